Source: an optimization exercise on an open RTL-to-GDS flow (aim: small area and a short achievable clock period). Production flows keep margins and buffers that such runs may drop.
At most, simulation tests tie the RTL to the original design; equivalence was not proved.
Runs are listed by start time; runs that overlapped did not see each other's results, and the first one shown may already differ from the original design.
Some runs may be left out. An edit can pass the tests and still lose a function that they never use.
Function not checked in run 3: the RTL went through the layout flow alone.
Power figures rest on the tool's default switching activity, not on a simulated workload.

==> flow/design.v <==
`default_nettype none
package cpuPkg;
  localparam int dataWidth    = 16;   
  localparam int instWidth    = 32;   
  localparam int regCount     = 16;
  localparam int regAddrWidth = 4;    
  localparam int memDepth     = 64;   
  localparam int memAddrWidth = 6;    
  localparam int shamtWidth   = 5;
  localparam int regResetStep = 10;
  typedef enum logic [5:0] {
    opRtype = 6'b000000,
    opLh    = 6'b100001,
    opSh    = 6'b101001,
    opAddi  = 6'b001000,
    opAndi  = 6'b001100,
    opOri   = 6'b001101,
    opSlti  = 6'b001010,
    opLui   = 6'b001111
  } opcodeT;
  typedef enum logic [5:0] {
    fnAdd = 6'b100000,
    fnSub = 6'b100010,
    fnAnd = 6'b100100,
    fnOr  = 6'b100101,
    fnNor = 6'b100111,
    fnSlt = 6'b101010,
    fnSll = 6'b000000,
    fnSrl = 6'b000010
  } functT;
  typedef enum logic [3:0] {
    aluAdd,
    aluSub,
    aluAnd,
    aluOr,
    aluNor,
    aluSlt,
    aluSll,
    aluSrl,
    aluPassB   
  } aluOpT;
endpackage
`default_nettype wire
`timescale 1ns/10ps
`default_nettype none
module aluCore (
  input  wire logic [cpuPkg::dataWidth-1:0]   opA,
  input  wire logic [cpuPkg::dataWidth-1:0]   opB,
  input  cpuPkg::aluOpT                       aluOp,
  input  wire logic [cpuPkg::shamtWidth-1:0]  shamt,
  output logic      [cpuPkg::dataWidth-1:0]   aluResult,
  output logic                                aluOverflow
);
  localparam int msb = cpuPkg::dataWidth - 1;
  logic [cpuPkg::dataWidth-1:0] sum;
  logic [cpuPkg::dataWidth-1:0] diff;
  logic                         addOvf, subOvf;
  logic                         lessThan;
  assign sum  = opA + opB;
  assign diff = opA - opB;
  assign addOvf = (opA[msb] == opB[msb]) && (sum[msb] != opA[msb]);
  assign subOvf = (opA[msb] != opB[msb]) && (diff[msb] != opA[msb]);
  assign lessThan = opA < opB;   
  always_comb begin
    case (aluOp)
      cpuPkg::aluAdd:   aluResult = sum;
      cpuPkg::aluSub:   aluResult = diff;
      cpuPkg::aluAnd:   aluResult = opA & opB;
      cpuPkg::aluOr:    aluResult = opA | opB;
      cpuPkg::aluNor:   aluResult = ~(opA | opB);
      cpuPkg::aluSlt:   aluResult = {{msb{1'b0}}, lessThan};
      cpuPkg::aluSll:   aluResult = opB << shamt;   
      cpuPkg::aluSrl:   aluResult = opB >> shamt;
      cpuPkg::aluPassB: aluResult = opB;
      default:          aluResult = '0;
    endcase
  end
  always_comb begin
    case (aluOp)
      cpuPkg::aluAdd: aluOverflow = addOvf;
      cpuPkg::aluSub: aluOverflow = subOvf;
      default:        aluOverflow = 1'b0;
    endcase
  end
endmodule
`default_nettype wire
`timescale 1ns/10ps
`default_nettype none
module regFile (
  input  wire logic                              clk,
  input  wire logic                              arstN,
  input  wire logic [cpuPkg::regAddrWidth-1:0]   rs,
  input  wire logic [cpuPkg::regAddrWidth-1:0]   rt,
  output logic      [cpuPkg::dataWidth-1:0]      rdA,
  output logic      [cpuPkg::dataWidth-1:0]      rdB,
  input  wire logic                              wrEn,
  input  wire logic [cpuPkg::regAddrWidth-1:0]   wrAddr,
  input  wire logic [cpuPkg::dataWidth-1:0]      wrData
);
  logic [cpuPkg::dataWidth-1:0] regs [cpuPkg::regCount];
  always_ff @(posedge clk or negedge arstN) begin
    if (!arstN) begin
      for (int i = 0; i < cpuPkg::regCount; i++) begin
        regs[i] <= cpuPkg::dataWidth'(i * cpuPkg::regResetStep);
      end
    end else if (wrEn && (wrAddr != '0)) begin
      regs[wrAddr] <= wrData;   
    end
  end
  assign rdA = regs[rs];
  assign rdB = regs[rt];
endmodule
`default_nettype wire
`timescale 1ns/10ps
`default_nettype none
module dataMem (
  input  wire logic                              clk,
  input  wire logic                              arstN,
  input  wire logic [cpuPkg::memAddrWidth-1:0]   memAddr,
  input  wire logic [cpuPkg::dataWidth-1:0]      memWrData,
  input  wire logic                              memWe,
  output logic      [cpuPkg::dataWidth-1:0]      memRdData
);
  logic [cpuPkg::dataWidth-1:0] mem [cpuPkg::memDepth];
  always_ff @(posedge clk or negedge arstN) begin
    if (!arstN) begin
      for (int i = 0; i < cpuPkg::memDepth; i++) begin
        mem[i] <= '0;
      end
    end else if (memWe) begin
      mem[memAddr] <= memWrData;   
    end
  end
  assign memRdData = mem[memAddr];   
endmodule
`default_nettype wire
`timescale 1ns/10ps
`default_nettype none
module instDecoder (
  input  wire logic                              clk,
  input  wire logic                              arstN,
  input  wire logic [cpuPkg::instWidth-1:0]      inst,
  input  wire logic                              instValid,
  output cpuPkg::aluOpT                          decAluOp,
  output logic                                   decValid,
  output logic                                   decUseImm,
  output logic      [cpuPkg::dataWidth-1:0]      decImm,
  output logic      [cpuPkg::regAddrWidth-1:0]   decRs,
  output logic      [cpuPkg::regAddrWidth-1:0]   decRt,
  output logic      [cpuPkg::regAddrWidth-1:0]   decRd,
  output logic      [cpuPkg::shamtWidth-1:0]     decShamt,
  output logic                                   decRegWrite,
  output logic                                   decDestIsRd,
  output logic                                   decMemRead,
  output logic                                   decMemWrite,
  output logic                                   decIllegal,
  output logic                                   decCheckOvf
);
  logic [5:0] opcode;
  logic [5:0] funct;
  cpuPkg::aluOpT aluOp;
  logic useImm, regWrite, destIsRd, memRead, memWrite, illegalOp, checkOvf;
  assign opcode = inst[31:26];
  assign funct  = inst[5:0];
  always_comb begin
    aluOp     = cpuPkg::aluAdd;   
    useImm    = 1'b0;
    regWrite  = 1'b0;
    destIsRd  = 1'b0;
    memRead   = 1'b0;
    memWrite  = 1'b0;
    illegalOp = 1'b0;
    checkOvf  = 1'b0;
    case (opcode)
      cpuPkg::opRtype: begin
        regWrite = 1'b1;
        destIsRd = 1'b1;
        case (funct)
          cpuPkg::fnAdd: begin
            aluOp    = cpuPkg::aluAdd;
            checkOvf = 1'b1;
          end
          cpuPkg::fnSub: begin
            aluOp    = cpuPkg::aluSub;
            checkOvf = 1'b1;
          end
          cpuPkg::fnAnd: aluOp = cpuPkg::aluAnd;
          cpuPkg::fnOr:  aluOp = cpuPkg::aluOr;
          cpuPkg::fnNor: aluOp = cpuPkg::aluNor;
          cpuPkg::fnSlt: aluOp = cpuPkg::aluSlt;
          cpuPkg::fnSll: aluOp = cpuPkg::aluSll;   
          cpuPkg::fnSrl: aluOp = cpuPkg::aluSrl;
          default: begin
            illegalOp = 1'b1;   
            regWrite  = 1'b0;
            destIsRd  = 1'b0;
          end
        endcase
      end
      cpuPkg::opLh: begin
        useImm   = 1'b1;
        regWrite = 1'b1;
        memRead  = 1'b1;
      end
      cpuPkg::opSh: begin
        useImm   = 1'b1;
        memWrite = 1'b1;   
      end
      cpuPkg::opAddi: begin
        useImm   = 1'b1;
        regWrite = 1'b1;
        checkOvf = 1'b1;
      end
      cpuPkg::opAndi: begin
        aluOp    = cpuPkg::aluAnd;
        useImm   = 1'b1;
        regWrite = 1'b1;
      end
      cpuPkg::opOri: begin
        aluOp    = cpuPkg::aluOr;
        useImm   = 1'b1;
        regWrite = 1'b1;
      end
      cpuPkg::opSlti: begin
        aluOp    = cpuPkg::aluSlt;
        useImm   = 1'b1;
        regWrite = 1'b1;
      end
      cpuPkg::opLui: begin
        aluOp    = cpuPkg::aluPassB;   
        useImm   = 1'b1;
        regWrite = 1'b1;
      end
      default: illegalOp = 1'b1;
    endcase
  end
  always_ff @(posedge clk or negedge arstN) begin
    if (!arstN) begin
      decValid    <= 1'b0;
      decRegWrite <= 1'b0;
      decMemWrite <= 1'b0;
      decMemRead  <= 1'b0;
      decIllegal  <= 1'b0;
      decCheckOvf <= 1'b0;
    end else begin
      decValid <= instValid;   
      if (instValid) begin
        decRegWrite <= regWrite;
        decMemWrite <= memWrite;
        decMemRead  <= memRead;
        decIllegal  <= illegalOp;
        decCheckOvf <= checkOvf;
      end
    end
  end
  always_ff @(posedge clk) begin
    if (instValid) begin
      decAluOp    <= aluOp;
      decUseImm   <= useImm;
      decDestIsRd <= destIsRd;
      decImm      <= inst[15:0];
      decRs       <= inst[24:21];   
      decRt       <= inst[19:16];
      decRd       <= inst[14:11];
      decShamt    <= inst[10:6];
    end
  end
endmodule
`default_nettype wire
`timescale 1ns/10ps
`default_nettype none
module execStage (
  input  wire logic                              clk,
  input  wire logic                              arstN,
  input  wire logic                              decValid,
  input  cpuPkg::aluOpT                          decAluOp,
  input  wire logic                              decUseImm,
  input  wire logic [cpuPkg::dataWidth-1:0]      decImm,
  input  wire logic [cpuPkg::regAddrWidth-1:0]   decRs,
  input  wire logic [cpuPkg::regAddrWidth-1:0]   decRt,
  input  wire logic [cpuPkg::regAddrWidth-1:0]   decRd,
  input  wire logic [cpuPkg::shamtWidth-1:0]     decShamt,
  input  wire logic                              decRegWrite,
  input  wire logic                              decDestIsRd,
  input  wire logic                              decMemRead,
  input  wire logic                              decMemWrite,
  input  wire logic                              decIllegal,
  input  wire logic                              decCheckOvf,
  output logic                                   resultValid,
  output logic      [cpuPkg::dataWidth-1:0]      result,
  output logic                                   overflow,
  output logic                                   illegal
);
  logic [cpuPkg::dataWidth-1:0]    rdA, rdB;
  logic [cpuPkg::dataWidth-1:0]    opB;
  logic [cpuPkg::dataWidth-1:0]    aluResult;
  logic                            aluOverflow;
  logic [cpuPkg::dataWidth-1:0]    memRdData;
  logic [cpuPkg::dataWidth-1:0]    wbData;
  logic [cpuPkg::regAddrWidth-1:0] wrAddr;
  logic                            wrEn, memWe;
  assign opB    = decUseImm ? decImm : rdB;              
  assign wbData = decMemRead ? memRdData : aluResult;    
  assign wrAddr = decDestIsRd ? decRd : decRt;           
  assign wrEn   = decValid & decRegWrite;
  assign memWe  = decValid & decMemWrite;
  regFile regs (
    .clk(clk), .arstN(arstN),
    .rs(decRs), .rt(decRt), .rdA(rdA), .rdB(rdB),
    .wrEn(wrEn), .wrAddr(wrAddr), .wrData(wbData)
  );
  aluCore alu (
    .opA(rdA), .opB(opB), .aluOp(decAluOp), .shamt(decShamt),
    .aluResult(aluResult), .aluOverflow(aluOverflow)
  );
  dataMem mem (
    .clk(clk), .arstN(arstN),
    .memAddr(aluResult[cpuPkg::memAddrWidth-1:0]),   
    .memWrData(rdB), .memWe(memWe), .memRdData(memRdData)
  );
  always_ff @(posedge clk or negedge arstN) begin
    if (!arstN) begin
      resultValid <= 1'b0;
      overflow    <= 1'b0;
      illegal     <= 1'b0;
    end else begin
      resultValid <= decValid;
      if (decValid) begin
        overflow <= decCheckOvf & aluOverflow;   
        illegal  <= decIllegal;
      end
    end
  end
  always_ff @(posedge clk) begin
    if (decValid) result <= decIllegal ? '0 : wbData;
  end
endmodule
`default_nettype wire
`timescale 1ns/10ps
`default_nettype none
module cpuTop (
  input  wire logic                          clk,
  input  wire logic                          arstN,
  input  wire logic [cpuPkg::instWidth-1:0]  inst,
  input  wire logic                          instValid,
  output logic                               resultValid,
  output logic      [cpuPkg::dataWidth-1:0]  result,
  output logic                               overflow,
  output logic                               illegal
);
  cpuPkg::aluOpT                     decAluOp;
  logic                              decValid, decUseImm;
  logic [cpuPkg::dataWidth-1:0]      decImm;
  logic [cpuPkg::regAddrWidth-1:0]   decRs, decRt, decRd;
  logic [cpuPkg::shamtWidth-1:0]     decShamt;
  logic                              decRegWrite, decDestIsRd;
  logic                              decMemRead, decMemWrite;
  logic                              decIllegal, decCheckOvf;
  instDecoder dec (
    .clk(clk), .arstN(arstN), .inst(inst), .instValid(instValid),
    .decValid(decValid), .decAluOp(decAluOp), .decUseImm(decUseImm),
    .decImm(decImm), .decRs(decRs), .decRt(decRt), .decRd(decRd),
    .decShamt(decShamt), .decRegWrite(decRegWrite), .decDestIsRd(decDestIsRd),
    .decMemRead(decMemRead), .decMemWrite(decMemWrite),
    .decIllegal(decIllegal), .decCheckOvf(decCheckOvf)
  );
  execStage exec (
    .clk(clk), .arstN(arstN),
    .decValid(decValid), .decAluOp(decAluOp), .decUseImm(decUseImm),
    .decImm(decImm), .decRs(decRs), .decRt(decRt), .decRd(decRd),
    .decShamt(decShamt), .decRegWrite(decRegWrite), .decDestIsRd(decDestIsRd),
    .decMemRead(decMemRead), .decMemWrite(decMemWrite),
    .decIllegal(decIllegal), .decCheckOvf(decCheckOvf),
    .resultValid(resultValid), .result(result),
    .overflow(overflow), .illegal(illegal)
  );
endmodule
`default_nettype wire
==> flow/run.sh <==
#!/bin/bash
# synth_recipe.tcl (not shown) runs the flow's synth.tcl, then flattens the netlist and writes it again
# the make line also repeats each setting of config.mk as NAME=value (left out here)
make -C /OpenROAD-flow-scripts/flow DESIGN_CONFIG=/design/flow/config.mk WORK_HOME=/design/flow/orfs CLKGATE_MAP_FILE= SYNTH_SCRIPT=/design/flow/synth_recipe.tcl finish
==> flow/config.mk <==
export PLATFORM = sky130hd
export DESIGN_NAME = cpuTop
export DESIGN_NICKNAME = cpuTop
export VERILOG_FILES = /design/flow/design.v
export SDC_FILE = /design/flow/constraint.sdc
export NUM_CORES = 4
export LEC_CHECK = 0
export CAP_MARGIN = 20
export CORE_MARGIN = 2
export CORE_UTILIZATION = 35
export SETUP_SLACK_MARGIN = 0.2
export SLEW_MARGIN = 20
==> flow/constraint.sdc <==
create_clock -name core_clock -period 8.5 [get_ports {clk}]
set_input_delay 1.7000 -clock core_clock [delete_from_list [all_inputs] [get_ports {clk}]]
set_output_delay 1.7000 -clock core_clock [all_outputs]
set_load 0.01 [all_outputs]
==> flow_summary.json, run 1 <==
{
  "outcome": "complete, no violations",
  "maxCapViolations": 0,
  "antenna_found_initial": 11,
  "syn_area_per_cell_um2": 9.14,
  "critPathMostFrequentCell": "buf_4",
  "grt_pass1_wl_um": 429000,
  "dpl.hpwl_um": 208000,
  "place_inst": 9628,
  "endpoint_kind": "flop",
  "cp_max_fo": 27,
  "cp_data_required_time_ns": 9.06,
  "critPathKind": "reg2reg",
  "syn_area_um2": 64600,
  "clk_latency_ns": 0.83,
  "root_buffer": "clkbuf_16",
  "die_w_um": 434,
  "slew_headroom": 0.128,
  "start_kind": "flop",
  "pin_count": 54,
  "worst_pin_slew_ns": 1.30,
  "hold_end": "exec.regs.regs[0][8]",
  "hold_path.class": "reg2reg",
  "wl_met2_um": 126000,
  "r2r_cells": 28,
  "synthTopCellsByCount": "1460 x nand2_1, 1242 x dfrtp_1, 1229 x o21ai_0, 524 x clkbuf_1, 259 x nand3_1",
  "drt_iter0_markers": 8014,
  "viasPerCell": 6.11,
  "grt_pass1_vias": 57600,
  "dp_slack_ns": 0.0399,
  "wl_met3_um": 32000,
  "die_area_um2": 188000,
  "wire_per_inst_um": 30.3,
  "synth_nets": 7157,
  "period_share": 0.973,
  "slew_violations": 0,
  "synth-main-ff-cell": "dfrtp_1",
  "power_density_nw_per_um2": 232,
  "rsz0062_at_grt": "true",
  "grt_max_degree": 205,
  "clk_pin_slew_ns": 0.06,
  "yosysWarningCount": 7,
  "clock_skew_ns": 0.0626,
  "met1_length_um": 121000,
  "min_path_cells": 0,
  "utilization": 0.423,
  "r2r-end": "exec.result[1]",
  "p_total_mw": 18.0,
  "clockBufferDepth": 3,
  "r2r_slack_ns": 0.23,
  "drive_gt1_frac": 0.158,
  "vias": 60600,
  "yosysSeqAreaShare": 0.521,
  "async_flop_share": 0.966,
  "synthTopCellsByArea": "dfrtp_1 48%, o21ai_0 9.5%, nand2_1 8.5%",
  "synth_edf_count": 46,
  "routed_wl_um": 301000,
  "grt_usage": 0.317,
  "fin_cells": 9912,
  "finalSetupTns_ns": 0,
  "clock-sinks": 1335,
  "vdd_ir_drop_max_v": 0.000238,
  "cts_tree": "done",
  "setup_viol_count_final": 0,
  "drt-pass1-iter-count": 6,
  "globalplace.congestion": 1.01,
  "drc": 0,
  "cp_slowest_stage_delay_ns": 0.63,
  "grt_overflow": 0,
  "r2r_start": "dec.decRt[3]",
  "place.port_buffers": 51,
  "nNetsFinal": 7410,
  "ys_types": 112,
  "area.growth.synth_to_final_pct": 19.9,
  "fmaxAchievable_mhz": 121,
  "yosys.area.top_type": "dfrtp_1",
  "setup_slack_ns": 0.228,
  "worst_path_max_delay_cell": "or4_1",
  "rows": 157,
  "ys_seq_elements": 1335,
  "coreArea_um2": 183000,
  "hold_path.startpoint": "exec.regs.regs[0][8]",
  "die_y_um": 434,
  "synth_top_area_share": 0.481,
  "p_leak_nw": 33.1,
  "top_layer": "met5",
  "min_period_ns": 8.27,
  "hold_violations": 0,
  "postSynthCellCount": 7072,
  "synth_most_common_cell": "nand2_1",
  "crit_arrival_ns": 8.83,
  "antenna_left": 0,
  "numCtsBuffers": 149,
  "htree_levels": 4,
  "start_util": 0.353
}
==> sequential cells by signal, indices dropped and copies added, names as in the netlist <==
signal	flops
dec.decAluOp	4
dec.decCheckOvf	1
dec.decDestIsRd	1
dec.decIllegal	1
dec.decImm	9
dec.decMemRead	1
dec.decMemWrite	1
dec.decRd	3
dec.decRegWrite	1
dec.decRs	4
dec.decRt	4
dec.decShamt	4
dec.decUseImm	1
dec.decValid	1
exec.illegal	1
exec.mem.mem	1024
exec.overflow	1
exec.regs.regs	256
exec.result	16
exec.resultValid	1
==> stage by stage <==
stage / hold WS, ns / instance area [um2]
final: 0.400 / 77500
after CTS: 0.399 / 77300
after detailed placement: 0.386 / 72100
after global placement: 0.387 / 72100
after global routing: 0.415 / 77500
after floorplan: 0.442 / 64600
==> power breakdown <==
| group | switching, mW | total, mW | internal [mW] |
|---|---|---|---|
| clock | 2.88 | 6.87 | 3.99 |
| sequential | 0.244 | 6.93 | 6.68 |
| combinational | 2.95 | 4.19 | 1.24 |
| total | 6.08 | 18.0 | 11.9 |
==> timing repair <==
action | 4_1_cts | 5_1_grt
pin swaps | 1 | 1
resized for setup | 3 | 14
hold buffers | 0 | 0
setup buffers | 4 | 4
gates cloned | 0 | 0
setup endpoints to repair | 136 | 189
==> worst max-delay path by stage <==
stage	startpoint	to	slack [ns]	depth (start not counted)
2_1_floorplan	dec.decRt[1]	exec.result[5]	1.79	28
6_report	dec.decRt[3]	exec.result[1]	0.23	28
4_1_cts	dec.decRt[0]	exec.result[10]	0.29	28
3_5_place_dp	dec.decRt[1]	exec.result[5]	0.04	28
3_3_place_gp	dec.decRt[1]	exec.result[15]	0.04	27
5_1_grt	dec.decRt[3]	exec.result[10]	0.17	29
==> kinds of logic after synthesis <==
logic type	synth area share
AO/OA/AOI/OAI	0.215
buffers and inverters	0.0449
AND/OR/NAND/NOR	0.184
adder cells (fa/ha/maj)	0.00991
flip-flops	0.521
XOR/XNOR	0.00108
multiplexers	0.0233
==> cells in the final DEF (no fill, tap or decap), drive strengths merged, types with 23 or more instances in the layout <==
cell type      netlist  routed
a2111oi             50      50
a21oi              143     143
a221oi              63      63
a222oi              26      26
a22o                59      59
a22oi              250     250
a31oi               72      72
a32oi               35      35
and2                54      54
and3               111     111
and4                29      29
buf                111     688
clkbuf             524     230
clkdlybuf4s50        0      49
clkinv               2      25
dfrtp             1242    1242
dfstp               47      47
edfxtp              46      46
ha                  48      48
inv                 72      76
mux2                67      67
mux2i               55      55
nand2             1461    1461
nand2b              34      34
nand3              259     259
nand3b              32      32
nand4              142     142
nor2               242     242
nor3               102     102
nor4                33      33
o211ai              31      31
o21ai             1239    1239
o22ai               23      23
or4                 26      26
==> worst max-delay path, delay by kind of cell (launching register included) <==
family                   cells  cell delay (ns)
multiplexers                 1             0.19
buffers and inverters        7             1.33
flip-flops                   1             0.42
adder cells (fa/ha/maj)      2             0.59
AO/OA/AOI/OAI               10             2.70
AND/OR/NAND/NOR              8             2.70
==> routing by layer <==
metal | vias to the layer above | track usage
li1 | 26000 | -
met5 | - | 0
met1 | 30200 | 0.427
met3 | 902 | 0.0779
met2 | 3483 | 0.459
met4 | 6 | 0.190
==> cell type report <==
class / instances / area (um2)
Clock inverter: 42 / 771
Multi-Input combinational cell: 5028 / 28700
Clock buffer: 230 / 4400
Antenna cell: 2 / 5.00
Inverter: 74 / 278
Sequential cell: 1335 / 33700
Fill cell: 18000 / 106000
Timing Repair Buffer: 737 / 6570
Tap cell: 2464 / 3080
==> inputs of run 2 (changes only) <==
==> flow/design.v (replaced) <==
`default_nettype none
package cpuPkg;
  localparam int dataWidth    = 16;   
  localparam int instWidth    = 32;   
  localparam int regCount     = 16;
  localparam int regAddrWidth = 4;    
  localparam int memDepth     = 64;   
  localparam int memAddrWidth = 6;    
  localparam int shamtWidth   = 5;
  localparam int regResetStep = 10;
  localparam logic [5:0] opRtype = 6'b000000;
  localparam logic [5:0] opLh    = 6'b100001;
  localparam logic [5:0] opSh    = 6'b101001;
  localparam logic [5:0] opAddi  = 6'b001000;
  localparam logic [5:0] opAndi  = 6'b001100;
  localparam logic [5:0] opOri   = 6'b001101;
  localparam logic [5:0] opSlti  = 6'b001010;
  localparam logic [5:0] opLui   = 6'b001111;
  localparam logic [5:0] fnAdd = 6'b100000;
  localparam logic [5:0] fnSub = 6'b100010;
  localparam logic [5:0] fnAnd = 6'b100100;
  localparam logic [5:0] fnOr  = 6'b100101;
  localparam logic [5:0] fnNor = 6'b100111;
  localparam logic [5:0] fnSlt = 6'b101010;
  localparam logic [5:0] fnSll = 6'b000000;
  localparam logic [5:0] fnSrl = 6'b000010;
  localparam int selAdd = 0;   
  localparam int selSub = 1;
  localparam int selAnd = 2;   
  localparam int selOr  = 3;   
  localparam int selNor = 4;
  localparam int selSlt = 5;   
  localparam int selSll = 6;
  localparam int selSrl = 7;
  localparam int selLui = 8;   
  localparam int selMem = 9;   
  localparam int selCount = 10;
endpackage
`default_nettype wire
`timescale 1ns/10ps
`default_nettype none
module aluCore (
  input  wire logic [cpuPkg::dataWidth-1:0]   opA,
  input  wire logic [cpuPkg::dataWidth-1:0]   opB,
  input  wire logic [cpuPkg::selCount-1:0]    resSel,
  input  wire logic [cpuPkg::shamtWidth-1:0]  shamt,
  input  wire logic [cpuPkg::dataWidth-1:0]   memRdData,
  input  wire logic                           ovfAdd,
  input  wire logic                           ovfSub,
  output logic      [cpuPkg::dataWidth-1:0]   result,
  output logic                                overflow
);
  localparam int msb = cpuPkg::dataWidth - 1;
  localparam int w   = cpuPkg::dataWidth;
  logic [w-1:0] sum, diff;
  logic         lessThan;
  assign sum = opA + opB;
  assign {lessThan, diff} = {1'b0, opA} - {1'b0, opB};   
  always_comb begin
    result = ({w{resSel[cpuPkg::selAdd]}} & sum)
           | ({w{resSel[cpuPkg::selSub]}} & diff)
           | ({w{resSel[cpuPkg::selAnd]}} & (opA & opB))
           | ({w{resSel[cpuPkg::selOr]}}  & (opA | opB))
           | ({w{resSel[cpuPkg::selNor]}} & ~(opA | opB))
           | ({w{resSel[cpuPkg::selSlt]}} & {{msb{1'b0}}, lessThan})
           | ({w{resSel[cpuPkg::selSll]}} & (opB << shamt))
           | ({w{resSel[cpuPkg::selSrl]}} & (opB >> shamt))
           | ({w{resSel[cpuPkg::selLui]}} & opB)
           | ({w{resSel[cpuPkg::selMem]}} & memRdData);
  end
  assign overflow = (ovfAdd & (opA[msb] == opB[msb]) & (sum[msb] != opA[msb]))
                  | (ovfSub & (opA[msb] != opB[msb]) & (diff[msb] != opA[msb]));
endmodule
`default_nettype wire
`timescale 1ns/10ps
`default_nettype none
module regFile (
  input  wire logic                              clk,
  input  wire logic                              arstN,
  input  wire logic [cpuPkg::regAddrWidth-1:0]   rs,
  input  wire logic [cpuPkg::regAddrWidth-1:0]   rt,
  input  wire logic                              useImm,
  input  wire logic [cpuPkg::dataWidth-1:0]      imm,
  output logic      [cpuPkg::dataWidth-1:0]      rdA,
  output logic      [cpuPkg::dataWidth-1:0]      rdB,    
  output logic      [cpuPkg::dataWidth-1:0]      rdX,    
  input  wire logic                              wrEn,
  input  wire logic [cpuPkg::regAddrWidth-1:0]   wrAddr,
  input  wire logic [cpuPkg::dataWidth-1:0]      wrData
);
  localparam int n = cpuPkg::regCount;
  localparam int w = cpuPkg::dataWidth;
  logic [w-1:0] regs [n];
  assign regs[0] = '0;
  for (genvar i = 1; i < n; i++) begin : g_reg
    always_ff @(posedge clk or negedge arstN) begin
      if (!arstN)
        regs[i] <= w'(i * cpuPkg::regResetStep);
      else if (wrEn && (wrAddr == i))
        regs[i] <= wrData;
    end
  end
  always_comb begin
    rdA = '0;
    rdB = '0;
    rdX = useImm ? imm : '0;
    for (int i = 1; i < n; i++) begin
      rdA = rdA | (regs[i] & {w{rs == i}});
      rdB = rdB | (regs[i] & {w{rt == i}});
      rdX = rdX | (regs[i] & {w{!useImm && (rt == i)}});
    end
  end
endmodule
`default_nettype wire
`timescale 1ns/10ps
`default_nettype none
module dataMem (
  input  wire logic                              clk,
  input  wire logic                              arstN,
  input  wire logic [cpuPkg::memAddrWidth-1:0]   memAddr,
  input  wire logic [cpuPkg::dataWidth-1:0]      memWrData,
  input  wire logic                              memWe,
  output logic      [cpuPkg::dataWidth-1:0]      memRdData
);
  localparam int n = cpuPkg::memDepth;
  localparam int w = cpuPkg::dataWidth;
  logic [w-1:0] mem [n];
  logic [n-1:0] written;
  logic [n-1:0] hit;
  for (genvar i = 0; i < n; i++) begin : g_word
    assign hit[i] = (memAddr == i);
    always_ff @(posedge clk or negedge arstN) begin
      if (!arstN)
        written[i] <= 1'b0;
      else if (memWe && hit[i])
        written[i] <= 1'b1;
    end
    always_ff @(posedge clk) begin
      if (memWe && hit[i])
        mem[i] <= memWrData;
    end
  end
  always_comb begin
    memRdData = '0;
    for (int i = 0; i < n; i++)
      memRdData = memRdData | (mem[i] & {w{hit[i] && written[i]}});
  end
endmodule
`default_nettype wire
`timescale 1ns/10ps
`default_nettype none
module instDecoder (
  input  wire logic [cpuPkg::instWidth-1:0]  inst,
  output logic      [cpuPkg::selCount-1:0]   resSel,      
  output logic                               useImm,      
  output logic                               regWrite,
  output logic                               destIsRd,
  output logic                               memWrite,
  output logic                               illegalOp,
  output logic                               ovfAdd,
  output logic                               ovfSub
);
  logic [5:0] opcode;
  logic [5:0] funct;
  assign opcode = inst[31:26];
  assign funct  = inst[5:0];
  always_comb begin
    resSel    = '0;
    useImm    = 1'b0;
    regWrite  = 1'b0;
    destIsRd  = 1'b0;
    memWrite  = 1'b0;
    illegalOp = 1'b0;
    ovfAdd    = 1'b0;
    ovfSub    = 1'b0;
    case (opcode)
      cpuPkg::opRtype: begin
        regWrite = 1'b1;
        destIsRd = 1'b1;
        case (funct)
          cpuPkg::fnAdd: begin
            resSel[cpuPkg::selAdd] = 1'b1;
            ovfAdd = 1'b1;
          end
          cpuPkg::fnSub: begin
            resSel[cpuPkg::selSub] = 1'b1;
            ovfSub = 1'b1;
          end
          cpuPkg::fnAnd: resSel[cpuPkg::selAnd] = 1'b1;
          cpuPkg::fnOr:  resSel[cpuPkg::selOr]  = 1'b1;
          cpuPkg::fnNor: resSel[cpuPkg::selNor] = 1'b1;
          cpuPkg::fnSlt: resSel[cpuPkg::selSlt] = 1'b1;
          cpuPkg::fnSll: resSel[cpuPkg::selSll] = 1'b1;
          cpuPkg::fnSrl: resSel[cpuPkg::selSrl] = 1'b1;
          default: begin
            illegalOp = 1'b1;
            regWrite  = 1'b0;
            destIsRd  = 1'b0;
          end
        endcase
      end
      cpuPkg::opLh: begin
        resSel[cpuPkg::selMem] = 1'b1;
        useImm   = 1'b1;
        regWrite = 1'b1;
      end
      cpuPkg::opSh: begin
        resSel[cpuPkg::selAdd] = 1'b1;   
        useImm   = 1'b1;
        memWrite = 1'b1;
      end
      cpuPkg::opAddi: begin
        resSel[cpuPkg::selAdd] = 1'b1;
        useImm   = 1'b1;
        regWrite = 1'b1;
        ovfAdd   = 1'b1;
      end
      cpuPkg::opAndi: begin
        resSel[cpuPkg::selAnd] = 1'b1;
        useImm   = 1'b1;
        regWrite = 1'b1;
      end
      cpuPkg::opOri: begin
        resSel[cpuPkg::selOr] = 1'b1;
        useImm   = 1'b1;
        regWrite = 1'b1;
      end
      cpuPkg::opSlti: begin
        resSel[cpuPkg::selSlt] = 1'b1;
        useImm   = 1'b1;
        regWrite = 1'b1;
      end
      cpuPkg::opLui: begin
        resSel[cpuPkg::selLui] = 1'b1;
        useImm   = 1'b1;
        regWrite = 1'b1;
      end
      default: illegalOp = 1'b1;
    endcase
  end
endmodule
`default_nettype wire
`timescale 1ns/10ps
`default_nettype none
module execStage (
  input  wire logic                              clk,
  input  wire logic                              arstN,
  input  wire logic [cpuPkg::instWidth-1:0]      inst,
  input  wire logic                              instValid,
  input  wire logic [cpuPkg::selCount-1:0]       resSel,
  input  wire logic                              useImm,
  input  wire logic                              regWrite,
  input  wire logic                              destIsRd,
  input  wire logic                              memWrite,
  input  wire logic                              illegalOp,
  input  wire logic                              ovfAdd,
  input  wire logic                              ovfSub,
  output logic                                   resultValid,
  output logic      [cpuPkg::dataWidth-1:0]      result,
  output logic                                   overflow,
  output logic                                   illegal
);
  localparam int w = cpuPkg::dataWidth;
  logic [cpuPkg::regAddrWidth-1:0] rs, rt, wa;
  logic [w-1:0]                    rdA, rdB, rdX;
  assign rs = inst[24:21];   
  assign rt = inst[19:16];
  assign wa = destIsRd ? inst[14:11] : rt;
  logic                            dValid, dRegWr, dMemWr;
  logic [cpuPkg::regAddrWidth-1:0] dWa;
  logic [cpuPkg::selCount-1:0]     dSel;
  logic                            dOvfAdd, dOvfSub, dIllegal;
  logic [w-1:0]                    pA, pX, pS;
  logic                            bA, bX, bS;
  logic [w-1:0]                    wbData;
  logic                            aluOvf;
  always_ff @(posedge clk or negedge arstN) begin
    if (!arstN) begin
      dValid <= 1'b0;
      dRegWr <= 1'b0;
      dMemWr <= 1'b0;
    end else begin
      dValid <= instValid;
      dRegWr <= instValid & regWrite & (wa != '0);   
      dMemWr <= instValid & memWrite;
    end
  end
  always_ff @(posedge clk) begin
    dWa      <= wa;
    dSel     <= resSel;
    dOvfAdd  <= ovfAdd;
    dOvfSub  <= ovfSub;
    dIllegal <= illegalOp;
    pA       <= rdA;
    pX       <= rdX;
    pS       <= memWrite ? rdB : w'(inst[10:6]);   
    bA       <= dRegWr && (dWa == rs);
    bX       <= dRegWr && (dWa == rt) && !useImm;
    bS       <= dRegWr && (dWa == rt) && memWrite;
  end
  logic [w-1:0]                    opA, opX, stData;
  logic [cpuPkg::memAddrWidth-1:0] memAddr;
  logic [w-1:0]                    memRdData;
  assign opA    = bA ? result : pA;
  assign opX    = bX ? result : pX;
  assign stData = bS ? result : pS;
  assign memAddr = opA[cpuPkg::memAddrWidth-1:0] + opX[cpuPkg::memAddrWidth-1:0];
  regFile regs (
    .clk(clk), .arstN(arstN),
    .rs(rs), .rt(rt), .useImm(useImm), .imm(inst[15:0]),
    .rdA(rdA), .rdB(rdB), .rdX(rdX),
    .wrEn(dRegWr), .wrAddr(dWa), .wrData(wbData)
  );
  dataMem mem (
    .clk(clk), .arstN(arstN),
    .memAddr(memAddr), .memWrData(stData), .memWe(dMemWr),
    .memRdData(memRdData)
  );
  aluCore alu (
    .opA(opA), .opB(opX), .resSel(dSel), .shamt(pS[cpuPkg::shamtWidth-1:0]),
    .memRdData(memRdData), .ovfAdd(dOvfAdd), .ovfSub(dOvfSub),
    .result(wbData), .overflow(aluOvf)
  );
  always_ff @(posedge clk or negedge arstN) begin
    if (!arstN) resultValid <= 1'b0;
    else        resultValid <= dValid;
  end
  always_ff @(posedge clk) begin
    result   <= wbData;   
    overflow <= aluOvf;
    illegal  <= dIllegal;
  end
endmodule
`default_nettype wire
`timescale 1ns/10ps
`default_nettype none
module cpuTop (
  input  wire logic                          clk,
  input  wire logic                          arstN,
  input  wire logic [cpuPkg::instWidth-1:0]  inst,
  input  wire logic                          instValid,
  output logic                               resultValid,
  output logic      [cpuPkg::dataWidth-1:0]  result,
  output logic                               overflow,
  output logic                               illegal
);
  logic [cpuPkg::selCount-1:0] resSel;
  logic useImm, regWrite, destIsRd, memWrite, illegalOp, ovfAdd, ovfSub;
  instDecoder dec (
    .inst(inst), .resSel(resSel), .useImm(useImm), .regWrite(regWrite),
    .destIsRd(destIsRd), .memWrite(memWrite), .illegalOp(illegalOp),
    .ovfAdd(ovfAdd), .ovfSub(ovfSub)
  );
  execStage exec (
    .clk(clk), .arstN(arstN), .inst(inst), .instValid(instValid),
    .resSel(resSel), .useImm(useImm), .regWrite(regWrite),
    .destIsRd(destIsRd), .memWrite(memWrite), .illegalOp(illegalOp),
    .ovfAdd(ovfAdd), .ovfSub(ovfSub),
    .resultValid(resultValid), .result(result),
    .overflow(overflow), .illegal(illegal)
  );
endmodule
`default_nettype wire
==> flow_summary.json, run 2 <==
{
  "outcome": "complete, no violations",
  "hold_violations": 0,
  "critPathMostFrequentCell": "buf_4",
  "reg_top3": "exec.mem.mem (1024), exec.regs.regs (240), exec.mem.written (64)",
  "yosysSeqAreaShare": 0.660,
  "ys_seq_elements": 1417,
  "die_w_um": 421,
  "min_period_ns": 7.45,
  "clock_skew_ns": 0.0618,
  "endpoint_kind": "flop",
  "antenna_left": 0,
  "die_area_um2": 178000,
  "utilization": 0.409,
  "worst_pin_slew_ns": 1.31,
  "final_area_um2": 70900,
  "largest_register": "exec.mem.mem",
  "drt_iter0_markers": 7957,
  "coreArea_um2": 173000,
  "synth-main-ff-cell": "edfxtp_1",
  "grt_pass1_wl_um": 344000,
  "synthTopCellsByCount": "1024 x edfxtp_1, 321 x a22oi_1, 303 x nor2_1, 261 x dfrtp_1, 245 x nand2_1",
  "maxCapViolations": 0,
  "grt_overflow": 0,
  "synth_fa_ha_area_frac": 0.0105,
  "setup_viol_count_final": 0,
  "synth_compound_area_frac": 0.164,
  "crit_chain": "buf_4 -> mux2i_1 -> buf_4 -> ha_1 -> nor2_2 -> o21ai_4 -> buf_4 -> a211oi_2 -> buf_4 -> a2111o_1 -> o31ai_1 -> o2111ai_1 -> o41ai_1 -> buf_4 -> o211a_1 -> buf_4 -> o21ai_0",
  "yosys.area.top_type": "edfxtp_1",
  "muxShareOfSynthArea": 0.0467,
  "synth_edf_count": 1024,
  "wire_per_inst_um": 34.6,
  "numCtsBuffers": 149,
  "cp_max_fo": 28,
  "dpl.hpwl_um": 159000,
  "fmaxAchievable_mhz": 134,
  "place.port_buffers": 51,
  "start_kind": "flop",
  "period_share": 0.876,
  "final_cell_mix": "1024 x edfxtp_1, 321 x a22oi_1, 279 x buf_4",
  "routed_wl_um": 248000,
  "worst_path_max_delay_cell": "o21ai_4",
  "drc": 0,
  "antenna_found_initial": 6,
  "synth-xor-area-share": 0.00355,
  "synth_comb_area_leader": "compound AO/OA/AOI/OAI gates",
  "pin_count": 54,
  "postCtsHoldBufs": 0,
  "drive_gt1_frac": 0.191,
  "critPathKind": "reg2reg",
  "cts_tree": "done",
  "slew_headroom": 0.129,
  "cp_slowest_stage_delay_ns": 0.96,
  "async_flop_share": 0.217,
  "finalSetupTns_ns": 0,
  "post_cts_buffers": 0,
  "clock-sinks": 1417,
  "globalplace.congestion": 0.982,
  "rows": 153,
  "syn_area_um2": 61000,
  "largest_reg_flops": 1024,
  "synth_most_common_cell": "edfxtp_1",
  "crit_arrival_ns": 8.13,
  "rsz0062_at_grt": "false",
  "htree_levels": 4,
  "power_density_nw_per_um2": 225,
  "placed_cell_area_um2": 65700,
  "synthTopCellsByArea": "edfxtp_1 50%, dfrtp_1 11%, a22oi_1 4.0%",
  "cts_resized": 0,
  "grt_max_degree": 108,
  "slew_violations": 0,
  "clk_pin_slew_ns": 0.06,
  "start_util": 0.352,
  "vias": 45800,
  "yosysWarningCount": 7,
  "synth_top_area_share": 0.504,
  "clk_latency_ns": 0.83,
  "cp_data_required_time_ns": 9.18,
  "p_leak_nw": 23.1,
  "grt_usage": 0.271,
  "ys_types": 105,
  "synth-simple-area-share": 0.0868,
  "nNetsFinal": 4807,
  "drt-pass1-iter-count": 8,
  "hold_path.class": "reg2reg",
  "postSynthCellCount": 4545,
  "root_buffer": "clkbuf_16",
  "final_common_cell": "edfxtp_1",
  "area.growth.synth_to_final_pct": 16.2,
  "grt_pass1_vias": 43300,
  "die_y_um": 421,
  "synth_nets": 4630,
  "p_total_mw": 15.9,
  "syn_area_per_cell_um2": 13.4,
  "clockBufferDepth": 3,
  "viasPerCell": 6.39,
  "vdd_ir_drop_max_v": 0.000239
}
-- run 2: cell types whose count changed in the layout (fill, tap and decap cells not counted), sizes merged, moves of 71 or more --
cell,before,now
a222oi,26,107
a22oi,250,321
buf,688,287
dfrtp,1242,261
dfxtp,0,85
edfxtp,46,1024
mux2,67,146
nand2,1461,247
nand3,259,118
o21ai,1239,115
-- run 2: path summary, 6_finish.rpt --
check | startpoint | end | slack [ns] | cells after the start
max in group asynchronous | arstN | exec.regs.regs[1][5] | 6.21 | 2
hold / removal | exec.dIllegal | exec.illegal | 0.33 | 0
hold reg to reg | exec.dIllegal | exec.illegal | 0.33 | 0
min in group asynchronous | arstN | exec.regs.regs[14][0] | 0.84 | 1
setup / recovery | exec.bX | exec.regs.regs[7][15] | 1.05 | 17
setup reg to reg | exec.bX | exec.regs.regs[7][15] | 1.05 | 17
-- run 2: critical path: cells and delay by family, from the launching register on --
kind,cells,cell delay (ns)
multiplexers,1,0.14
AND/OR/NAND/NOR,1,0.29
AO/OA/AOI/OAI,8,3.76
buffers and inverters,6,1.94
flip-flops,1,0.34
adder cells (fa/ha/maj),1,0.82
-- run 2: metrics by stage --
stage | std cells | setup WS, ns | hold slack [ns]
final | 7172 | 1.05 | 0.332
after global routing | 7171 | 1.15 | 0.345
after CTS | 7166 | 1.46 | 0.334
after detailed placement | 6892 | 1.44 | 0.320
after global placement | 6891 | 1.55 | 0.314
after floorplan | 4545 | 3.46 | 0.310
-- run 2: logic make-up (layout without fill, tap and decap cells) --
kind of cell	count (synthesis)	count (layout)
xor gates and xnor gates	23	23
and+or+nand+nor	1081	1081
AOI/OAI and AO/OA	1328	1328
buffers and inverters	408	708
muxes	238	238
DFF	1417	1417
adders and majority gates	50	50
other	0	2
-- run 2: final cells by class --
type	instances	area [um2]
diodes	2	5.00
clock buffers	188	4030
clock inverters	86	1040
fillers	16100	103000
inverters	96	360
multi-input cells	2720	19600
flip-flops and latches	1417	40200
well taps	2325	2910
repair buffers	338	2720
-- run 2: layer usage --
layer	GRT usage	wire length (um)
met5	0	216
met3	0.0868	32500
met2	0.390	105000
met4	0.159	17000
met1	0.358	93700
-- run 2: power breakdown --
| part | internal (mW) | switching, mW | leakage, nW | total, mW |
|---|---|---|---|---|
| registers | 7.51 | 0.141 | 12.7 | 7.65 |
| logic | 0.413 | 1.07 | 7.94 | 1.48 |
| clock network | 3.87 | 2.92 | 2.47 | 6.79 |
| total | 11.8 | 4.13 | 23.1 | 15.9 |
==> inputs of run 3 (changes only) <==
--- a/flow/design.v
+++ b/flow/design.v
@@ -80,9 +80,6 @@
   input  wire logic [cpuPkg::regAddrWidth-1:0]   rs,
   input  wire logic [cpuPkg::regAddrWidth-1:0]   rt,
-  input  wire logic                              useImm,
-  input  wire logic [cpuPkg::dataWidth-1:0]      imm,
   output logic      [cpuPkg::dataWidth-1:0]      rdA,
-  output logic      [cpuPkg::dataWidth-1:0]      rdB,    
-  output logic      [cpuPkg::dataWidth-1:0]      rdX,    
+  output logic      [cpuPkg::dataWidth-1:0]      rdB,
   input  wire logic                              wrEn,
   input  wire logic [cpuPkg::regAddrWidth-1:0]   wrAddr,
@@ -92,11 +89,17 @@
   localparam int w = cpuPkg::dataWidth;
   logic [w-1:0] regs [n];
-  assign regs[0] = '0;
+  logic [n-1:0] written;
+  assign regs[0]    = '0;
+  assign written[0] = 1'b1;
   for (genvar i = 1; i < n; i++) begin : g_reg
     always_ff @(posedge clk or negedge arstN) begin
       if (!arstN)
-        regs[i] <= w'(i * cpuPkg::regResetStep);
+        written[i] <= 1'b0;
       else if (wrEn && (wrAddr == i))
-        regs[i] <= wrData;
+        written[i] <= 1'b1;
+    end
+    always_ff @(posedge clk) begin
+      if (wrEn && (wrAddr == i))
+        regs[i] <= wrData;   
     end
   end
@@ -104,9 +107,9 @@
     rdA = '0;
     rdB = '0;
-    rdX = useImm ? imm : '0;
     for (int i = 1; i < n; i++) begin
-      rdA = rdA | (regs[i] & {w{rs == i}});
-      rdB = rdB | (regs[i] & {w{rt == i}});
-      rdX = rdX | (regs[i] & {w{!useImm && (rt == i)}});
+      rdA = rdA | (regs[i] & {w{(rs == i) && written[i]}})
+                | (w'(i * cpuPkg::regResetStep) & {w{(rs == i) && !written[i]}});
+      rdB = rdB | (regs[i] & {w{(rt == i) && written[i]}})
+                | (w'(i * cpuPkg::regResetStep) & {w{(rt == i) && !written[i]}});
     end
   end
@@ -263,5 +266,5 @@
   localparam int w = cpuPkg::dataWidth;
   logic [cpuPkg::regAddrWidth-1:0] rs, rt, wa;
-  logic [w-1:0]                    rdA, rdB, rdX;
+  logic [w-1:0]                    rdA, rdB;
   assign rs = inst[24:21];   
   assign rt = inst[19:16];
@@ -293,5 +296,5 @@
     dIllegal <= illegalOp;
     pA       <= rdA;
-    pX       <= rdX;
+    pX       <= useImm ? inst[15:0] : rdB;
     pS       <= memWrite ? rdB : w'(inst[10:6]);   
     bA       <= dRegWr && (dWa == rs);
@@ -308,6 +311,5 @@
   regFile regs (
     .clk(clk), .arstN(arstN),
-    .rs(rs), .rt(rt), .useImm(useImm), .imm(inst[15:0]),
-    .rdA(rdA), .rdB(rdB), .rdX(rdX),
+    .rs(rs), .rt(rt), .rdA(rdA), .rdB(rdB),
     .wrEn(dRegWr), .wrAddr(dWa), .wrData(wbData)
   );
--- a/flow/config.mk
+++ b/flow/config.mk
@@ -9,4 +9,4 @@
 export CORE_MARGIN = 2
 export CORE_UTILIZATION = 35
-export SETUP_SLACK_MARGIN = 0.2
+export SETUP_SLACK_MARGIN = 4.5
 export SLEW_MARGIN = 20
==> flow_summary.json, run 3 <==
{
  "synth_fa_ha_area_frac": 0.0111,
  "placed_cell_area_um2": 62500,
  "r2r_slack_ns": 2.92,
  "root_buffer": "clkbuf_16",
  "setup_viol_count_final": 0,
  "power_density_nw_per_um2": 217,
  "area.growth.synth_to_final_pct": 28.3,
  "syn_area_per_cell_um2": 15.1,
  "dpl.hpwl_um": 136000,
  "numCtsBuffers": 145,
  "yosys.area.top_type": "edfxtp_1",
  "p_seq_frac": 0.482,
  "final_common_cell": "edfxtp_1",
  "clkPwrFrac": 0.407,
  "globalplace.congestion": 0.956,
  "final_area_um2": 73900,
  "cp_data_required_time_ns": 9.02,
  "drt_iter0_markers": 8051,
  "grt_pass1_wl_um": 318000,
  "critPathMostFrequentCell": "buf_6",
  "finalSetupTns_ns": 0,
  "crit_chain": "mux2i_4 -> inv_2 -> ha_4 -> fa_2 -> buf_6 -> xnor2_4 -> a211oi_1 -> nand2_2 -> o22ai_1 -> a22o_1 -> a221oi_4 -> nand4_1 -> or4_4 -> o41ai_4 -> nand4b_1 -> buf_6 -> buf_6",
  "outcome": "complete, no violations",
  "largest_reg_flops": 1024,
  "worst_pin_slew_ns": 1.37,
  "hold_violations": 0,
  "clk_latency_ns": 0.79,
  "die_w_um": 410,
  "wire_per_inst_um": 35.9,
  "pwr-share-comb": 0.110,
  "start_util": 0.353,
  "crit_arrival_ns": 6.10,
  "pin_count": 54,
  "vias": 42800,
  "grt_usage": 0.270,
  "reg_top3": "exec.mem.mem (1024), exec.regs.regs (240), exec.mem.written (64)",
  "grt_overflow": 0,
  "worst_path_max_delay_cell": "o41ai_4",
  "synth_edf_count": 1264,
  "switchingPower_mw": 4.01,
  "clk_pin_slew_ns": 0.06,
  "slew_headroom": 0.0776,
  "min_period_ns": 5.58,
  "coreArea_um2": 163000,
  "worstSetupStartpoint": "exec.bX",
  "drc": 0,
  "cts_tree": "done",
  "clock-sinks": 1432,
  "sw_frac_of_total": 0.250,
  "muxShareOfSynthArea": 0.0209,
  "ys_types": 96,
  "fmaxAchievable_mhz": 179,
  "synthTopCellsByArea": "edfxtp_1 66%, a22oi_1 3.7%, dfrtp_1 3.6%",
  "final_cell_mix": "1264 x edfxtp_1, 333 x buf_4, 272 x a22oi_1",
  "synth-xor-area-share": 0.00439,
  "rsz0062_at_grt": "true",
  "synth-simple-area-share": 0.0725,
  "syn_area_um2": 57600,
  "die_area_um2": 168000,
  "postSynthCellCount": 3817,
  "synth-main-ff-cell": "edfxtp_1",
  "drive_gt1_frac": 0.281,
  "die_y_um": 410,
  "routed_wl_um": 239000,
  "yosysSeqAreaShare": 0.724,
  "endpoint_kind": "flop",
  "hold_path.class": "reg2reg",
  "nNetsFinal": 4444,
  "cp_slowest_stage_delay_ns": 0.61,
  "cp_max_fo": 8,
  "ys_seq_elements": 1432,
  "synth_most_common_cell": "edfxtp_1",
  "slew_violations": 0,
  "drt-pass1-iter-count": 10,
  "rows": 148,
  "yosysWarningCount": 7,
  "synth_top_area_share": 0.659,
  "r2r_cells": 17,
  "clockBufferDepth": 3,
  "async_flop_share": 0.0580,
  "maxCapViolations": 0,
  "place.port_buffers": 51,
  "clock_skew_ns": 0.0631,
  "htree_levels": 4,
  "grt_max_degree": 65,
  "synth_comb_area_leader": "compound AO/OA/AOI/OAI gates",
  "critPathKind": "reg2reg",
  "vdd_ir_drop_max_v": 0.000222,
  "start_kind": "flop",
  "intPower_mw": 12.0,
  "endpoint": "exec.regs.regs[7][15]",
  "period_share": 0.657,
  "synth_compound_area_frac": 0.145,
  "antenna_left": 0,
  "synthTopCellsByCount": "1264 x edfxtp_1, 281 x a22oi_1, 199 x nor2_1, 174 x clkbuf_1, 161 x a221oi_1",
  "viasPerCell": 6.42,
  "largest_register": "exec.mem.mem",
  "antenna_found_initial": 15,
  "p_leak_nw": 24.3,
  "grt_pass1_vias": 39400,
  "r2r-end": "exec.regs.regs[7][15]",
  "synth_nets": 3902,
  "r2r_start": "exec.bX"
}
[run 3: cell types whose count changed after synthesis, moves of 68 or more]
cell	delta
a31oi_1	-92
mux2_2	-83
a22o_1	+68
dfrtp_1	-178
edfxtp_1	+240
a221oi_1	+100
nor2_1	-104
nand2_1	-85
[run 3: cell families (layout without fill, tap and decap cells)]
kind of cell	count (synthesis)	count (layout)
buffers and inverters	306	966
other	0	5
AOI/OAI and AO/OA	1068	1070
DFF	1432	1432
and+or+nand+nor	822	824
adders and majority gates	50	50
muxes	111	111
xor gates and xnor gates	28	28
[run 3: final cells by class]
cell class	count	area [um2]
diodes	5	12.5
inverters	87	330
repair buffers	610	7000
flip-flops and latches	1432	41700
fillers	13900	89200
clock buffers	197	4050
multi-input cells	2083	17300
clock inverters	72	792
well taps	2175	2720
[run 3: through the flow]
step | utilization | power [mW] | worst slack (ns) | hold WS, ns | instances
after global placement | 0.383 | 9.09 | 1.26 | 0.315 | 6017
after floorplan | - | 8.61 | 3.93 | 0.310 | 3817
after detailed placement | 0.383 | 9.10 | 1.25 | 0.315 | 6019
after global routing | 0.453 | 16.3 | 3.01 | 0.346 | 6658
after CTS | 0.446 | 15.9 | 3.29 | 0.329 | 6591
final | 0.453 | 16.0 | 2.92 | 0.329 | 6661
[run 3: power groups by stage]
stage	logic [mW]	clock network (mW)	registers, mW
after floorplan	0.766	0	7.85
after global placement	1.22	0	7.87
after detailed placement	1.23	0	7.87
after CTS	1.62	6.52	7.72
after global routing	1.80	6.80	7.72
final	1.76	6.52	7.72
[run 3: what timing repair did]
action | CTS | global route
gates resized for setup | 432 | 65
hold buffers | 0 | 0
setup buffers | 288 | 49
endpoints found under the hold margin | 0 | 0
gates cloned | 15 | 16
pin swaps | 168 | 41
setup endpoints to repair | 1386 | 854
[run 3: worst min path at each step]
stage / from / endpoint / slack, ns / cells after the start
2_1_floorplan: exec.dIllegal / exec.illegal / 0.31 / 0
3_3_place_gp: exec.dIllegal / exec.illegal / 0.32 / 0
3_5_place_dp: exec.dIllegal / exec.illegal / 0.32 / 0
4_1_cts: exec.dIllegal / exec.illegal / 0.33 / 0
5_1_grt: exec.dIllegal / exec.illegal / 0.35 / 0
6_report: exec.dIllegal / exec.illegal / 0.33 / 0
[run 3: routing by layer]
| metal | vias to the layer above | wire length, um | global-route usage |
|---|---|---|---|
| met1 | 21500 | 84500 | 0.353 |
| met3 | 876 | 34000 | 0.0782 |
| met4 | 14 | 16400 | 0.139 |
| met2 | 3646 | 104000 | 0.406 |
| li1 | 16700 | - | - |
| met5 | - | 98 | 0 |
[run 3: critical path: cells and delay by family (launching register included)]
kind	cells	cell delay (ns)
compound gates	5	1.68
xor+xnor	1	0.24
simple gates	4	1.46
mux	1	0.33
flops	1	0.44
buf+inv	4	0.56
fa+ha+maj	2	0.60
==> inputs of run 4 (changes only) <==
--- a/flow/design.v
+++ b/flow/design.v
@@ -45,5 +45,4 @@
   input  wire logic [cpuPkg::selCount-1:0]    resSel,
   input  wire logic [cpuPkg::shamtWidth-1:0]  shamt,
-  input  wire logic [cpuPkg::dataWidth-1:0]   memRdData,
   input  wire logic                           ovfAdd,
   input  wire logic                           ovfSub,
@@ -66,6 +65,5 @@
            | ({w{resSel[cpuPkg::selSll]}} & (opB << shamt))
            | ({w{resSel[cpuPkg::selSrl]}} & (opB >> shamt))
-           | ({w{resSel[cpuPkg::selLui]}} & opB)
-           | ({w{resSel[cpuPkg::selMem]}} & memRdData);
+           | ({w{resSel[cpuPkg::selLui]}} & opB);   
   end
   assign overflow = (ovfAdd & (opA[msb] == opB[msb]) & (sum[msb] != opA[msb]))
@@ -80,4 +78,6 @@
   input  wire logic [cpuPkg::regAddrWidth-1:0]   rs,
   input  wire logic [cpuPkg::regAddrWidth-1:0]   rt,
+  input  wire logic                              rdAEn,    
+  input  wire logic                              rdBEn,
   output logic      [cpuPkg::dataWidth-1:0]      rdA,
   output logic      [cpuPkg::dataWidth-1:0]      rdB,
@@ -108,8 +108,8 @@
     rdB = '0;
     for (int i = 1; i < n; i++) begin
-      rdA = rdA | (regs[i] & {w{(rs == i) && written[i]}})
-                | (w'(i * cpuPkg::regResetStep) & {w{(rs == i) && !written[i]}});
-      rdB = rdB | (regs[i] & {w{(rt == i) && written[i]}})
-                | (w'(i * cpuPkg::regResetStep) & {w{(rt == i) && !written[i]}});
+      rdA = rdA | (regs[i] & {w{rdAEn && (rs == i) && written[i]}})
+                | (w'(i * cpuPkg::regResetStep) & {w{rdAEn && (rs == i) && !written[i]}});
+      rdB = rdB | (regs[i] & {w{rdBEn && (rt == i) && written[i]}})
+                | (w'(i * cpuPkg::regResetStep) & {w{rdBEn && (rt == i) && !written[i]}});
     end
   end
@@ -121,16 +121,43 @@
   input  wire logic                              clk,
   input  wire logic                              arstN,
-  input  wire logic [cpuPkg::memAddrWidth-1:0]   memAddr,
+  input  wire logic [cpuPkg::memAddrWidth-1:0]   addrA,
+  input  wire logic [cpuPkg::memAddrWidth-1:0]   addrB,
   input  wire logic [cpuPkg::dataWidth-1:0]      memWrData,
   input  wire logic                              memWe,
+  input  wire logic                              memRe,     
   output logic      [cpuPkg::dataWidth-1:0]      memRdData
 );
-  localparam int n = cpuPkg::memDepth;
-  localparam int w = cpuPkg::dataWidth;
-  logic [w-1:0] mem [n];
-  logic [n-1:0] written;
-  logic [n-1:0] hit;
+  localparam int n  = cpuPkg::memDepth;
+  localparam int w  = cpuPkg::dataWidth;
+  localparam int aw = cpuPkg::memAddrWidth;
+  logic [w-1:0]  mem [n];
+  logic [n-1:0]  written;
+  logic [aw-1:0] p;
+  logic [1:0]    bitOk [aw][2];
+  logic [7:0]    loHit;        
+  logic [7:0]    hiHit [2];    
+  logic [n-1:0]  hit;
+  assign p = addrA ^ addrB;
+  always_comb begin
+    bitOk[0][0] = {p[0], ~p[0]};
+    bitOk[0][1] = {p[0], ~p[0]};
+    for (int i = 1; i < aw; i++) begin
+      bitOk[i][0] = {  (addrA[i-1] | addrB[i-1]) ^ p[i],
+                     ~((addrA[i-1] | addrB[i-1]) ^ p[i])};
+      bitOk[i][1] = {  (addrA[i-1] & addrB[i-1]) ^ p[i],
+                     ~((addrA[i-1] & addrB[i-1]) ^ p[i])};
+    end
+  end
+  for (genvar k = 0; k < 8; k++) begin : g_dec
+    localparam logic [2:0] kb = k;
+    assign loHit[k] = bitOk[0][0][kb[0]] & bitOk[1][kb[0]][kb[1]]
+                    & bitOk[2][kb[1]][kb[2]];
+    for (genvar h = 0; h < 2; h++) begin : g_hi
+      assign hiHit[h][k] = bitOk[3][h][kb[0]] & bitOk[4][kb[0]][kb[1]]
+                         & bitOk[5][kb[1]][kb[2]];
+    end
+  end
   for (genvar i = 0; i < n; i++) begin : g_word
-    assign hit[i] = (memAddr == i);
+    assign hit[i] = hiHit[(i / 4) % 2][i / 8] & loHit[i % 8];
     always_ff @(posedge clk or negedge arstN) begin
       if (!arstN)
@@ -144,8 +171,13 @@
     end
   end
+  logic [w-1:0] half [16];
   always_comb begin
     memRdData = '0;
-    for (int i = 0; i < n; i++)
-      memRdData = memRdData | (mem[i] & {w{hit[i] && written[i]}});
+    for (int j = 0; j < 16; j++) begin
+      half[j] = '0;
+      for (int k = 0; k < 4; k++)
+        half[j] = half[j] | (mem[4*j+k] & {w{loHit[(4*j+k) % 8] && written[4*j+k]}});
+      memRdData = memRdData | (half[j] & {w{hiHit[j % 2][j / 2] && memRe}});
+    end
   end
 endmodule
@@ -289,4 +321,8 @@
     end
   end
+  logic nextBA, nextBX, nextBS;
+  assign nextBA = dRegWr && (dWa == rs);
+  assign nextBX = dRegWr && (dWa == rt) && !useImm;
+  assign nextBS = dRegWr && (dWa == rt) && memWrite;
   always_ff @(posedge clk) begin
     dWa      <= wa;
@@ -298,29 +334,31 @@
     pX       <= useImm ? inst[15:0] : rdB;
     pS       <= memWrite ? rdB : w'(inst[10:6]);   
-    bA       <= dRegWr && (dWa == rs);
-    bX       <= dRegWr && (dWa == rt) && !useImm;
-    bS       <= dRegWr && (dWa == rt) && memWrite;
+    bA       <= nextBA;
+    bX       <= nextBX;
+    bS       <= nextBS;
   end
   logic [w-1:0]                    opA, opX, stData;
-  logic [cpuPkg::memAddrWidth-1:0] memAddr;
-  logic [w-1:0]                    memRdData;
-  assign opA    = bA ? result : pA;
-  assign opX    = bX ? result : pX;
-  assign stData = bS ? result : pS;
-  assign memAddr = opA[cpuPkg::memAddrWidth-1:0] + opX[cpuPkg::memAddrWidth-1:0];
+  logic [w-1:0]                    memRdData;   
+  logic [w-1:0]                    aluData;
+  assign wbData = aluData | memRdData;
+  assign opA    = pA | (result & {w{bA}});
+  assign opX    = pX | (result & {w{bX}});
+  assign stData = pS | (result & {w{bS}});
   regFile regs (
     .clk(clk), .arstN(arstN),
-    .rs(rs), .rt(rt), .rdA(rdA), .rdB(rdB),
+    .rs(rs), .rt(rt), .rdAEn(!nextBA), .rdBEn(!nextBX && !nextBS),
+    .rdA(rdA), .rdB(rdB),
     .wrEn(dRegWr), .wrAddr(dWa), .wrData(wbData)
   );
   dataMem mem (
     .clk(clk), .arstN(arstN),
-    .memAddr(memAddr), .memWrData(stData), .memWe(dMemWr),
+    .addrA(opA[cpuPkg::memAddrWidth-1:0]), .addrB(opX[cpuPkg::memAddrWidth-1:0]),
+    .memWrData(stData), .memWe(dMemWr), .memRe(dSel[cpuPkg::selMem]),
     .memRdData(memRdData)
   );
   aluCore alu (
     .opA(opA), .opB(opX), .resSel(dSel), .shamt(pS[cpuPkg::shamtWidth-1:0]),
-    .memRdData(memRdData), .ovfAdd(dOvfAdd), .ovfSub(dOvfSub),
-    .result(wbData), .overflow(aluOvf)
+    .ovfAdd(dOvfAdd), .ovfSub(dOvfSub),
+    .result(aluData), .overflow(aluOvf)
   );
   always_ff @(posedge clk or negedge arstN) begin
==> flow_summary.json, run 4 <==
{
  "final_common_cell": "edfxtp_1",
  "endpoint": "exec.regs.regs[8][5]",
  "rows": 149,
  "clockBufferDepth": 3,
  "start_kind": "flop",
  "cp_max_fo": 16,
  "synth_fa_ha_area_frac": 0.0124,
  "cts_tree": "done",
  "postCtsHoldBufs": 0,
  "r2r_start": "exec.bX",
  "maxCapViolations": 0,
  "numCtsBuffers": 146,
  "routed_wl_um": 213000,
  "hold_violations": 0,
  "finalSetupTns_ns": 0,
  "fin_cells": 6489,
  "synthTopCellsByArea": "edfxtp_1 65%, dfrtp_1 3.6%, dfxtp_1 2.9%",
  "r2r-end": "exec.regs.regs[8][5]",
  "die_area_um2": 169000,
  "rsz0062_at_grt": "true",
  "clock_skew_ns": 0.0860,
  "pin_count": 54,
  "grt_overflow": 0,
  "cp_data_required_time_ns": 9.01,
  "area.growth.synth_to_final_pct": 22.9,
  "p_leak_nw": 22.5,
  "synthTopCellsByCount": "1264 x edfxtp_1, 232 x clkbuf_1, 223 x nand2_1, 193 x a221oi_1, 175 x a22o_1",
  "path_buf_inv": 2,
  "die_w_um": 412,
  "muxShareOfSynthArea": 0.0138,
  "final_cell_mix": "1264 x edfxtp_1, 251 x buf_4, 219 x nand2_1",
  "drt-pass1-iter-count": 25,
  "place_inst": 6054,
  "grt_max_degree": 65,
  "dpl.hpwl_um": 129000,
  "fmaxAchievable_mhz": 217,
  "globalplace.congestion": 0.977,
  "fill_cells": 14500,
  "r2r_cells": 12,
  "hold_path.class": "reg2reg",
  "yosysSeqAreaShare": 0.718,
  "worst_pin_slew_ns": 1.20,
  "nNetsFinal": 4263,
  "cp_slowest_stage_delay_ns": 0.68,
  "power_density_nw_per_um2": 219,
  "min_period_ns": 4.61,
  "postSynthCellCount": 3915,
  "placed_cell_area_um2": 61900,
  "utilization": 0.433,
  "r2r_slack_ns": 3.89,
  "cp.depth": 12,
  "synth_compound_area_frac": 0.155,
  "crit_arrival_ns": 5.12,
  "critPathKind": "reg2reg",
  "worst_path_max_delay_cell": "or4_4",
  "reg_top3": "exec.mem.mem (1024), exec.regs.regs (240), exec.mem.written (64)",
  "htree_levels": 4,
  "outcome": "complete, no violations",
  "crit_chain": "a21o_4 -> buf_4 -> fa_2 -> nor3b_4 -> buf_6 -> and2_4 -> a22o_1 -> a221oi_4 -> o22ai_2 -> nor4_4 -> o2111ai_4 -> or4_4",
  "coreArea_um2": 165000,
  "synth-main-ff-cell": "edfxtp_1",
  "vdd_ir_drop_max_v": 0.000161,
  "final_area_um2": 71400,
  "synth_comb_area_leader": "compound AO/OA/AOI/OAI gates",
  "drc": 0,
  "setup_viol_count_final": 0,
  "grt_usage": 0.245,
  "grt_pass1_vias": 38100,
  "synth_edf_count": 1264,
  "clk_pin_slew_ns": 0.06,
  "start_util": 0.352,
  "die_y_um": 412,
  "grt_pass1_wl_um": 295000,
  "syn_area_um2": 58100,
  "largest_register": "exec.mem.mem",
  "vias": 40400,
  "drt_iter0_markers": 7103,
  "wire_per_inst_um": 32.9,
  "ys_seq_elements": 1432,
  "hold_path.startpoint": "exec.dIllegal",
  "antenna_left": 0,
  "synth_top_area_share": 0.653,
  "endpoint_kind": "flop",
  "place.port_buffers": 51,
  "synth-simple-area-share": 0.0733,
  "async_flop_share": 0.0580,
  "root_buffer": "clkbuf_16",
  "clk_latency_ns": 0.83,
  "drive_gt1_frac": 0.257,
  "yosys.area.top_type": "edfxtp_1",
  "cp_top_family": "simple AND/OR/NAND/NOR gates",
  "synth_nets": 4004,
  "slew_headroom": 0.189,
  "synth-xor-area-share": 0.00527,
  "worstSetupStartpoint": "exec.bX",
  "period_share": 0.543,
  "synth_most_common_cell": "edfxtp_1",
  "clock-sinks": 1432,
  "slew_violations": 0,
  "viasPerCell": 6.23,
  "largest_reg_flops": 1024,
  "ys_types": 85,
  "yosysWarningCount": 10,
  "antenna_found_initial": 8,
  "syn_area_per_cell_um2": 14.8
}
run 4: cell types whose count changed after synthesis, moves of 30 or more:
cell      change
a22oi_1     -181
o22ai_1      +80
nand2_1      +63
clkbuf_1     +58
nand4_1      -58
a222oi_1     +56
a21oi_1      +48
a22o_1       +45
a21o_1       +42
a21boi_0     +38
o21ai_0      -36
nor2_1       -34
a221oi_1     +32
mux2i_1      -30
run 4: timing repair:
item,in CTS,in global routing
setup buffers,122,25
endpoints found under the setup margin,1102,434
cloned,11,3
pin swaps,124,59
resized for setup,508,125
run 4: layout make-up:
class                           instances  area [um2]  area share
Sequential cell                      1432       41800       0.585
Multi-Input combinational cell       2154       18300       0.257
Clock buffer                          204        4110      0.0576
Timing Repair Buffer                  375        3440      0.0482
Tap cell                             2189        2740      0.0383
Clock inverter                         67         798      0.0112
Inverter                               65         244     0.00342
Antenna cell                            3        7.51    0.000105
run 4: per-stage QoR:
step | hold slack [ns] | power [mW] | worst slack [ns]
4_1_cts | 0.333 | 15.6 | 3.96
3_3_place_gp | 0.313 | 8.95 | 2.09
3_5_place_dp | 0.319 | 8.95 | 2.04
5_1_grt | 0.344 | 16.0 | 3.88
2_1_floorplan | 0.310 | 8.42 | 4.50
6_report | 0.336 | 15.6 | 3.89
run 4: power breakdown:
group | internal (mW) | switching [mW]
Combinational | 0.444 | 0.919
Sequential | 7.65 | 0.0597
Clock | 3.71 | 2.84
run 4: cells by family (layout without fill, tap and decap cells):
| group | after synthesis | after routing |
|---|---|---|
| buffers and inverters | 336 | 711 |
| flip-flops | 1432 | 1432 |
| other | 0 | 3 |
| adder cells (fa/ha/maj) | 54 | 54 |
| multiplexers | 66 | 66 |
| AND/OR/NAND/NOR | 844 | 850 |
| AO/OA/AOI/OAI | 1148 | 1149 |
| XOR/XNOR | 35 | 35 |
run 4: worst min path at each step:
stage	depth (start not counted)	slack, ns	end
2_1_floorplan	0	0.31	exec.illegal
3_3_place_gp	0	0.31	exec.illegal
3_5_place_dp	0	0.32	exec.illegal
4_1_cts	0	0.33	exec.illegal
5_1_grt	0	0.34	exec.illegal
6_report	0	0.34	exec.illegal
run 4: layer usage:
layer	wire length [um]	vias to the layer above	track usage	share of wire
li1	-	16500	-	-
met1	82000	20500	0.334	0.38
met2	93200	2857	0.364	0.44
met3	26200	567	0.0642	0.12
met4	11800	4	0.114	0.055
met5	27	-	0	0.00013
==> inputs of run 5 (changes only) <==
--- a/flow/design.v
+++ b/flow/design.v
@@ -308,6 +308,9 @@
   logic [w-1:0]                    pA, pX, pS;
   logic                            bA, bX, bS;
-  logic [w-1:0]                    wbData;
   logic                            aluOvf;
+  logic [w-1:0]                    aluR, memR;
+  logic                            wWr;
+  logic [cpuPkg::regAddrWidth-1:0] wWa;
+  assign result = aluR | memR;   
   always_ff @(posedge clk or negedge arstN) begin
     if (!arstN) begin
@@ -315,14 +318,20 @@
       dRegWr <= 1'b0;
       dMemWr <= 1'b0;
+      wWr    <= 1'b0;
     end else begin
       dValid <= instValid;
       dRegWr <= instValid & regWrite & (wa != '0);   
       dMemWr <= instValid & memWrite;
+      wWr    <= dRegWr;
     end
   end
-  logic nextBA, nextBX, nextBS;
+  logic nextBA, nextBX, nextBS, pendA, pendB;
   assign nextBA = dRegWr && (dWa == rs);
   assign nextBX = dRegWr && (dWa == rt) && !useImm;
   assign nextBS = dRegWr && (dWa == rt) && memWrite;
+  assign pendA  = wWr && (wWa == rs) && !nextBA;
+  assign pendB  = wWr && (wWa == rt) && !(dRegWr && (dWa == rt));
+  logic [w-1:0] opBReg;
+  assign opBReg = rdB | (result & {w{pendB}});
   always_ff @(posedge clk) begin
     dWa      <= wa;
@@ -331,7 +340,7 @@
     dOvfSub  <= ovfSub;
     dIllegal <= illegalOp;
-    pA       <= rdA;
-    pX       <= useImm ? inst[15:0] : rdB;
-    pS       <= memWrite ? rdB : w'(inst[10:6]);   
+    pA       <= rdA | (result & {w{pendA}});
+    pX       <= useImm ? inst[15:0] : opBReg;
+    pS       <= memWrite ? opBReg : w'(inst[10:6]);   
     bA       <= nextBA;
     bX       <= nextBX;
@@ -341,13 +350,14 @@
   logic [w-1:0]                    memRdData;   
   logic [w-1:0]                    aluData;
-  assign wbData = aluData | memRdData;
-  assign opA    = pA | (result & {w{bA}});
-  assign opX    = pX | (result & {w{bX}});
-  assign stData = pS | (result & {w{bS}});
+  assign opA    = pA | (aluR & {w{bA}}) | (memR & {w{bA}});
+  assign opX    = pX | (aluR & {w{bX}}) | (memR & {w{bX}});
+  assign stData = pS | (aluR & {w{bS}}) | (memR & {w{bS}});
   regFile regs (
     .clk(clk), .arstN(arstN),
-    .rs(rs), .rt(rt), .rdAEn(!nextBA), .rdBEn(!nextBX && !nextBS),
+    .rs(rs), .rt(rt),
+    .rdAEn(!nextBA && !pendA),
+    .rdBEn(!(dRegWr && (dWa == rt)) && !pendB),
     .rdA(rdA), .rdB(rdB),
-    .wrEn(dRegWr), .wrAddr(dWa), .wrData(wbData)
+    .wrEn(wWr), .wrAddr(wWa), .wrData(result)
   );
   dataMem mem (
@@ -367,5 +377,7 @@
   end
   always_ff @(posedge clk) begin
-    result   <= wbData;   
+    aluR     <= aluData;
+    memR     <= memRdData;
+    wWa      <= dWa;
     overflow <= aluOvf;
     illegal  <= dIllegal;
--- a/flow/config.mk
+++ b/flow/config.mk
@@ -9,4 +9,6 @@
 export CORE_MARGIN = 2
 export CORE_UTILIZATION = 35
+export CTS_CLUSTER_DIAMETER = 80
+export CTS_CLUSTER_SIZE = 22
 export SETUP_SLACK_MARGIN = 4.5
 export SLEW_MARGIN = 20
==> flow_summary.json, run 5 <==
{
  "utilization": 0.405,
  "finalSetupTns_ns": 0,
  "slew_headroom": 0.298,
  "rows": 150,
  "largest_reg_flops": 1024,
  "vias": 39700,
  "yosysWarningCount": 10,
  "start_util": 0.353,
  "synth-xor-area-share": 0.00669,
  "path_buf_inv": 4,
  "yosys.area.top_type": "edfxtp_1",
  "die_area_um2": 172000,
  "syn_area_um2": 58900,
  "critPathMostFrequentCell": "buf_12",
  "r2r-end": "exec.memR[1]",
  "ys_seq_elements": 1453,
  "synth_nets": 4191,
  "hold_violations": 0,
  "r2r_start": "exec.aluR[1]",
  "wire_per_inst_um": 30.6,
  "period_share": 0.479,
  "ys_types": 93,
  "grt_pass1_vias": 37000,
  "gr-usage-met2": 0.339,
  "synth-main-ff-cell": "edfxtp_1",
  "antenna_left": 0,
  "p_leak_nw": 20.5,
  "fin_cells": 6495,
  "numCtsBuffers": 87,
  "cts_tree": "done",
  "grt_overflow": 0,
  "viasPerCell": 6.10,
  "hold_path.startpoint": "exec.dIllegal",
  "die_y_um": 414,
  "muxShareOfSynthArea": 0.0129,
  "clk_latency_ns": 0.77,
  "nNetsFinal": 4299,
  "min_period_ns": 4.07,
  "outcome": "complete, no violations",
  "hold_end": "exec.illegal",
  "crit_chain": "or2_4 -> buf_12 -> a21o_4 -> ha_4 -> fa_2 -> nor3b_4 -> buf_6 -> buf_12 -> and2_4 -> buf_12 -> a222oi_1 -> a21oi_2 -> nor4_4 -> nand4_1",
  "async_flop_share": 0.0578,
  "hold_path.class": "reg2reg",
  "grt_use_met1": 0.322,
  "setup_viol_count_final": 0,
  "min_path_cells": 0,
  "synth_edf_count": 1264,
  "r2r_slack_ns": 4.43,
  "synth_comb_area_leader": "compound AO/OA/AOI/OAI gates",
  "die_w_um": 414,
  "drt_iter0_markers": 7200,
  "setup_slack_ns": 4.43,
  "grt_usage": 0.224,
  "globalplace.congestion": 0.997,
  "place_inst": 6241,
  "syn_area_per_cell_um2": 14.4,
  "r2r_cells": 14,
  "place.port_buffers": 51,
  "clockBufferDepth": 3,
  "critPathKind": "reg2reg",
  "coreArea_um2": 167000,
  "rsz0062_at_grt": "true",
  "worst_path_max_delay_cell": "fa_2",
  "timing.hold.ws_ns": 0.273,
  "synth_fa_ha_area_frac": 0.0122,
  "clock-sinks": 1453,
  "final_cell_mix": "1264 x edfxtp_1, 387 x nand2_1, 292 x a222oi_1",
  "vdd_ir_drop_max_v": 0.000165,
  "drt-pass1-iter-count": 10,
  "dp_slack_ns": 2.48,
  "cp_top_family": "simple AND/OR/NAND/NOR gates",
  "area.growth.synth_to_final_pct": 15.0,
  "start_kind": "flop",
  "dpl.hpwl_um": 123000,
  "postSynthCellCount": 4102,
  "synthTopCellsByCount": "1264 x edfxtp_1, 391 x nand2_1, 312 x a21oi_1, 292 x a222oi_1, 213 x clkbuf_1",
  "worst_pin_slew_ns": 1.05,
  "synth_compound_area_frac": 0.133,
  "clk_pin_slew_ns": 0.09,
  "cp_slowest_stage_delay_ns": 0.65,
  "fmaxAchievable_mhz": 246,
  "reg_top3": "exec.mem.mem (1024), exec.regs.regs (240), exec.mem.written (64)",
  "grt_pass1_wl_um": 280000,
  "pin_count": 54,
  "final_common_cell": "edfxtp_1",
  "crit_arrival_ns": 4.56,
  "largest_register": "exec.mem.mem",
  "cp_max_fo": 6,
  "htree_levels": 3,
  "grt_max_degree": 65,
  "antenna_found_initial": 17,
  "yosysSeqAreaShare": 0.716,
  "endpoint_kind": "flop",
  "postCtsHoldBufs": 0,
  "drive_gt1_frac": 0.188,
  "cp_data_required_time_ns": 8.99,
  "root_buffer": "clkbuf_16",
  "power_density_nw_per_um2": 204,
  "routed_wl_um": 199000,
  "synth-simple-area-share": 0.0944,
  "maxCapViolations": 0,
  "synth_most_common_cell": "edfxtp_1",
  "synth_top_area_share": 0.645,
  "met3_usage": 0.0390,
  "clock_skew_ns": 0.0879,
  "slew_violations": 0,
  "busiest_layer": "met2",
  "drc": 0,
  "synthTopCellsByArea": "edfxtp_1 64%, a222oi_1 5.0%, dfrtp_1 3.6%"
}
run 5: worst max path at each step:
stage	slack [ns]	depth (start not counted)	end	start
after floorplan	4.72	9	exec.mem.mem[11][0]	exec.memR[0]
after global routing	4.34	13	exec.memR[7]	exec.aluR[1]
after CTS	4.34	10	exec.pX[2]	inst[17]
after global placement	2.50	9	exec.pA[9]	inst[22]
after detailed placement	2.48	9	exec.pA[9]	inst[22]
final	4.43	14	exec.memR[1]	exec.aluR[1]
run 5: cell families (layout without fill, tap and decap cells):
group	Yosys count	count (layout)
multiplexers	66	66
AO/OA/AOI/OAI	1036	1036
buffers and inverters	351	530
other	0	7
flip-flops	1453	1453
XOR/XNOR	45	45
AND/OR/NAND/NOR	1097	1100
adder cells (fa/ha/maj)	54	54
run 5: cell type report:
class,count,area (um2)
Timing Repair Buffer,305,2750
Antenna cell,7,17.5
Inverter,62,236
Sequential cell,1453,42200
Clock buffer,135,2420
Clock inverter,28,497
Tap cell,2204,2760
Multi-Input combinational cell,2301,16800
Fill cell,15400,99300
run 5: worst register-to-register path, delay by kind of cell, from the launching register on:
kind / cells / cell delay (ns)
AO/OA/AOI/OAI: 3 / 0.87
flip-flops: 1 / 0.32
buffers and inverters: 4 / 0.56
AND/OR/NAND/NOR: 5 / 1.29
adder cells (fa/ha/maj): 2 / 0.82
run 5: timing repair:
action	4_1_cts	5_1_grt
setup buffers	55	23
cloned	4	2
pin swaps	48	63
endpoints found under the setup margin	735	113
resized for setup	270	83
run 5: power breakdown:
part	internal (mW)	leakage [nW]	switching, mW	total, mW
logic	0.443	6.79	0.856	1.30
clock network	2.12	1.39	2.56	4.68
registers	7.75	12.4	0.0656	7.81
run 5: metrics by stage:
step / total power, mW / area, um2
3_5_place_dp: 9.06 / 62500
2_1_floorplan: 8.56 / 58900
6_report: 13.8 / 67700
4_1_cts: 13.8 / 67100
5_1_grt: 14.1 / 67700
3_3_place_gp: 9.06 / 62500
run 5: per-layer routing:
metal,vias to the layer above,wire (um)
met5,-,27
met4,4,7950
met3,364,21800
met2,2538,89000
met1,20200,80300
li1,16600,-
==> inputs of run 6 (changes only) <==
--- a/flow/design.v
+++ b/flow/design.v
@@ -108,9 +108,11 @@
     rdB = '0;
     for (int i = 1; i < n; i++) begin
-      rdA = rdA | (regs[i] & {w{rdAEn && (rs == i) && written[i]}})
-                | (w'(i * cpuPkg::regResetStep) & {w{rdAEn && (rs == i) && !written[i]}});
-      rdB = rdB | (regs[i] & {w{rdBEn && (rt == i) && written[i]}})
-                | (w'(i * cpuPkg::regResetStep) & {w{rdBEn && (rt == i) && !written[i]}});
+      rdA = rdA | (regs[i] & {w{(rs == i) && written[i]}})
+                | (w'(i * cpuPkg::regResetStep) & {w{(rs == i) && !written[i]}});
+      rdB = rdB | (regs[i] & {w{(rt == i) && written[i]}})
+                | (w'(i * cpuPkg::regResetStep) & {w{(rt == i) && !written[i]}});
     end
+    rdA = rdA & {w{rdAEn}};
+    rdB = rdB & {w{rdBEn}};
   end
 endmodule
@@ -171,13 +173,15 @@
     end
   end
-  logic [w-1:0] half [16];
+  logic [w:0] half [16];
+  logic [w:0] rdWord;
   always_comb begin
-    memRdData = '0;
+    rdWord = '0;
     for (int j = 0; j < 16; j++) begin
       half[j] = '0;
       for (int k = 0; k < 4; k++)
-        half[j] = half[j] | (mem[4*j+k] & {w{loHit[(4*j+k) % 8] && written[4*j+k]}});
-      memRdData = memRdData | (half[j] & {w{hiHit[j % 2][j / 2] && memRe}});
+        half[j] = half[j] | ({written[4*j+k], mem[4*j+k]} & {(w+1){loHit[(4*j+k) % 8]}});
+      rdWord = rdWord | (half[j] & {(w+1){hiHit[j % 2][j / 2] && memRe}});
     end
+    memRdData = rdWord[w-1:0] & {w{rdWord[w]}};
   end
 endmodule
@@ -363,5 +367,5 @@
   dataMem mem (
     .clk(clk), .arstN(arstN),
-    .addrA(opA[cpuPkg::memAddrWidth-1:0]), .addrB(opX[cpuPkg::memAddrWidth-1:0]),
+    .addrA(opA[cpuPkg::memAddrWidth-1:0]), .addrB(pX[cpuPkg::memAddrWidth-1:0]),   
     .memWrData(stData), .memWe(dMemWr), .memRe(dSel[cpuPkg::selMem]),
     .memRdData(memRdData)
==> flow/flow/run.sh (new file) <==
#!/bin/bash
# The standard layout (standard.sh, ORFS on the standard flow's config) with two changes:
# the port buffers are buf_4 cells rather than buffer_ports' default pick
# (a slow delay buffer that the timing repair, held to the same footprint,
# could not replace), and the timing repair may change a cell's footprint.
# make's output goes to make_finish.log here; ORFS keeps each step's log
# under orfs/logs.
set -euo pipefail
export BUFFER_PORTS_ARGS="-buffer_cell sky130_fd_sc_hd__buf_4"
bash standard.sh MATCH_CELL_FOOTPRINT=0 finish > make_finish.log 2>&1
==> flow/standard.sh (new file) <==
#!/bin/bash
# synth_recipe.tcl (not shown) runs the flow's synth.tcl, then flattens the netlist and writes it again
# the make line also repeats each setting of config.mk as NAME=value (left out here)
make -C /OpenROAD-flow-scripts/flow DESIGN_CONFIG=/design/flow/config.mk WORK_HOME=/design/flow/orfs CLKGATE_MAP_FILE= SYNTH_SCRIPT=/design/flow/synth_recipe.tcl "${@:-finish}"
removed: flow/run.sh
==> flow_summary.json, run 6 <==
{
  "outcome": "complete, no violations",
  "power_density_nw_per_um2": 230,
  "grt_pass1_wl_um": 282000,
  "die_w_um": 416,
  "cp_max_fo": 51,
  "viasPerCell": 6.09,
  "cp_top_family": "simple AND/OR/NAND/NOR gates",
  "synth_top_area_share": 0.640,
  "dpl.hpwl_um": 120000,
  "root_buffer": "clkbuf_16",
  "hold_violations": 0,
  "final_cell_mix": "1264 x edfxtp_1, 770 x a22oi_1, 377 x nand2_1",
  "hold_path.class": "reg2reg",
  "rsz0062_at_grt": "true",
  "start_util": 0.351,
  "drt-pass1-iter-count": 9,
  "numCtsBuffers": 82,
  "grt_usage": 0.225,
  "coreArea_um2": 169000,
  "synthTopCellsByCount": "1264 x edfxtp_1, 792 x a22oi_1, 384 x nand2_1, 198 x clkbuf_1, 171 x nor2_1",
  "antenna_found_initial": 6,
  "grt_max_degree": 103,
  "postCtsHoldBufs": 0,
  "syn_area_per_cell_um2": 14.3,
  "reg_top3": "exec.mem.mem (1024), exec.regs.regs (240), exec.mem.written (64)",
  "synthTopCellsByArea": "edfxtp_1 64%, a22oi_1 10%, dfrtp_1 3.5%",
  "worst_path_max_delay_cell": "dfxtp_1",
  "cp_data_required_time_ns": 9.08,
  "die_area_um2": 173000,
  "setup_slack_ns": 4.47,
  "clk_latency_ns": 0.74,
  "postSynthCellCount": 4139,
  "yosys.area.top_type": "edfxtp_1",
  "path_buf_inv": 2,
  "area.growth.synth_to_final_pct": 11.8,
  "cts_tree": "done",
  "syn_area_um2": 59300,
  "min_period_ns": 4.03,
  "endpoint_kind": "flop",
  "vias": 39400,
  "die_y_um": 416,
  "worst_pin_slew_ns": 1.31,
  "dp_slack_ns": 3.56,
  "pin_count": 54,
  "globalplace.congestion": 0.946,
  "async_flop_share": 0.0578,
  "largest_register": "exec.mem.mem",
  "slew_violations": 0,
  "place.port_buffers": 51,
  "vdd_ir_drop_max_v": 0.000178,
  "start_kind": "flop",
  "maxCapViolations": 0,
  "p_leak_nw": 22.9,
  "drive_gt1_frac": 0.149,
  "final_area_um2": 66300,
  "fmaxAchievable_mhz": 248,
  "critPathKind": "reg2reg",
  "yosysSeqAreaShare": 0.711,
  "clock_skew_ns": 0.0820,
  "crit_arrival_ns": 4.61,
  "synth-main-ff-cell": "edfxtp_1",
  "crit_chain": "or2_4 -> a21o_1 -> inv_1 -> ha_4 -> xor2_4 -> nor3_4 -> clkbuf_16 -> a22oi_1 -> nand2_1 -> a22oi_2 -> nand4_1 -> or2_4 -> o21a_1",
  "clock-sinks": 1453,
  "ys_seq_elements": 1453,
  "setup_viol_count_final": 0,
  "final_common_cell": "edfxtp_1",
  "critPathMostFrequentCell": "or2_4",
  "finalSetupTns_ns": 0,
  "slew_headroom": 0.127,
  "antenna_left": 0,
  "routed_wl_um": 202000,
  "period_share": 0.475,
  "clockBufferDepth": 3,
  "synth_nets": 4234,
  "yosysWarningCount": 10,
  "placed_cell_area_um2": 62700,
  "largest_reg_flops": 1024,
  "grt_pass1_vias": 37000,
  "synth_most_common_cell": "edfxtp_1",
  "ys_types": 79,
  "rows": 151,
  "drc": 0,
  "nNetsFinal": 4285,
  "drt_iter0_markers": 6008,
  "grt_overflow": 0,
  "cp_slowest_stage_delay_ns": 0.38,
  "htree_levels": 3,
  "wire_per_inst_um": 31.2,
  "synth_edf_count": 1264,
  "clk_pin_slew_ns": 0.09
}
-- run 6: cell types whose count changed in the layout (fill, tap and decap cells not counted), moves of 26 or more --
cell,previous run,this run
a22oi_1,74,770
clkdlybuf4s50_1,46,0
a222oi_1,292,35
nor4_4,34,0
and2_2,26,0
a21oi_2,63,1
a21oi_1,247,80
-- run 6: metal layers --
metal	up-vias	part of all wire	track usage
met3	456	0.11	0.0501
met2	2501	0.45	0.349
met5	-	0	0
met4	0	0.046	0.0879
met1	20000	0.40	0.308
li1	16500	-	-
-- run 6: metrics by stage --
stage               std cells  power, mW   util  hold WS (ns)
floorplan                4139       9.61      -         0.310
global route             6476       15.7  0.392         0.341
finish                   6478       15.2  0.392         0.331
CTS                      6465       15.1  0.391         0.329
detailed placement       6290       10.7  0.371         0.314
global placement         6290       10.7  0.371         0.315
-- run 6: layout make-up --
cell class / count / area [um2]
Fill cell: 15700 / 103000
Inverter: 68 / 255
Sequential cell: 1453 / 42200
Clock inverter: 21 / 274
Antenna cell: 4 / 10.0
Clock buffer: 129 / 2280
Tap cell: 2218 / 2780
Timing Repair Buffer: 235 / 2080
Multi-Input combinational cell: 2350 / 16500
-- run 6: logic make-up after synthesis --
family | after synthesis | synth area share
xor+xnor | 52 | 0.00870
flops | 1453 | 0.711
mux | 63 | 0.0150
buf+inv | 341 | 0.0231
simple gates | 916 | 0.0724
fa+ha+maj | 60 | 0.0129
compound gates | 1254 | 0.157
-- run 6: path summary, 6_finish.rpt --
kind / from / end / slack [ns] / cells after the start
hold / removal: exec.dIllegal / exec.illegal / 0.33 / 0
setup reg to reg: exec.memR[2] / exec.memR[1] / 4.47 / 13
setup / recovery: exec.memR[2] / exec.memR[1] / 4.47 / 13
min in group asynchronous: arstN / exec.dRegWr / 1.10 / 1
hold reg to reg: exec.dIllegal / exec.illegal / 0.33 / 0
max in group asynchronous: arstN / exec.mem.written[10] / 6.18 / 2
-- run 6: timing repair --
item / 4_1_cts / 5_1_grt
setup buffers: 16 / 4
pin swaps: 21 / 10
gates resized for setup: 108 / 22
gates cloned: 9 / 5
hold endpoints to repair: 0 / 0
setup endpoints to repair: 913 / 203
-- run 6: worst register-to-register path, stage by stage, from the launching register on --
cell and delay, ns:
dfxtp_1 0.38, or2_4 0.32, a21o_1 0.26, inv_1 0.12
ha_4 0.38, xor2_4 0.30, nor3_4 0.12, clkbuf_16 0.28
a22oi_1 0.34, nand2_1 0.15, a22oi_2 0.35, nand4_1 0.30
or2_4 0.39, o21a_1 0.19
-- run 6: where the power goes --
group          internal [mW]  switching [mW]  total [mW]
logic                  0.919            2.15        3.07
registers               7.77          0.0487        7.82
clock network           1.95            2.40        4.35
==> inputs of run 7 (changes only) <==
--- a/flow/config.mk
+++ b/flow/config.mk
@@ -11,4 +11,4 @@
 export CTS_CLUSTER_DIAMETER = 80
 export CTS_CLUSTER_SIZE = 22
-export SETUP_SLACK_MARGIN = 4.5
+export SETUP_SLACK_MARGIN = 5
 export SLEW_MARGIN = 20
==> flow_summary.json, run 7 <==
{
  "outcome": "complete, no violations",
  "worstSetupStartpoint": "exec.memR[1]",
  "p_leak_nw": 23.9,
  "place.port_buffers": 51,
  "postCtsHoldBufs": 0,
  "synth_edf_count": 1264,
  "viasPerCell": 6.16,
  "timing.hold.ws_ns": 0.335,
  "finalSetupTns_ns": 0,
  "slew_violations": 0,
  "grt_max_degree": 65,
  "antenna_left": 0,
  "htree_levels": 3,
  "synthTopCellsByArea": "edfxtp_1 64%, a22oi_1 10%, dfrtp_1 3.5%",
  "power_density_nw_per_um2": 228,
  "drt_iter0_markers": 6646,
  "wire_per_inst_um": 32.1,
  "final_cell_mix": "1264 x edfxtp_1, 737 x a22oi_1, 367 x nand2_1",
  "yosysSeqAreaShare": 0.711,
  "min_period_ns": 3.58,
  "globalplace.congestion": 0.955,
  "p_seq_frac": 0.496,
  "clk_pin_slew_ns": 0.09,
  "slew_headroom": 0.301,
  "pin_count": 54,
  "switchingPower_mw": 4.93,
  "async_flop_share": 0.0578,
  "synthTopCellsByCount": "1264 x edfxtp_1, 792 x a22oi_1, 384 x nand2_1, 198 x clkbuf_1, 171 x nor2_1",
  "fin_cells": 6594,
  "coreArea_um2": 169000,
  "area.growth.synth_to_final_pct": 16.6,
  "cp_data_required_time_ns": 8.93,
  "syn_area_per_cell_um2": 14.3,
  "root_buffer": "clkbuf_16",
  "endpoint": "exec.mem.mem[36][1]",
  "crit_chain": "or2_4 -> a21o_4 -> inv_6 -> ha_4 -> buf_12 -> xnor2_4 -> nor3_4 -> buf_4 -> buf_6 -> nand2_2 -> nor2_4 -> buf_12",
  "r2r-end": "exec.mem.mem[36][1]",
  "drt-pass1-iter-count": 9,
  "clkPwrFrac": 0.277,
  "endpoint_kind": "flop",
  "sw_frac_of_total": 0.313,
  "rows": 151,
  "placed_cell_area_um2": 62800,
  "start_kind": "flop",
  "die_w_um": 416,
  "drc": 0,
  "routed_wl_um": 212000,
  "grt_pass1_vias": 37600,
  "final_common_cell": "edfxtp_1",
  "clock-sinks": 1453,
  "clockBufferDepth": 3,
  "drive_gt1_frac": 0.203,
  "r2r_start": "exec.memR[1]",
  "fill_cells": 15400,
  "nNetsFinal": 4404,
  "die_y_um": 416,
  "synth_nets": 4234,
  "setup_viol_count_final": 0,
  "clock_skew_ns": 0.0690,
  "fmaxAchievable_mhz": 280,
  "hold_path.class": "reg2reg",
  "rsz0062_at_grt": "true",
  "yosysWarningCount": 10,
  "pwr-share-comb": 0.227,
  "vias": 40600,
  "cp_max_fo": 24,
  "period_share": 0.421,
  "critPathKind": "reg2reg",
  "start_util": 0.351,
  "grt_pass1_wl_um": 291000,
  "dpl.hpwl_um": 116000,
  "synth_most_common_cell": "edfxtp_1",
  "ys_seq_elements": 1453,
  "p_total_mw": 15.8,
  "grt_overflow": 0,
  "die_area_um2": 173000,
  "synth_top_area_share": 0.640,
  "numCtsBuffers": 81,
  "reg_top3": "exec.mem.mem (1024), exec.regs.regs (240), exec.mem.written (64)",
  "place_inst": 6229,
  "maxCapViolations": 0,
  "largest_register": "exec.mem.mem",
  "cp_slowest_stage_delay_ns": 0.43,
  "hold_violations": 0,
  "critPathMostFrequentCell": "buf_12",
  "yosys.area.top_type": "edfxtp_1",
  "grt_usage": 0.234,
  "r2r_slack_ns": 4.92,
  "largest_reg_flops": 1024,
  "r2r_cells": 12,
  "crit_arrival_ns": 4.00,
  "worst_pin_slew_ns": 1.05,
  "cts_tree": "done",
  "final_area_um2": 69100,
  "clk_latency_ns": 0.76,
  "vdd_ir_drop_max_v": 0.000181,
  "syn_area_um2": 59300,
  "antenna_found_initial": 18,
  "ys_types": 79,
  "postSynthCellCount": 4139,
  "intPower_mw": 10.8,
  "synth-main-ff-cell": "edfxtp_1",
  "worst_path_max_delay_cell": "nand2_2"
}
-- run 7: power by group through the flow --
stage | clock [mW] | combinational (mW) | sequential, mW
after floorplan | 0 | 1.71 | 7.95
after global placement | 0 | 2.82 | 7.97
after detailed placement | 0 | 2.82 | 7.97
after CTS | 4.40 | 3.23 | 7.82
after global routing | 4.65 | 3.72 | 7.83
final | 4.36 | 3.57 | 7.82
-- run 7: through the flow --
stage	worst slack (ns)	utilization
3_3_place_gp	3.57	0.372
3_5_place_dp	3.52	0.372
2_1_floorplan	4.88	-
5_1_grt	4.90	0.409
6_report	4.92	0.409
4_1_cts	4.95	0.403
-- run 7: cell type report --
type | count | area (um2) | share of cell area
diodes | 3 | 7.51 | 0.000109
clock inverters | 21 | 308 | 0.00445
inverters | 68 | 260 | 0.00376
repair buffers | 346 | 3990 | 0.0576
multi-input cells | 2359 | 17400 | 0.251
well taps | 2218 | 2780 | 0.0401
clock buffers | 126 | 2250 | 0.0325
flip-flops and latches | 1453 | 42200 | 0.610
-- run 7: kinds of logic (layout without fill, tap and decap cells) --
| logic type | count (synthesis) | in the layout | share of synthesized area |
|---|---|---|---|
| flip-flops | 1453 | 1453 | 0.711 |
| multiplexers | 63 | 63 | 0.0150 |
| AO/OA/AOI/OAI | 1254 | 1254 | 0.157 |
| AND/OR/NAND/NOR | 916 | 930 | 0.0724 |
| XOR/XNOR | 52 | 52 | 0.00870 |
| adder cells (fa/ha/maj) | 60 | 60 | 0.0129 |
| buffers and inverters | 341 | 561 | 0.0231 |
| other | 0 | 3 | 0 |
-- run 7: worst max-delay path: cells and delay by family, from the launching register on --
| family | cells | cell delay, ns |
|---|---|---|
| and+or+nand+nor | 4 | 1.24 |
| xor gates and xnor gates | 1 | 0.13 |
| DFF | 1 | 0.39 |
| adders and majority gates | 1 | 0.22 |
| AOI/OAI and AO/OA | 1 | 0.27 |
| buffers and inverters | 5 | 0.95 |
-- run 7: per-layer routing --
metal,share of wire,wire length [um],up-vias,track usage
li1,-,-,16700,-
met2,0.45,94600,2674,0.354
met4,0.047,9910,14,0.0968
met5,0.00043,92,-,0
met1,0.39,81800,20700,0.318
met3,0.12,25500,504,0.0622
-- run 7: worst min path at each step --
| stage | startpoint | to | slack [ns] | cells after the start |
|---|---|---|---|---|
| after floorplan | exec.dIllegal | exec.illegal | 0.31 | 0 |
| after detailed placement | exec.dIllegal | exec.illegal | 0.32 | 0 |
| after global routing | exec.dIllegal | exec.illegal | 0.35 | 0 |
| after CTS | exec.dIllegal | exec.illegal | 0.34 | 0 |
| after global placement | exec.dIllegal | exec.illegal | 0.32 | 0 |
| final | exec.dIllegal | exec.illegal | 0.34 | 0 |
-- run 7: repair_timing --
item	CTS	global route
setup buffers	120	53
pin swaps	93	53
setup endpoints to repair	1146	271
resized for setup	168	78
gates cloned	28	14
==> inputs of run 8 (changes only) <==
--- a/flow/design.v
+++ b/flow/design.v
@@ -54,7 +54,13 @@
   logic [w-1:0] sum, diff;
   logic         lessThan;
+  logic [w-1:0] shIn, shOut;
   assign sum = opA + opB;
   assign {lessThan, diff} = {1'b0, opA} - {1'b0, opB};   
   always_comb begin
+    for (int i = 0; i < w; i++)
+      shIn[i] = resSel[cpuPkg::selSrl] ? opB[w-1-i] : opB[i];
+  end
+  assign shOut = shIn << shamt;
+  always_comb begin
     result = ({w{resSel[cpuPkg::selAdd]}} & sum)
            | ({w{resSel[cpuPkg::selSub]}} & diff)
@@ -63,7 +69,8 @@
            | ({w{resSel[cpuPkg::selNor]}} & ~(opA | opB))
            | ({w{resSel[cpuPkg::selSlt]}} & {{msb{1'b0}}, lessThan})
-           | ({w{resSel[cpuPkg::selSll]}} & (opB << shamt))
-           | ({w{resSel[cpuPkg::selSrl]}} & (opB >> shamt))
+           | ({w{resSel[cpuPkg::selSll]}} & shOut)
            | ({w{resSel[cpuPkg::selLui]}} & opB);   
+    for (int i = 0; i < w; i++)
+      result[i] = result[i] | (resSel[cpuPkg::selSrl] & shOut[w-1-i]);
   end
   assign overflow = (ovfAdd & (opA[msb] == opB[msb]) & (sum[msb] != opA[msb]))
==> flow_summary.json, run 8 <==
{
  "outcome": "complete, no violations",
  "clock-sinks": 1453,
  "synthTopCellsByArea": "edfxtp_1 64%, a22oi_1 10%, dfrtp_1 3.6%",
  "viasPerCell": 6.14,
  "min_period_ns": 3.61,
  "cp_max_fo": 25,
  "period_share": 0.424,
  "fmaxAchievable_mhz": 277,
  "worst_pin_slew_ns": 1.22,
  "largest_reg_flops": 1024,
  "syn_area_um2": 59100,
  "start_util": 0.353,
  "die_area_um2": 172000,
  "synth_nets": 4224,
  "coreArea_um2": 167000,
  "place.port_buffers": 51,
  "synth-main-ff-cell": "edfxtp_1",
  "dp_slack_ns": 3.68,
  "vias": 39900,
  "cts_tree": "done",
  "rsz0062_at_grt": "true",
  "grt_usage": 0.229,
  "grt_pass1_wl_um": 285000,
  "wire_per_inst_um": 31.6,
  "p_total_mw": 14.8,
  "cp_data_required_time_ns": 9.11,
  "htree_levels": 3,
  "drc": 0,
  "r2r_start": "exec.aluR[1]",
  "ys_types": 80,
  "utilization": 0.409,
  "grt_max_degree": 91,
  "die_y_um": 415,
  "final_cell_mix": "1264 x edfxtp_1, 731 x a22oi_1, 388 x nand2_1",
  "postCtsHoldBufs": 0,
  "antenna_found_initial": 13,
  "final_common_cell": "edfxtp_1",
  "timing.hold.ws_ns": 0.333,
  "critPathKind": "reg2reg",
  "pin_count": 54,
  "dpl.hpwl_um": 115000,
  "grt_overflow": 0,
  "postSynthCellCount": 4129,
  "async_flop_share": 0.0578,
  "p_leak_nw": 24.7,
  "synthTopCellsByCount": "1264 x edfxtp_1, 789 x a22oi_1, 404 x nand2_1, 195 x clkbuf_1, 186 x nor2_1",
  "maxCapViolations": 0,
  "power_density_nw_per_um2": 217,
  "die_w_um": 415,
  "synth_top_area_share": 0.642,
  "syn_area_per_cell_um2": 14.3,
  "drt_iter0_markers": 6716,
  "yosysWarningCount": 10,
  "reg_top3": "exec.mem.mem (1024), exec.regs.regs (240), exec.mem.written (64)",
  "numCtsBuffers": 78,
  "hold_path.startpoint": "exec.dIllegal",
  "vdd_ir_drop_max_v": 0.000187,
  "hold_violations": 0,
  "drt-pass1-iter-count": 9,
  "drive_gt1_frac": 0.198,
  "nNetsFinal": 4330,
  "ys_seq_elements": 1453,
  "endpoint_kind": "flop",
  "antenna_left": 0,
  "worstSetupStartpoint": "exec.aluR[1]",
  "setup_viol_count_final": 0,
  "clk_pin_slew_ns": 0.09,
  "routed_wl_um": 206000,
  "crit_arrival_ns": 4.22,
  "clockBufferDepth": 3,
  "start_kind": "flop",
  "clk_latency_ns": 0.74,
  "hold_path.class": "reg2reg",
  "globalplace.congestion": 0.956,
  "clock_skew_ns": 0.0975,
  "slew_violations": 0,
  "rows": 150,
  "synth_most_common_cell": "edfxtp_1",
  "area.growth.synth_to_final_pct": 15.7,
  "yosys.area.top_type": "edfxtp_1",
  "slew_headroom": 0.184,
  "synth_edf_count": 1264,
  "root_buffer": "clkbuf_16",
  "finalSetupTns_ns": 0,
  "largest_register": "exec.mem.mem",
  "grt_pass1_vias": 37100,
  "setup_slack_ns": 4.89,
  "yosysSeqAreaShare": 0.713
}
run 8: worst paths after layout:
check / endpoint / slack, ns / cells past startpoint
setup / recovery: exec.memR[0] / 4.89 / 13
hold / removal: exec.illegal / 0.33 / 0
setup reg to reg: exec.memR[0] / 4.89 / 13
hold reg to reg: exec.illegal / 0.33 / 0
max in group asynchronous: exec.mem.written[32] / 6.22 / 2
min in group asynchronous: exec.mem.written[2] / 1.09 / 1
run 8: power by group:
part           leakage [nW]  internal, mW  switching [mW]
Combinational          8.59         0.854            2.07
Clock                  1.13          1.81            2.33
Sequential             15.0          7.72          0.0594
run 8: logic make-up after synthesis:
group	after synthesis	share of synthesized area
flip-flops	1453	0.713
adder cells (fa/ha/maj)	60	0.0130
XOR/XNOR	56	0.00925
multiplexers	65	0.0138
buffers and inverters	342	0.0233
AO/OA/AOI/OAI	1187	0.151
AND/OR/NAND/NOR	966	0.0765
run 8: timing repair:
item / in CTS / in global routing
pin swaps: 92 / 45
resized for setup: 196 / 91
setup buffers: 113 / 23
endpoints found under the setup margin: 1152 / 772
cloned: 24 / 7
run 8: layout make-up:
cell class | count | area [um2]
inverter | 71 | 269
sequential | 1453 | 42200
timing repair buffer | 282 | 3240
clock buffer | 126 | 2170
fill | 15100 | 99000
antenna | 6 | 15.0
multi-input combinational | 2349 | 17500
clock inverter | 13 | 195
tap | 2204 | 2760
run 8: per-stage QoR:
step	cells	instance area, um2
finish	6504	68400
global route	6499	68400
CTS	6468	67700
detailed placement	6192	62600
global placement	6190	62600
floorplan	4129	59700
run 8: worst max-delay path, cell delays in order, from the launching register on:
cell	delay, ns
dfxtp_4	0.36
or2_4	0.29
a21o_4	0.27
buf_4	0.15
ha_2	0.23
xor2_4	0.21
and3_4	0.24
buf_4	0.18
clkbuf_16	0.23
a22oi_1	0.21
nand2_1	0.13
a22oi_1	0.48
nand4_1	0.20
o21a_4	0.29
run 8: metal layers:
layer,wire [um],track usage,vias to the layer above
met1,79800,0.314,20300
met3,24500,0.0555,493
met4,9900,0.0933,8
li1,-,-,16500
met5,47,0,-
met2,91400,0.348,2646
==> inputs of run 9 (changes only) <==
--- a/flow/design.v
+++ b/flow/design.v
@@ -318,5 +318,5 @@
   logic                            dOvfAdd, dOvfSub, dIllegal;
   logic [w-1:0]                    pA, pX, pS;
-  logic                            bA, bX, bS;
+  logic                            bAAlu, bXAlu, bSAlu, bAMem, bXMem, bSMem;
   logic                            aluOvf;
   logic [w-1:0]                    aluR, memR;
@@ -354,14 +354,17 @@
     pX       <= useImm ? inst[15:0] : opBReg;
     pS       <= memWrite ? opBReg : w'(inst[10:6]);   
-    bA       <= nextBA;
-    bX       <= nextBX;
-    bS       <= nextBS;
+    bAAlu    <= nextBA && !dSel[cpuPkg::selMem];
+    bXAlu    <= nextBX && !dSel[cpuPkg::selMem];
+    bSAlu    <= nextBS && !dSel[cpuPkg::selMem];
+    bAMem    <= nextBA && dSel[cpuPkg::selMem];
+    bXMem    <= nextBX && dSel[cpuPkg::selMem];
+    bSMem    <= nextBS && dSel[cpuPkg::selMem];
   end
   logic [w-1:0]                    opA, opX, stData;
   logic [w-1:0]                    memRdData;   
   logic [w-1:0]                    aluData;
-  assign opA    = pA | (aluR & {w{bA}}) | (memR & {w{bA}});
-  assign opX    = pX | (aluR & {w{bX}}) | (memR & {w{bX}});
-  assign stData = pS | (aluR & {w{bS}}) | (memR & {w{bS}});
+  assign opA    = pA | (aluR & {w{bAAlu}}) | (memR & {w{bAMem}});
+  assign opX    = pX | (aluR & {w{bXAlu}}) | (memR & {w{bXMem}});
+  assign stData = pS | (aluR & {w{bSAlu}}) | (memR & {w{bSMem}});
   regFile regs (
     .clk(clk), .arstN(arstN),
==> flow_summary.json, run 9 <==
{
  "hold_path.startpoint": "exec.dIllegal",
  "reg_top3": "exec.mem.mem (1024), exec.regs.regs (240), exec.mem.written (64)",
  "yosysSeqAreaShare": 0.717,
  "period_share": 0.416,
  "grt_max_degree": 65,
  "numCtsBuffers": 81,
  "yosysWarningCount": 10,
  "die_w_um": 414,
  "cp_max_fo": 19,
  "dp_slack_ns": 3.40,
  "clk_latency_ns": 0.72,
  "root_buffer": "clkbuf_16",
  "area.growth.synth_to_final_pct": 15.1,
  "synthTopCellsByArea": "edfxtp_1 64%, a22oi_1 8.7%, dfxtp_1 3.7%",
  "p_total_mw": 15.0,
  "place_inst": 6073,
  "antenna_cells": 0,
  "grt_pass1_wl_um": 281000,
  "final_common_cell": "edfxtp_1",
  "final_area_um2": 67800,
  "dpl.hpwl_um": 113000,
  "place.port_buffers": 51,
  "min_period_ns": 3.53,
  "crit_arrival_ns": 4.20,
  "finalSetupTns_ns": 0,
  "worstSetupStartpoint": "inst[17]",
  "critPathKind": "in2reg",
  "clock_skew_ns": 0.0426,
  "synth_most_common_cell": "edfxtp_1",
  "cp_data_required_time_ns": 9.16,
  "die_area_um2": 172000,
  "maxCapViolations": 0,
  "slew_violations": 0,
  "synth_top_area_share": 0.645,
  "grt_usage": 0.226,
  "setup_viol_count_final": 0,
  "largest_register": "exec.mem.mem",
  "power_density_nw_per_um2": 221,
  "routed_wl_um": 203000,
  "htree_levels": 3,
  "placed_cell_area_um2": 62300,
  "outcome": "complete, no violations",
  "ys_types": 82,
  "hold_violations": 0,
  "clk_pin_slew_ns": 0.10,
  "antenna_left": 0,
  "yosys.area.top_type": "edfxtp_1",
  "utilization": 0.405,
  "synth_nets": 4096,
  "die_y_um": 414,
  "antenna_found_initial": 6,
  "drc": 0,
  "globalplace.congestion": 0.959,
  "syn_area_per_cell_um2": 14.7,
  "vdd_ir_drop_max_v": 0.000187,
  "p_leak_nw": 22.0,
  "worst_pin_slew_ns": 1.12,
  "r2r_start": "exec.bAAlu",
  "slew_headroom": 0.255,
  "ys_seq_elements": 1456,
  "cts_tree": "done",
  "postSynthCellCount": 4001,
  "async_flop_share": 0.0577,
  "fill_cells": 15100,
  "setup_slack_ns": 4.97,
  "start_kind": "input port",
  "drt_iter0_markers": 6381,
  "endpoint_kind": "flop",
  "wire_per_inst_um": 32.0,
  "viasPerCell": 6.20,
  "vias": 39400,
  "pin_count": 54,
  "rows": 150,
  "postCtsHoldBufs": 0,
  "drive_gt1_frac": 0.204,
  "synthTopCellsByCount": "1264 x edfxtp_1, 684 x a22oi_1, 303 x a21oi_1, 188 x nor2_1, 158 x clkbuf_1",
  "fin_cells": 6352,
  "rsz0062_at_grt": "true",
  "coreArea_um2": 167000,
  "clockBufferDepth": 3,
  "grt_pass1_vias": 36700,
  "hold_path.class": "reg2reg",
  "clock-sinks": 1456,
  "fmaxAchievable_mhz": 283,
  "nNetsFinal": 4181,
  "synth-main-ff-cell": "edfxtp_1",
  "largest_reg_flops": 1024,
  "syn_area_um2": 58900,
  "grt_overflow": 0,
  "drt-pass1-iter-count": 9,
  "start_util": 0.352,
  "timing.hold.ws_ns": 0.351,
  "final_cell_mix": "1264 x edfxtp_1, 674 x a22oi_1, 259 x a21oi_1",
  "synth_edf_count": 1264
}
==> run 9: logic make-up after synthesis <==
logic type,count (synthesis),synth area share
DFF,1456,0.717
adders and majority gates,60,0.0130
and+or+nand+nor,716,0.0631
muxes,60,0.0144
AOI/OAI and AO/OA,1320,0.159
buffers and inverters,332,0.0239
xor gates and xnor gates,57,0.00941
==> run 9: repair_timing <==
action,CTS,global route
cloned,23,5
resized for setup,223,78
setup buffers,88,18
pin swaps,62,25
endpoints found under the setup margin,1155,354
==> run 9: final cells by class <==
class                   instances  area (um2)  area share
repair buffers                258        2820      0.0416
clock buffers                 127        2230      0.0329
inverters                      69         263     0.00388
well taps                    2204        2760      0.0407
multi-input cells            2220       17200       0.254
flip-flops and latches       1456       42200       0.623
clock inverters                18         259     0.00382
==> run 9: per-layer routing <==
layer	wire length, um	GRT usage
met4	10100	0.0983
met5	28	0
met1	79500	0.313
met2	92400	0.351
met3	21400	0.0379
==> run 9: critical path, stage by stage <==
cell      delay (ns)
buf_4           0.23
nor2b_2         0.32
and3_2          0.48
buf_4           0.28
a22o_1          0.16
a221oi_1        0.04
and3_1          0.19
a31oi_1         0.50
mux2_2          0.28
==> run 9: power by group <==
group | leakage (nW) | switching (mW) | internal [mW] | total [mW]
registers | 14.3 | 0.0622 | 7.75 | 7.81
clock network | 1.19 | 2.38 | 1.90 | 4.28
logic | 6.56 | 1.95 | 0.941 | 2.90
==> run 9: path summary, 6_finish.rpt <==
path,endpoint,slack (ns),depth (start not counted)
min,exec.illegal,0.35,0
max,exec.pX[2],4.97,9
max in group asynchronous,exec.mem.written[21],6.12,2
min reg2reg,exec.illegal,0.35,0
max reg2reg,exec.memR[2],5.01,11
min in group asynchronous,exec.mem.written[1],0.96,1
==> inputs of run 10 (changes only) <==
--- a/flow/config.mk
+++ b/flow/config.mk
@@ -11,4 +11,6 @@
 export CTS_CLUSTER_DIAMETER = 80
 export CTS_CLUSTER_SIZE = 22
+export GPL_ROUTABILITY_DRIVEN = 0
+export PLACE_DENSITY = 0.7
 export SETUP_SLACK_MARGIN = 5
 export SLEW_MARGIN = 20
==> flow_summary.json, run 10 <==
{
  "vias": 40000,
  "largest_register": "exec.mem.mem",
  "synth-main-ff-cell": "edfxtp_1",
  "synth_edf_count": 1264,
  "antenna_found_initial": 7,
  "synth_most_common_cell": "edfxtp_1",
  "p_leak_nw": 21.9,
  "start_kind": "flop",
  "synthTopCellsByCount": "1264 x edfxtp_1, 684 x a22oi_1, 303 x a21oi_1, 188 x nor2_1, 158 x clkbuf_1",
  "cts_tree": "done",
  "clock-sinks": 1456,
  "maxCapViolations": 0,
  "drc": 0,
  "rsz0062_at_grt": "true",
  "period_share": 0.422,
  "die_y_um": 414,
  "syn_area_per_cell_um2": 14.7,
  "crit_arrival_ns": 4.14,
  "place.port_buffers": 51,
  "area.growth.synth_to_final_pct": 14.7,
  "reg_top3": "exec.mem.mem (1024), exec.regs.regs (240), exec.mem.written (64)",
  "clock_skew_ns": 0.0994,
  "top_layer": "met5",
  "clk_latency_ns": 0.75,
  "dpl.hpwl_um": 107000,
  "worst_pin_slew_ns": 1.24,
  "die_area_um2": 172000,
  "slew_headroom": 0.176,
  "final_common_cell": "edfxtp_1",
  "slew_violations": 0,
  "wl_met3_um": 27900,
  "numCtsBuffers": 78,
  "drt_iter0_markers": 7548,
  "grt_overflow": 0,
  "yosys.area.top_type": "edfxtp_1",
  "wire_per_inst_um": 30.2,
  "drive_gt1_frac": 0.198,
  "clk_pin_slew_ns": 0.09,
  "r2r_slack_ns": 4.91,
  "synth_top_area_share": 0.645,
  "grt_usage": 0.212,
  "root_buffer": "clkbuf_16",
  "pin_count": 54,
  "min_period_ns": 3.59,
  "grt_pass1_vias": 37000,
  "viasPerCell": 6.31,
  "drt-pass1-iter-count": 10,
  "critPathKind": "reg2reg",
  "finalSetupTns_ns": 0,
  "power_density_nw_per_um2": 219,
  "grt_pass1_wl_um": 269000,
  "synth_nets": 4096,
  "cp_data_required_time_ns": 9.05,
  "outcome": "complete, no violations",
  "nNetsFinal": 4170,
  "postCtsHoldBufs": 0,
  "p_total_mw": 14.8,
  "met1_length_um": 69000,
  "cp_max_fo": 24,
  "async_flop_share": 0.0577,
  "yosysWarningCount": 10,
  "ys_seq_elements": 1456,
  "start_util": 0.352,
  "hold_path.class": "reg2reg",
  "largest_reg_flops": 1024,
  "postSynthCellCount": 4001,
  "final_cell_mix": "1264 x edfxtp_1, 674 x a22oi_1, 265 x a21oi_1",
  "endpoint_kind": "flop",
  "grt_max_degree": 65,
  "wl_met2_um": 84600,
  "routed_wl_um": 192000,
  "syn_area_um2": 58900,
  "coreArea_um2": 167000,
  "htree_levels": 3,
  "hold_violations": 0,
  "rows": 150,
  "fmaxAchievable_mhz": 279,
  "die_w_um": 414,
  "vdd_ir_drop_max_v": 0.000165,
  "antenna_left": 0,
  "ys_types": 82,
  "synthTopCellsByArea": "edfxtp_1 64%, a22oi_1 8.7%, dfxtp_1 3.7%",
  "setup_viol_count_final": 0,
  "clockBufferDepth": 3,
  "yosysSeqAreaShare": 0.717
}
## run 10: cell counts after synthesis
No cell type changed its count.
## run 10: repair_timing
item | 4_1_cts | 5_1_grt
setup buffers | 84 | 28
setup endpoints to repair | 1150 | 255
resized for setup | 194 | 89
pin swaps | 54 | 23
cloned | 20 | 2
## run 10: kinds of logic after synthesis
logic type                 share of synthesized area
AOI/OAI and AO/OA                              0.159
xor gates and xnor gates                     0.00941
adders and majority gates                     0.0130
buffers and inverters                         0.0239
DFF                                            0.717
muxes                                         0.0144
and+or+nand+nor                               0.0631
## run 10: layer usage
metal | vias up | track usage
met5 | - | 0
met4 | 10 | 0.0924
met3 | 546 | 0.0548
met2 | 3377 | 0.319
met1 | 19800 | 0.291
li1 | 16200 | -
## run 10: cell type report
cell class              instances  area (um2)
multi-input cells            2219       17200
well taps                    2204        2760
inverters                      69         263
flip-flops and latches       1456       42300
diodes                          3        7.51
clock inverters                13         259
clock buffers                 125        2150
repair buffers                251        2660
fillers                     14800       99700
## run 10: path summary, 6_finish.rpt
path | start | endpoint | depth (start not counted)
setup / recovery | exec.bAAlu | exec.memR[1] | 11
hold / removal | exec.dIllegal | exec.illegal | 0
setup reg to reg | exec.bAAlu | exec.memR[1] | 11
hold reg to reg | exec.dIllegal | exec.illegal | 0
max in group asynchronous | arstN | exec.mem.written[22] | 2
min in group asynchronous | arstN | exec.mem.written[40] | 1
## run 10: stage by stage
step | worst slack (ns) | util | hold slack (ns) | std cells | cell area [um2]
4_1_cts | 4.95 | 0.399 | 0.348 | 6307 | 66800
3_5_place_dp | 3.47 | 0.372 | 0.328 | 6065 | 62300
6_report | 4.91 | 0.404 | 0.345 | 6340 | 67500
2_1_floorplan | 4.99 | - | 0.310 | 4001 | 59500
5_1_grt | 4.90 | 0.404 | 0.355 | 6337 | 67500
3_3_place_gp | 3.49 | 0.372 | 0.313 | 6065 | 62300
## run 10: where the power goes
part / leakage [nW] / internal (mW) / switching [mW]
clock: 1.14 / 1.83 / 2.33
combinational: 6.53 / 0.958 / 1.88
sequential: 14.3 / 7.75 / 0.0641
## run 10: worst max-delay path: stages (launching register included)
cell	delay [ns]
dfxtp_4	0.40
a221o_2	0.47
buf_4	0.16
ha_1	0.23
xor2_4	0.28
nor3_4	0.10
clkbuf_16	0.22
buf_12	0.20
a22oi_1	0.19
a21oi_1	0.20
nor4_1	0.68
a31oi_4	0.26
==> inputs of run 11 (changes only) <==
--- a/flow/design.v
+++ b/flow/design.v
@@ -33,7 +33,6 @@
   localparam int selSll = 6;
   localparam int selSrl = 7;
-  localparam int selLui = 8;   
-  localparam int selMem = 9;   
-  localparam int selCount = 10;
+  localparam int selMem = 8;   
+  localparam int selCount = 9;
 endpackage
 `default_nettype wire
@@ -69,6 +68,5 @@
            | ({w{resSel[cpuPkg::selNor]}} & ~(opA | opB))
            | ({w{resSel[cpuPkg::selSlt]}} & {{msb{1'b0}}, lessThan})
-           | ({w{resSel[cpuPkg::selSll]}} & shOut)
-           | ({w{resSel[cpuPkg::selLui]}} & opB);   
+           | ({w{resSel[cpuPkg::selSll]}} & shOut);   
     for (int i = 0; i < w; i++)
       result[i] = result[i] | (resSel[cpuPkg::selSrl] & shOut[w-1-i]);
@@ -200,4 +198,5 @@
   output logic      [cpuPkg::selCount-1:0]   resSel,      
   output logic                               useImm,      
+  output logic                               zeroA,       
   output logic                               regWrite,
   output logic                               destIsRd,
@@ -214,4 +213,5 @@
     resSel    = '0;
     useImm    = 1'b0;
+    zeroA     = 1'b0;
     regWrite  = 1'b0;
     destIsRd  = 1'b0;
@@ -278,5 +278,6 @@
       end
       cpuPkg::opLui: begin
-        resSel[cpuPkg::selLui] = 1'b1;
+        resSel[cpuPkg::selOr] = 1'b1;   
+        zeroA    = 1'b1;
         useImm   = 1'b1;
         regWrite = 1'b1;
@@ -296,4 +297,5 @@
   input  wire logic [cpuPkg::selCount-1:0]       resSel,
   input  wire logic                              useImm,
+  input  wire logic                              zeroA,
   input  wire logic                              regWrite,
   input  wire logic                              destIsRd,
@@ -338,8 +340,8 @@
   end
   logic nextBA, nextBX, nextBS, pendA, pendB;
-  assign nextBA = dRegWr && (dWa == rs);
+  assign nextBA = dRegWr && (dWa == rs) && !zeroA;
   assign nextBX = dRegWr && (dWa == rt) && !useImm;
   assign nextBS = dRegWr && (dWa == rt) && memWrite;
-  assign pendA  = wWr && (wWa == rs) && !nextBA;
+  assign pendA  = wWr && (wWa == rs) && !nextBA && !zeroA;
   assign pendB  = wWr && (wWa == rt) && !(dRegWr && (dWa == rt));
   logic [w-1:0] opBReg;
@@ -370,5 +372,5 @@
     .clk(clk), .arstN(arstN),
     .rs(rs), .rt(rt),
-    .rdAEn(!nextBA && !pendA),
+    .rdAEn(!nextBA && !pendA && !zeroA),
     .rdBEn(!(dRegWr && (dWa == rt)) && !pendB),
     .rdA(rdA), .rdB(rdB),
@@ -412,7 +414,7 @@
 );
   logic [cpuPkg::selCount-1:0] resSel;
-  logic useImm, regWrite, destIsRd, memWrite, illegalOp, ovfAdd, ovfSub;
+  logic useImm, zeroA, regWrite, destIsRd, memWrite, illegalOp, ovfAdd, ovfSub;
   instDecoder dec (
-    .inst(inst), .resSel(resSel), .useImm(useImm), .regWrite(regWrite),
+    .inst(inst), .resSel(resSel), .useImm(useImm), .zeroA(zeroA), .regWrite(regWrite),
     .destIsRd(destIsRd), .memWrite(memWrite), .illegalOp(illegalOp),
     .ovfAdd(ovfAdd), .ovfSub(ovfSub)
@@ -420,5 +422,5 @@
   execStage exec (
     .clk(clk), .arstN(arstN), .inst(inst), .instValid(instValid),
-    .resSel(resSel), .useImm(useImm), .regWrite(regWrite),
+    .resSel(resSel), .useImm(useImm), .zeroA(zeroA), .regWrite(regWrite),
     .destIsRd(destIsRd), .memWrite(memWrite), .illegalOp(illegalOp),
     .ovfAdd(ovfAdd), .ovfSub(ovfSub),
--- a/flow/config.mk
+++ b/flow/config.mk
@@ -11,6 +11,4 @@
 export CTS_CLUSTER_DIAMETER = 80
 export CTS_CLUSTER_SIZE = 22
-export GPL_ROUTABILITY_DRIVEN = 0
-export PLACE_DENSITY = 0.7
 export SETUP_SLACK_MARGIN = 5
 export SLEW_MARGIN = 20
==> flow_summary.json, run 11 <==
{
  "antenna_found_initial": 11,
  "gr-usage-met2": 0.359,
  "worst_pin_slew_ns": 1.18,
  "min_period_ns": 3.67,
  "clk_pin_slew_ns": 0.09,
  "numCtsBuffers": 79,
  "grt_usage": 0.230,
  "crit_arrival_ns": 4.26,
  "synth_nets": 4116,
  "routed_wl_um": 206000,
  "p_leak_nw": 22.3,
  "async_flop_share": 0.0577,
  "rows": 150,
  "setup_viol_count_final": 0,
  "rsz0062_at_grt": "true",
  "vias": 39800,
  "synth_top_area_share": 0.646,
  "dp_slack_ns": 3.56,
  "grt_max_degree": 65,
  "period_share": 0.432,
  "drt_iter0_markers": 6280,
  "antenna_left": 0,
  "die_w_um": 414,
  "viasPerCell": 6.19,
  "die_area_um2": 171000,
  "hold_path.class": "reg2reg",
  "place.port_buffers": 51,
  "largest_register": "exec.mem.mem",
  "fin_cells": 6425,
  "slew_violations": 0,
  "utilization": 0.412,
  "cts_tree": "done",
  "grt_pass1_vias": 36600,
  "yosysWarningCount": 10,
  "syn_area_um2": 58700,
  "postCtsHoldBufs": 0,
  "final_cell_mix": "1264 x edfxtp_1, 656 x a22oi_1, 256 x a21oi_1",
  "die_y_um": 414,
  "ys_seq_elements": 1455,
  "start_util": 0.352,
  "grt_overflow": 0,
  "drc": 0,
  "slew_headroom": 0.205,
  "grt_use_met1": 0.310,
  "vdd_ir_drop_max_v": 0.000224,
  "place_inst": 6101,
  "antenna_cells": 0,
  "cp_data_required_time_ns": 9.09,
  "setup_slack_ns": 4.83,
  "met3_usage": 0.0548,
  "hold_violations": 0,
  "clock_skew_ns": 0.0705,
  "synth_edf_count": 1264,
  "ys_types": 77,
  "yosys.area.top_type": "edfxtp_1",
  "wire_per_inst_um": 32.1,
  "outcome": "complete, no violations",
  "power_density_nw_per_um2": 228,
  "root_buffer": "clkbuf_16",
  "fill_cells": 14900,
  "synth-main-ff-cell": "edfxtp_1",
  "yosysSeqAreaShare": 0.719,
  "start_kind": "flop",
  "busiest_layer": "met2",
  "drt-pass1-iter-count": 9,
  "reg_top3": "exec.mem.mem (1024), exec.regs.regs (240), exec.mem.written (64)",
  "syn_area_per_cell_um2": 14.6,
  "nNetsFinal": 4250,
  "synthTopCellsByCount": "1264 x edfxtp_1, 666 x a22oi_1, 303 x a21oi_1, 223 x clkbuf_1, 199 x nor2_1",
  "htree_levels": 3,
  "synthTopCellsByArea": "edfxtp_1 65%, a22oi_1 8.5%, dfxtp_1 3.6%",
  "clock-sinks": 1455,
  "globalplace.congestion": 0.922,
  "cp_max_fo": 9,
  "clk_latency_ns": 0.73,
  "dpl.hpwl_um": 111000,
  "endpoint_kind": "flop",
  "largest_reg_flops": 1024,
  "area.growth.synth_to_final_pct": 17.0,
  "grt_pass1_wl_um": 282000,
  "final_common_cell": "edfxtp_1",
  "pin_count": 54,
  "coreArea_um2": 167000,
  "timing.hold.ws_ns": 0.348,
  "synth_most_common_cell": "edfxtp_1",
  "postSynthCellCount": 4021,
  "maxCapViolations": 0,
  "drive_gt1_frac": 0.205,
  "finalSetupTns_ns": 0,
  "critPathKind": "reg2reg",
  "fmaxAchievable_mhz": 273,
  "clockBufferDepth": 3
}
==> run 11: worst paths after layout <==
kind,slack (ns),from,to,depth (start not counted)
min,0.35,exec.dIllegal,exec.illegal,0
max reg2reg,4.83,exec.bAAlu,exec.memR[5],14
min in group asynchronous,1.00,arstN,exec.dValid,1
min reg2reg,0.35,exec.dIllegal,exec.illegal,0
max,4.83,exec.bAAlu,exec.memR[5],14
max in group asynchronous,6.25,arstN,exec.mem.written[26],2
==> run 11: critical path, stage by stage (launching register included) <==
cell,delay (ns)
dfxtp_4,0.40
buf_4,0.15
a221o_1,0.41
inv_2,0.11
ha_4,0.27
xnor2_4,0.16
and3_4,0.30
buf_16,0.20
a22oi_2,0.19
a21oi_2,0.11
nor4_4,0.49
nand2_1,0.16
nor2_4,0.25
buf_6,0.19
nor2_1,0.08
==> run 11: logic make-up (layout without fill, tap and decap cells) <==
logic type | Yosys count | count (layout) | share of synthesized area
DFF | 1455 | 1455 | 0.719
xor gates and xnor gates | 60 | 60 | 0.00989
and+or+nand+nor | 773 | 778 | 0.0659
adders and majority gates | 60 | 60 | 0.0130
buffers and inverters | 332 | 527 | 0.0229
muxes | 52 | 52 | 0.0125
AOI/OAI and AO/OA | 1289 | 1289 | 0.157
==> run 11: cell type report <==
type	count	area (um2)	area share
flip-flops and latches	1455	42200	0.615
clock inverters	17	312	0.00454
inverters	72	274	0.00399
multi-input cells	2239	17100	0.249
repair buffers	308	3770	0.0550
clock buffers	130	2210	0.0322
well taps	2204	2760	0.0402
==> run 11: repair_timing <==
item,4_1_cts,5_1_grt
resized for setup,222,105
setup buffers,90,51
cloned,28,8
endpoints found under the setup margin,1169,289
pin swaps,67,49
==> run 11: per-layer routing <==
metal | up-vias | share of wire
met4 | 8 | 0.044
met2 | 2631 | 0.46
li1 | 16400 | -
met1 | 20300 | 0.38
met5 | - | 0.00037
met3 | 441 | 0.11
==> run 11: stage by stage <==
step / area, um2 / power [mW]
floorplan: 59300 / 9.68
CTS: 67400 / 15.4
finish: 68700 / 15.7
global placement: 62200 / 10.5
detailed placement: 62300 / 10.5
global route: 68700 / 16.1
==> run 11: report_power, final <==
group | leakage [nW] | switching, mW | internal, mW
clock network | 1.19 | 2.38 | 1.93
registers | 14.0 | 0.0735 | 7.76
logic | 7.11 | 2.31 | 1.23
total | 22.3 | 4.76 | 10.9
==> inputs of run 12 (changes only) <==
--- a/flow/design.v
+++ b/flow/design.v
@@ -51,9 +51,12 @@
   localparam int msb = cpuPkg::dataWidth - 1;
   localparam int w   = cpuPkg::dataWidth;
-  logic [w-1:0] sum, diff;
-  logic         lessThan;
+  logic         subtract;
+  logic [w-1:0] opBs, sum;
+  logic         carry, lessThan;
   logic [w-1:0] shIn, shOut;
-  assign sum = opA + opB;
-  assign {lessThan, diff} = {1'b0, opA} - {1'b0, opB};   
+  assign subtract = resSel[cpuPkg::selSub] | resSel[cpuPkg::selSlt];
+  assign opBs     = opB ^ {w{subtract}};
+  assign {carry, sum} = {1'b0, opA} + {1'b0, opBs} + (w+1)'(subtract);
+  assign lessThan = ~carry;   
   always_comb begin
     for (int i = 0; i < w; i++)
@@ -62,6 +65,5 @@
   assign shOut = shIn << shamt;
   always_comb begin
-    result = ({w{resSel[cpuPkg::selAdd]}} & sum)
-           | ({w{resSel[cpuPkg::selSub]}} & diff)
+    result = ({w{resSel[cpuPkg::selAdd] | resSel[cpuPkg::selSub]}} & sum)
            | ({w{resSel[cpuPkg::selAnd]}} & (opA & opB))
            | ({w{resSel[cpuPkg::selOr]}}  & (opA | opB))
@@ -72,6 +74,5 @@
       result[i] = result[i] | (resSel[cpuPkg::selSrl] & shOut[w-1-i]);
   end
-  assign overflow = (ovfAdd & (opA[msb] == opB[msb]) & (sum[msb] != opA[msb]))
-                  | (ovfSub & (opA[msb] != opB[msb]) & (diff[msb] != opA[msb]));
+  assign overflow = (ovfAdd | ovfSub) & (opA[msb] == opBs[msb]) & (sum[msb] != opA[msb]);
 endmodule
 `default_nettype wire
==> flow_summary.json, run 12 <==
{
  "outcome": "complete, no violations",
  "slew_headroom": 0.178,
  "maxCapViolations": 0,
  "reg_top3": "exec.mem.mem (1024), exec.regs.regs (240), exec.mem.written (64)",
  "drt_iter0_markers": 6412,
  "path_buf_inv": 5,
  "htree_levels": 3,
  "vias": 39900,
  "grt_pass1_wl_um": 280000,
  "setup_viol_count_final": 0,
  "synth_fa_ha_area_frac": 0.00570,
  "cts_tree": "done",
  "hold_violations": 0,
  "muxShareOfSynthArea": 0.0134,
  "antenna_cells": 0,
  "r2r_cells": 14,
  "yosys.area.top_type": "edfxtp_1",
  "power_density_nw_per_um2": 224,
  "viasPerCell": 6.26,
  "utilization": 0.420,
  "wire_per_inst_um": 31.8,
  "cp_slowest_stage_delay_ns": 0.64,
  "min_period_ns": 3.67,
  "cp_top_family": "simple AND/OR/NAND/NOR gates",
  "slew_violations": 0,
  "r2r_start": "exec.memR[1]",
  "critPathKind": "reg2reg",
  "rsz0062_at_grt": "true",
  "final_cell_mix": "1264 x edfxtp_1, 577 x a22oi_1, 225 x buf_4",
  "place.port_buffers": 51,
  "async_flop_share": 0.0577,
  "finalSetupTns_ns": 0,
  "ys_types": 86,
  "crit_arrival_ns": 4.25,
  "nNetsFinal": 4192,
  "routed_wl_um": 203000,
  "clk_pin_slew_ns": 0.09,
  "grt_max_degree": 77,
  "synth_most_common_cell": "edfxtp_1",
  "final_common_cell": "edfxtp_1",
  "min_path_cells": 0,
  "vdd_ir_drop_max_v": 0.000172,
  "critPathMostFrequentCell": "buf_16",
  "numCtsBuffers": 82,
  "grt_overflow": 0,
  "antenna_left": 0,
  "synth-xor-area-share": 0.0108,
  "grt_usage": 0.230,
  "die_w_um": 412,
  "r2r_slack_ns": 4.83,
  "postCtsHoldBufs": 0,
  "hold_path.startpoint": "exec.dIllegal",
  "worst_path_max_delay_cell": "or4_4",
  "synthTopCellsByArea": "edfxtp_1 65%, a22oi_1 8.0%, dfxtp_1 3.7%",
  "place_inst": 6017,
  "synth_top_area_share": 0.651,
  "worst_pin_slew_ns": 1.23,
  "postSynthCellCount": 3927,
  "crit_chain": "a221o_2 -> inv_2 -> ha_4 -> xor2_4 -> buf_6 -> nor3_4 -> buf_12 -> buf_16 -> buf_16 -> a22oi_2 -> a21oi_2 -> or4_4 -> nor4_4 -> a31oi_2",
  "p_total_mw": 15.5,
  "area.growth.synth_to_final_pct": 18.9,
  "synth-simple-area-share": 0.0679,
  "fin_cells": 6382,
  "synth_edf_count": 1264,
  "largest_register": "exec.mem.mem",
  "worstSetupStartpoint": "exec.memR[1]",
  "period_share": 0.432,
  "endpoint_kind": "flop",
  "fmaxAchievable_mhz": 272,
  "yosysSeqAreaShare": 0.723,
  "globalplace.congestion": 0.948,
  "hold_path.class": "reg2reg",
  "largest_reg_flops": 1024,
  "clock-sinks": 1455,
  "start_kind": "flop",
  "drc": 0,
  "start_util": 0.353,
  "cp_data_required_time_ns": 9.08,
  "grt_pass1_vias": 36400,
  "clk_latency_ns": 0.74,
  "dpl.hpwl_um": 115000,
  "p_leak_nw": 23.2,
  "syn_area_um2": 58300,
  "root_buffer": "clkbuf_16",
  "synth_compound_area_frac": 0.157,
  "syn_area_per_cell_um2": 14.9,
  "ys_seq_elements": 1455,
  "drt-pass1-iter-count": 9,
  "synthTopCellsByCount": "1264 x edfxtp_1, 619 x a22oi_1, 251 x a21oi_1, 170 x nor2_1, 152 x clkbuf_1",
  "synth-main-ff-cell": "edfxtp_1",
  "antenna_found_initial": 8,
  "drive_gt1_frac": 0.233,
  "die_y_um": 412,
  "coreArea_um2": 165000,
  "die_area_um2": 170000,
  "clock_skew_ns": 0.0601,
  "setup_slack_ns": 4.83,
  "clockBufferDepth": 3,
  "synth_nets": 3988,
  "fill_cells": 14700,
  "r2r-end": "exec.memR[9]",
  "dp_slack_ns": 2.47,
  "yosysWarningCount": 10,
  "pin_count": 54,
  "cp_max_fo": 7,
  "rows": 149,
  "hold_end": "exec.illegal",
  "synth_comb_area_leader": "compound AO/OA/AOI/OAI gates"
}
run 12: logic make-up after synthesis:
kind of cell | Yosys count
buf+inv | 300
simple gates | 748
compound gates | 1274
fa+ha+maj | 26
flops | 1455
xor+xnor | 63
mux | 61
run 12: cell type report:
type | count | area (um2) | area share
Inverter | 43 | 169 | 0.00244
Tap cell | 2189 | 2740 | 0.0395
Multi-Input combinational cell | 2173 | 17100 | 0.246
Sequential cell | 1455 | 42200 | 0.609
Clock inverter | 22 | 324 | 0.00467
Timing Repair Buffer | 376 | 4560 | 0.0657
Clock buffer | 124 | 2250 | 0.0325
run 12: stage by stage:
stage / cell area, um2 / hold slack (ns)
finish: 69400 / 0.341
global route: 69400 / 0.350
global placement: 62000 / 0.312
floorplan: 58900 / 0.310
detailed placement: 62000 / 0.325
CTS: 68100 / 0.347
run 12: worst max-delay path by stage:
stage / endpoint / slack (ns) / cells after the start
floorplan: exec.mem.mem[58][0] / 4.91 / 13
global placement: exec.memR[0] / 2.51 / 11
detailed placement: exec.memR[0] / 2.47 / 11
CTS: exec.memR[2] / 4.83 / 15
global route: exec.memR[2] / 4.81 / 13
finish: exec.memR[9] / 4.83 / 14
run 12: where the power goes:
group	internal [mW]	switching [mW]	total [mW]
Sequential	7.75	0.0744	7.83
Clock	1.99	2.37	4.36
Combinational	1.19	2.17	3.36
run 12: per-layer routing:
layer | vias to the layer above | track usage | routed length (um)
li1 | 16400 | - | -
met1 | 20300 | 0.323 | 78700
met2 | 2829 | 0.345 | 89700
met3 | 462 | 0.0495 | 25100
met4 | 2 | 0.0944 | 9770
met5 | - | 0 | 13
run 12: repair_timing:
item | in CTS | in global routing
resized for setup | 325 | 104
cloned | 19 | 5
setup buffers | 149 | 46
endpoints found under the hold margin | 0 | 0
pin swaps | 118 | 65
setup endpoints to repair | 1171 | 462
==> inputs of run 13 (changes only) <==
==> flow/design.v: back to that of run 9 <==
--- a/flow/config.mk
+++ b/flow/config.mk
@@ -8,7 +8,8 @@
 export CAP_MARGIN = 20
 export CORE_MARGIN = 2
-export CORE_UTILIZATION = 35
+export CORE_UTILIZATION = 45
 export CTS_CLUSTER_DIAMETER = 80
 export CTS_CLUSTER_SIZE = 22
+export PLACE_DENSITY = 0.65
 export SETUP_SLACK_MARGIN = 5
 export SLEW_MARGIN = 20
==> flow_summary.json, run 13 <==
{
  "setup_viol_count_final": 0,
  "vdd_ir_drop_max_v": 0.000169,
  "clockBufferDepth": 3,
  "finalSetupTns_ns": 0,
  "largest_register": "exec.mem.mem",
  "rsz0062_at_grt": "true",
  "crit_arrival_ns": 4.21,
  "cp_max_fo": 17,
  "ys_types": 82,
  "clk_latency_ns": 0.74,
  "hold_path.class": "reg2reg",
  "p_leak_nw": 22.0,
  "slew_headroom": 0.158,
  "htree_levels": 3,
  "root_buffer": "clkbuf_16",
  "clock-sinks": 1456,
  "setup_slack_ns": 4.93,
  "largest_reg_flops": 1024,
  "period_share": 0.420,
  "antenna_found_initial": 10,
  "ys_seq_elements": 1456,
  "postSynthCellCount": 4001,
  "fmaxAchievable_mhz": 280,
  "die_w_um": 366,
  "viasPerCell": 6.74,
  "grt_max_degree": 65,
  "place.port_buffers": 51,
  "coreArea_um2": 130000,
  "critPathKind": "reg2reg",
  "dpl.hpwl_um": 112000,
  "postCtsHoldBufs": 0,
  "globalplace.congestion": 0.946,
  "synth_edf_count": 1264,
  "nNetsFinal": 4169,
  "slew_violations": 0,
  "syn_area_um2": 58900,
  "power_density_nw_per_um2": 224,
  "synthTopCellsByArea": "edfxtp_1 64%, a22oi_1 8.7%, dfxtp_1 3.7%",
  "die_y_um": 366,
  "yosysSeqAreaShare": 0.717,
  "final_cell_mix": "1264 x edfxtp_1, 664 x a22oi_1, 252 x a21oi_1",
  "start_kind": "flop",
  "grt_pass1_vias": 36600,
  "synth-main-ff-cell": "edfxtp_1",
  "yosys.area.top_type": "edfxtp_1",
  "vias": 39600,
  "reg_top3": "exec.mem.mem (1024), exec.regs.regs (240), exec.mem.written (64)",
  "rows": 132,
  "clock_skew_ns": 0.0579,
  "drt-pass1-iter-count": 10,
  "synthTopCellsByCount": "1264 x edfxtp_1, 684 x a22oi_1, 303 x a21oi_1, 188 x nor2_1, 158 x clkbuf_1",
  "dp_slack_ns": 3.50,
  "numCtsBuffers": 80,
  "drive_gt1_frac": 0.207,
  "drt_iter0_markers": 6484,
  "endpoint_kind": "flop",
  "synth_most_common_cell": "edfxtp_1",
  "grt_pass1_wl_um": 276000,
  "min_period_ns": 3.57,
  "yosysWarningCount": 10,
  "fill_cells": 10500,
  "area.growth.synth_to_final_pct": 14.3,
  "routed_wl_um": 197000,
  "hold_violations": 0,
  "cp_data_required_time_ns": 9.14,
  "synth_top_area_share": 0.645,
  "synth_nets": 4096,
  "die_area_um2": 134000,
  "start_util": 0.454,
  "syn_area_per_cell_um2": 14.7,
  "final_common_cell": "edfxtp_1",
  "grt_usage": 0.284,
  "cts_tree": "done",
  "async_flop_share": 0.0577,
  "worst_pin_slew_ns": 1.26,
  "grt_overflow": 0,
  "antenna_left": 0,
  "outcome": "complete, no violations",
  "fin_cells": 5881,
  "place_inst": 5607,
  "clk_pin_slew_ns": 0.09,
  "pin_count": 54,
  "wire_per_inst_um": 33.5,
  "drc": 0,
  "maxCapViolations": 0
}
## run 13: cell count changes in the layout (fill, tap and decap cells not counted), moves of 19 or more
cell and delta:
buf_12 -45, a21oi_1 +50, a22oi_1 +87, buf_4 -51, a22o_1 -34, inv_1 +31
nand4_1 -29, a22oi_2 -22, nor2_4 +19, nand3_1 -24, ha_1 +26
## run 13: area by class of cell
type | count | area (um2) | share of cell area
tap | 1742 | 2180 | 0.0324
inverter | 69 | 263 | 0.00390
sequential | 1456 | 42200 | 0.628
clock inverter | 15 | 258 | 0.00383
timing repair buffer | 249 | 2740 | 0.0408
multi-input combinational | 2218 | 17400 | 0.258
antenna | 2 | 5.00 | 0.0000743
clock buffer | 130 | 2230 | 0.0331
## run 13: path summary, 6_finish.rpt
path	from	depth (start not counted)	slack, ns	to
max	exec.bAMem	12	4.93	exec.memR[9]
min	exec.dIllegal	0	0.34	exec.illegal
max reg2reg	exec.bAMem	12	4.93	exec.memR[9]
min reg2reg	exec.dIllegal	0	0.34	exec.illegal
max in group asynchronous	arstN	2	6.16	exec.regs.written[1]
min in group asynchronous	arstN	1	0.94	exec.mem.written[3]
## run 13: logic make-up after synthesis
group                    Yosys count  synth area share
AO/OA/AOI/OAI                   1320             0.159
buffers and inverters            332            0.0239
multiplexers                      60            0.0144
flip-flops                      1456             0.717
XOR/XNOR                          57           0.00941
adder cells (fa/ha/maj)           60            0.0130
AND/OR/NAND/NOR                  716            0.0631
## run 13: what timing repair did
item                                    in CTS  in global routing
resized for setup                          260                113
cloned                                      21                  4
setup buffers                               76                 26
endpoints found under the setup margin    1156                300
pin swaps                                   55                 34
## run 13: per-layer routing
layer | track usage | part of all wire | vias to the layer above
li1 | - | - | 16200
met1 | 0.406 | 0.39 | 20000
met2 | 0.423 | 0.44 | 2919
met3 | 0.0613 | 0.12 | 452
met4 | 0.116 | 0.046 | 4
met5 | 0 | 0.00014 | -
## run 13: power breakdown
part | internal, mW | total (mW) | switching [mW]
Combinational | 1.04 | 3.00 | 1.96
Sequential | 7.75 | 7.82 | 0.0649
Clock | 1.90 | 4.24 | 2.34
## run 13: worst max-delay path, stage by stage, from the launching register on
cell	delay (ns)
dfxtp_4	0.39
buf_4	0.16
a221o_1	0.40
inv_1	0.17
ha_4	0.29
xnor2_4	0.17
nor2_1	0.12
buf_4	0.21
nand3_1	0.19
buf_12	0.25
a21oi_1	0.64
nor4_2	0.23
a31oi_1	0.22
## run 13: stage by stage
| step | utilization | power, mW | instance area, um2 | hold WS, ns |
|---|---|---|---|---|
| 3_5_place_dp | 0.476 | 10.1 | 61700 | 0.318 |
| 5_1_grt | 0.519 | 15.5 | 67300 | 0.343 |
| 4_1_cts | 0.512 | 14.8 | 66400 | 0.342 |
| 3_3_place_gp | 0.476 | 10.1 | 61700 | 0.314 |
| 2_1_floorplan | - | 9.43 | 59500 | 0.310 |
| 6_report | 0.519 | 15.1 | 67300 | 0.338 |
==> inputs of run 14 (changes only) <==
--- a/flow/config.mk
+++ b/flow/config.mk
@@ -8,8 +8,8 @@
 export CAP_MARGIN = 20
 export CORE_MARGIN = 2
-export CORE_UTILIZATION = 45
+export CORE_UTILIZATION = 30
 export CTS_CLUSTER_DIAMETER = 80
 export CTS_CLUSTER_SIZE = 22
-export PLACE_DENSITY = 0.65
+export PLACE_DENSITY = 0.55
 export SETUP_SLACK_MARGIN = 5
 export SLEW_MARGIN = 20
==> flow_summary.json, run 14 <==
{
  "die_w_um": 447,
  "place.port_buffers": 51,
  "synth_edf_count": 1264,
  "postCtsHoldBufs": 0,
  "grt_overflow": 0,
  "start_util": 0.302,
  "synth_nets": 4096,
  "hold_violations": 0,
  "area.growth.synth_to_final_pct": 16.0,
  "yosys.area.top_type": "edfxtp_1",
  "grt_pass1_wl_um": 289000,
  "antenna_left": 0,
  "p_total_mw": 15.3,
  "die_y_um": 447,
  "cp_data_required_time_ns": 9.15,
  "globalplace.congestion": 0.944,
  "final_cell_mix": "1264 x edfxtp_1, 672 x a22oi_1, 255 x a21oi_1",
  "ys_types": 82,
  "slew_headroom": 0.221,
  "antenna_found_initial": 7,
  "start_kind": "flop",
  "final_common_cell": "edfxtp_1",
  "outcome": "complete, no violations",
  "clk_latency_ns": 0.77,
  "grt_pass1_vias": 36300,
  "rsz0062_at_grt": "true",
  "reg_top3": "exec.mem.mem (1024), exec.regs.regs (240), exec.mem.written (64)",
  "crit_arrival_ns": 4.15,
  "yosysSeqAreaShare": 0.717,
  "pin_count": 54,
  "rows": 162,
  "grt_usage": 0.201,
  "power_density_nw_per_um2": 223,
  "yosysWarningCount": 10,
  "endpoint_kind": "flop",
  "largest_reg_flops": 1024,
  "fill_cells": 18600,
  "min_period_ns": 3.50,
  "critPathKind": "reg2reg",
  "worst_pin_slew_ns": 1.17,
  "synthTopCellsByCount": "1264 x edfxtp_1, 684 x a22oi_1, 303 x a21oi_1, 188 x nor2_1, 158 x clkbuf_1",
  "nNetsFinal": 4172,
  "setup_viol_count_final": 0,
  "root_buffer": "clkbuf_16",
  "grt_max_degree": 65,
  "slew_violations": 0,
  "drt-pass1-iter-count": 9,
  "syn_area_um2": 58900,
  "period_share": 0.412,
  "drive_gt1_frac": 0.209,
  "drc": 0,
  "dpl.hpwl_um": 118000,
  "utilization": 0.350,
  "finalSetupTns_ns": 0,
  "clockBufferDepth": 3,
  "cp_max_fo": 17,
  "clk_pin_slew_ns": 0.10,
  "drt_iter0_markers": 6047,
  "timing.hold.ws_ns": 0.335,
  "synth-main-ff-cell": "edfxtp_1",
  "vdd_ir_drop_max_v": 0.000167,
  "numCtsBuffers": 83,
  "syn_area_per_cell_um2": 14.7,
  "synthTopCellsByArea": "edfxtp_1 64%, a22oi_1 8.7%, dfxtp_1 3.7%",
  "viasPerCell": 5.78,
  "async_flop_share": 0.0577,
  "hold_path.class": "reg2reg",
  "dp_slack_ns": 3.43,
  "setup_slack_ns": 5.00,
  "ys_seq_elements": 1456,
  "synth_most_common_cell": "edfxtp_1",
  "maxCapViolations": 0,
  "clock_skew_ns": 0.0858,
  "htree_levels": 3,
  "clock-sinks": 1456,
  "die_area_um2": 200000,
  "routed_wl_um": 208000,
  "synth_top_area_share": 0.645,
  "postSynthCellCount": 4001,
  "p_leak_nw": 22.0,
  "vias": 39100,
  "cts_tree": "done",
  "largest_register": "exec.mem.mem",
  "fmaxAchievable_mhz": 285,
  "coreArea_um2": 195000,
  "wire_per_inst_um": 30.8
}
## run 14: cell count changes in the layout (fill, tap and decap cells not counted), moves of 4 or more
cell       delta
dfxtp_2       +7
a22oi_2       -8
and3_4        -4
clkbuf_16     +5
or4_4         -4
buf_12       -17
clkbuf_1     -12
a22oi_1       +8
buf_4        +13
or4_1         +4
a31oi_2       +4
dfxtp_1       -8
## run 14: cell families (layout without fill, tap and decap cells)
group                      Yosys count  after routing  synth area share
DFF                               1456           1456             0.717
AOI/OAI and AO/OA                 1320           1320             0.159
and+or+nand+nor                    716            721            0.0631
buffers and inverters              332            465            0.0239
adders and majority gates           60             60            0.0130
muxes                               60             60            0.0144
xor gates and xnor gates            57             57           0.00941
other                                0              2                 0
## run 14: final cells by class
| type | instances | area, um2 | area share |
|---|---|---|---|
| clock buffer | 121 | 2250 | 0.0329 |
| multi-input combinational | 2218 | 17300 | 0.252 |
| inverter | 69 | 262 | 0.00383 |
| sequential | 1456 | 42300 | 0.618 |
| clock inverter | 26 | 427 | 0.00624 |
| tap | 2624 | 3280 | 0.0480 |
| antenna | 2 | 5.00 | 0.0000732 |
| timing repair buffer | 249 | 2600 | 0.0380 |
## run 14: worst paths after layout
path | from | endpoint | slack [ns] | cells past startpoint
setup / recovery | exec.bAMem | exec.memR[1] | 5.00 | 15
hold / removal | exec.dIllegal | exec.illegal | 0.33 | 0
setup reg to reg | exec.bAMem | exec.memR[1] | 5.00 | 15
hold reg to reg | exec.dIllegal | exec.illegal | 0.33 | 0
max in group asynchronous | arstN | exec.mem.written[23] | 6.19 | 2
min in group asynchronous | arstN | exec.regs.written[1] | 1.09 | 1
## run 14: worst max-delay path: stages, from the launching register on
cell and delay, ns:
dfxtp_4 0.39, buf_12 0.13, a221o_2 0.42, inv_1 0.14
ha_2 0.38, xor2_2 0.23, nor2_1 0.11, buf_4 0.24
nand3_1 0.12, buf_6 0.22, a21oi_1 0.38, nor4_4 0.09
nand2_1 0.12, nor2_4 0.05, buf_12 0.15, a31oi_2 0.22
## run 14: repair_timing
| item | 4_1_cts | 5_1_grt |
|---|---|---|
| gates resized for setup | 229 | 97 |
| pin swaps | 45 | 26 |
| cloned | 23 | 4 |
| setup buffers | 61 | 29 |
| setup endpoints to repair | 1161 | 55 |
## run 14: stage by stage
stage / instances / instance area [um2]
after floorplan: 4001 / 59500
after global routing: 6763 / 68300
after detailed placement: 6498 / 62900
after global placement: 6498 / 62900
final: 6765 / 68300
after CTS: 6729 / 67600
## run 14: where the power goes
| part | switching [mW] | total [mW] | leakage, nW | internal [mW] |
|---|---|---|---|---|
| sequential | 0.0627 | 7.81 | 14.3 | 7.75 |
| clock | 2.50 | 4.49 | 1.27 | 1.99 |
| combinational | 1.95 | 2.96 | 6.50 | 1.00 |
| total | 4.52 | 15.3 | 22.0 | 10.7 |
## run 14: layer usage
| layer | up-vias | part of all wire | routed length, um | global-route usage |
|---|---|---|---|---|
| li1 | 16300 | - | - | - |
| met1 | 20100 | 0.40 | 84100 | 0.285 |
| met2 | 2347 | 0.46 | 95300 | 0.315 |
| met3 | 395 | 0.10 | 21000 | 0.0313 |
| met4 | 6 | 0.037 | 7800 | 0.0644 |
| met5 | - | 0.00019 | 40 | 0 |
==> inputs of run 15 (changes only) <==
--- a/flow/config.mk
+++ b/flow/config.mk
@@ -8,8 +8,7 @@
 export CAP_MARGIN = 20
 export CORE_MARGIN = 2
-export CORE_UTILIZATION = 30
-export CTS_CLUSTER_DIAMETER = 80
-export CTS_CLUSTER_SIZE = 22
-export PLACE_DENSITY = 0.55
+export CORE_UTILIZATION = 35
+export CTS_CLUSTER_DIAMETER = 100
+export CTS_CLUSTER_SIZE = 26
 export SETUP_SLACK_MARGIN = 5
 export SLEW_MARGIN = 20
==> flow_summary.json, run 15 <==
{
  "outcome": "complete, no violations",
  "postSynthCellCount": 4001,
  "antenna_left": 0,
  "vias": 39300,
  "setup_slack_ns": 4.94,
  "dp_slack_ns": 3.40,
  "grt_max_degree": 65,
  "final_common_cell": "edfxtp_1",
  "intPower_mw": 10.3,
  "fill_cells": 15100,
  "pwr-share-comb": 0.199,
  "hold_violations": 0,
  "routed_wl_um": 203000,
  "rows": 150,
  "place.port_buffers": 51,
  "p_leak_nw": 21.9,
  "crit_arrival_ns": 4.12,
  "grt_pass1_vias": 36500,
  "syn_area_per_cell_um2": 14.7,
  "postCtsHoldBufs": 0,
  "switchingPower_mw": 4.31,
  "final_cell_mix": "1264 x edfxtp_1, 659 x a22oi_1, 246 x a21oi_1",
  "endpoint_kind": "flop",
  "drt_iter0_markers": 6339,
  "worst_pin_slew_ns": 1.05,
  "root_buffer": "clkbuf_16",
  "slew_headroom": 0.299,
  "power_density_nw_per_um2": 216,
  "cp_data_required_time_ns": 9.06,
  "coreArea_um2": 167000,
  "clock-sinks": 1456,
  "rsz0062_at_grt": "true",
  "slew_violations": 0,
  "wire_per_inst_um": 32.0,
  "viasPerCell": 6.21,
  "synth_most_common_cell": "edfxtp_1",
  "area.growth.synth_to_final_pct": 14.9,
  "htree_levels": 3,
  "syn_area_um2": 58900,
  "min_period_ns": 3.56,
  "clockBufferDepth": 3,
  "yosysWarningCount": 10,
  "p_seq_frac": 0.534,
  "synth_nets": 4096,
  "nNetsFinal": 4167,
  "clk_pin_slew_ns": 0.11,
  "critPathKind": "reg2reg",
  "async_flop_share": 0.0577,
  "synth-main-ff-cell": "edfxtp_1",
  "ys_seq_elements": 1456,
  "drive_gt1_frac": 0.211,
  "synth_edf_count": 1264,
  "period_share": 0.419,
  "finalSetupTns_ns": 0,
  "clk_latency_ns": 0.72,
  "drt-pass1-iter-count": 8,
  "ys_types": 82,
  "die_y_um": 414,
  "cp_max_fo": 12,
  "grt_overflow": 0,
  "dpl.hpwl_um": 113000,
  "largest_reg_flops": 1024,
  "hold_path.class": "reg2reg",
  "synthTopCellsByArea": "edfxtp_1 64%, a22oi_1 8.7%, dfxtp_1 3.7%",
  "largest_register": "exec.mem.mem",
  "multi_input_area_um2": 17500,
  "start_kind": "flop",
  "die_area_um2": 172000,
  "grt_usage": 0.226,
  "pin_count": 54,
  "yosys.area.top_type": "edfxtp_1",
  "numCtsBuffers": 67,
  "setup_viol_count_final": 0,
  "synth_top_area_share": 0.645,
  "reg_top3": "exec.mem.mem (1024), exec.regs.regs (240), exec.mem.written (64)",
  "regArea_um2": 42200,
  "yosysSeqAreaShare": 0.717,
  "clkPwrFrac": 0.267,
  "grt_pass1_wl_um": 281000,
  "clock_skew_ns": 0.0315,
  "drc": 0,
  "cts_tree": "done",
  "start_util": 0.352,
  "maxCapViolations": 0,
  "synthTopCellsByCount": "1264 x edfxtp_1, 684 x a22oi_1, 303 x a21oi_1, 188 x nor2_1, 158 x clkbuf_1",
  "die_w_um": 414,
  "globalplace.congestion": 0.959,
  "antenna_found_initial": 4,
  "vdd_ir_drop_max_v": 0.000156,
  "fmaxAchievable_mhz": 281,
  "sw_frac_of_total": 0.295
}
==> run 15: through the flow <==
stage	total power, mW	cell area, um2	utilization	cells	hold WS (ns)
2_1_floorplan	9.43	59500	-	4001	0.310
3_3_place_gp	10.1	62300	0.373	6073	0.312
3_5_place_dp	10.2	62300	0.373	6073	0.320
4_1_cts	14.4	66600	0.398	6290	0.343
5_1_grt	15.0	67700	0.405	6326	0.357
6_report	14.6	67700	0.405	6331	0.340
==> run 15: per-layer routing <==
metal,part of all wire,vias up,track usage,wire length [um]
met5,0.00013,-,0,27
met4,0.046,4,0.0951,9380
met3,0.10,428,0.0373,20600
met2,0.46,2531,0.352,92800
met1,0.39,20200,0.313,79900
li1,-,16200,-,-
==> run 15: repair_timing <==
| item | 4_1_cts | 5_1_grt |
|---|---|---|
| setup buffers | 74 | 30 |
| pin swaps | 54 | 40 |
| cloned | 24 | 6 |
| endpoints found under the setup margin | 1155 | 289 |
| resized for setup | 228 | 129 |
==> run 15: final timing paths <==
| kind | startpoint | end | slack [ns] | cells after the start |
|---|---|---|---|---|
| max in group asynchronous | arstN | exec.mem.written[23] | 6.16 | 2 |
| min in group asynchronous | arstN | exec.mem.written[1] | 0.97 | 1 |
| min reg2reg | exec.dIllegal | exec.illegal | 0.34 | 0 |
| min | exec.dIllegal | exec.illegal | 0.34 | 0 |
| max reg2reg | exec.bAAlu | exec.memR[0] | 4.94 | 13 |
| max | exec.bAAlu | exec.memR[0] | 4.94 | 13 |
==> run 15: power by group through the flow <==
stage	Combinational, mW	Clock [mW]	Sequential (mW)
finish	2.91	3.91	7.81
global route	3.03	4.16	7.82
CTS	2.69	3.93	7.81
detailed placement	2.19	0	7.97
global placement	2.18	0	7.97
floorplan	1.49	0	7.94
==> run 15: cell type report <==
type,count,area share
sequential,1456,0.624
multi-input combinational,2220,0.258
timing repair buffer,258,0.0420
tap,2204,0.0407
clock buffer,107,0.0273
inverter,69,0.00388
clock inverter,12,0.00333
antenna,5,0.000185
==> run 15: kinds of logic after synthesis <==
group | after synthesis | synth area share
flip-flops | 1456 | 0.717
AO/OA/AOI/OAI | 1320 | 0.159
AND/OR/NAND/NOR | 716 | 0.0631
buffers and inverters | 332 | 0.0239
multiplexers | 60 | 0.0144
adder cells (fa/ha/maj) | 60 | 0.0130
XOR/XNOR | 57 | 0.00941
==> run 15: critical path, stage by stage (launching register included) <==
cell and delay (ns):
dfxtp_4 0.41, a221o_1 0.37, inv_1 0.12, ha_4 0.24
xor2_4 0.18, buf_4 0.16, and3_4 0.26, buf_12 0.19
clkbuf_16 0.21, a22oi_1 0.18, a21oi_1 0.12, or4_4 0.57
nor2_4 0.23, a31oi_4 0.13
==> inputs of run 16 (changes only) <==
--- a/flow/config.mk
+++ b/flow/config.mk
@@ -8,7 +8,8 @@
 export CAP_MARGIN = 20
 export CORE_MARGIN = 2
-export CORE_UTILIZATION = 35
+export CORE_UTILIZATION = 30
 export CTS_CLUSTER_DIAMETER = 100
 export CTS_CLUSTER_SIZE = 26
+export PLACE_DENSITY = 0.55
 export SETUP_SLACK_MARGIN = 5
 export SLEW_MARGIN = 20
==> flow_summary.json, run 16 <==
{
  "outcome": "complete, no violations",
  "finalSetupTns_ns": 0,
  "synthTopCellsByArea": "edfxtp_1 64%, a22oi_1 8.7%, dfxtp_1 3.7%",
  "fin_cells": 6706,
  "ys_types": 82,
  "fmaxAchievable_mhz": 282,
  "clockBufferDepth": 3,
  "yosysSeqAreaShare": 0.717,
  "cp_data_required_time_ns": 9.12,
  "wire_per_inst_um": 31.0,
  "pin_count": 54,
  "rows": 162,
  "p_leak_nw": 21.6,
  "drc": 0,
  "die_y_um": 447,
  "antenna_found_initial": 4,
  "critPathKind": "reg2reg",
  "synth_nets": 4096,
  "endpoint_kind": "flop",
  "period_share": 0.417,
  "power_density_nw_per_um2": 219,
  "hold_violations": 0,
  "drt-pass1-iter-count": 8,
  "largest_reg_flops": 1024,
  "die_w_um": 447,
  "drive_gt1_frac": 0.197,
  "synth_top_area_share": 0.645,
  "async_flop_share": 0.0577,
  "nNetsFinal": 4125,
  "synthTopCellsByCount": "1264 x edfxtp_1, 684 x a22oi_1, 303 x a21oi_1, 188 x nor2_1, 158 x clkbuf_1",
  "utilization": 0.346,
  "worst_pin_slew_ns": 1.22,
  "viasPerCell": 5.81,
  "r2r_slack_ns": 4.95,
  "syn_area_per_cell_um2": 14.7,
  "start_util": 0.302,
  "slew_violations": 0,
  "start_kind": "flop",
  "die_area_um2": 200000,
  "grt_pass1_wl_um": 288000,
  "hold_end": "exec.illegal",
  "r2r_start": "exec.bAAlu",
  "synth-main-ff-cell": "edfxtp_1",
  "postCtsHoldBufs": 0,
  "htree_levels": 3,
  "min_path_cells": 0,
  "antenna_left": 0,
  "area.growth.synth_to_final_pct": 14.5,
  "grt_usage": 0.201,
  "synth_edf_count": 1264,
  "clock_skew_ns": 0.0710,
  "coreArea_um2": 195000,
  "root_buffer": "clkbuf_16",
  "drt_iter0_markers": 5804,
  "crit_arrival_ns": 4.17,
  "largest_register": "exec.mem.mem",
  "grt_max_degree": 65,
  "r2r_cells": 12,
  "final_cell_mix": "1264 x edfxtp_1, 670 x a22oi_1, 257 x a21oi_1",
  "vias": 38900,
  "clock-sinks": 1456,
  "setup_viol_count_final": 0,
  "maxCapViolations": 0,
  "ys_seq_elements": 1456,
  "yosys.area.top_type": "edfxtp_1",
  "reg_top3": "exec.mem.mem (1024), exec.regs.regs (240), exec.mem.written (64)",
  "place_inst": 6498,
  "postSynthCellCount": 4001,
  "globalplace.congestion": 0.944,
  "slew_headroom": 0.187,
  "numCtsBuffers": 68,
  "r2r-end": "exec.memR[7]",
  "grt_pass1_vias": 36100,
  "clk_latency_ns": 0.74,
  "grt_overflow": 0,
  "vdd_ir_drop_max_v": 0.000168,
  "synth_most_common_cell": "edfxtp_1",
  "hold_path.class": "reg2reg",
  "syn_area_um2": 58900,
  "routed_wl_um": 208000,
  "min_period_ns": 3.55,
  "place.port_buffers": 51,
  "yosysWarningCount": 10,
  "hold_path.startpoint": "exec.dIllegal",
  "clk_pin_slew_ns": 0.10,
  "final_common_cell": "edfxtp_1",
  "rsz0062_at_grt": "true",
  "cts_tree": "done",
  "dpl.hpwl_um": 118000,
  "cp_max_fo": 17
}
run 16: cell counts after synthesis:
Identical to the previous run, type by type.
run 16: cells by family after synthesis:
logic type | after synthesis | synth area share
buffers and inverters | 332 | 0.0239
AO/OA/AOI/OAI | 1320 | 0.159
adder cells (fa/ha/maj) | 60 | 0.0130
flip-flops | 1456 | 0.717
XOR/XNOR | 57 | 0.00941
AND/OR/NAND/NOR | 716 | 0.0631
multiplexers | 60 | 0.0144
run 16: layout make-up:
type | count | area, um2
Fill cell | 18700 | 128000
Tap cell | 2624 | 3280
Multi-Input combinational cell | 2217 | 17200
Clock buffer | 101 | 1850
Sequential cell | 1456 | 42300
Clock inverter | 17 | 246
Antenna cell | 4 | 10.0
Inverter | 69 | 263
Timing Repair Buffer | 218 | 2310
run 16: how the worst max path moves through the flow:
stage	startpoint	slack, ns	endpoint	cells past startpoint
finish	exec.bAAlu	4.95	exec.memR[7]	12
global route	exec.bAAlu	4.95	exec.overflow	13
CTS	exec.bAAlu	4.98	exec.memR[1]	13
detailed placement	exec.bAAlu	3.43	exec.memR[14]	12
global placement	exec.bAAlu	3.50	exec.memR[1]	10
floorplan	inst[19]	4.99	exec.pX[3]	10
run 16: power by group:
| group | total (mW) | internal, mW | switching [mW] |
|---|---|---|---|
| clock | 3.91 | 1.58 | 2.33 |
| sequential | 7.81 | 7.75 | 0.0628 |
| combinational | 3.04 | 1.03 | 2.01 |
| total | 14.8 | 10.4 | 4.40 |
run 16: stage by stage:
stage	power, mW	hold WS, ns	area, um2	worst slack, ns
after floorplan	9.43	0.310	59500	4.99
after global placement	10.2	0.312	62900	3.50
after detailed placement	10.2	0.313	62900	3.43
after CTS	14.6	0.337	66800	4.98
after global routing	15.2	0.345	67400	4.95
final	14.8	0.336	67500	4.95
run 16: repair_timing:
action | 4_1_cts | 5_1_grt
gates cloned | 22 | 5
pin swaps | 32 | 28
setup buffers | 48 | 11
endpoints found under the hold margin | 0 | 0
gates resized for setup | 230 | 98
endpoints found under the setup margin | 1162 | 140
run 16: metal layers:
layer | vias up | part of all wire | GRT usage
li1 | 16100 | - | -
met3 | 281 | 0.093 | 0.0285
met2 | 2264 | 0.46 | 0.319
met4 | 2 | 0.031 | 0.0545
met1 | 20300 | 0.41 | 0.286
met5 | - | 0.000034 | 0
run 16: worst max-delay path, stage by stage (launching register included):
cell,delay [ns]
dfxtp_4,0.40
buf_2,0.19
a221o_2,0.47
inv_1,0.16
ha_4,0.27
xor2_4,0.19
nor2_4,0.29
nand3_1,0.20
buf_8,0.25
a21oi_1,0.47
or4_1,0.25
nor2_4,0.07
a31oi_1,0.21
==> inputs of run 17 (changes only) <==
--- a/flow/config.mk
+++ b/flow/config.mk
@@ -11,5 +11,6 @@
 export CTS_CLUSTER_DIAMETER = 100
 export CTS_CLUSTER_SIZE = 26
-export PLACE_DENSITY = 0.55
+export GPL_ROUTABILITY_DRIVEN = 0
+export PLACE_DENSITY = 0.6
 export SETUP_SLACK_MARGIN = 5
 export SLEW_MARGIN = 20
==> flow_summary.json, run 17 <==
{
  "outcome": "complete, no violations",
  "clock_skew_ns": 0.0348,
  "synth_most_common_cell": "edfxtp_1",
  "hold_path.class": "reg2reg",
  "coreArea_um2": 195000,
  "yosys.area.top_type": "edfxtp_1",
  "synthTopCellsByArea": "edfxtp_1 64%, a22oi_1 8.7%, dfxtp_1 3.7%",
  "hold_end": "exec.illegal",
  "regArea_um2": 42200,
  "syn_area_per_cell_um2": 14.7,
  "synth-main-ff-cell": "edfxtp_1",
  "viasPerCell": 5.83,
  "power_density_nw_per_um2": 215,
  "synth_nets": 4096,
  "nNetsFinal": 4185,
  "postSynthCellCount": 4001,
  "hold_path.startpoint": "exec.dIllegal",
  "grt_usage": 0.190,
  "clockBufferDepth": 3,
  "rows": 162,
  "multi_input_area_um2": 17500,
  "synth_compound_area_frac": 0.159,
  "endpoint_kind": "flop",
  "critPathMostFrequentCell": "buf_4",
  "slew_headroom": 0.163,
  "crit_arrival_ns": 4.17,
  "finalSetupTns_ns": 0,
  "vdd_ir_drop_max_v": 0.000152,
  "final_cell_mix": "1264 x edfxtp_1, 657 x a22oi_1, 244 x a21oi_1",
  "cts_tree": "done",
  "synth_edf_count": 1264,
  "muxShareOfSynthArea": 0.0144,
  "postCtsHoldBufs": 0,
  "dpl.hpwl_um": 113000,
  "min_path_cells": 0,
  "yosysWarningCount": 10,
  "syn_area_um2": 58900,
  "die_area_um2": 200000,
  "synth-simple-area-share": 0.0631,
  "grt_overflow": 0,
  "p_leak_nw": 22.0,
  "slew_violations": 0,
  "r2r_cells": 15,
  "async_flop_share": 0.0577,
  "r2r_slack_ns": 4.94,
  "root_buffer": "clkbuf_16",
  "ys_seq_elements": 1456,
  "cp_slowest_stage_delay_ns": 0.44,
  "place.port_buffers": 51,
  "antenna_left": 0,
  "numCtsBuffers": 68,
  "drt-pass1-iter-count": 9,
  "clk_latency_ns": 0.72,
  "die_w_um": 447,
  "grt_max_degree": 65,
  "start_kind": "flop",
  "clk_pin_slew_ns": 0.11,
  "routed_wl_um": 201000,
  "synth_top_area_share": 0.645,
  "yosysSeqAreaShare": 0.717,
  "synth_comb_area_leader": "compound AO/OA/AOI/OAI gates",
  "period_share": 0.419,
  "setup_viol_count_final": 0,
  "antenna_found_initial": 11,
  "drt_iter0_markers": 6422,
  "ys_types": 82,
  "synth_fa_ha_area_frac": 0.0130,
  "drc": 0,
  "reg_top3": "exec.mem.mem (1024), exec.regs.regs (240), exec.mem.written (64)",
  "wire_per_inst_um": 29.7,
  "r2r_start": "exec.bAMem",
  "pin_count": 54,
  "min_period_ns": 3.56,
  "rsz0062_at_grt": "true",
  "r2r-end": "exec.memR[1]",
  "cp_max_fo": 36,
  "clock-sinks": 1456,
  "drive_gt1_frac": 0.212,
  "critPathKind": "reg2reg",
  "fmaxAchievable_mhz": 281,
  "worst_pin_slew_ns": 1.25,
  "cp_data_required_time_ns": 9.11,
  "utilization": 0.351,
  "synthTopCellsByCount": "1264 x edfxtp_1, 684 x a22oi_1, 303 x a21oi_1, 188 x nor2_1, 158 x clkbuf_1",
  "final_common_cell": "edfxtp_1",
  "synth-xor-area-share": 0.00941,
  "start_util": 0.302,
  "grt_pass1_wl_um": 276000,
  "vias": 39400,
  "crit_chain": "a221o_2 -> inv_2 -> ha_4 -> xor2_4 -> buf_4 -> nor3_4 -> buf_4 -> buf_12 -> a22oi_1 -> a21oi_2 -> nor4_4 -> nand2_2 -> nor2_4 -> buf_4 -> a31oi_2",
  "fill_cells": 18500,
  "area.growth.synth_to_final_pct": 16.4,
  "worst_path_max_delay_cell": "a221o_2",
  "htree_levels": 3,
  "maxCapViolations": 0,
  "largest_register": "exec.mem.mem",
  "largest_reg_flops": 1024,
  "grt_pass1_vias": 36400,
  "hold_violations": 0,
  "die_y_um": 447
}
[run 17: cell counts after synthesis]
No cell type changed its count.
[run 17: final cells by class]
| cell class | count | area share |
|---|---|---|
| clock buffer | 113 | 0.0281 |
| multi-input combinational | 2219 | 0.255 |
| tap | 2624 | 0.0479 |
| sequential | 1456 | 0.617 |
| antenna | 2 | 0.0000730 |
| inverter | 69 | 0.00383 |
| timing repair buffer | 276 | 0.0455 |
| clock inverter | 13 | 0.00296 |
[run 17: what timing repair did]
item | 4_1_cts | 5_1_grt
cloned | 13 | 11
resized for setup | 234 | 137
setup buffers | 88 | 38
setup endpoints to repair | 1151 | 390
pin swaps | 62 | 47
[run 17: cells by family (layout without fill, tap and decap cells)]
family	after synthesis	count (layout)
xor+xnor	57	57
flops	1456	1456
mux	60	60
fa+ha+maj	60	60
simple gates	716	722
other cells	0	2
compound gates	1320	1320
buf+inv	332	471
[run 17: metrics by stage]
stage | instance area [um2] | total power [mW] | hold slack [ns] | cells | setup slack (ns)
global route | 68500 | 15.1 | 0.345 | 6770 | 4.85
floorplan | 59500 | 9.43 | 0.310 | 4001 | 4.99
finish | 68500 | 14.7 | 0.338 | 6772 | 4.94
detailed placement | 62800 | 10.2 | 0.316 | 6494 | 3.23
global placement | 62800 | 10.1 | 0.313 | 6493 | 3.24
CTS | 67200 | 14.4 | 0.340 | 6721 | 4.98
[run 17: layer usage]
metal / routed length, um / track usage / vias up / part of all wire
met4: 7500 / 0.0665 / 2 / 0.037
met2: 90700 / 0.291 / 2717 / 0.45
li1: - / - / 16200 / -
met3: 23900 / 0.0382 / 415 / 0.12
met1: 78800 / 0.268 / 20100 / 0.39
met5: 10 / 0 / - / 0.000050
[run 17: how the worst max path moves through the flow]
stage	start	endpoint	slack [ns]	depth (start not counted)
finish	exec.bAMem	exec.memR[1]	4.94	15
global route	exec.bXAlu	exec.aluR[14]	4.85	11
CTS	exec.memR[2]	exec.memR[1]	4.98	12
detailed placement	exec.bAAlu	exec.memR[15]	3.23	10
global placement	exec.bAAlu	exec.memR[1]	3.24	13
floorplan	inst[19]	exec.pX[3]	4.99	10
[run 17: power breakdown]
part | internal (mW) | switching [mW] | leakage, nW
Combinational | 1.03 | 1.96 | 6.75
Clock | 1.62 | 2.30 | 1.01
Sequential | 7.75 | 0.0631 | 14.3
[run 17: critical path, delay by kind of cell (launching register included)]
kind	cells	cell delay (ns)
flops	1	0.40
simple gates	4	0.68
xor+xnor	1	0.18
buf+inv	5	0.85
compound gates	4	1.06
fa+ha+maj	1	0.23
==> inputs of run 18 (changes only) <==
==> flow/design.v: back to that of run 12 <==
--- a/flow/config.mk
+++ b/flow/config.mk
@@ -11,6 +11,5 @@
 export CTS_CLUSTER_DIAMETER = 100
 export CTS_CLUSTER_SIZE = 26
-export GPL_ROUTABILITY_DRIVEN = 0
-export PLACE_DENSITY = 0.6
+export PLACE_DENSITY = 0.55
 export SETUP_SLACK_MARGIN = 5
 export SLEW_MARGIN = 20
==> flow_summary.json, run 18 <==
{
  "outcome": "complete, no violations",
  "ys_seq_elements": 1455,
  "reg_top3": "exec.mem.mem (1024), exec.regs.regs (240), exec.mem.written (64)",
  "hold_path.class": "reg2reg",
  "die_y_um": 445,
  "period_share": 0.430,
  "nNetsFinal": 4235,
  "globalplace.congestion": 0.934,
  "die_w_um": 445,
  "p_leak_nw": 23.4,
  "crit_chain": "buf_12 -> a221o_2 -> inv_4 -> ha_4 -> xor2_4 -> nor3_4 -> buf_6 -> buf_12 -> buf_16 -> buf_6 -> a22oi_2 -> a21oi_2 -> or4_4 -> nor4_4 -> a31oi_1",
  "min_period_ns": 3.66,
  "fin_cells": 6758,
  "gr-usage-met2": 0.330,
  "timing.hold.ws_ns": 0.344,
  "synth-main-ff-cell": "edfxtp_1",
  "slew_violations": 0,
  "grt_pass1_vias": 37700,
  "finalSetupTns_ns": 0,
  "r2r_cells": 15,
  "rsz0062_at_grt": "true",
  "cts_tree": "done",
  "area.growth.synth_to_final_pct": 20.1,
  "antenna_found_initial": 8,
  "min_path_cells": 0,
  "fmaxAchievable_mhz": 273,
  "coreArea_um2": 193000,
  "clock_skew_ns": 0.0578,
  "place_inst": 6360,
  "grt_pass1_wl_um": 297000,
  "cp.depth": 15,
  "hold_path.startpoint": "exec.dIllegal",
  "vias": 39900,
  "drt-pass1-iter-count": 8,
  "cp_top_family": "simple AND/OR/NAND/NOR gates",
  "grt_max_degree": 65,
  "r2r_slack_ns": 4.84,
  "synthTopCellsByCount": "1264 x edfxtp_1, 619 x a22oi_1, 251 x a21oi_1, 170 x nor2_1, 152 x clkbuf_1",
  "syn_area_um2": 58300,
  "drc": 0,
  "dp_slack_ns": 2.99,
  "routed_wl_um": 215000,
  "final_common_cell": "edfxtp_1",
  "r2r_start": "exec.bAMem",
  "synth_most_common_cell": "edfxtp_1",
  "viasPerCell": 5.90,
  "pin_count": 54,
  "endpoint_kind": "flop",
  "antenna_left": 0,
  "postSynthCellCount": 3927,
  "hold_violations": 0,
  "setup_viol_count_final": 0,
  "critPathKind": "reg2reg",
  "start_util": 0.302,
  "drive_gt1_frac": 0.244,
  "grt_overflow": 0,
  "place.port_buffers": 51,
  "yosys.area.top_type": "edfxtp_1",
  "drt_iter0_markers": 6125,
  "start_kind": "flop",
  "cp_data_required_time_ns": 9.08,
  "slew_headroom": 0.158,
  "r2r-end": "exec.memR[11]",
  "worstSetupStartpoint": "exec.bAMem",
  "htree_levels": 3,
  "worst_pin_slew_ns": 1.26,
  "path_buf_inv": 6,
  "rows": 161,
  "synthTopCellsByArea": "edfxtp_1 65%, a22oi_1 8.0%, dfxtp_1 3.7%",
  "clock-sinks": 1455,
  "yosysWarningCount": 10,
  "maxCapViolations": 0,
  "wire_per_inst_um": 31.8,
  "grt_usage": 0.210,
  "largest_reg_flops": 1024,
  "p_total_mw": 15.2,
  "async_flop_share": 0.0577,
  "fill_cells": 18100,
  "numCtsBuffers": 68,
  "clk_latency_ns": 0.75,
  "busiest_layer": "met2",
  "endpoint": "exec.memR[11]",
  "die_area_um2": 198000,
  "yosysSeqAreaShare": 0.723,
  "cp_max_fo": 15,
  "largest_register": "exec.mem.mem",
  "clockBufferDepth": 3,
  "synth_top_area_share": 0.651,
  "dpl.hpwl_um": 119000,
  "crit_arrival_ns": 4.24,
  "grt_use_met1": 0.281,
  "vdd_ir_drop_max_v": 0.000147,
  "synth_nets": 3988,
  "met3_usage": 0.0433,
  "worst_path_max_delay_cell": "or4_4",
  "root_buffer": "clkbuf_16",
  "synth_edf_count": 1264,
  "final_cell_mix": "1264 x edfxtp_1, 561 x a22oi_1, 250 x buf_4",
  "syn_area_per_cell_um2": 14.9,
  "clk_pin_slew_ns": 0.10,
  "ys_types": 86,
  "cp_slowest_stage_delay_ns": 0.56,
  "setup_slack_ns": 4.84,
  "power_density_nw_per_um2": 217
}
==> run 18: cell count changes in the layout (fill, tap and decap cells not counted), sizes merged, moves of 13 or more <==
cell / delta
a221oi: +23
buf: +151
nand4: +29
nand3: +17
a22oi: -65
a21oi: -52
a221o: -13
a22o: +34
ha: -33
mux2i: +16
inv: -25
nor2: -19
==> run 18: how the worst min path moves through the flow <==
stage | to | slack [ns]
finish | exec.illegal | 0.34
global placement | exec.illegal | 0.32
global route | exec.illegal | 0.36
floorplan | exec.illegal | 0.31
detailed placement | exec.illegal | 0.32
CTS | exec.illegal | 0.35
==> run 18: final cells by class <==
type                    count  area, um2  area share
repair buffers            434       5270      0.0752
inverters                  43        174     0.00248
well taps                2526       3160      0.0451
multi-input cells        2172      17100       0.244
flip-flops and latches   1455      42200       0.603
diodes                      2       5.00   0.0000714
clock inverters            14        239     0.00341
clock buffers             112       1880      0.0268
==> run 18: power breakdown <==
group / switching [mW] / total, mW / internal [mW]
Sequential: 0.0740 / 7.83 / 7.75
Combinational: 2.19 / 3.42 / 1.23
Clock: 2.37 / 3.97 / 1.60
==> run 18: worst reg2reg max path, delay by kind of cell (launching register included) <==
family | cells | cell delay, ns
buf+inv | 6 | 0.78
compound gates | 4 | 0.80
fa+ha+maj | 1 | 0.25
xor+xnor | 1 | 0.33
simple gates | 3 | 1.03
flops | 1 | 0.34
==> run 18: timing repair <==
action,4_1_cts,5_1_grt
hold buffers,0,0
gates resized for setup,319,129
pin swaps,142,59
setup endpoints to repair,1153,243
gates cloned,26,2
setup buffers,211,31
==> run 18: logic make-up after synthesis <==
| group | Yosys count | share of synthesized area |
|---|---|---|
| xor+xnor | 63 | 0.0108 |
| flops | 1455 | 0.723 |
| buf+inv | 300 | 0.0214 |
| fa+ha+maj | 26 | 0.00570 |
| compound gates | 1274 | 0.157 |
| mux | 61 | 0.0134 |
| simple gates | 748 | 0.0679 |
==> run 18: per-stage QoR <==
step                utilization  cell area [um2]
floorplan                     -            58900
global placement          0.324            62500
detailed placement        0.324            62500
CTS                       0.358            69100
global route              0.363            70000
finish                    0.363            70000
==> run 18: routing by layer <==
layer,vias to the layer above,wire [um]
li1,16400,-
met1,20500,84200
met2,2463,97800
met3,481,22600
met4,4,10500
met5,-,108

## port drivers added, routing unchanged
The results above use ideal ports. As a check the final layouts listed here were re-extracted and re-timed, cells and wires unchanged. Step 1 (the two cells are an assumption about what drives the block):
set clk [get_ports {clk}]
set_driving_cell -lib_cell sky130_fd_sc_hd__clkbuf_16 $clk
set_driving_cell -lib_cell sky130_fd_sc_hd__buf_2 [delete_from_list [all_inputs] $clk]
Step 2 moves the port delays by t, midway between the first and last clock arrival at a register: inputs arrive t later, outputs are due t later. That takes back most of the time a late clock gives input paths. a / b / c = ideal ports / drivers / drivers and shift; a / b = the first two.
run	shift t [ns]	slack for setup (ns)	worst hold slack (ns)	latest minus earliest clock arrival (ns)	cell pins on the clock port's net
run 1	0.884	0.228 / 0.228 / 0.228	0.400 / 0.400 / 0.400	0.062 / 0.062	1
run 2	0.883	1.053 / 1.053 / 1.053	0.332 / 0.332 / 0.332	0.066 / 0.067	1
run 3	0.834	2.919 / 2.919 / 2.919	0.329 / 0.329 / 0.329	0.064 / 0.064	1
run 4	0.873	3.888 / 3.888 / 3.606	0.336 / 0.336 / 0.336	0.086 / 0.086	1
run 5	0.812	4.427 / 4.427 / 3.738	0.273 / 0.273 / 0.273	0.088 / 0.088	1
run 6	0.784	4.466 / 4.466 / 3.724	0.331 / 0.331 / 0.331	0.091 / 0.092	1
run 7	0.818	4.923 / 4.913 / 4.257	0.335 / 0.335 / 0.335	0.071 / 0.071	1
run 8	0.775	4.892 / 4.860 / 4.256	0.333 / 0.333 / 0.333	0.104 / 0.104	1
run 9	0.782	4.966 / 4.943 / 4.232	0.351 / 0.351 / 0.351	0.048 / 0.048	1
run 10	0.778	4.913 / 4.913 / 4.289	0.345 / 0.345 / 0.345	0.104 / 0.104	1
run 11	0.772	4.830 / 4.830 / 4.235	0.348 / 0.348 / 0.348	0.082 / 0.082	1
run 12	0.794	4.829 / 4.829 / 4.110	0.341 / 0.341 / 0.341	0.068 / 0.068	1
run 13	0.777	4.933 / 4.920 / 4.200	0.338 / 0.338 / 0.338	0.072 / 0.072	1
run 14	0.802	4.996 / 4.958 / 4.306	0.335 / 0.335 / 0.335	0.097 / 0.097	1
run 15	0.786	4.942 / 4.942 / 4.224	0.340 / 0.340 / 0.340	0.039 / 0.039	1
run 16	0.787	4.952 / 4.934 / 4.300	0.336 / 0.336 / 0.336	0.075 / 0.076	1
run 17	0.788	4.938 / 4.914 / 4.259	0.338 / 0.338 / 0.338	0.049 / 0.048	1
run 18	0.801	4.842 / 4.842 / 4.181	0.344 / 0.344 / 0.344	0.065 / 0.066	1
After both steps setup and hold are still met in every run listed. For run 6, which loses most, drivers alone change the setup slack by 0.000 ns; drivers and shift together by -0.742 ns.
